Background: an optimization exercise with open tools, aiming at small area. Do not read the settings as production practice.
In this exercise RTL edits were held to simulation tests only and were not proved equivalent to the original.
The runs stand in the order in which they began. Some may have run side by side, so a run need not build on the results above it, and the first need not be the original design.
Not every run is shown, and edits may drop behaviour that the tests do not exercise.

==> flow/design.v <==
package lpddr5_params;
  localparam int BANK_NUMBER                      = 16;
  localparam int ROW_PER_BANK_GROUP_ADDRESS_WIDTH = 16;
  localparam int COL_WIDTH                        = 6;
  localparam int DATA_WIDTH                       = 32;
  localparam int T_RCD  = 4;
  localparam int T_RP   = 4;
  localparam int T_RAS  = 10;
  localparam int T_RC   = 14;
  localparam int T_WR   = 4;
  localparam int T_RFC  = 20;
  localparam int T_REFI = 100;
  localparam int T_CL   = 4;
  localparam int CNT_W     = 5;
  localparam int REF_AGE_W = 8;
  typedef enum logic [2:0] {
    NOP = 3'd0,
    ACT = 3'd1,
    RD  = 3'd2,
    WR  = 3'd3,
    PRE = 3'd4,
    REF = 3'd5
  } lpddr5_cmd_e;
  typedef enum logic [2:0] {
    ERR_NONE = 3'd0,
    ERR_ACT  = 3'd1,
    ERR_RD   = 3'd2,
    ERR_WR   = 3'd3,
    ERR_PRE  = 3'd4,
    ERR_REF  = 3'd5,
    ERR_BUSY = 3'd6
  } lpddr5_err_e;
endpackage
import lpddr5_params::*;
module lpddr5_bank_timer #(
  parameter int ROW_W = ROW_PER_BANK_GROUP_ADDRESS_WIDTH
) (
  input  logic             clk,
  input  logic             rst,
  input  logic             act,
  input  logic             wr,
  input  logic             pre,
  input  logic [ROW_W-1:0] row,
  output logic             bank_open,
  output logic [ROW_W-1:0] open_row,
  output logic             act_ok,
  output logic             rw_ok,
  output logic             pre_ok,
  output logic             rp_idle
);
  logic [CNT_W-1:0] cnt_rcd, cnt_ras, cnt_rc, cnt_rp, cnt_wr;
  always_ff @(posedge clk) begin
    if (rst) begin
      bank_open <= 1'b0;
      open_row  <= '0;
      cnt_rcd   <= '0;
      cnt_ras   <= '0;
      cnt_rc    <= '0;
      cnt_rp    <= '0;
      cnt_wr    <= '0;
    end else begin
      cnt_rcd <= act ? (CNT_W'(T_RCD - 1)) : ((cnt_rcd == '0) ? cnt_rcd : cnt_rcd - 1'b1);
      cnt_ras <= act ? (CNT_W'(T_RAS - 1)) : ((cnt_ras == '0) ? cnt_ras : cnt_ras - 1'b1);
      cnt_rc  <= act ? (CNT_W'(T_RC - 1))  : ((cnt_rc == '0) ? cnt_rc : cnt_rc - 1'b1);
      cnt_rp  <= pre ? (CNT_W'(T_RP - 1))  : ((cnt_rp == '0) ? cnt_rp : cnt_rp - 1'b1);
      cnt_wr  <= wr  ? (CNT_W'(T_WR - 1))  : ((cnt_wr == '0) ? cnt_wr : cnt_wr - 1'b1);
      if (act) begin
        bank_open <= 1'b1;
        open_row  <= row;
      end else if (pre) begin
        bank_open <= 1'b0;
      end
    end
  end
  assign act_ok  = !bank_open && (cnt_rp == '0) && (cnt_rc == '0);
  assign rw_ok   = bank_open && (cnt_rcd == '0);
  assign pre_ok  = !bank_open || ((cnt_ras == '0) && (cnt_wr == '0));
  assign rp_idle = (cnt_rp == '0);
endmodule
import lpddr5_params::*;
module lpddr5_device_responder #(
  parameter int BANKS = BANK_NUMBER,
  parameter int ROW_W = ROW_PER_BANK_GROUP_ADDRESS_WIDTH,
  parameter int COL_W = COL_WIDTH,
  parameter int DW    = DATA_WIDTH,
  localparam int BW   = $clog2(BANKS)
) (
  input  logic             clk,
  input  logic             rst,
  input  logic             cmd_valid,
  input  logic [2:0]       cmd,
  input  logic [BW-1:0]    cmd_bank,
  input  logic [ROW_W-1:0] cmd_row,
  input  logic [COL_W-1:0] cmd_col,
  output logic             rd_valid,
  output logic [DW-1:0]    rd_data,
  output logic             err_valid,
  output logic [2:0]       err_code,
  output logic             ref_overdue
);
  logic [BANKS-1:0] act_ok, rw_ok, pre_ok, rp_idle, bank_open;
  logic [BANKS-1:0] act_go, wr_go, pre_go;
  logic [ROW_W-1:0] open_row [BANKS];
  logic [CNT_W-1:0]     cnt_rfc;
  logic [REF_AGE_W-1:0] ref_age;
  logic [2:0]           op;
  logic [2:0]           err;
  logic                 is_cmd, go, rd_go, ref_go;
  assign op     = cmd;
  assign is_cmd = (op == ACT) || (op == RD) || (op == WR) || (op == PRE) || (op == REF);
  always_comb begin
    err = ERR_NONE;
    if (cmd_valid && is_cmd) begin
      case (op)
        ACT:     if (!act_ok[cmd_bank]) err = ERR_ACT;
        RD:      if (!rw_ok[cmd_bank])  err = ERR_RD;
        WR:      if (!rw_ok[cmd_bank])  err = ERR_WR;
        PRE:     if (!pre_ok[cmd_bank]) err = ERR_PRE;
        REF:     if ((|bank_open) || !(&rp_idle)) err = ERR_REF;
        default: err = ERR_NONE;
      endcase
      if (cnt_rfc != '0) err = ERR_BUSY;
    end
  end
  assign go     = cmd_valid && is_cmd && (err == ERR_NONE);
  assign rd_go  = go && (op == RD);
  assign ref_go = go && (op == REF);
  for (genvar b = 0; b < BANKS; b++) begin : g_bank
    logic sel;
    assign sel       = (cmd_bank == BW'(b));
    assign act_go[b] = go && sel && (op == ACT);
    assign wr_go[b]  = go && sel && (op == WR);
    assign pre_go[b] = go && sel && (op == PRE) && bank_open[b];
    lpddr5_bank_timer #(.ROW_W(ROW_W)) u_bank (
      .clk       (clk),
      .rst       (rst),
      .act       (act_go[b]),
      .wr        (wr_go[b]),
      .pre       (pre_go[b]),
      .row       (cmd_row),
      .bank_open (bank_open[b]),
      .open_row  (open_row[b]),
      .act_ok    (act_ok[b]),
      .rw_ok     (rw_ok[b]),
      .pre_ok    (pre_ok[b]),
      .rp_idle   (rp_idle[b])
    );
  end
  logic [T_CL-1:0] pipe_v;
  logic [DW-1:0]   pipe_d [T_CL];
  logic [DW-1:0]   rd_word;
  assign rd_word = DW'({open_row[cmd_bank], cmd_bank, cmd_col});
  always_ff @(posedge clk) begin
    if (rst) begin
      pipe_v <= '0;
      for (int i = 0; i < T_CL; i++) pipe_d[i] <= '0;
    end else begin
      pipe_v <= {pipe_v[T_CL-2:0], rd_go};
      if (rd_go) pipe_d[0] <= rd_word;
      for (int i = 1; i < T_CL; i++) begin
        if (pipe_v[i-1]) pipe_d[i] <= pipe_d[i-1];
      end
    end
  end
  assign rd_valid = pipe_v[T_CL-1];
  assign rd_data  = pipe_d[T_CL-1];
  always_ff @(posedge clk) begin
    if (rst) begin
      err_valid <= 1'b0;
      err_code  <= ERR_NONE;
      cnt_rfc   <= '0;
      ref_age   <= '0;
    end else begin
      err_valid <= (err != ERR_NONE);
      if (err != ERR_NONE) err_code <= err;
      cnt_rfc <= ref_go ? (CNT_W'(T_RFC - 1)) : ((cnt_rfc == '0) ? cnt_rfc : cnt_rfc - 1'b1);
      if (ref_go)        ref_age <= '0;
      else if (~&ref_age) ref_age <= ref_age + 1'b1;
    end
  end
  assign ref_overdue = (ref_age > REF_AGE_W'(T_REFI));
endmodule
==> flow/run.sh <==
#!/bin/bash
# synth_recipe.tcl (not shown) runs the flow's synth.tcl, then flattens the netlist and writes it again
# the make line also repeats each setting of config.mk as NAME=value (left out here)
make -C /OpenROAD-flow-scripts/flow DESIGN_CONFIG=/design/flow/config.mk WORK_HOME=/design/flow/orfs CLKGATE_MAP_FILE= SYNTH_SCRIPT=/design/flow/synth_recipe.tcl finish
==> flow/config.mk <==
export PLATFORM = sky130hd
export DESIGN_NAME = lpddr5_device_responder
export DESIGN_NICKNAME = lpddr5_device_responder
export VERILOG_FILES = /design/flow/design.v
export SDC_FILE = /design/flow/constraint.sdc
export NUM_CORES = 4
export LEC_CHECK = 0
export CAP_MARGIN = 20
export CORE_MARGIN = 2
export CORE_UTILIZATION = 40
export SLEW_MARGIN = 20
==> flow/constraint.sdc <==
create_clock -name core_clock -period 5.0 [get_ports {clk}]
set_input_delay 1.0000 -clock core_clock [delete_from_list [all_inputs] [get_ports {clk}]]
set_output_delay 1.0000 -clock core_clock [all_outputs]
set_load 0.01 [all_outputs]
==> notes.md, run 1 <==
- Worst Setup Start Kind: input port
- P&R area growth vs syn: 14.88%
- FF+latch count, synth: 797
- Final #Nets: 4227
- Vias in the first global route: 27.18k
- Placer Congestion: 0.8878
- First-pass GRT wire length: 152300 um
- I/O Buffers: 63
- Detail Route Antenna Nets: 0
- CP Max Fanout: 31
- PostCTS Resize Cnt: 0
- Register area share after synthesis: 43.79%
- H-tree level count: 3
- Slew Viols, Final: 0
- Max-cap violations: 0
- DR WL/cell: 18.15 um
- Fmax: 0.2472 GHz
- Syn Inst Count: 4013
- Total number of vias: 29.03k
- CTS Sinks: 797
- CTS tree: built
- Outcome: finished clean
- Detail Placement HPWL: 63350 um
- Setup tns final: 0 ps
- I/O pins: 70
- Detailed Route WL: 95840 um
- Arrival @ worst endpoint: 4610 ps
- Least-Margin Pin Slew: 1054 ps
- RSZ-0062 raised after global routing: false
- Largest net degree at the start of global routing: 164
- Initial Util: 40.41%
- Clock buffer depth: 3
- Kind of critical path: input port to flop
- Period Utilization, post-route: 80.91%
- Async SR Flop Fraction: 0%
- Filler cell count: 8530
- Die Width: 305.8 um
- GRT Total Usage: 20.15%
- Clock Latency Late Sink: 670 ps
- Initial DRC Count: 2549
- Ys Warns: 5
- Final core utilization: 46.43%
- Final setup margin: 954.7 ps
- Pre-CTS setup slack: 407.4 ps
- Antenna violations before repair: 0
- Core area: 90150 um2
- Main synth FF type: dfxtp_1
- FF-to-FF Start: g_bank[1].u_bank.cnt_rcd[0]$_SDFFE_PP0P_
- DP Area: 38750 um2
- Number of synthesized flops with an enable pin: 0
- Post-route cell area: 41860 um2
- Worst rel slew slack: 29.66%
- Setup slack, reg-to-reg: 1240 ps
- Fin. Hold Viols: 0
- Die area: 93510 um2
- Critical Path End Type: flop
- Highest-count cells in the layout ignoring fill and taps: dfxtp_1 (797), a21oi_1 (305), nor2_1 (286)
- Reg clk slew, reported paths: 60 ps
- Die H: 305.8 um
- Crit path to: g_bank[4].u_bank.cnt_wr[3]$_SDFFE_PP0P_
- Remaining DRCs: 0
- Reg2reg path depth: 10
- Gr ovfl total: 0
- Min Tclk post-route: 4045 ps
- Root buf cell: clkbuf_16
- Cell variety after synth: 83
- Vias/cell: 5.499
- Most common cell after layout, fill and taps aside: dfxtp_1
- FP Rows: 110
- Required time worst endpoint: 5560 ps
- Worst min path class: flop to flop
- DR pass1 iterations: 6
- Cell Area, Synth: 36430 um2
- Total CTS buffers: 88
- Antenna cells: 0
- Setup bufs post-CTS: 0
- # hold bufs at CTS: 0
- Critical R2R Capture: g_bank[10].u_bank.cnt_wr[0]$_SDFFE_PP0P_
- Mapped Avg Cell Area: 9.079 um2
- Layout cell share with drive strength beyond 1: 9.600%
- Crit path from: cmd_bank[1]
- Final setup fails: 0
- Clock skew: 43.81 ps
==> per-layer routing <==
layer	part of all wire, %	routed length, um	GRT usage (%)	vias to the layer above
met5	0	0	0	-
met4	2.8	2652	6.587	0
met3	5.7	5495	3.238	148
met2	45	43100	32.17	719
met1	47	44600	27.70	13820
li1	-	-	-	14350
==> through the flow <==
step	instances	hold slack (ps)
finish	5280	456.3
global route	5280	475.2
CTS	5280	459.2
detailed placement	5117	450.4
global placement	5117	447.1
floorplan	4018	431.5
==> cell usage after synthesis, types with 21 or more instances <==
library cell | n | area share (%)
dfxtp_1 | 797 | 44
a21oi_1 | 305 | 4.2
nor2_1 | 287 | 3.0
nand3b_1 | 270 | 5.6
nand2_1 | 239 | 2.5
o21ai_0 | 235 | 3.2
nor3_1 | 187 | 2.6
clkbuf_1 | 182 | 1.9
inv_1 | 171 | 1.8
ha_1 | 164 | 5.6
xnor2_1 | 163 | 3.9
or3_1 | 103 | 1.8
mux2i_1 | 99 | 2.7
a22oi_1 | 61 | 1.3
nand2b_1 | 58 | 1.0
buf_2 | 51 | 0.70
mux2_2 | 51 | 1.6
nor4_1 | 50 | 0.86
nor4b_1 | 50 | 1.2
a211oi_1 | 46 | 0.95
o21ai_1 | 46 | 0.63
o32ai_1 | 33 | 0.79
nand3_1 | 30 | 0.41
xor2_1 | 30 | 0.72
a221oi_1 | 23 | 0.55
o22ai_1 | 22 | 0.38
or4b_1 | 21 | 0.58
==> registers in the layout (all words and copies together), names as in the netlist <==
| register | flops |
|---|---|
| g_bank.u_bank.cnt_wr | 80 |
| g_bank.u_bank.bank_open | 16 |
| g_bank.u_bank.cnt_rcd | 80 |
| pipe_d | 104 |
| g_bank.u_bank.cnt_rc | 80 |
| pipe_v | 4 |
| ref_age | 8 |
| g_bank.u_bank.cnt_ras | 80 |
| g_bank.u_bank.cnt_rp | 80 |
| g_bank.u_bank.open_row | 256 |
| err_valid | 1 |
| cnt_rfc | 5 |
| err_code | 3 |
==> how the worst min path moves through the flow <==
stage,from,to,slack [ps],cells past startpoint
floorplan,pipe_d[0][19]$_SDFFE_PP0P_,pipe_d[0][19]$_SDFFE_PP0P_,430,2
global placement,pipe_d[0][10]$_SDFFE_PP0P_,pipe_d[0][10]$_SDFFE_PP0P_,450,2
detailed placement,pipe_d[0][18]$_SDFFE_PP0P_,pipe_d[0][18]$_SDFFE_PP0P_,450,2
CTS,pipe_d[0][18]$_SDFFE_PP0P_,pipe_d[0][18]$_SDFFE_PP0P_,460,2
global route,pipe_d[0][10]$_SDFFE_PP0P_,pipe_d[0][10]$_SDFFE_PP0P_,480,2
finish,pipe_d[0][18]$_SDFFE_PP0P_,pipe_d[0][18]$_SDFFE_PP0P_,460,2
==> area by class of cell <==
class / count / area, um2 / area share, %
clock buffer: 126 / 2557 / 6.110
clock inverter: 37 / 544.3 / 1.300
inverter: 173 / 649.4 / 1.551
multi-input combinational: 2786 / 19030 / 45.47
sequential: 797 / 15960 / 38.12
tap: 1176 / 1471 / 3.515
timing repair buffer: 185 / 1644 / 3.928
==> logic make-up after synthesis <==
group | count (synthesis) | share of synthesized area [%]
XOR/XNOR | 193 | 4.640
adder cells (fa/ha/maj) | 164 | 5.632
flip-flops | 797 | 43.79
buffers and inverters | 435 | 4.846
multiplexers | 150 | 4.296
AO/OA/AOI/OAI | 865 | 14.77
other | 1 | 0.01029
AND/OR/NAND/NOR | 1408 | 22.01
==> worst max-delay path: stages <==
cell and delay (ps):
buf_2 310, buf_4 470, nor2_1 330, a32o_1 360
nor4_1 650, nor3_2 200, o2111ai_2 620, buf_4 320
nor2_1 100, nor4_1 240
Power of run 1 is not shown: the default activity estimate is doubtful for this run.
==> run 2: changes to the inputs <==
==> flow/design.v (replaced) <==
package lpddr5_params;
  localparam int BANK_NUMBER                      = 16;
  localparam int ROW_PER_BANK_GROUP_ADDRESS_WIDTH = 16;
  localparam int COL_WIDTH                        = 6;
  localparam int DATA_WIDTH                       = 32;
  localparam int T_RCD  = 4;
  localparam int T_RP   = 4;
  localparam int T_RAS  = 10;
  localparam int T_RC   = 14;
  localparam int T_WR   = 4;
  localparam int T_RFC  = 20;
  localparam int T_REFI = 100;
  localparam int T_CL   = 4;
  localparam int CNT_W     = 5;
  localparam int REF_AGE_W = 8;
  typedef enum logic [2:0] {
    NOP = 3'd0,
    ACT = 3'd1,
    RD  = 3'd2,
    WR  = 3'd3,
    PRE = 3'd4,
    REF = 3'd5
  } lpddr5_cmd_e;
  typedef enum logic [2:0] {
    ERR_NONE = 3'd0,
    ERR_ACT  = 3'd1,
    ERR_RD   = 3'd2,
    ERR_WR   = 3'd3,
    ERR_PRE  = 3'd4,
    ERR_REF  = 3'd5,
    ERR_BUSY = 3'd6
  } lpddr5_err_e;
endpackage
import lpddr5_params::*;
module lpddr5_bank_timer (
  input  logic       clk,
  input  logic       rst,
  input  logic       sel,     
  input  logic       act,     
  input  logic       pre,     
  input  logic       wr,      
  output logic [3:0] s
);
  logic f;
  assign f = s[0] ? (s[3] | s[2]) : (!s[3] && s[2]);
  always_ff @(posedge clk) begin
    if (rst) s <= 4'b0000;
    else begin
      s[3] <= s[2] | (sel & wr);
      s[2] <= s[1] | (sel & wr);
      s[1] <= s[0] & !(sel & wr);
      s[0] <= (f & !(sel & pre)) | (sel & (act | wr));
    end
  end
endmodule
import lpddr5_params::*;
module lpddr5_device_responder #(
  parameter int BANKS = BANK_NUMBER,
  parameter int ROW_W = ROW_PER_BANK_GROUP_ADDRESS_WIDTH,
  parameter int COL_W = COL_WIDTH,
  parameter int DW    = DATA_WIDTH,
  localparam int BW   = $clog2(BANKS)
) (
  input  logic             clk,
  input  logic             rst,
  input  logic             cmd_valid,
  input  logic [2:0]       cmd,
  input  logic [BW-1:0]    cmd_bank,
  input  logic [ROW_W-1:0] cmd_row,
  input  logic [COL_W-1:0] cmd_col,
  output logic             rd_valid,
  output logic [DW-1:0]    rd_data,
  output logic             err_valid,
  output logic [2:0]       err_code,
  output logic             ref_overdue
);
  logic [3:0]       st [BANKS];
  logic [BANKS-1:0] sel, idle;
  logic [ROW_W-1:0] open_row [BANKS];
  logic [3:0] m;
  logic       m_act_ok, m_rw_ok, m_pre_ok, m_pre_eff, m_wr_load;
  assign m         = st[cmd_bank];
  assign m_act_ok  = (m == 4'b0000);
  assign m_pre_eff = (m == 4'b1111);
  assign m_pre_ok  = m_act_ok || m_pre_eff || m == 4'b1000 || m == 4'b1100 || m == 4'b1110;
  assign m_wr_load = m_pre_eff || m == 4'b0111 || m == 4'b1011 || m == 4'b1101 || m == 4'b0110;
  assign m_rw_ok   = m_wr_load || m == 4'b0011 || m == 4'b1001;
  logic [2:0] op;
  logic [2:0] err;
  logic       busy, go, all_idle;
  logic       act_go, rd_go, wr_go, pre_go, ref_go;
  assign op       = cmd;
  assign all_idle = &idle;
  always_comb begin
    err = ERR_NONE;
    if (cmd_valid) begin
      case (op)
        ACT:     if (!m_act_ok) err = ERR_ACT;
        RD:      if (!m_rw_ok)  err = ERR_RD;
        WR:      if (!m_rw_ok)  err = ERR_WR;
        PRE:     if (!m_pre_ok) err = ERR_PRE;
        REF:     if (!all_idle) err = ERR_REF;
        default: err = ERR_NONE;
      endcase
      if (busy && op != NOP && op != 3'd6 && op != 3'd7) err = ERR_BUSY;
    end
  end
  assign go     = cmd_valid && !busy;
  assign act_go = go && (op == ACT) && m_act_ok;
  assign rd_go  = go && (op == RD)  && m_rw_ok;
  assign wr_go  = go && (op == WR)  && m_wr_load;
  assign pre_go = go && (op == PRE) && m_pre_eff;
  assign ref_go = go && (op == REF) && all_idle;
  for (genvar b = 0; b < BANKS; b++) begin : g_bank
    assign sel[b]  = (cmd_bank == BW'(b));
    assign idle[b] = (st[b] == 4'b0000);
    lpddr5_bank_timer u_bank (
      .clk (clk),
      .rst (rst),
      .sel (sel[b]),
      .act (act_go),
      .pre (pre_go),
      .wr  (wr_go),
      .s   (st[b])
    );
    always_ff @(posedge clk) begin
      if (act_go && sel[b]) open_row[b] <= cmd_row;
    end
  end
  logic [T_CL-1:0]          pipe_v;
  logic [BW+COL_W-1:0]      pipe_d [T_CL];
  always_ff @(posedge clk) begin
    if (rst) pipe_v <= '0;
    else     pipe_v <= {pipe_v[T_CL-2:0], rd_go};
  end
  always_ff @(posedge clk) begin
    pipe_d[0] <= {cmd_bank, cmd_col};
    for (int i = 1; i < T_CL; i++) pipe_d[i] <= pipe_d[i-1];
  end
  logic [BW-1:0] out_bank;
  assign out_bank = pipe_d[T_CL-1][BW+COL_W-1:COL_W];
  assign rd_valid = pipe_v[T_CL-1];
  assign rd_data  = DW'({open_row[out_bank], pipe_d[T_CL-1]});
  logic [2:0] err_q;
  always_ff @(posedge clk) begin
    if (rst) err_q <= ERR_NONE;
    else     err_q <= err;
  end
  assign err_valid = (err_q != ERR_NONE);
  assign err_code  = err_q;
  logic [6:0] ref_age;
  logic       rfc_on;
  always_ff @(posedge clk) begin
    if (rst) begin
      ref_age <= '0;
      rfc_on  <= 1'b0;
    end else begin
      if (ref_go)                         ref_age <= '0;
      else if (ref_age != 7'(T_REFI + 1)) ref_age <= ref_age + 1'b1;
      if (ref_go)                         rfc_on <= 1'b1;
      else if (ref_age == 7'(T_RFC - 2))  rfc_on <= 1'b0;
    end
  end
  assign busy        = rfc_on;
  assign ref_overdue = (ref_age == 7'(T_REFI + 1));
endmodule
--- a/flow/config.mk
+++ b/flow/config.mk
@@ -6,6 +6,7 @@
 export NUM_CORES = 4
 export LEC_CHECK = 0
+export ABC_AREA = 1
 export CAP_MARGIN = 20
 export CORE_MARGIN = 2
-export CORE_UTILIZATION = 40
+export CORE_UTILIZATION = 70
 export SLEW_MARGIN = 20
==> run 2 against run 1 <==
Effect of this change:
- synthesized cell count down 68%
- critical path type is now flop to primary output
- sequential share of layout area increased by 22 points
- utilization increased by 36 points
- still clean
- hold slack got worse by 130 ps
- register-to-register slack better by 1400 ps
==> notes.md, run 2 <==
- Syn Inst Count: 1292 (-68%)
- Synth top area cells: edfxtp_1 (54%), dfxtp_1 (17%), nand2_1 (8.9%)
- RSZ-0062 raised after global routing: false
- Final setup fails: 0 (unchanged)
- Mapped Avg Cell Area: 11.04 um2 (+22%)
- Ys Warns: 7 (+2)
- Remaining DRCs: 0 (unchanged)
- Final #Nets: 1432 (-66%)
- FF+latch count, synth: 375 (-53%)
- FF-to-FF Start: g_bank[5].u_bank.s[1]$_SDFF_PP0_
- Detail Route Antenna Nets: 0 (unchanged)
- Async SR Flop Fraction: 0% (unchanged)
- CP bufs+invs: 4 (+1)
- Reg2reg path depth: 11 (+1)
- Kind of critical path: flop to primary output
- P&R area growth vs syn: 16.52%
- WHS Endpoint: pipe_d[3][1]$_DFF_P_
- Total CTS buffers: 37 (-58%)
- Root buf cell: clkbuf_16
- Highest-count cells in the layout ignoring fill and taps: nand2_1 (337), edfxtp_1 (256), dfxtp_1 (119)
- Crit path from: pipe_d[3][6]$_DFF_P_
- Vias in the first global route: 10.23k (-62%)
- Top-count cell post-synth: nand2_1
- Setup bufs post-CTS: 0 (unchanged)
- Cell taking the most area after synthesis: edfxtp_1
- Clock Latency Late Sink: 520 ps (-150 ps)
- Die Width: 146.7 um (-52%)
- Worst rel slew slack: 29.92% (+0.26 points)
- Most common cell after layout, fill and taps aside: nand2_1
- CP Max Fanout: 16 (-48%)
- Fin. Hold Viols: 0 (unchanged)
- Hold Startpoint: pipe_d[2][1]$_DFF_P_
- Regs by FF count: open_row (256), g_bank.u_bank.s (64), pipe_d (40)
- Layout cell share with drive strength beyond 1: 9.327% (-0.27 points)
- CP cell instances: nor2_1 > buf_4 > inv_1 > nor2_1 > buf_4 > nand2_1 > nand4_1 > a2111oi_0 > a31oi_1 > clkdlybuf4s50_1
- Outcome: finished clean
- Worst Setup Start Kind: flop
- Critical R2R Capture: open_row[10][11]$_DFFE_PP_
- Max reg flops: 256 (unchanged)
- DR WL/cell: 22.42 um (+24%)
- Placer Congestion: 0.9500 (+7.0%)
- I/O pins: 70 (unchanged)
- Initial DRC Count: 1247 (-51%)
- Required time worst endpoint: 4000 ps (-1560 ps)
- Total number of vias: 10.42k (-64%)
- Post-synth top area share: 53.91% (+10 points)
- Min Tclk post-route: 4411 ps (+366.2 ps)
- Hold path cells: 0 (-2)
- Cell Area, Synth: 14260 um2 (-61%)
- Setup slack, reg-to-reg: 2680 ps (+1440 ps)
- Number of synthesized flops with an enable pin: 256 (+256)
- Die H: 146.7 um (-52%)
- Cell variety after synth: 41 (-51%)
- Largest stage delay, worst path: 740 ps (+90 ps)
- CTS tree: built
- Detail Placement HPWL: 24610 um (-61%)
- Die area: 21530 um2 (-77%)
- Fmax: 0.2267 GHz (-8.3%)
- I/O Buffers: 63 (unchanged)
- Slowest CP cell: a2111oi_0
- Register area share after synthesis: 70.62% (+27 points)
- Clock skew: 17.17 ps (-26.64 ps)
- DR pass1 iterations: 5 (-1)
- # hold bufs at CTS: 0 (unchanged)
- Synth cell count leaders: nand2_1 (337), edfxtp_1 (256), dfxtp_1 (119)
- Core area: 20100 um2 (-78%)
- Main synth FF type: edfxtp_1
- Critical Path End Type: primary output
- CTS Sinks: 375 (-53%)
- FP Rows: 52 (-53%)
- Antenna cells: 0 (unchanged)
- Reg clk slew, reported paths: 60 ps (about the same)
- Vias/cell: 6.142 (+12%)
- First-pass GRT wire length: 57300 um (-62%)
- Worst min path class: flop to flop
- Reg with most FFs: open_row
- Detailed Route WL: 38020 um (-60%)
- Gr ovfl total: 0 (unchanged)
- Slew Viols, Final: 0 (unchanged)
- Top Family by Delay on Critical Path: buffers and inverters
- PostCTS Resize Cnt: 0 (unchanged)
- GRT Total Usage: 35.86% (+16 points)
- Antenna violations before repair: 0 (unchanged)
- Initial Util: 70.92% (+31 points)
- Largest net degree at the start of global routing: 55 (-66%)
- Arrival @ worst endpoint: 3410 ps (-1200 ps)
- H-tree level count: 2 (-1)
- Clock buffer depth: 3 (unchanged)
- Setup tns final: 0 ps (unchanged)
- Max-cap violations: 0 (unchanged)
- Period Utilization, post-route: 88.23% (+7.3 points)
- Least-Margin Pin Slew: 1051 ps (-3.115 ps)
-- run 2: how the worst max path moves through the flow --
stage,to,slack [ps],depth (start not counted)
CTS,rd_data[16],520,7
finish,rd_data[16],590,10
detailed placement,open_row[10][0]$_DFFE_PP_,830,11
floorplan,open_row[1][0]$_DFFE_PP_,950,14
global route,rd_data[22],480,10
global placement,g_bank[13].u_bank.s[0]$_SDFF_PP0_,880,13
-- run 2: worst reg2reg max path: stages (launching register included) --
cell	delay [ps]
dfxtp_1	340
nand3_1	90
nand2_1	80
nor2_1	110
nand2_1	80
o21bai_2	220
inv_1	80
a21oi_1	200
nand3_2	80
buf_4	240
nor3_2	180
buf_4	300
-- run 2: through the flow --
step                worst slack (ps)  hold WS [ps]  area, um2  std cells  util, %
detailed placement             826.2         312.1      15410       1628    76.64
floorplan                      948.2         309.6      14280       1297        -
CTS                            521.4         325.2      16610       1696    82.63
global placement               875.1         310.2      15410       1628    76.64
global route                   481.7         333.0      16610       1696    82.64
finish                         588.5         325.0      16610       1696    82.64
-- run 2: cell type report --
type / count / area (um2)
multi-input cells: 775 / 3699
fillers: 1108 / 3490
repair buffers: 99 / 895.9
clock buffers: 49 / 1054
inverters: 109 / 409.1
clock inverters: 19 / 150.1
flip-flops and latches: 375 / 10070
well taps: 270 / 337.8
-- run 2: metal layers --
layer	vias up	routed length, um	track usage [%]	share of wire (%)
met3	161	3604	5.994	9.5
met1	4900	13280	44.79	35
met5	-	0	0	0
met4	0	2378	19.90	6.3
met2	674	18760	60.35	49
li1	4681	-	-	-
-- run 2: logic make-up (layout without fill, tap and decap cells) --
family / count (synthesis) / after routing / share of synthesized area, %
buffers and inverters: 147 / 276 / 4.115
and+or+nand+nor: 632 / 632 / 19.03
adders and majority gates: 3 / 3 / 0.2633
AOI/OAI and AO/OA: 133 / 133 / 5.879
xor gates and xnor gates: 1 / 1 / 0.06144
DFF: 375 / 375 / 70.62
other: 1 / 6 / 0.02630
Power of run 2 is not shown: the default activity estimate is doubtful for this run.
==> run 3: changes to the inputs <==
--- a/flow/config.mk
+++ b/flow/config.mk
@@ -10,3 +10,6 @@
 export CORE_MARGIN = 2
 export CORE_UTILIZATION = 70
+export CTS_BUF_LIST = sky130_fd_sc_hd__clkbuf_8
+export CTS_CLUSTER_DIAMETER = 50
+export CTS_CLUSTER_SIZE = 16
 export SLEW_MARGIN = 20
==> run 3 against run 2 <==
Effect of this change:
- utilization shrank 2.2 points
- hold slack gained 7.7 ps
- area after synthesis is the same
- maximum frequency shrank 0.97%
- clock-buffer cell count shrank 11
- global-route usage shrank 1.1 points
- clock skew grew 11 ps
- sequential share of layout area grew 1.7 points
- sequential cell count is the same
- first-iteration DRC count shrank 11%
- via count shrank 2.3%
- highest routed layer unchanged
==> notes.md, run 3 <==
- Outcome: finished clean
- DR WL/cell: 21.68 um (-3.3%)
- Critical R2R Capture: open_row[10][0]$_DFFE_PP_
- Reg clk slew, reported paths: 90 ps (+30 ps)
- Regs by FF count: open_row (256), g_bank.u_bank.s (64), pipe_d (40)
- RSZ-0062 raised after global routing: false
- Worst Setup Start Kind: flop
- Placer Congestion: 0.9500 (unchanged)
- Max-cap violations: 0 (unchanged)
- Top-count cell post-synth: nand2_1
- Antenna cells: 0 (unchanged)
- Detail Placement HPWL: 24610 um (unchanged)
- Total CTS buffers: 34 (-8.1%)
- GRT Total Usage: 34.71% (-1.1 points)
- Clock buffer depth: 3 (unchanged)
- Detail Route Antenna Nets: 0 (unchanged)
- Worst rel slew slack: 25.99% (-3.9 points)
- # hold bufs at CTS: 0 (unchanged)
- Highest-count cells in the layout ignoring fill and taps: nand2_1 (337), edfxtp_1 (256), dfxtp_1 (119)
- Critical Path End Type: primary output
- H-tree level count: 2 (unchanged)
- Remaining DRCs: 0 (unchanged)
- FF-to-FF Start: g_bank[5].u_bank.s[1]$_SDFF_PP0_
- Kind of critical path: flop to primary output
- P&R area growth vs syn: 13.43%
- Period Utilization, post-route: 89.09% (+0.86 points)
- Final setup fails: 0 (unchanged)
- Fin. Hold Viols: 0 (unchanged)
- Final #Nets: 1429 (-0.21%)
- Detailed Route WL: 36570 um (-3.8%)
- Clock Latency Late Sink: 560 ps (+40 ps)
- Reg with most FFs: open_row
- Arrival @ worst endpoint: 3450 ps (+40 ps)
- I/O pins: 70 (unchanged)
- Hold Startpoint: pipe_d[2][7]$_DFF_P_
- CTS tree: built
- Hold path cells: 0 (unchanged)
- Gr ovfl total: 0 (unchanged)
- Setup slack, reg-to-reg: 2680 ps (about the same)
- I/O Buffers: 63 (unchanged)
- Setup tns final: 0 ps (unchanged)
- Post-synth top area share: 53.91% (unchanged)
- Setup bufs post-CTS: 0 (unchanged)
- Slew Viols, Final: 0 (unchanged)
- Synth cell count leaders: nand2_1 (337), edfxtp_1 (256), dfxtp_1 (119)
- Initial DRC Count: 1104 (-11%)
- Async SR Flop Fraction: 0% (unchanged)
- FP Rows: 52 (unchanged)
- Reg2reg path depth: 11 (unchanged)
- Die area: 21530 um2 (unchanged)
- Worst min path class: flop to flop
- Main synth FF type: edfxtp_1
- Core area: 20100 um2 (unchanged)
- Layout cell share with drive strength beyond 1: 8.963% (-0.36 points)
- Die Width: 146.7 um (unchanged)
- Hold_ws: 332.8 ps (+7.743 ps)
- Filler cell count: 1221 (+10%)
- Initial Util: 70.92% (unchanged)
- Most common cell after layout, fill and taps aside: nand2_1
- Die H: 146.7 um (unchanged)
- Cell Area, Synth: 14260 um2 (unchanged)
- DR pass1 iterations: 5 (unchanged)
- Antenna violations before repair: 0 (unchanged)
- Largest net degree at the start of global routing: 55 (unchanged)
- Required time worst endpoint: 4000 ps (about the same)
- Min Tclk post-route: 4455 ps (+43.06 ps)
- First-pass GRT wire length: 55600 um (-3.0%)
- Mapped Avg Cell Area: 11.04 um2 (unchanged)
- PostCTS Resize Cnt: 0 (unchanged)
- Fmax: 0.2245 GHz (-0.97%)
- Cell variety after synth: 41 (unchanged)
- Ys Warns: 7 (unchanged)
- Synth top area cells: edfxtp_1 (54%), dfxtp_1 (17%), nand2_1 (8.9%)
- Vias/cell: 6.030 (-1.8%)
- Syn Inst Count: 1292 (unchanged)
- CTS Sinks: 375 (unchanged)
- CP Max Fanout: 10 (-6)
- Root buf cell: clkbuf_8
- Number of synthesized flops with an enable pin: 256 (unchanged)
- Vias in the first global route: 9962 (-2.6%)
- Register area share after synthesis: 70.62% (unchanged)
- Clock skew: 28.46 ps (+11.28 ps)
- Max reg flops: 256 (unchanged)
- WHS Endpoint: pipe_d[3][7]$_DFF_P_
- FF+latch count, synth: 375 (unchanged)
- Total number of vias: 10.17k (-2.3%)
- Least-Margin Pin Slew: 1106 ps (+54.94 ps)
- Cell taking the most area after synthesis: edfxtp_1
run 3: cell families (layout without fill, tap and decap cells):
| kind of cell | after synthesis | in the layout | synth area share [%] |
|---|---|---|---|
| xor gates and xnor gates | 1 | 1 | 0.06144 |
| other | 1 | 6 | 0.02630 |
| adders and majority gates | 3 | 3 | 0.2633 |
| and+or+nand+nor | 632 | 632 | 19.03 |
| AOI/OAI and AO/OA | 133 | 133 | 5.879 |
| DFF | 375 | 375 | 70.62 |
| buffers and inverters | 147 | 267 | 4.115 |
run 3: layer usage:
layer	up-vias	global-route usage [%]	routed length [um]
met1	4794	42.94	13070
met4	0	17.62	1939
met5	-	0	0
met2	581	58.87	18260
li1	4659	-	-
met3	139	6.863	3309
run 3: worst max-delay path: stages (launching register included):
cell and delay (ps):
dfxtp_1 440, inv_1 110, nor2_1 130, inv_1 130
nor2_1 610, buf_4 280, nand2_1 70, nand4_1 160
nor2_1 80, a31oi_1 280, clkdlybuf4s50_1 610
run 3: how the worst max path moves through the flow:
stage	cells after the start	end	startpoint	slack, ps
2_1_floorplan	14	open_row[1][0]$_DFFE_PP_	cmd_bank[1]	950
3_3_place_gp	13	g_bank[13].u_bank.s[0]$_SDFF_PP0_	cmd_bank[3]	880
3_5_place_dp	11	open_row[10][0]$_DFFE_PP_	cmd_bank[3]	830
4_1_cts	7	rd_data[16]	pipe_d[3][7]$_DFF_P_	540
5_1_grt	10	rd_data[18]	pipe_d[3][6]$_DFF_P_	400
6_report	10	rd_data[18]	pipe_d[3][6]$_DFF_P_	550
run 3: through the flow:
stage / utilization (%) / std cells / cell area (um2) / setup WS (ps)
CTS: 80.45 / 1687 / 16170 / 539.9
finish: 80.45 / 1687 / 16170 / 545.4
global route: 80.45 / 1687 / 16170 / 395.2
detailed placement: 76.64 / 1628 / 15410 / 826.2
global placement: 76.64 / 1628 / 15410 / 875.1
floorplan: - / 1297 / 14280 / 948.2
run 3: layout make-up:
cell class	count	area (um2)	share of cell area, %
clock buffer	38	523.0	3.234
inverter	109	409.1	2.530
multi-input combinational	775	3696	22.85
sequential	375	10070	62.26
timing repair buffer	99	895.9	5.539
tap	270	337.8	2.089
clock inverter	21	241.5	1.493
Power of run 3 is not shown: the default activity estimate is doubtful for this run.
==> run 4: changes to the inputs <==
--- a/flow/config.mk
+++ b/flow/config.mk
@@ -10,6 +10,6 @@
 export CORE_MARGIN = 2
 export CORE_UTILIZATION = 70
-export CTS_BUF_LIST = sky130_fd_sc_hd__clkbuf_8
-export CTS_CLUSTER_DIAMETER = 50
-export CTS_CLUSTER_SIZE = 16
+export CTS_BUF_LIST = sky130_fd_sc_hd__clkbuf_4
+export CTS_CLUSTER_DIAMETER = 40
+export CTS_CLUSTER_SIZE = 10
 export SLEW_MARGIN = 20
==> run 4 against run 3 <==
Effect of this change:
- critical path type unchanged
- synthesized cell count unchanged
- die area is the same
- highest routed layer unchanged
- still clean on timing, DRC and antenna
- clock skew grew 16 ps
- sequential cell count did not move
- critical path depth fell by 3
- critical endpoint is now rd_data[11]
- clock-buffer cell count increased by 27
- register-to-register slack lost 40 ps
- first-iteration DRC count shrank 2.8%
- routed wire length decreased by 1.2%
==> notes.md, run 4 <==
- Max-cap violations: 0 (unchanged)
- Required time worst endpoint: 4000 ps (about the same)
- Slew Viols, Final: 0 (unchanged)
- Top-count cell post-synth: nand2_1
- Filler cell count: 1262 (+3.4%)
- I/O pins: 70 (unchanged)
- CTS tree: built
- Cell variety after synth: 41 (unchanged)
- Min Tclk post-route: 4554 ps (+99.41 ps)
- Die Width: 146.7 um (unchanged)
- Clock Latency Late Sink: 690 ps (+130 ps)
- Cell Area, Synth: 14260 um2 (unchanged)
- Met3 wire length: 3052 um (-7.8%)
- Period Utilization, post-route: 91.08% (+2.0 points)
- Largest net degree at the start of global routing: 55 (unchanged)
- Remaining DRCs: 0 (unchanged)
- Slowest CP cell: nor2_1
- Total number of vias: 10.21k (+0.38%)
- FF+latch count, synth: 375 (unchanged)
- H-tree level count: 2 (unchanged)
- Number of synthesized flops with an enable pin: 256 (unchanged)
- WL met1: 13060 um (about the same)
- Ys Warns: 7 (unchanged)
- Core area: 20100 um2 (unchanged)
- First-pass GRT wire length: 55360 um (-0.44%)
- CP Max Fanout: 16 (+6)
- Highest-count cells in the layout ignoring fill and taps: nand2_1 (337), edfxtp_1 (256), dfxtp_1 (119)
- Vias in the first global route: 10.14k (+1.8%)
- I/O Buffers: 63 (unchanged)
- CP cell instances: nand2_1 > nor2_1 > nand2_1 > nand4_1 > a2111oi_0 > a31oi_1 > clkdlybuf4s50_1
- Top Family by Delay on Critical Path: simple AND/OR/NAND/NOR gates
- Fmax: 0.2196 GHz (-2.2%)
- Final #Nets: 1440 (+0.77%)
- CP dominant cell by count: nand2_1
- Setup bufs post-CTS: 0 (unchanged)
- P&R area growth vs syn: 12.34%
- Antenna violations before repair: 1 (+1)
- Clock skew: 44.76 ps (+16.31 ps)
- Die area: 21530 um2 (unchanged)
- Regs by FF count: open_row (256), g_bank.u_bank.s (64), pipe_d (40)
- Register area share after synthesis: 70.62% (unchanged)
- Critical Path End Type: primary output
- Fin. Hold Viols: 0 (unchanged)
- Reg with most FFs: open_row
- Total CTS buffers: 45 (+32%)
- GRT Total Usage: 34.48% (-0.23 points)
- Vias/cell: 5.996 (-0.56%)
- Post-synth top area share: 53.91% (unchanged)
- Outcome: finished clean
- DR WL met2: 17940 um (-1.7%)
- Initial Util: 70.92% (unchanged)
- DR top layer: met4
- Syn Inst Count: 1292 (unchanged)
- FP Rows: 52 (unchanged)
- Root buf cell: clkbuf_4
- Least-Margin Pin Slew: 1106 ps (+0.03463 ps)
- Kind of critical path: flop to primary output
- CTS Sinks: 375 (unchanged)
- Cell taking the most area after synthesis: edfxtp_1
- Mapped Avg Cell Area: 11.04 um2 (unchanged)
- Arrival @ worst endpoint: 3550 ps (+100 ps)
- Gr ovfl total: 0 (unchanged)
- Max reg flops: 256 (unchanged)
- Async SR Flop Fraction: 0% (unchanged)
- Largest stage delay, worst path: 890 ps (+280 ps)
- Detail Placement HPWL: 24610 um (unchanged)
- Die H: 146.7 um (unchanged)
- DR pass1 iterations: 6 (+1)
- Most common cell after layout, fill and taps aside: nand2_1
- Main synth FF type: edfxtp_1
- Layout cell share with drive strength beyond 1: 10.34% (+1.4 points)
- Worst Setup Start Kind: flop
- Placer Congestion: 0.9500 (unchanged)
- Clock buffer depth: 3 (unchanged)
- Reg clk slew, reported paths: 100 ps (about the same)
- Final setup fails: 0 (unchanged)
- CP bufs+invs: 1 (-3)
- Worst rel slew slack: 25.99% (about the same)
- Initial DRC Count: 1073 (-2.8%)
- # hold bufs at CTS: 0 (unchanged)
- Detail Route Antenna Nets: 0 (unchanged)
- Worst min path class: flop to flop
- Setup tns final: 0 ps (unchanged)
- Synth top area cells: edfxtp_1 (54%), dfxtp_1 (17%), nand2_1 (8.9%)
- DR WL/cell: 21.23 um (-2.1%)
- Detailed Route WL: 36150 um (-1.2%)
- RSZ-0062 raised after global routing: false
- Synth cell count leaders: nand2_1 (337), edfxtp_1 (256), dfxtp_1 (119)
- PostCTS Resize Cnt: 0 (unchanged)
[run 4: cells by family (layout without fill, tap and decap cells)]
logic type               Yosys count  count (layout)  synth area share (%)
flip-flops                       375             375                 70.62
AND/OR/NAND/NOR                  632             632                 19.03
XOR/XNOR                           1               1               0.06144
AO/OA/AOI/OAI                    133             133                 5.879
buffers and inverters            147             282                 4.115
other                              1               7               0.02630
adder cells (fa/ha/maj)            3               3                0.2633
[run 4: cell type report]
type	count	area (um2)	area share, %
flip-flops and latches	375	10070	62.87
clock inverters	9	118.9	0.7421
well taps	270	337.8	2.109
multi-input cells	775	3696	23.07
repair buffers	99	895.9	5.593
inverters	109	409.1	2.554
diodes	1	2.502	0.01562
clock buffers	65	488.0	3.046
[run 4: worst reg2reg max path, delay by kind of cell, from the launching register on]
family | cells | cell delay [ps]
buffers and inverters | 2 | 320
AND/OR/NAND/NOR | 7 | 960
flip-flops | 1 | 360
AO/OA/AOI/OAI | 3 | 630
[run 4: path summary, 6_finish.rpt]
check / slack (ps) / cells past startpoint / end / startpoint
max: 450 / 7 / rd_data[11] / pipe_d[3][7]$_DFF_P_
min: 330 / 0 / pipe_d[2][4]$_DFF_P_ / pipe_d[1][4]$_DFF_P_
max reg2reg: 2640 / 12 / g_bank[0].u_bank.s[0]$_SDFF_PP0_ / g_bank[5].u_bank.s[1]$_SDFF_PP0_
min reg2reg: 330 / 0 / pipe_d[2][4]$_DFF_P_ / pipe_d[1][4]$_DFF_P_
[run 4: metrics by stage]
step | utilization (%) | hold WS [ps] | area (um2) | std cells | worst slack [ps]
final | 79.67 | 332.2 | 16020 | 1703 | 446.0
after CTS | 79.66 | 330.7 | 16020 | 1702 | 389.3
after global routing | 79.67 | 331.8 | 16020 | 1703 | 322.7
after floorplan | - | 309.6 | 14280 | 1297 | 948.2
after global placement | 76.64 | 310.2 | 15410 | 1628 | 875.1
after detailed placement | 76.64 | 312.1 | 15410 | 1628 | 826.2
[run 4: routing by layer]
layer	track usage, %	up-vias
li1	-	4699
met1	42.16	4819
met2	57.70	552
met3	7.174	142
met4	19.61	0
met5	0	-
Power of run 4 is not shown: the default activity estimate is doubtful for this run.
==> run 5: changes to the inputs <==
--- a/flow/design.v
+++ b/flow/design.v
@@ -54,4 +54,44 @@
   end
 endmodule
+module lpddr5_mux16 (
+  input  logic [15:0] sel,
+  input  logic [15:0] d,
+  output logic        y
+);
+  logic [5:0] n;
+  logic [1:0] h;
+  for (genvar g = 0; g < 5; g++) begin : g_aoi
+    lpddr5_aoi222 u_aoi (.a1(sel[3*g]), .a2(d[3*g]), .b1(sel[3*g+1]), .b2(d[3*g+1]),
+                         .c1(sel[3*g+2]), .c2(d[3*g+2]), .y(n[g]));
+  end
+  lpddr5_nand2 u_n2  (.a(sel[15]), .b(d[15]), .y(n[5]));
+  lpddr5_nand3 u_n3a (.a(n[0]), .b(n[1]), .c(n[2]), .y(h[0]));
+  lpddr5_nand3 u_n3b (.a(n[3]), .b(n[4]), .c(n[5]), .y(h[1]));
+  lpddr5_or2   u_or  (.a(h[0]), .b(h[1]), .y(y));
+endmodule
+module lpddr5_aoi222 (
+  input  logic a1, a2, b1, b2, c1, c2,
+  output logic y
+);
+  assign y = !((a1 && a2) || (b1 && b2) || (c1 && c2));
+endmodule
+module lpddr5_nand2 (
+  input  logic a, b,
+  output logic y
+);
+  assign y = !(a && b);
+endmodule
+module lpddr5_nand3 (
+  input  logic a, b, c,
+  output logic y
+);
+  assign y = !(a && b && c);
+endmodule
+module lpddr5_or2 (
+  input  logic a, b,
+  output logic y
+);
+  assign y = a || b;
+endmodule
 import lpddr5_params::*;
 module lpddr5_device_responder #(
@@ -80,5 +120,11 @@
   logic [3:0] m;
   logic       m_act_ok, m_rw_ok, m_pre_ok, m_pre_eff, m_wr_load;
-  assign m         = st[cmd_bank];
+  for (genvar i = 0; i < 4; i++) begin : g_mmux
+    logic [BANKS-1:0] col;
+    for (genvar b = 0; b < BANKS; b++) begin : g_c
+      assign col[b] = st[b][i];
+    end
+    lpddr5_mux16 u_mux (.sel(sel), .d(col), .y(m[i]));
+  end
   assign m_act_ok  = (m == 4'b0000);
   assign m_pre_eff = (m == 4'b1111);
@@ -141,5 +187,17 @@
   assign out_bank = pipe_d[T_CL-1][BW+COL_W-1:COL_W];
   assign rd_valid = pipe_v[T_CL-1];
-  assign rd_data  = DW'({open_row[out_bank], pipe_d[T_CL-1]});
+  logic [BANKS-1:0] out_sel;
+  logic [ROW_W-1:0] out_row;
+  for (genvar b = 0; b < BANKS; b++) begin : g_osel
+    assign out_sel[b] = (out_bank == BW'(b));
+  end
+  for (genvar i = 0; i < ROW_W; i++) begin : g_rmux
+    logic [BANKS-1:0] col;
+    for (genvar b = 0; b < BANKS; b++) begin : g_c
+      assign col[b] = open_row[b][i];
+    end
+    lpddr5_mux16 u_mux (.sel(out_sel), .d(col), .y(out_row[i]));
+  end
+  assign rd_data  = DW'({out_row, pipe_d[T_CL-1]});
   logic [2:0] err_q;
   always_ff @(posedge clk) begin
--- a/flow/config.mk
+++ b/flow/config.mk
@@ -6,10 +6,11 @@
 export NUM_CORES = 4
 export LEC_CHECK = 0
-export ABC_AREA = 1
+export ABC_CLOCK_PERIOD_IN_PS = 100000
 export CAP_MARGIN = 20
 export CORE_MARGIN = 2
 export CORE_UTILIZATION = 70
-export CTS_BUF_LIST = sky130_fd_sc_hd__clkbuf_4
-export CTS_CLUSTER_DIAMETER = 40
-export CTS_CLUSTER_SIZE = 10
+export CTS_BUF_LIST = sky130_fd_sc_hd__clkbuf_8
+export CTS_CLUSTER_DIAMETER = 50
+export CTS_CLUSTER_SIZE = 16
 export SLEW_MARGIN = 20
+export SYNTH_HIERARCHICAL = 1
==> run 5 against run 4 <==
Effect of this change:
- hold slack lost 8.0 ps
- critical endpoint is now rd_data[12]
- final cell count down 24%
- die area down 6.0%
- clock-buffer cell count is 27 lower
- maximum frequency grew 1.9%
- largest cell class unchanged
- critical path type unchanged
- global-route usage decreased by 1.4 points
- area after synthesis shrank 6.1%
- routed wire length down 9.0%
- sequential cell count stayed put
- synthesized cell count down 31%
==> notes.md, run 5 <==
- Clock skew: 22.78 ps (-21.98 ps)
- Antenna cells: 0 (-1)
- Placer Congestion: 0.9231 (-2.8%)
- Reg clk slew, reported paths: 100 ps (about the same)
- Antenna violations before repair: 1 (unchanged)
- I/O pins: 70 (unchanged)
- CTS tree: built
- Remaining DRCs: 0 (unchanged)
- Cell Area, Synth: 13390 um2 (-6.1%)
- Detail Placement HPWL: 21400 um (-13%)
- Regs by FF count: open_row (256), g_bank.u_bank.s (64), pipe_d (40)
- Layout cell share with drive strength beyond 1: 11.25% (+0.91 points)
- Max reg flops: 256 (unchanged)
- Least-Margin Pin Slew: 1017 ps (-89.53 ps)
- Gr busiest metal: met2
- Cell taking the most area after synthesis: edfxtp_1
- Largest net degree at the start of global routing: 85 (+55%)
- Post-synth top area share: 57.43% (+3.5 points)
- Worst min path class: flop to flop
- Fin. Hold Viols: 0 (unchanged)
- Die area: 20240 um2 (-6.0%)
- Fmax: 0.2238 GHz (+1.9%)
- Routing usage on met3: 5.720% (-1.5 points)
- I/O Buffers: 63 (unchanged)
- Synth cell count leaders: edfxtp_1 (256), dfxtp_1 (119), a222oi_1 (100)
- Period Utilization, post-route: 89.37% (-1.7 points)
- Max-cap violations: 0 (unchanged)
- Required time worst endpoint: 4000 ps (about the same)
- Worst rel slew slack: 31.66% (+5.7 points)
- PostCTS Resize Cnt: 0 (unchanged)
- Setup tns final: 0 ps (unchanged)
- Filler cell count: 948 (-25%)
- Kind of critical path: flop to primary output
- Register area share after synthesis: 75.23% (+4.6 points)
- H-tree level count: 2 (unchanged)
- FF+latch count, synth: 375 (unchanged)
- Slew Viols, Final: 0 (unchanged)
- Critical Path End Type: primary output
- Die Width: 142.3 um (-3.0%)
- Detailed Route WL: 32890 um (-9.0%)
- RSZ-0062 raised after global routing: false
- Clock Latency Late Sink: 550 ps (-140 ps)
- Detail Route Antenna Nets: 0 (unchanged)
- Core area: 18710 um2 (-7.0%)
- Syn Inst Count: 888 (-31%)
- Reg with most FFs: open_row
- Clock buffer depth: 3 (unchanged)
- Main synth FF type: edfxtp_1
- Ys Warns: 13 (+6)
- Mapped Avg Cell Area: 15.07 um2 (+37%)
- DR pass1 iterations: 8 (+2)
- Synth top area cells: edfxtp_1 (57%), dfxtp_1 (18%), a222oi_1 (7.5%)
- Vias/cell: 7.005 (+17%)
- Async SR Flop Fraction: 0% (unchanged)
- Vias in the first global route: 8868 (-13%)
- Outcome: finished clean
- Most common cell after layout, fill and taps aside: edfxtp_1
- Number of synthesized flops with an enable pin: 256 (unchanged)
- Highest-count cells in the layout ignoring fill and taps: edfxtp_1 (256), dfxtp_1 (119), a222oi_1 (100)
- Die H: 142.3 um (-3.0%)
- GR met2 Demand/Resource: 54.26% (-3.4 points)
- Reg area: 10070 um2 (unchanged)
- P&R area growth vs syn: 16.90%
- GRT Total Usage: 33.09% (-1.4 points)
- CP Max Fanout: 9 (-7)
- Arrival @ worst endpoint: 3470 ps (-80 ps)
- # hold bufs at CTS: 0 (unchanged)
- CTS Sinks: 375 (unchanged)
- FP Rows: 50 (-3.8%)
- Worst Setup Start Kind: flop
- Final #Nets: 1067 (-26%)
- Met1 usage: 43.33% (+1.2 points)
- First-pass GRT wire length: 49830 um (-10%)
- Top-count cell post-synth: edfxtp_1
- Initial Util: 71.56% (+0.63 points)
- Setup bufs post-CTS: 0 (unchanged)
- Cell variety after synth: 42 (+2.4%)
- Total CTS buffers: 34 (-24%)
- Final setup fails: 0 (unchanged)
- Initial DRC Count: 1424 (+33%)
- Min Tclk post-route: 4468 ps (-85.60 ps)
- Multi-input logic area: 3239 um2 (-12%)
- DR WL/cell: 25.46 um (+20%)
- Root buf cell: clkbuf_8
- Gr ovfl total: 0 (unchanged)
- Total number of vias: 9050 (-11%)
-- run 5: cell families (layout without fill, tap and decap cells) --
| group | after synthesis | in the layout | synth area share, % |
|---|---|---|---|
| flip-flops | 375 | 375 | 75.23 |
| multiplexers | 17 | 17 | 1.281 |
| adder cells (fa/ha/maj) | 3 | 3 | 0.2805 |
| XOR/XNOR | 6 | 6 | 0.3926 |
| AND/OR/NAND/NOR | 238 | 238 | 8.861 |
| other | 1 | 6 | 0.02802 |
| buffers and inverters | 34 | 199 | 1.122 |
| AO/OA/AOI/OAI | 214 | 214 | 12.81 |
-- run 5: worst paths after layout --
kind                                          from                   endpoint  slack (ps)  depth (start not counted)
hold / removal                pipe_d[0][9]$_DFF_P_       pipe_d[1][9]$_DFF_P_         320                          0
hold reg to reg               pipe_d[0][9]$_DFF_P_       pipe_d[1][9]$_DFF_P_         320                          0
setup reg to reg  g_bank[3].u_bank.s[0]$_SDFF_PP0_  open_row[14][6]$_DFFE_PP_        1880                          9
setup / recovery              pipe_d[3][6]$_DFF_P_                rd_data[12]         530                          7
-- run 5: per-stage QoR --
stage,setup WS (ps),cells,hold slack (ps),util [%],instance area (um2)
2_1_floorplan,119.8,893,309.6,-,13420
3_3_place_gp,231.3,1230,309.6,79.53,14880
3_5_place_dp,79.17,1230,312.1,79.53,14880
4_1_cts,541.2,1292,332.8,83.65,15650
5_1_grt,452.5,1292,333.8,83.65,15650
6_report,531.6,1292,324.2,83.65,15650
-- run 5: layout make-up --
class	instances	share of cell area, %
sequential	375	64.35
multi-input combinational	484	20.70
timing repair buffer	115	7.612
clock buffer	38	3.342
tap	234	1.871
clock inverter	24	1.591
inverter	22	0.5277
-- run 5: metal layers --
metal	wire, um	up-vias
met4	1668	2
met2	16110	644
met1	11720	4368
li1	-	3930
met3	3379	106
met5	13	-
-- run 5: per-module statistics from Yosys, one instance, submodules excluded, a selection --
| module | flip-flops and latches | cells inside | times used | area, um2 |
|---|---|---|---|---|
| lpddr5_nand2 | 0 | 1 | 20 | 3.754 |
| lpddr5_device_responder | 311 | 484 | 1 | 9782 |
| lpddr5_aoi222 | 0 | 1 | 100 | 10.01 |
| lpddr5_bank_timer | 4 | 14 | 16 | 137.6 |
| lpddr5_or2 | 0 | 1 | 20 | 6.256 |
| lpddr5_nand3 | 0 | 1 | 40 | 5.005 |
-- run 5: critical path, stage by stage, from the launching register on --
cell and delay, ps:
dfxtp_1 600, nand2b_1 260, nor2_1 190, buf_4 220, a222oi_1 530, nand3_1 300, or2_1 320, clkdlybuf4s50_1 500
Power of run 5 is not shown: the default activity estimate is doubtful for this run.
==> run 6: changes to the inputs <==
==> flow/flow/run.sh (new file) <==
#!/bin/bash
# Own layout flow: the standard ORFS flow (standard.sh), with two changes:
#  - input/output ports are buffered with buf_1 instead of the delay buffer
#    buffer_ports picks by default;
#  - clock tree synthesis inserts no dummy loads.
# Everything else (synthesis, floorplan, power grid, taps, placement, routing)
# is the standard flow. Each tool's output goes to the logs under orfs/logs;
# the whole run's output is kept in flow_run.log.
set -euo pipefail
export BUFFER_PORTS_ARGS="-buffer_cell sky130_fd_sc_hd__buf_1"
export CTS_ARGS="-sink_clustering_enable -repair_clock_nets -dont_use_dummy_load -buf_list sky130_fd_sc_hd__clkbuf_8 -sink_clustering_size 16 -sink_clustering_max_diameter 50"
bash standard.sh finish > flow_run.log 2>&1
==> flow/standard.sh (new file) <==
#!/bin/bash
# synth_recipe.tcl (not shown) runs the flow's synth.tcl, then flattens the netlist and writes it again
# the make line also repeats each setting of config.mk as NAME=value (left out here)
make -C /OpenROAD-flow-scripts/flow DESIGN_CONFIG=/design/flow/config.mk WORK_HOME=/design/flow/orfs CLKGATE_MAP_FILE= SYNTH_SCRIPT=/design/flow/synth_recipe.tcl "${@:-finish}"
removed: flow/run.sh
==> run 6 against run 5 <==
Effect of this change:
- clock skew rose by 32 ps
- hold slack worse by 30 ps
- synthesized cell count unchanged
- critical path depth rose by 4
- first-iteration DRC count up 1.8%
- largest cell class unchanged
- non-clock buffer count decreased by 25
- clock-buffer cell count fell by 4
==> notes.md, run 6 <==
- Worst min path class: flop to flop
- RSZ-0062 raised after global routing: false
- CTS Sinks: 375 (unchanged)
- Remaining DRCs: 0 (unchanged)
- Final setup fails: 0 (unchanged)
- Setup tns final: 0 ps (unchanged)
- Initial Util: 71.56% (unchanged)
- Initial DRC Count: 1450 (+1.8%)
- Largest net degree at the start of global routing: 53 (-38%)
- Clock Latency Late Sink: 560 ps (about the same)
- Crit path from: cmd_bank[3]
- Kind of critical path: input port to flop
- Antenna cells: 0 (unchanged)
- CTS tree: built
- Clock skew: 54.93 ps (+32.15 ps)
- First-pass GRT wire length: 46220 um (-7.3%)
- Vias in the first global route: 8189 (-7.7%)
- Mapped Avg Cell Area: 15.07 um2 (unchanged)
- Hold path cells: 0 (unchanged)
- GRT Total Usage: 30.72% (-2.4 points)
- Slew Viols, Final: 0 (unchanged)
- Hold_ws: 294.7 ps (-29.55 ps)
- Root buf cell: clkbuf_8
- Gr ovfl total: 0 (unchanged)
- Min Tclk post-route: 4358 ps (-110.0 ps)
- Regs by FF count: open_row (256), g_bank.u_bank.s (64), pipe_d (40)
- FP Rows: 50 (unchanged)
- # hold bufs at CTS: 0 (unchanged)
- Stages on worst setup path: 11 (+4)
- Period Utilization, post-route: 87.17% (-2.2 points)
- Top-count cell post-synth: edfxtp_1
- Vias/cell: 7.024 (+0.28%)
- Most common cell after layout, fill and taps aside: edfxtp_1
- Largest stage delay, worst path: 600 ps (about the same)
- Cell Area, Synth: 13390 um2 (unchanged)
- Detail Route Antenna Nets: 0 (unchanged)
- Worst rel slew slack: 20.19% (-11 points)
- CP cell instances: buf_1 > nand2b_1 > nor2_1 > a222oi_1 > nand3_1 > or2_1 > or4_1 > nor4_4 > nand3_1 > nor2_1 > buf_4
- DR pass1 iterations: 13 (+5)
- Top Family by Delay on Critical Path: simple AND/OR/NAND/NOR gates
- Post-synth top area share: 57.43% (unchanged)
- Total number of vias: 8703 (-3.8%)
- Clock buffer depth: 3 (unchanged)
- Detailed Route WL: 31050 um (-5.6%)
- Register area share after synthesis: 75.23% (unchanged)
- Critical Path End Type: flop
- Post-route cell area: 14620 um2 (-6.6%)
- Fin. Hold Viols: 0 (unchanged)
- CP bufs+invs: 2 (unchanged)
- Layout cell share with drive strength beyond 1: 7.960% (-3.3 points)
- Outcome: finished clean
- FF+latch count, synth: 375 (unchanged)
- Synth cell count leaders: edfxtp_1 (256), dfxtp_1 (119), a222oi_1 (100)
- I/O Buffers: 63 (unchanged)
- I/O pins: 70 (unchanged)
- DR WL/cell: 25.06 um (-1.5%)
- Placer Congestion: 0.9502 (+2.9%)
- Reg clk slew, reported paths: 90 ps (about the same)
- Number of synthesized flops with an enable pin: 256 (unchanged)
- Total CTS buffers: 34 (unchanged)
- DP Area: 14120 um2 (-5.1%)
- Detail Placement HPWL: 20340 um (-5.0%)
- PostCTS Resize Cnt: 0 (unchanged)
- Fmax: 0.2294 GHz (+2.5%)
- Worst Setup Start Kind: input port
- H-tree level count: 2 (unchanged)
- Die H: 142.3 um (unchanged)
- CP Max Fanout: 16 (+7)
- Synth top area cells: edfxtp_1 (57%), dfxtp_1 (18%), a222oi_1 (7.5%)
- Required time worst endpoint: 5200 ps (+1200 ps)
- Setup bufs post-CTS: 0 (unchanged)
- P&R area growth vs syn: 9.189%
- Final #Nets: 1042 (-2.3%)
- Reg2reg path depth: 8 (-1)
- Max-cap violations: 0 (unchanged)
- Main synth FF type: edfxtp_1
- Arrival @ worst endpoint: 4560 ps (+1090 ps)
- Cell variety after synth: 42 (unchanged)
- Core area: 18710 um2 (unchanged)
- Hold Startpoint: pipe_d[0][9]$_DFF_P_
- Max reg flops: 256 (unchanged)
- FF-to-FF Start: g_bank[0].u_bank.s[0]$_SDFF_PP0_
- Least-Margin Pin Slew: 1191 ps (+174.0 ps)
- Highest-count cells in the layout ignoring fill and taps: edfxtp_1 (256), dfxtp_1 (119), a222oi_1 (100)
- Syn Inst Count: 888 (unchanged)
- Die area: 20240 um2 (unchanged)
- Reg with most FFs: open_row
- Ys Warns: 13 (unchanged)
- Cell taking the most area after synthesis: edfxtp_1
- Async SR Flop Fraction: 0% (unchanged)
- Antenna violations before repair: 0 (-1)
- Slowest CP cell: or4_1
- Die Width: 142.3 um (unchanged)
run 6: cell type report:
class,count,area [um2]
sequential,375,10070
multi-input combinational,484,3262
timing repair buffer,90,440.4
inverter,22,82.58
clock buffer,34,467.9
fill,1125,4090
tap,234,292.8
run 6: kinds of logic after synthesis:
group	share of synthesized area [%]
AOI/OAI and AO/OA	12.81
muxes	1.281
other	0.02802
adders and majority gates	0.2805
DFF	75.23
xor gates and xnor gates	0.3926
and+or+nand+nor	8.861
buffers and inverters	1.122
run 6: stage by stage:
step	std cells	setup slack, ps	utilization, %
floorplan	893	119.8	-
global placement	1204	301.4	75.47
detailed placement	1204	205.9	75.47
CTS	1238	737.1	77.97
global route	1239	422.1	78.13
finish	1239	641.7	78.13
run 6: worst paths after layout:
check	end	slack (ps)
setup / recovery	open_row[15][11]$_DFFE_PP_	640
hold / removal	pipe_d[1][9]$_DFF_P_	290
setup reg to reg	open_row[15][11]$_DFFE_PP_	1680
hold reg to reg	pipe_d[1][9]$_DFF_P_	290
run 6: worst register-to-register path, cell delays in order, from the launching register on:
cell and delay, ps:
dfxtp_1 350, a222oi_1 360, nand3_1 180, or2_1 300, or4_1 610, nor4_4 460
nand3_1 260, nor2_1 180, buf_4 270
run 6: Yosys stat by module (local to each module, per instance), a selection:
module	copies in the design	cells
lpddr5_nand2	20	1
lpddr5_device_responder	1	484
lpddr5_aoi222	100	1
lpddr5_nand3	40	1
lpddr5_bank_timer	16	14
lpddr5_or2	20	1
run 6: layer usage:
metal	global-route usage, %	part of all wire [%]
met5	0	0
met4	13.21	3.6
met3	4.879	12
met2	49.12	48
met1	42.72	37
Power of run 6 is not shown: the default activity estimate is doubtful for this run.
==> run 7: changes to the inputs <==
--- a/flow/design.v
+++ b/flow/design.v
@@ -207,18 +207,17 @@
   assign err_valid = (err_q != ERR_NONE);
   assign err_code  = err_q;
-  logic [6:0] ref_age;
-  logic       rfc_on;
-  always_ff @(posedge clk) begin
-    if (rst) begin
-      ref_age <= '0;
-      rfc_on  <= 1'b0;
-    end else begin
-      if (ref_go)                         ref_age <= '0;
-      else if (ref_age != 7'(T_REFI + 1)) ref_age <= ref_age + 1'b1;
-      if (ref_go)                         rfc_on <= 1'b1;
-      else if (ref_age == 7'(T_RFC - 2))  rfc_on <= 1'b0;
-    end
+  logic [6:0] rf;
+  logic       rf_fb, rfc_on;
+  assign rf_fb = (rf[6] ^ rf[5]) & (rf[0] | rf[2] | rf[3] | rf[4] | rf[5]);
+  always_ff @(posedge clk) begin
+    if (rst || ref_go) rf <= 7'b1100100;
+    else               rf <= {rf[5:0], rf_fb};
+  end
+  always_ff @(posedge clk) begin
+    if (rst)                           rfc_on <= 1'b0;
+    else if (ref_go)                   rfc_on <= 1'b1;
+    else if (rf[1] && rf[4] && rf[6])  rfc_on <= 1'b0;
   end
   assign busy        = rfc_on;
-  assign ref_overdue = (ref_age == 7'(T_REFI + 1));
-endmodule
+  assign ref_overdue = !(rf[0] || rf[1] || rf[2] || rf[3] || rf[6]);
+endmodule
--- a/flow/config.mk
+++ b/flow/config.mk
@@ -9,5 +9,5 @@
 export CAP_MARGIN = 20
 export CORE_MARGIN = 2
-export CORE_UTILIZATION = 70
+export CORE_UTILIZATION = 60
 export CTS_BUF_LIST = sky130_fd_sc_hd__clkbuf_8
 export CTS_CLUSTER_DIAMETER = 50
==> run 7 against run 6 <==
Effect of this change:
- still clean
- critical endpoint is now open_row[15][1]$_DFFE_PP_
- design area rose by 0.18%
- hold slack better by 36 ps
- final cell count up 3.1%
- utilization shrank 11 points
==> notes.md, run 7 <==
- Total number of vias: 8397 (-3.5%)
- Setup slack, reg-to-reg: 1820 ps (+140 ps)
- Period Utilization, post-route: 86.95% (-0.22 points)
- Top-count cell post-synth: edfxtp_1
- Most common cell after layout, fill and taps aside: edfxtp_1
- Kind of critical path: input port to flop
- Final #Nets: 1031 (-1.1%)
- Die Width: 152.9 um (+7.4%)
- Outcome: finished clean
- DR WL/cell: 25.13 um (+0.25%)
- Regs by FF count: open_row (256), g_bank.u_bank.s (64), pipe_d (40)
- First-pass GRT wire length: 48500 um (+4.9%)
- Arrival @ worst endpoint: 4530 ps (-30 ps)
- Required time worst endpoint: 5180 ps (-20 ps)
- P&R area growth vs syn: 10.12%
- Detail Route Antenna Nets: 0 (unchanged)
- Ys Warns: 13 (unchanged)
- Mapped Avg Cell Area: 15.14 um2 (+0.47%)
- Core area: 21760 um2 (+16%)
- Post-synth top area share: 57.81% (+0.38 points)
- Clock skew: 50.65 ps (-4.275 ps)
- Cell taking the most area after synthesis: edfxtp_1
- Syn Inst Count: 878 (-1.1%)
- # hold bufs at CTS: 0 (unchanged)
- Pre-CTS setup slack: 222.9 ps (+17.03 ps)
- Worst min path class: flop to flop
- Filler cell count: 1552 (+38%)
- FP Rows: 54 (+8.0%)
- Register area share after synthesis: 75.73% (+0.50 points)
- Multi-input logic area: 3194 um2 (-2.1%)
- Die H: 152.9 um (+7.4%)
- Vias/cell: 6.576 (-6.4%)
- Placer Congestion: 0.9543 (+0.43%)
- DR pass1 iterations: 9 (-4)
- Final setup fails: 0 (unchanged)
- I/O Buffers: 63 (unchanged)
- Non-filler cells, final: 1277 (+3.1%)
- Final setup margin: 652.7 ps (+11.06 ps)
- Max reg flops: 256 (unchanged)
- Critical R2R Capture: open_row[15][1]$_DFFE_PP_
- Die area: 23370 um2 (+15%)
- Main synth FF type: edfxtp_1
- Setup bufs post-CTS: 0 (unchanged)
- PostCTS Resize Cnt: 0 (unchanged)
- Fin. Hold Viols: 0 (unchanged)
- FF-to-FF Start: g_bank[6].u_bank.s[3]$_SDFF_PP0_
- Highest-count cells in the layout ignoring fill and taps: edfxtp_1 (256), dfxtp_1 (119), a222oi_1 (100)
- Detailed Route WL: 32090 um (+3.3%)
- Hold Startpoint: pipe_d[2][2]$_DFF_P_
- Total CTS buffers: 36 (+5.9%)
- Reg area: 10070 um2 (unchanged)
- Worst rel slew slack: 22.46% (+2.3 points)
- Cell Area, Synth: 13300 um2 (-0.66%)
- Cell variety after synth: 40 (-4.8%)
- CTS Sinks: 375 (unchanged)
- Max-cap violations: 0 (unchanged)
- CP Max Fanout: 16 (unchanged)
- Antenna cells: 0 (unchanged)
- Initial Util: 61.12% (-10 points)
- Reg with most FFs: open_row
- Synth top area cells: edfxtp_1 (58%), dfxtp_1 (18%), a222oi_1 (7.5%)
- Initial DRC Count: 1220 (-16%)
- Root buf cell: clkbuf_8
- Reg2reg path depth: 8 (unchanged)
- Fmax: 0.2300 GHz (+0.25%)
- Worst Setup Start Kind: input port
- FF+latch count, synth: 375 (unchanged)
- Reg clk slew, reported paths: 90 ps (about the same)
- Clock Latency Late Sink: 540 ps (-20 ps)
- Synth cell count leaders: edfxtp_1 (256), dfxtp_1 (119), a222oi_1 (100)
- Slew Viols, Final: 0 (unchanged)
- Vias in the first global route: 8312 (+1.5%)
- Gr ovfl total: 0 (unchanged)
- WHS Endpoint: pipe_d[3][2]$_DFF_P_
- H-tree level count: 2 (unchanged)
- I/O pins: 70 (unchanged)
- Largest net degree at the start of global routing: 95 (+79%)
- Critical Path End Type: flop
- Post-route cell area: 14640 um2 (+0.18%)
- Number of synthesized flops with an enable pin: 256 (unchanged)
- RSZ-0062 raised after global routing: false
- GRT Total Usage: 27.43% (-3.3 points)
- Async SR Flop Fraction: 0% (unchanged)
- Remaining DRCs: 0 (unchanged)
- # placed instances: 1240 (+3.0%)
- CTS tree: built
- DP Area: 14110 um2 (about the same)
- Detail Placement HPWL: 20890 um (+2.7%)
- Hold path cells: 0 (unchanged)
- Antenna violations before repair: 0 (unchanged)
- Layout cell share with drive strength beyond 1: 8.826% (+0.87 points)
- Clock buffer depth: 3 (unchanged)
- Least-Margin Pin Slew: 1159 ps (-31.77 ps)
- Setup tns final: 0 ps (unchanged)
- Min Tclk post-route: 4347 ps (-11.06 ps)
==> run 7: worst max path at each step <==
stage                      from                    endpoint  slack [ps]  cells past startpoint
global route        cmd_bank[1]  open_row[12][10]$_DFFE_PP_         470                     11
CTS                 cmd_bank[1]  open_row[12][10]$_DFFE_PP_         750                     11
finish              cmd_bank[0]   open_row[15][1]$_DFFE_PP_         650                     11
floorplan           cmd_bank[2]   open_row[12][0]$_DFFE_PP_         310                     10
global placement    cmd_bank[1]   open_row[12][9]$_DFFE_PP_         350                     11
detailed placement  cmd_bank[1]   open_row[12][9]$_DFFE_PP_         220                     11
==> run 7: kinds of logic after synthesis <==
family	count (synthesis)	share of synthesized area, %
other	1	0.02820
multiplexers	16	1.204
AND/OR/NAND/NOR	239	8.996
buffers and inverters	31	1.054
AO/OA/AOI/OAI	216	12.99
flip-flops	375	75.73
==> run 7: per-stage QoR <==
step,hold WS (ps),util (%)
6_report,330.4,67.30
5_1_grt,334.8,67.30
4_1_cts,330.7,67.14
3_5_place_dp,312.1,64.87
3_3_place_gp,310.3,64.87
2_1_floorplan,309.6,-
==> run 7: area by class of cell <==
| type | instances | share of cell area, % |
|---|---|---|
| Inverter | 17 | 0.4358 |
| Multi-Input combinational cell | 477 | 21.82 |
| Sequential cell | 375 | 68.78 |
| Timing Repair Buffer | 92 | 3.196 |
| Clock buffer | 36 | 3.384 |
| Tap cell | 280 | 2.393 |
==> run 7: Yosys stat by module (local to each module, per instance), a selection <==
module                   cell area [um2]  flip-flops and latches  cells  copies in the design
lpddr5_nand2                       3.754                       0      1                    20
lpddr5_device_responder             9693                     311    474                     1
lpddr5_bank_timer                  137.6                       4     14                    16
lpddr5_or2                         6.256                       0      1                    20
lpddr5_aoi222                      10.01                       0      1                   100
lpddr5_nand3                       5.005                       0      1                    40
==> run 7: layer usage <==
layer	up-vias	GRT usage, %	routed length, um
li1	3807	-	-
met1	4073	36.29	12370
met2	447	46.38	16050
met3	70	4.792	2631
met4	0	9.656	1043
met5	-	0	0
==> run 7: worst max-delay path, cell delays in order <==
cell	delay (ps)
buf_1	190
nand2b_1	520
nor2_1	280
a222oi_1	460
nand3_1	210
or2_1	310
or3_1	380
nor4_4	400
nand3_1	320
nor2_2	170
buf_4	270
Power of run 7 is not shown: the default activity estimate is doubtful for this run.
==> run 8: changes to the inputs <==
--- a/flow/flow/run.sh
+++ b/flow/flow/run.sh
@@ -9,4 +9,4 @@
 set -euo pipefail
 export BUFFER_PORTS_ARGS="-buffer_cell sky130_fd_sc_hd__buf_1"
-export CTS_ARGS="-sink_clustering_enable -repair_clock_nets -dont_use_dummy_load -buf_list sky130_fd_sc_hd__clkbuf_8 -sink_clustering_size 16 -sink_clustering_max_diameter 50"
+export CTS_ARGS="-sink_clustering_enable -repair_clock_nets -dont_use_dummy_load -buf_list sky130_fd_sc_hd__clkbuf_4 -sink_clustering_size 10 -sink_clustering_max_diameter 35"
 bash standard.sh finish > flow_run.log 2>&1
==> run 8 against run 7 <==
Effect of this change:
- sequential share of layout area increased by 0.56 points
- clock skew rose by 24 ps
- global-route usage is 0.072 points higher
- routed wire length rose by 0.39%
- hold slack worse by 26 ps
- utilization is 0.54 points lower
- synthesized cell count unchanged
- non-clock buffer count is the same
- register-to-register slack better by 20 ps
==> notes.md, run 8 <==
- Mapped Avg Cell Area: 15.14 um2 (unchanged)
- First-pass GRT wire length: 48610 um (+0.23%)
- CTS Sinks: 375 (unchanged)
- Layout cell share with drive strength beyond 1: 10.09% (+1.3 points)
- PostCTS Resize Cnt: 0 (unchanged)
- Slew Viols, Final: 0 (unchanged)
- Final #Nets: 1045 (+1.4%)
- Top-count cell post-synth: edfxtp_1
- Adder-cell share of the synthesized area: 0% (unchanged)
- Fin. Hold Viols: 0 (unchanged)
- Min Tclk post-route: 4267 ps (-80.42 ps)
- I/O Buffers: 63 (unchanged)
- Least-Margin Pin Slew: 1133 ps (-25.69 ps)
- FP Rows: 54 (unchanged)
- Most common cell after layout, fill and taps aside: edfxtp_1
- Core area: 21760 um2 (unchanged)
- Top Family by Delay on Critical Path: simple AND/OR/NAND/NOR gates
- Die area: 23370 um2 (unchanged)
- Die H: 152.9 um (unchanged)
- Worst min path class: flop to flop
- Syn Inst Count: 878 (unchanged)
- Highest-count cells in the layout ignoring fill and taps: edfxtp_1 (256), dfxtp_1 (119), a222oi_1 (100)
- Clock Latency Late Sink: 690 ps (+150 ps)
- Total number of vias: 8558 (+1.9%)
- Worst Setup Start Kind: flop
- Worst rel slew slack: 24.18% (+1.7 points)
- CP cell instances: nand2b_1 > nor2_1 > a222oi_1 > nand3_1 > or2_1 > buf_1
- Antenna violations before repair: 1 (+1)
- Required time worst endpoint: 4000 ps (-1180 ps)
- Setup bufs post-CTS: 0 (unchanged)
- Async SR Flop Fraction: 0% (unchanged)
- FF+latch count, synth: 375 (unchanged)
- Cell taking the most area after synthesis: edfxtp_1
- Die Width: 152.9 um (unchanged)
- Max reg flops: 256 (unchanged)
- Placer Congestion: 0.9543 (unchanged)
- Largest family of logic cells by synthesized area: compound AO/OA/AOI/OAI gates
- H-tree level count: 2 (unchanged)
- Regs by FF count: open_row (256), g_bank.u_bank.s (64), pipe_d (40)
- Detail Route Antenna Nets: 0 (unchanged)
- Post-synth top area share: 57.81% (unchanged)
- Slowest CP cell: nor2_1
- RSZ-0062 raised after global routing: false
- Clock skew: 75.09 ps (+24.44 ps)
- Reg clk slew, reported paths: 90 ps (about the same)
- Complex-gate fraction of the synthesized area: 12.99% (unchanged)
- Reg with most FFs: open_row
- Setup slack, reg-to-reg: 1840 ps (+20 ps)
- Max-cap violations: 0 (unchanged)
- Critical Path End Type: primary output
- Gr ovfl total: 0 (unchanged)
- Cell Area, Synth: 13300 um2 (unchanged)
- Period Utilization, post-route: 85.34% (-1.6 points)
- Total CTS buffers: 50 (+39%)
- Initial DRC Count: 1106 (-9.3%)
- Vias/cell: 6.624 (+0.73%)
- Ys Warns: 13 (unchanged)
- Main synth FF type: edfxtp_1
- Register area share after synthesis: 75.73% (unchanged)
- # hold bufs at CTS: 0 (unchanged)
- Detail Placement HPWL: 20890 um (unchanged)
- Remaining DRCs: 0 (unchanged)
- Synthesized-area fraction occupied by and/or/nand/nor cells: 8.996% (unchanged)
- Arrival @ worst endpoint: 3270 ps (-1260 ps)
- Cell variety after synth: 40 (unchanged)
- Clock buffer depth: 3 (unchanged)
- Kind of critical path: flop to primary output
- Number of synthesized flops with an enable pin: 256 (unchanged)
- CP bufs+invs: 1 (-1)
- Largest stage delay, worst path: 820 ps (+300 ps)
- Setup tns final: 0 ps (unchanged)
- Multiplexer share of the synthesized area: 1.204% (unchanged)
- GRT Total Usage: 27.50% (+0.072 points)
- CTS tree: built
- Detailed Route WL: 32210 um (+0.39%)
- DR WL/cell: 24.93 um (-0.78%)
- Largest net degree at the start of global routing: 95 (unchanged)
- DR pass1 iterations: 7 (-2)
- Outcome: finished clean
- Root buf cell: clkbuf_4
- CP Max Fanout: 16 (unchanged)
- Initial Util: 61.12% (unchanged)
- P&R area growth vs syn: 9.231%
- Fmax: 0.2344 GHz (+1.9%)
- I/O pins: 70 (unchanged)
- Synth top area cells: edfxtp_1 (58%), dfxtp_1 (18%), a222oi_1 (7.5%)
- Post-synthesis xor/xnor area fraction: 0% (unchanged)
- Synth cell count leaders: edfxtp_1 (256), dfxtp_1 (119), a222oi_1 (100)
- Vias in the first global route: 8400 (+1.1%)
- Final setup fails: 0 (unchanged)
[run 8: cell counts after synthesis]
Identical to the previous run, type by type.
[run 8: path summary, 6_finish.rpt]
kind / cells past startpoint / to / from
worst max register to register: 8 / open_row[14][2]$_DFFE_PP_ / g_bank[0].u_bank.s[0]$_SDFF_PP0_
worst max-delay path: 6 / rd_data[23] / pipe_d[3][9]$_DFF_P_
worst min register to register: 0 / pipe_d[2][6]$_DFF_P_ / pipe_d[1][6]$_DFF_P_
worst min-delay path: 0 / pipe_d[2][6]$_DFF_P_ / pipe_d[1][6]$_DFF_P_
[run 8: per-module statistics from Yosys (local to each module, per instance), a selection]
module,times used,cells,flops+latches
lpddr5_nand3,40,1,0
lpddr5_bank_timer,16,14,4
lpddr5_aoi222,100,1,0
lpddr5_device_responder,1,474,311
lpddr5_or2,20,1,0
lpddr5_nand2,20,1,0
[run 8: logic make-up (layout without fill, tap and decap cells)]
group                  Yosys count  in the layout
AOI/OAI and AO/OA              216            216
buffers and inverters           31            159
DFF                            375            375
muxes                           16             16
other                            1              7
and+or+nand+nor                239            239
[run 8: routing by layer]
metal	up-vias	part of all wire, %	wire (um)	track usage, %
met5	-	0	0	0
met4	0	3.6	1163	11.33
met3	77	8.4	2691	4.962
met2	437	50	16080	46.23
met1	4172	38	12270	35.78
li1	3872	-	-	-
[run 8: worst register-to-register path, cell delays in order (launching register included)]
cell      delay (ps)
dfxtp_1          360
a222oi_1         380
nand3_1          190
or2_1            310
or3_1            420
nor4_4           390
nand3_1          320
nor2_2           170
buf_4            280
[run 8: cell type report]
type                    count  area, um2
inverters                  17      63.81
diodes                      1      2.502
flip-flops and latches    375      10070
clock buffers              50      375.4
multi-input cells         477       3194
fillers                  1577       7232
repair buffers             92      467.9
well taps                 280      350.3
[run 8: stage by stage]
step	hold slack [ps]	utilization [%]	cells	cell area, um2	setup slack (ps)
global route	305.5	66.76	1292	14520	514.8
global placement	310.3	64.87	1240	14110	348.2
floorplan	309.6	-	883	13330	313.0
detailed placement	312.1	64.87	1240	14110	222.9
finish	304.5	66.76	1292	14520	733.1
CTS	301.7	66.59	1290	14490	735.4
Power of run 8 is not shown: the default activity estimate is doubtful for this run.
==> run 9: changes to the inputs <==
--- a/flow/flow/run.sh
+++ b/flow/flow/run.sh
@@ -9,4 +9,4 @@
 set -euo pipefail
 export BUFFER_PORTS_ARGS="-buffer_cell sky130_fd_sc_hd__buf_1"
-export CTS_ARGS="-sink_clustering_enable -repair_clock_nets -dont_use_dummy_load -buf_list sky130_fd_sc_hd__clkbuf_4 -sink_clustering_size 10 -sink_clustering_max_diameter 35"
+export CTS_ARGS="-sink_clustering_enable -repair_clock_nets -dont_use_dummy_load -buf_list sky130_fd_sc_hd__clkbuf_8 -sink_clustering_size 16 -sink_clustering_max_diameter 50"
 bash standard.sh finish > flow_run.log 2>&1
--- a/flow/config.mk
+++ b/flow/config.mk
@@ -7,5 +7,5 @@
 export LEC_CHECK = 0
 export ABC_CLOCK_PERIOD_IN_PS = 100000
-export CAP_MARGIN = 20
+export CAP_MARGIN = 5
 export CORE_MARGIN = 2
 export CORE_UTILIZATION = 60
@@ -13,4 +13,5 @@
 export CTS_CLUSTER_DIAMETER = 50
 export CTS_CLUSTER_SIZE = 16
-export SLEW_MARGIN = 20
+export GPL_TIMING_DRIVEN = 0
+export SLEW_MARGIN = 5
 export SYNTH_HIERARCHICAL = 1
==> run 9 against run 8 <==
Effect of this change:
- still clean
- global-route usage rose by 1.0 points
- final cell count rose by 1.2%
- via count rose by 2.8%
- routed wire length rose by 4.0%
- clock-buffer cell count fell by 15
- largest cell class unchanged
==> notes.md, run 9 <==
- CP cell instances: buf_1 > nand2b_1 > nor2_1 > a222oi_1 > nand3_1 > or2_1 > or3_1 > nor4_4 > buf_4 > nand2_1 > nor2_2 > buf_8
- Worst Setup Start Kind: input port
- Fin. Hold Viols: 0 (unchanged)
- Regs by FF count: open_row (256), g_bank.u_bank.s (64), pipe_d (40)
- RSZ-0062 raised after global routing: false
- Final setup fails: 0 (unchanged)
- Syn Inst Count: 878 (unchanged)
- DR pass1 iterations: 7 (unchanged)
- I/O Buffers: 61 (-3.2%)
- Final setup margin: 194.9 ps (-538.2 ps)
- Outcome: finished clean
- Async SR Flop Fraction: 0% (unchanged)
- GRT Total Usage: 28.53% (+1.0 points)
- Gr ovfl total: 0 (unchanged)
- Reg clk slew, reported paths: 100 ps (about the same)
- Antenna violations before repair: 2 (+1)
- Cell variety after synth: 40 (unchanged)
- Max reg flops: 256 (unchanged)
- Root buf cell: clkbuf_8
- Cell taking the most area after synthesis: edfxtp_1
- Total CTS buffers: 35 (-30%)
- Register area share after synthesis: 75.73% (unchanged)
- Worst min path class: flop to flop
- Final #Nets: 1060 (+1.4%)
- H-tree level count: 2 (unchanged)
- Vias in the first global route: 8712 (+3.7%)
- CTS Sinks: 375 (unchanged)
- Main synth FF type: edfxtp_1
- Top-count cell post-synth: edfxtp_1
- Fmax: 0.2081 GHz (-11%)
- Largest stage delay, worst path: 480 ps (-340 ps)
- DR WL/cell: 25.61 um (+2.7%)
- Vias/cell: 6.723 (+1.5%)
- CTS tree: built
- Die H: 152.9 um (unchanged)
- Required time worst endpoint: 5230 ps (+1230 ps)
- Arrival @ worst endpoint: 5030 ps (+1760 ps)
- Detailed Route WL: 33500 um (+4.0%)
- Clock buffer depth: 3 (unchanged)
- Detail Placement HPWL: 22570 um (+8.1%)
- Period Utilization, post-route: 96.10% (+11 points)
- Synth cell count leaders: edfxtp_1 (256), dfxtp_1 (119), a222oi_1 (100)
- Setup slack, reg-to-reg: 1350 ps (-490 ps)
- Slowest CP cell: a222oi_1
- Kind of critical path: input port to flop
- Critical Path End Type: flop
- Initial DRC Count: 1194 (+8.0%)
- Max-cap violations: 0 (unchanged)
- Detail Route Antenna Nets: 0 (unchanged)
- Post-synth top area share: 57.81% (unchanged)
- Mapped Avg Cell Area: 15.14 um2 (unchanged)
- Total number of vias: 8794 (+2.8%)
- FP Rows: 54 (unchanged)
- P&R area growth vs syn: 13.95%
- Core area: 21760 um2 (unchanged)
- Number of synthesized flops with an enable pin: 256 (unchanged)
- Die area: 23370 um2 (unchanged)
- Remaining DRCs: 0 (unchanged)
- Cell Area, Synth: 13300 um2 (unchanged)
- I/O pins: 70 (unchanged)
- Clock Latency Late Sink: 550 ps (-140 ps)
- Post-route cell area: 15150 um2 (+4.3%)
- CP Max Fanout: 11 (-5)
- Most common cell after layout, fill and taps aside: edfxtp_1
- FF+latch count, synth: 375 (unchanged)
- Worst rel slew slack: 31.94% (+7.8 points)
- Initial Util: 61.12% (unchanged)
- Layout cell share with drive strength beyond 1: 12.77% (+2.7 points)
- First-pass GRT wire length: 50620 um (+4.1%)
- Synth top area cells: edfxtp_1 (58%), dfxtp_1 (18%), a222oi_1 (7.5%)
- # placed instances: 1261 (+1.7%)
- Slew Viols, Final: 0 (unchanged)
- Clock skew: 42.75 ps (-32.34 ps)
- Pre-CTS setup slack: -1168 ps (-1391 ps)
- Min Tclk post-route: 4805 ps (+538.2 ps)
- Reg with most FFs: open_row
- Placer Congestion: 0.9449 (-0.99%)
- Die Width: 152.9 um (unchanged)
- DP Area: 14500 um2 (+2.7%)
- Largest net degree at the start of global routing: 61 (-36%)
- Ys Warns: 13 (unchanged)
- Highest-count cells in the layout ignoring fill and taps: edfxtp_1 (256), dfxtp_1 (119), a222oi_1 (100)
- Non-filler cells, final: 1308 (+1.2%)
- Least-Margin Pin Slew: 1015 ps (-117.7 ps)
## run 9: cell counts after synthesis
Identical to the previous run, type by type.
## run 9: what timing repair did
action                                  CTS  global route
hold buffers                              0             0
cloned                                    1             0
resized for setup                         4             2
endpoints found under the setup margin  256           159
pin swaps                                 1             3
setup buffers                             2            10
## run 9: area by class of cell
class                      count  area (um2)
tap                          280       350.3
inverter                      17       63.81
sequential                   375       10070
buffer                        11       65.06
antenna                        2       5.005
timing repair buffer         110       848.3
fill                        1467        6605
multi-input combinational    478        3267
clock buffer                  35       481.7
## run 9: worst paths after layout
kind	cells after the start	end	startpoint
worst min-delay path	0	pipe_d[2][9]$_DFF_P_	pipe_d[1][9]$_DFF_P_
worst min register to register	0	pipe_d[2][9]$_DFF_P_	pipe_d[1][9]$_DFF_P_
worst max register to register	9	open_row[3][11]$_DFFE_PP_	g_bank[0].u_bank.s[0]$_SDFF_PP0_
worst max-delay path	12	open_row[3][11]$_DFFE_PP_	cmd_bank[1]
## run 9: stage by stage
step	hold slack (ps)	util [%]	setup TNS, ps
2_1_floorplan	309.6	-	0
3_3_place_gp	310.2	63.92	-407520
3_5_place_dp	312.1	66.63	-235080
4_1_cts	291.9	69.06	0
5_1_grt	291.7	69.64	0
6_report	293.2	69.64	0
## run 9: routing by layer
layer | routed length, um | up-vias | track usage, %
met4 | 1193 | 0 | 10.27
met1 | 12330 | 4316 | 36.12
met3 | 2819 | 85 | 4.168
met2 | 17160 | 505 | 50.50
li1 | - | 3888 | -
met5 | 0 | - | 0
## run 9: logic make-up after synthesis
logic type | count (synthesis) | synth area share [%]
buf+inv | 31 | 1.054
simple gates | 239 | 8.996
other cells | 1 | 0.02820
compound gates | 216 | 12.99
flops | 375 | 75.73
mux | 16 | 1.204
## run 9: Yosys stat by module (local to each module, per instance), excerpt
module                   flip-flops and latches  cells inside  times used  cell area [um2]
lpddr5_aoi222                                 0             1         100            10.01
lpddr5_bank_timer                             4            14          16            137.6
lpddr5_device_responder                     311           474           1             9693
lpddr5_nand2                                  0             1          20            3.754
lpddr5_nand3                                  0             1          40            5.005
lpddr5_or2                                    0             1          20            6.256
## run 9: worst max-delay path: cells and delay by family
| family | cells | cell delay (ps) |
|---|---|---|
| AOI/OAI and AO/OA | 1 | 480 |
| buffers and inverters | 3 | 690 |
| and+or+nand+nor | 8 | 2860 |
Power of run 9 is not shown: the default activity estimate is doubtful for this run.
==> run 10: changes to the inputs <==
--- a/flow/flow/run.sh
+++ b/flow/flow/run.sh
@@ -9,4 +9,4 @@
 set -euo pipefail
 export BUFFER_PORTS_ARGS="-buffer_cell sky130_fd_sc_hd__buf_1"
-export CTS_ARGS="-sink_clustering_enable -repair_clock_nets -dont_use_dummy_load -buf_list sky130_fd_sc_hd__clkbuf_8 -sink_clustering_size 16 -sink_clustering_max_diameter 50"
+export CTS_ARGS="-sink_clustering_enable -repair_clock_nets -dont_use_dummy_load -buf_list sky130_fd_sc_hd__clkbuf_4 -sink_clustering_size 12 -sink_clustering_max_diameter 45"
 bash standard.sh finish > flow_run.log 2>&1
--- a/flow/config.mk
+++ b/flow/config.mk
@@ -7,5 +7,5 @@
 export LEC_CHECK = 0
 export ABC_CLOCK_PERIOD_IN_PS = 100000
-export CAP_MARGIN = 5
+export CAP_MARGIN = 20
 export CORE_MARGIN = 2
 export CORE_UTILIZATION = 60
@@ -13,5 +13,4 @@
 export CTS_CLUSTER_DIAMETER = 50
 export CTS_CLUSTER_SIZE = 16
-export GPL_TIMING_DRIVEN = 0
-export SLEW_MARGIN = 5
+export SLEW_MARGIN = 20
 export SYNTH_HIERARCHICAL = 1
==> run 10 against run 9 <==
Effect of this change:
- still clean
- register-to-register slack improved by 480 ps
- design area fell by 4.6%
- critical path depth fell by 6
- area after synthesis did not move
- maximum frequency rose by 11%
- die area did not move
- global-route usage fell by 1.2 points
- sequential share of layout area rose by 3.2 points
- final cell count fell by 1.9%
- sequential cell count did not move
- first-iteration DRC count fell by 5.9%
- hold slack improved by 24 ps
- critical path type is now flop to primary output
- largest cell class unchanged
==> notes.md, run 10 <==
- Hold_ws: 316.9 ps (+23.77 ps)
- Required time worst endpoint: 4000 ps (-1230 ps)
- Critical R2R Capture: open_row[15][15]$_DFFE_PP_
- Slowest CP cell: nor2_1
- Crit path from: pipe_d[3][6]$_DFF_P_
- Synth top area cells: edfxtp_1 (58%), dfxtp_1 (18%), a222oi_1 (7.5%)
- Number of synthesized flops with an enable pin: 256 (unchanged)
- DR WL/cell: 25.10 um (-2.0%)
- Outcome: finished clean
- DR pass1 iterations: 8 (+1)
- Stages on worst setup path: 6 (-6)
- Max reg flops: 256 (unchanged)
- Post-synth top area share: 57.81% (unchanged)
- I/O Buffers: 63 (+3.3%)
- Cell taking the most area after synthesis: edfxtp_1
- Detail Placement HPWL: 20890 um (-7.5%)
- CP bufs+invs: 1 (-2)
- Initial DRC Count: 1124 (-5.9%)
- Die area: 23370 um2 (unchanged)
- Die H: 152.9 um (unchanged)
- Register area share after synthesis: 75.73% (unchanged)
- Highest-count cells in the layout ignoring fill and taps: edfxtp_1 (256), dfxtp_1 (119), a222oi_1 (100)
- First-pass GRT wire length: 48480 um (-4.2%)
- Final setup fails: 0 (unchanged)
- Placer Congestion: 0.9543 (+0.99%)
- Slew Viols, Final: 0 (unchanged)
- Fin. Hold Viols: 0 (unchanged)
- Layout cell share with drive strength beyond 1: 9.281% (-3.5 points)
- Clock Latency Late Sink: 660 ps (+110 ps)
- Initial Util: 61.12% (unchanged)
- Total number of vias: 8514 (-3.2%)
- Regs by FF count: open_row (256), g_bank.u_bank.s (64), pipe_d (40)
- Arrival @ worst endpoint: 3320 ps (-1710 ps)
- Remaining DRCs: 0 (unchanged)
- FF+latch count, synth: 375 (unchanged)
- FF-to-FF Start: g_bank[3].u_bank.s[0]$_SDFF_PP0_
- Least-Margin Pin Slew: 1153 ps (+137.2 ps)
- CTS tree: built
- CP Max Fanout: 16 (+5)
- Fmax: 0.2313 GHz (+11%)
- Reg clk slew, reported paths: 110 ps (about the same)
- FP Rows: 54 (unchanged)
- Top-count cell post-synth: edfxtp_1
- PostCTS Resize Cnt: 0 (-4)
- Die Width: 152.9 um (unchanged)
- Crit path to: rd_data[23]
- Clock skew: 60.17 ps (+17.41 ps)
- Core area: 21760 um2 (unchanged)
- Detail Route Antenna Nets: 0 (unchanged)
- Final #Nets: 1036 (-2.3%)
- I/O pins: 70 (unchanged)
- GRT Total Usage: 27.36% (-1.2 points)
- Most common cell after layout, fill and taps aside: edfxtp_1
- Antenna violations before repair: 1 (-1)
- Ys Warns: 13 (unchanged)
- Cell variety after synth: 40 (unchanged)
- Reg with most FFs: open_row
- CP cell instances: nand2b_1 > nor2_1 > a222oi_1 > nand3_1 > or2_1 > buf_1
- Filler cell count: 1590 (+8.4%)
- Largest net degree at the start of global routing: 95 (+56%)
- RSZ-0062 raised after global routing: false
- Worst rel slew slack: 22.88% (-9.1 points)
- H-tree level count: 2 (unchanged)
- P&R area growth vs syn: 8.723%
- Max-cap violations: 0 (unchanged)
- Cell Area, Synth: 13300 um2 (unchanged)
- Kind of critical path: flop to primary output
- Vias in the first global route: 8390 (-3.7%)
- Async SR Flop Fraction: 0% (unchanged)
- Vias/cell: 6.636 (-1.3%)
- Worst min path class: flop to flop
- Root buf cell: clkbuf_4
- # hold bufs at CTS: 0 (unchanged)
- Synth cell count leaders: edfxtp_1 (256), dfxtp_1 (119), a222oi_1 (100)
- Total CTS buffers: 41 (+17%)
- CTS Sinks: 375 (unchanged)
- Main synth FF type: edfxtp_1
- Gr ovfl total: 0 (unchanged)
- Worst Setup Start Kind: flop
- Setup bufs post-CTS: 0 (-2)
- Setup slack, reg-to-reg: 1830 ps (+480 ps)
- Min Tclk post-route: 4324 ps (-480.9 ps)
- Period Utilization, post-route: 86.48% (-9.6 points)
- Mapped Avg Cell Area: 15.14 um2 (unchanged)
- Detailed Route WL: 32210 um (-3.9%)
- Clock buffer depth: 3 (unchanged)
- Critical Path End Type: primary output
- Reg2reg path depth: 8 (-1)
- Setup tns final: 0 ps (unchanged)
- Syn Inst Count: 878 (unchanged)
- Top Family by Delay on Critical Path: simple AND/OR/NAND/NOR gates
- Largest stage delay, worst path: 880 ps (+400 ps)
## run 10: cell counts after synthesis
Identical to the previous run, type by type.
## run 10: layout make-up
type | count | area (um2) | area share [%]
multi-input cells | 477 | 3194 | 22.10
diodes | 1 | 2.502 | 0.01731
inverters | 17 | 63.81 | 0.4414
clock buffers | 41 | 307.8 | 2.129
repair buffers | 92 | 467.9 | 3.237
flip-flops and latches | 375 | 10070 | 69.66
well taps | 280 | 350.3 | 2.423
## run 10: how the worst min path moves through the flow
stage	startpoint	endpoint	slack, ps	cells past startpoint
after floorplan	pipe_d[0][0]$_DFF_P_	pipe_d[1][0]$_DFF_P_	310	0
after global placement	pipe_d[0][5]$_DFF_P_	pipe_d[1][5]$_DFF_P_	310	0
after detailed placement	pipe_d[0][3]$_DFF_P_	pipe_d[1][3]$_DFF_P_	310	0
after CTS	pipe_d[0][4]$_DFF_P_	pipe_d[1][4]$_DFF_P_	320	0
after global routing	pipe_d[0][8]$_DFF_P_	pipe_d[1][8]$_DFF_P_	320	0
final	pipe_d[0][4]$_DFF_P_	pipe_d[1][4]$_DFF_P_	320	0
## run 10: worst register-to-register path: stages (launching register included)
cell	delay [ps]
dfxtp_1	380
a222oi_1	370
nand3_1	190
or2_1	310
or3_1	420
nor4_4	390
nand3_1	320
nor2_2	170
buf_4	260
## run 10: metrics by stage
step	worst slack [ps]	instance area, um2	util, %	instances
finish	675.8	14460	66.45	1283
global route	515.9	14460	66.45	1283
CTS	741.3	14420	66.28	1281
detailed placement	222.9	14110	64.87	1240
global placement	348.2	14110	64.87	1240
floorplan	313.0	13330	-	883
## run 10: per-module statistics from Yosys (local to each module, per instance), excerpt
module / cells / cell area (um2)
lpddr5_or2: 1 / 6.256
lpddr5_aoi222: 1 / 10.01
lpddr5_nand3: 1 / 5.005
lpddr5_nand2: 1 / 3.754
lpddr5_device_responder: 474 / 9693
lpddr5_bank_timer: 14 / 137.6
## run 10: kinds of logic (layout without fill, tap and decap cells)
| kind of cell | after synthesis | count (layout) | share of synthesized area [%] |
|---|---|---|---|
| compound gates | 216 | 216 | 12.99 |
| other cells | 1 | 7 | 0.02820 |
| flops | 375 | 375 | 75.73 |
| buf+inv | 31 | 150 | 1.054 |
| simple gates | 239 | 239 | 8.996 |
| mux | 16 | 16 | 1.204 |
## run 10: metal layers
metal | up-vias | global-route usage (%) | wire length, um
met5 | - | 0 | 0
met4 | 0 | 10.19 | 1085
met3 | 71 | 4.848 | 2620
met2 | 419 | 46.47 | 16050
met1 | 4177 | 35.71 | 12450
li1 | 3847 | - | -
Power of run 10 is not shown: the default activity estimate is doubtful for this run.
==> run 11: changes to the inputs <==
--- a/flow/flow/run.sh
+++ b/flow/flow/run.sh
@@ -9,4 +9,4 @@
 set -euo pipefail
 export BUFFER_PORTS_ARGS="-buffer_cell sky130_fd_sc_hd__buf_1"
-export CTS_ARGS="-sink_clustering_enable -repair_clock_nets -dont_use_dummy_load -buf_list sky130_fd_sc_hd__clkbuf_4 -sink_clustering_size 12 -sink_clustering_max_diameter 45"
+export CTS_ARGS="-sink_clustering_enable -repair_clock_nets -dont_use_dummy_load -buf_list sky130_fd_sc_hd__clkbuf_4 -sink_clustering_size 10 -sink_clustering_max_diameter 35"
 bash standard.sh finish > flow_run.log 2>&1
--- a/flow/config.mk
+++ b/flow/config.mk
@@ -7,5 +7,5 @@
 export LEC_CHECK = 0
 export ABC_CLOCK_PERIOD_IN_PS = 100000
-export CAP_MARGIN = 20
+export CAP_MARGIN = 5
 export CORE_MARGIN = 2
 export CORE_UTILIZATION = 60
@@ -13,4 +13,4 @@
 export CTS_CLUSTER_DIAMETER = 50
 export CTS_CLUSTER_SIZE = 16
-export SLEW_MARGIN = 20
+export SLEW_MARGIN = 5
 export SYNTH_HIERARCHICAL = 1
==> run 11 against run 10 <==
Effect of this change:
- area after synthesis did not move
- die area did not move
- routed wire length fell by 0.13%
- critical path depth did not move
- hold slack got worse by 15 ps
==> notes.md, run 11 <==
- PostCTS Resize Cnt: 0 (unchanged)
- Multiplexer share of the synthesized area: 1.204% (unchanged)
- Worst rel slew slack: 15.54% (-7.3 points)
- Register area share after synthesis: 75.73% (unchanged)
- Clock Latency Late Sink: 690 ps (+30 ps)
- P&R area growth vs syn: 8.977%
- Setup tns final: 0 ps (unchanged)
- Detailed Route WL: 32170 um (-0.13%)
- Period Utilization, post-route: 85.15% (-1.3 points)
- Detail Route Antenna Nets: 0 (unchanged)
- Die H: 152.9 um (unchanged)
- Cell taking the most area after synthesis: edfxtp_1
- Slowest CP cell: nor2_1
- CP bufs+invs: 1 (unchanged)
- Vias in the first global route: 8400 (+0.12%)
- Final #Nets: 1044 (+0.77%)
- Synth cell count leaders: edfxtp_1 (256), dfxtp_1 (119), a222oi_1 (100)
- First-pass GRT wire length: 48610 um (+0.27%)
- Largest stage delay, worst path: 940 ps (+60 ps)
- Mapped Avg Cell Area: 15.14 um2 (unchanged)
- Outcome: finished clean
- Non-filler cells, final: 1291 (+0.62%)
- Root buf cell: clkbuf_4
- CP Max Fanout: 16 (unchanged)
- Placer Congestion: 0.9543 (unchanged)
- Worst Setup Start Kind: flop
- Regs by FF count: open_row (256), g_bank.u_bank.s (64), pipe_d (40)
- Least-Margin Pin Slew: 1260 ps (+107.4 ps)
- I/O pins: 70 (unchanged)
- Detail Placement HPWL: 20890 um (unchanged)
- Highest-count cells in the layout ignoring fill and taps: edfxtp_1 (256), dfxtp_1 (119), a222oi_1 (100)
- Final setup fails: 0 (unchanged)
- Async SR Flop Fraction: 0% (unchanged)
- FP Rows: 54 (unchanged)
- Die Width: 152.9 um (unchanged)
- Min Tclk post-route: 4258 ps (-66.68 ps)
- Post-synth top area share: 57.81% (unchanged)
- Antenna violations before repair: 1 (unchanged)
- Number of synthesized flops with an enable pin: 256 (unchanged)
- Largest net degree at the start of global routing: 95 (unchanged)
- Vias/cell: 6.577 (-0.89%)
- Largest family of logic cells by synthesized area: compound AO/OA/AOI/OAI gates
- Slew Viols, Final: 0 (unchanged)
- Required time worst endpoint: 4000 ps (about the same)
- CTS tree: built
- Clock buffer depth: 3 (unchanged)
- Hold Startpoint: pipe_d[1][6]$_DFF_P_
- Final core utilization: 66.60% (+0.16 points)
- Top Family by Delay on Critical Path: simple AND/OR/NAND/NOR gates
- Main synth FF type: edfxtp_1
- WHS Endpoint: pipe_d[2][6]$_DFF_P_
- Cell variety after synth: 40 (unchanged)
- Worst min path class: flop to flop
- Initial Util: 61.12% (unchanged)
- DR pass1 iterations: 8 (unchanged)
- Layout cell share with drive strength beyond 1: 9.703% (+0.42 points)
- H-tree level count: 2 (unchanged)
- Reg clk slew, reported paths: 90 ps (-20 ps)
- Total CTS buffers: 50 (+22%)
- Remaining DRCs: 0 (unchanged)
- Post-synthesis xor/xnor area fraction: 0% (unchanged)
- Reg with most FFs: open_row
- # placed instances: 1240 (unchanged)
- Reg2reg path depth: 8 (unchanged)
- Fin. Hold Viols: 0 (unchanged)
- Gr ovfl total: 0 (unchanged)
- Synth top area cells: edfxtp_1 (58%), dfxtp_1 (18%), a222oi_1 (7.5%)
- Ys Warns: 13 (unchanged)
- Complex-gate fraction of the synthesized area: 12.99% (unchanged)
- Total number of vias: 8491 (-0.27%)
- Critical R2R Capture: open_row[14][2]$_DFFE_PP_
- Die area: 23370 um2 (unchanged)
- Top-count cell post-synth: edfxtp_1
- Arrival @ worst endpoint: 3260 ps (-60 ps)
- Clock skew: 69.68 ps (+9.516 ps)
- Critical Path End Type: primary output
- I/O Buffers: 63 (unchanged)
- Core area: 21760 um2 (unchanged)
- Synthesized-area fraction occupied by and/or/nand/nor cells: 8.996% (unchanged)
- FF-to-FF Start: g_bank[3].u_bank.s[0]$_SDFF_PP0_
- Max reg flops: 256 (unchanged)
- Filler cell count: 1578 (-0.75%)
- CP cell instances: nand2b_1 > nor2_1 > a222oi_1 > nand3_1 > or2_1 > buf_1
- Hold path cells: 0 (unchanged)
- Max-cap violations: 0 (unchanged)
- GRT Total Usage: 27.50% (+0.14 points)
- Syn Inst Count: 878 (unchanged)
- Adder-cell share of the synthesized area: 0% (unchanged)
- Most common cell after layout, fill and taps aside: edfxtp_1
- Initial DRC Count: 1087 (-3.3%)
- Setup bufs post-CTS: 0 (unchanged)
- FF+latch count, synth: 375 (unchanged)
- RSZ-0062 raised after global routing: false
- # hold bufs at CTS: 0 (unchanged)
- Fmax: 0.2349 GHz (+1.6%)
- Cell Area, Synth: 13300 um2 (unchanged)
- Setup slack, reg-to-reg: 1820 ps (about the same)
- CTS Sinks: 375 (unchanged)
- DR WL/cell: 24.91 um (-0.75%)
- Kind of critical path: flop to primary output
[run 11: cell counts after synthesis]
Identical to the previous run, type by type.
[run 11: logic make-up (layout without fill, tap and decap cells)]
family / after synthesis / in the layout
flip-flops: 375 / 375
AND/OR/NAND/NOR: 239 / 239
AO/OA/AOI/OAI: 216 / 216
buffers and inverters: 31 / 158
multiplexers: 16 / 16
other: 1 / 7
[run 11: worst max path at each step]
| stage | cells past startpoint | to | slack (ps) | from |
|---|---|---|---|---|
| after floorplan | 10 | open_row[12][0]$_DFFE_PP_ | 310 | cmd_bank[2] |
| after global placement | 11 | open_row[12][9]$_DFFE_PP_ | 350 | cmd_bank[1] |
| after detailed placement | 11 | open_row[12][9]$_DFFE_PP_ | 220 | cmd_bank[1] |
| after CTS | 6 | rd_data[12] | 740 | pipe_d[3][6]$_DFF_P_ |
| after global routing | 6 | rd_data[12] | 510 | pipe_d[3][6]$_DFF_P_ |
| final | 6 | rd_data[12] | 740 | pipe_d[3][6]$_DFF_P_ |
[run 11: layout make-up]
type / instances / area [um2] / area share [%]
Antenna cell: 1 / 2.502 / 0.01727
Clock buffer: 50 / 375.4 / 2.590
Multi-Input combinational cell: 477 / 3168 / 21.86
Timing Repair Buffer: 91 / 460.4 / 3.178
Inverter: 17 / 63.81 / 0.4404
Sequential cell: 375 / 10070 / 69.49
Tap cell: 280 / 350.3 / 2.418
[run 11: metal layers]
layer	wire length, um	track usage (%)	share of wire (%)	up-vias
met1	12200	35.78	38	4116
met4	1175	11.33	3.7	0
met2	16060	46.23	50	417
met5	0	0	0	-
li1	-	-	-	3877
met3	2723	4.962	8.5	81
[run 11: Yosys stat by module (local to each module, per instance), a selection]
module / cells inside / copies in the design / flops+latches
lpddr5_nand3: 1 / 40 / 0
lpddr5_or2: 1 / 20 / 0
lpddr5_aoi222: 1 / 100 / 0
lpddr5_nand2: 1 / 20 / 0
lpddr5_bank_timer: 14 / 16 / 4
lpddr5_device_responder: 474 / 1 / 311
[run 11: worst register-to-register path: cells and delay by family, from the launching register on]
family	cells	cell delay (ps)
flops	1	370
compound gates	1	370
buf+inv	1	280
simple gates	6	1820
[run 11: metrics by stage]
stage | hold slack, ps | instance area, um2 | worst slack (ps)
after floorplan | 309.6 | 13330 | 313.0
after global placement | 310.3 | 14110 | 348.2
final | 302.1 | 14490 | 742.4
after global routing | 305.5 | 14490 | 514.8
after CTS | 301.7 | 14490 | 735.4
after detailed placement | 312.1 | 14110 | 222.9
Power of run 11 is not shown: the default activity estimate is doubtful for this run.
==> run 12: changes to the inputs <==
--- a/flow/design.v
+++ b/flow/design.v
@@ -40,7 +40,9 @@
   input  logic       pre,     
   input  logic       wr,      
-  output logic [3:0] s
+  output logic [3:0] s,
+  output logic       idle     
 );
   logic f;
+  assign idle = (s == 4'b0000);
   assign f = s[0] ? (s[3] | s[2]) : (!s[3] && s[2]);
   always_ff @(posedge clk) begin
@@ -160,5 +162,4 @@
   for (genvar b = 0; b < BANKS; b++) begin : g_bank
     assign sel[b]  = (cmd_bank == BW'(b));
-    assign idle[b] = (st[b] == 4'b0000);
     lpddr5_bank_timer u_bank (
       .clk (clk),
@@ -168,5 +169,6 @@
       .pre (pre_go),
       .wr  (wr_go),
-      .s   (st[b])
+      .s   (st[b]),
+      .idle(idle[b])
     );
     always_ff @(posedge clk) begin
==> run 12 against run 11 <==
Effect of this change:
- clock skew decreased by 12 ps
- area after synthesis fell by 0.78%
- global-route usage is 0.21 points lower
- critical endpoint is now rd_data[13]
- largest cell class unchanged
- highest routed layer unchanged
==> notes.md, run 12 <==
- GRT Total Usage: 27.29% (-0.21 points)
- CP Max Fanout: 16 (unchanged)
- Worst Setup Start Kind: flop
- Mapped Avg Cell Area: 15.29 um2 (+0.94%)
- FP Rows: 54 (unchanged)
- Die Width: 152.3 um (-0.38%)
- Setup bufs post-CTS: 0 (unchanged)
- FF-to-FF Start: g_bank[12].u_bank.s[3]$_SDFF_PP0_
- Vias in the first global route: 8451 (+0.61%)
- Kind of critical path: flop to primary output
- RSZ-0062 raised after global routing: false
- Die area: 23190 um2 (-0.76%)
- CTS Sinks: 375 (unchanged)
- Layout cell share with drive strength beyond 1: 9.652% (-0.051 points)
- Critical R2R Capture: open_row[15][15]$_DFFE_PP_
- Root buf cell: clkbuf_4
- DR pass1 iterations: 6 (-2)
- Detailed Route WL: 31760 um (-1.3%)
- Clock skew: 57.21 ps (-12.47 ps)
- Fmax: 0.2387 GHz (+1.6%)
- Ys Warns: 13 (unchanged)
- FF+latch count, synth: 375 (unchanged)
- Async SR Flop Fraction: 0% (unchanged)
- # hold bufs at CTS: 0 (unchanged)
- Worst min path class: flop to flop
- Max-cap violations: 0 (unchanged)
- Synth cell count leaders: edfxtp_1 (256), dfxtp_1 (119), a222oi_1 (100)
- Register area share after synthesis: 76.33% (+0.60 points)
- Synth top area cells: edfxtp_1 (58%), dfxtp_1 (18%), a222oi_1 (7.6%)
- Slew Viols, Final: 0 (unchanged)
- Number of synthesized flops with an enable pin: 256 (unchanged)
- Remaining DRCs: 0 (unchanged)
- Regs by FF count: open_row (256), g_bank.u_bank.s (64), pipe_d (40)
- Critical Path End Type: primary output
- Reg area: 10070 um2 (unchanged)
- Period Utilization, post-route: 83.78% (-1.4 points)
- Largest net degree at the start of global routing: 88 (-7.4%)
- Cell taking the most area after synthesis: edfxtp_1
- I/O Buffers: 63 (unchanged)
- Most common cell after layout, fill and taps aside: edfxtp_1
- Total number of vias: 8492 (+0.012%)
- Outcome: finished clean
- Crit path to: rd_data[13]
- Max reg flops: 256 (unchanged)
- Initial DRC Count: 1076 (-1.0%)
- Fin. Hold Viols: 0 (unchanged)
- Vias/cell: 6.598 (+0.32%)
- Placer Congestion: 0.8638 (-9.5%)
- Reg with most FFs: open_row
- DR WL/cell: 24.68 um (-0.95%)
- Gr ovfl total: 0 (unchanged)
- Post-synth top area share: 58.27% (+0.46 points)
- Highest-count cells in the layout ignoring fill and taps: edfxtp_1 (256), dfxtp_1 (119), a222oi_1 (100)
- Pre-CTS setup slack: 215.5 ps (-7.427 ps)
- Clock buffer depth: 3 (unchanged)
- Initial Util: 60.83% (-0.29 points)
- Detail Placement HPWL: 21000 um (+0.52%)
- I/O pins: 70 (unchanged)
- Main synth FF type: edfxtp_1
- Multi-input logic area: 3062 um2 (-3.4%)
- Setup slack, reg-to-reg: 1740 ps (-80 ps)
- Reg2reg path depth: 8 (unchanged)
- Arrival @ worst endpoint: 3190 ps (-70 ps)
- P&R area growth vs syn: 9.408%
- Cell variety after synth: 36 (-10%)
- First-pass GRT wire length: 48330 um (-0.58%)
- Final setup fails: 0 (unchanged)
- Worst rel slew slack: 21.57% (+6.0 points)
- Core area: 21690 um2 (-0.31%)
- Detail Route Antenna Nets: 0 (unchanged)
- Reg clk slew, reported paths: 100 ps (about the same)
- Top-count cell post-synth: edfxtp_1
- Final setup margin: 811.0 ps (+68.52 ps)
- Cell Area, Synth: 13190 um2 (-0.78%)
- Filler cell count: 1537 (-2.6%)
- Final #Nets: 1039 (-0.48%)
- Least-Margin Pin Slew: 1172 ps (-87.96 ps)
- Min Tclk post-route: 4189 ps (-68.52 ps)
- Setup tns final: 0 ps (unchanged)
- Hold_ws: 299.1 ps (-2.958 ps)
- CTS tree: built
- H-tree level count: 2 (unchanged)
- PostCTS Resize Cnt: 0 (unchanged)
- Crit path from: pipe_d[3][7]$_DFF_P_
- Total CTS buffers: 51 (+2.0%)
- Required time worst endpoint: 4000 ps (about the same)
- Syn Inst Count: 863 (-1.7%)
- Die H: 152.3 um (-0.38%)
- Clock Latency Late Sink: 670 ps (-20 ps)
- Antenna violations before repair: 1 (unchanged)
-- run 12: stage by stage --
| stage | area, um2 | utilization (%) | instances |
|---|---|---|---|
| detailed placement | 14050 | 64.76 | 1234 |
| floorplan | 13220 | - | 868 |
| finish | 14430 | 66.55 | 1287 |
| global placement | 14050 | 64.76 | 1234 |
| CTS | 14430 | 66.53 | 1285 |
| global route | 14430 | 66.55 | 1287 |
-- run 12: critical path, stage by stage (launching register included) --
cell and delay (ps):
dfxtp_1 560, nand2b_1 210, nor2_1 870, a222oi_1 340
nand3_1 260, or2_1 130, buf_1 150
-- run 12: area by class of cell --
type	instances	share of cell area [%]
sequential	375	69.76
multi-input combinational	463	21.21
timing repair buffer	97	3.415
clock buffer	51	2.653
tap	280	2.427
inverter	19	0.4941
antenna	2	0.03467
-- run 12: logic make-up (layout without fill, tap and decap cells) --
logic type	count (synthesis)	after routing	synth area share (%)
DFF	375	375	76.33
and+or+nand+nor	230	230	8.574
AOI/OAI and AO/OA	211	211	12.83
buffers and inverters	30	167	1.024
muxes	16	16	1.214
other	1	8	0.02842
-- run 12: routing by layer --
metal  vias up  share of wire, %  global-route usage, %
met5         -                 0                      0
met4         0               3.4                  11.53
met3        69               8.4                  4.949
met2       427                49                  44.42
met1      4170                39                  36.72
li1       3826                 -                      -
-- run 12: how the worst min path moves through the flow --
stage	start	endpoint	slack [ps]	depth (start not counted)
3_3_place_gp	pipe_d[0][4]$_DFF_P_	pipe_d[1][4]$_DFF_P_	310	0
6_report	pipe_d[0][0]$_DFF_P_	pipe_d[1][0]$_DFF_P_	300	0
5_1_grt	pipe_d[0][8]$_DFF_P_	pipe_d[1][8]$_DFF_P_	310	0
4_1_cts	pipe_d[0][9]$_DFF_P_	pipe_d[1][9]$_DFF_P_	300	0
3_5_place_dp	pipe_d[0][9]$_DFF_P_	pipe_d[1][9]$_DFF_P_	310	0
2_1_floorplan	pipe_d[0][0]$_DFF_P_	pipe_d[1][0]$_DFF_P_	310	0
-- run 12: modules after synthesis, one instance, submodules excluded, excerpt --
module / flip-flops and latches / cells
lpddr5_device_responder: 311 / 443
lpddr5_bank_timer: 4 / 15
lpddr5_or2: 0 / 1
lpddr5_nand2: 0 / 1
lpddr5_aoi222: 0 / 1
lpddr5_nand3: 0 / 1
Power of run 12 is not shown: the default activity estimate is doubtful for this run.
==> run 13: changes to the inputs <==
--- a/flow/design.v
+++ b/flow/design.v
@@ -96,4 +96,10 @@
   assign y = a || b;
 endmodule
+module lpddr5_and2 (
+  input  logic a, b,
+  output logic y
+);
+  assign y = a && b;
+endmodule
 import lpddr5_params::*;
 module lpddr5_device_responder #(
@@ -118,5 +124,5 @@
 );
   logic [3:0]       st [BANKS];
-  logic [BANKS-1:0] sel, idle;
+  logic [BANKS-1:0] sel, idle, row_en;
   logic [ROW_W-1:0] open_row [BANKS];
   logic [3:0] m;
@@ -172,6 +178,7 @@
       .idle(idle[b])
     );
+    lpddr5_and2 u_en (.a(act_go), .b(sel[b]), .y(row_en[b]));
     always_ff @(posedge clk) begin
-      if (act_go && sel[b]) open_row[b] <= cmd_row;
+      if (row_en[b]) open_row[b] <= cmd_row;
     end
   end
--- a/flow/config.mk
+++ b/flow/config.mk
@@ -13,4 +13,5 @@
 export CTS_CLUSTER_DIAMETER = 50
 export CTS_CLUSTER_SIZE = 16
+export PLACE_DENSITY = 0.85
 export SLEW_MARGIN = 5
 export SYNTH_HIERARCHICAL = 1
==> run 13 against run 12 <==
Effect of this change:
- still clean on timing, DRC and antenna
- hold slack got worse by 2.8 ps
- sequential cell count stayed put
- sequential share of layout area is 0.16 points lower
- area after synthesis barely moved
- final cell count shrank 0.54%
- design area grew 0.23%
- non-clock buffer count is 1 higher
- maximum frequency shrank 7.0%
- critical path depth is the same
- critical path type unchanged
- critical endpoint is now rd_data[21]
==> notes.md, run 13 <==
- # hold bufs at CTS: 0 (unchanged)
- Cell Area, Synth: 13200 um2 (about the same)
- Total number of vias: 8510 (+0.21%)
- Async SR Flop Fraction: 0% (unchanged)
- Least-Margin Pin Slew: 1213 ps (+40.71 ps)
- Vias in the first global route: 8286 (-2.0%)
- P&R area growth vs syn: 9.643%
- Setup tns final: 0 ps (unchanged)
- Synth cell count leaders: edfxtp_1 (256), dfxtp_1 (119), a222oi_1 (100)
- CP cell instances: nand2b_1 > nor2_1 > a222oi_1 > nand3_1 > or2_1 > buf_1
- Slew Viols, Final: 0 (unchanged)
- Fin. Hold Viols: 0 (unchanged)
- Clock Latency Late Sink: 710 ps (+40 ps)
- Number of synthesized flops with an enable pin: 256 (unchanged)
- CTS Sinks: 375 (unchanged)
- WHS Endpoint: pipe_d[1][5]$_DFF_P_
- Main synth FF type: edfxtp_1
- PostCTS Resize Cnt: 0 (unchanged)
- I/O Buffers: 63 (unchanged)
- Highest-count cells in the layout ignoring fill and taps: edfxtp_1 (256), dfxtp_1 (119), a222oi_1 (100)
- Clock buffer depth: 3 (unchanged)
- Ys Warns: 13 (unchanged)
- Regs by FF count: open_row (256), g_bank.u_bank.s (64), pipe_d (40)
- DP Area: 14090 um2 (+0.31%)
- Final setup fails: 0 (unchanged)
- Root buf cell: clkbuf_4
- Cell taking the most area after synthesis: edfxtp_1
- DR WL/cell: 23.50 um (-4.8%)
- Worst rel slew slack: 18.85% (-2.7 points)
- Reg clk slew, reported paths: 90 ps (about the same)
- Register area share after synthesis: 76.31% (about the same)
- Critical R2R Capture: open_row[3][4]$_DFFE_PP_
- Detail Route Antenna Nets: 0 (unchanged)
- Setup slack, reg-to-reg: 1850 ps (+110 ps)
- GRT Total Usage: 25.62% (-1.7 points)
- Total CTS buffers: 50 (-2.0%)
- Final #Nets: 1033 (-0.58%)
- FF+latch count, synth: 375 (unchanged)
- I/O pins: 70 (unchanged)
- Clock skew: 58.13 ps (+0.9193 ps)
- Detail Placement HPWL: 19770 um (-5.9%)
- H-tree level count: 2 (unchanged)
- Setup bufs post-CTS: 0 (unchanged)
- Die Width: 152.3 um (about the same)
- Outcome: finished clean
- Remaining DRCs: 0 (unchanged)
- Hold path cells: 0 (unchanged)
- Gr ovfl total: 0 (unchanged)
- Slowest CP cell: nor2_1
- Top-count cell post-synth: edfxtp_1
- Period Utilization, post-route: 90.04% (+6.3 points)
- RSZ-0062 raised after global routing: false
- Mapped Avg Cell Area: 15.49 um2 (+1.3%)
- Initial Util: 60.84% (about the same)
- Post-synth top area share: 58.26% (about the same)
- Reg with most FFs: open_row
- Layout cell share with drive strength beyond 1: 9.910% (+0.26 points)
- Worst Setup Start Kind: flop
- Antenna violations before repair: 1 (unchanged)
- Hold Startpoint: pipe_d[0][5]$_DFF_P_
- Worst min path class: flop to flop
- Kind of critical path: flop to primary output
- Largest stage delay, worst path: 950 ps (+80 ps)
- CTS tree: built
- Vias/cell: 6.648 (+0.76%)
- Core area: 21690 um2 (unchanged)
- Detailed Route WL: 30080 um (-5.3%)
- Most common cell after layout, fill and taps aside: edfxtp_1
- CP Max Fanout: 16 (unchanged)
- Fmax: 0.2221 GHz (-7.0%)
- Post-route cell area: 14470 um2 (+0.23%)
- Largest net degree at the start of global routing: 88 (unchanged)
- Min Tclk post-route: 4502 ps (+313.0 ps)
- DR pass1 iterations: 10 (+4)
- Cell variety after synth: 35 (-2.8%)
- Die area: 23190 um2 (about the same)
- Placer Congestion: 0.8829 (+2.2%)
- Reg2reg path depth: 8 (unchanged)
- Required time worst endpoint: 4000 ps (about the same)
- Max reg flops: 256 (unchanged)
- First-pass GRT wire length: 46150 um (-4.5%)
- Max-cap violations: 0 (unchanged)
- Initial DRC Count: 1359 (+26%)
- Critical Path End Type: primary output
- Syn Inst Count: 852 (-1.3%)
- FF-to-FF Start: g_bank[0].u_bank.s[0]$_SDFF_PP0_
- Synth top area cells: edfxtp_1 (58%), dfxtp_1 (18%), a222oi_1 (7.6%)
- Arrival @ worst endpoint: 3500 ps (+310 ps)
- Die H: 152.3 um (about the same)
- FP Rows: 54 (unchanged)
==> run 13: cell families (layout without fill, tap and decap cells) <==
| kind of cell | Yosys count | after routing | synth area share (%) |
|---|---|---|---|
| AOI/OAI and AO/OA | 211 | 211 | 12.84 |
| buffers and inverters | 25 | 167 | 0.8818 |
| DFF | 375 | 375 | 76.31 |
| muxes | 16 | 16 | 1.214 |
| other | 1 | 7 | 0.02842 |
| and+or+nand+nor | 224 | 224 | 8.724 |
==> run 13: Yosys stat by module, one instance, submodules excluded, a selection <==
module                   copies in the design  flops+latches  cells  area, um2
lpddr5_and2                                16              0      1      6.256
lpddr5_or2                                 20              0      1      6.256
lpddr5_bank_timer                          16              4     15      143.9
lpddr5_aoi222                             100              0      1      10.01
lpddr5_nand2                               20              0      1      3.754
lpddr5_device_responder                     1            311    416       9392
lpddr5_nand3                               40              0      1      5.005
==> run 13: worst max path at each step <==
stage                    startpoint                         to  slack, ps  cells past startpoint
2_1_floorplan           cmd_bank[1]   open_row[0][0]$_DFFE_PP_        300                      8
3_3_place_gp            cmd_bank[0]  open_row[5][12]$_DFFE_PP_        690                     11
3_5_place_dp            cmd_bank[0]   open_row[3][4]$_DFFE_PP_        580                     11
4_1_cts        pipe_d[3][7]$_DFF_P_                rd_data[21]        550                      6
5_1_grt        pipe_d[3][7]$_DFF_P_                rd_data[21]        360                      6
6_report       pipe_d[3][7]$_DFF_P_                rd_data[21]        500                      6
==> run 13: area by class of cell <==
cell class,count,area [um2]
Sequential cell,375,10070
Fill cell,1492,7221
Multi-Input combinational cell,457,3098
Timing Repair Buffer,98,500.5
Clock buffer,50,375.4
Tap cell,280,350.3
Inverter,19,71.32
Antenna cell,1,2.502
==> run 13: per-layer routing <==
metal  part of all wire (%)  global-route usage, %
met1                     37                  33.83
met2                     49                  42.02
met3                     10                  4.778
met5                      0                      0
met4                    4.1                  11.39
==> run 13: through the flow <==
stage / setup WS [ps] / util (%) / instances / hold WS (ps)
2_1_floorplan: 300.7 / - / 857 / 309.6
3_3_place_gp: 691.3 / 64.96 / 1229 / 309.6
3_5_place_dp: 581.5 / 64.96 / 1229 / 312.8
4_1_cts: 549.0 / 66.70 / 1279 / 306.2
5_1_grt: 357.9 / 66.71 / 1280 / 306.3
6_report: 497.9 / 66.71 / 1280 / 296.4
==> run 13: worst max-delay path, delay by kind of cell (launching register included) <==
family	cells	cell delay (ps)
AND/OR/NAND/NOR	4	1570
flip-flops	1	660
AO/OA/AOI/OAI	1	380
buffers and inverters	1	170
Power of run 13 is not shown: the default activity estimate is doubtful for this run.
==> run 14: changes to the inputs <==
--- a/flow/config.mk
+++ b/flow/config.mk
@@ -13,5 +13,4 @@
 export CTS_CLUSTER_DIAMETER = 50
 export CTS_CLUSTER_SIZE = 16
-export PLACE_DENSITY = 0.85
 export SLEW_MARGIN = 5
 export SYNTH_HIERARCHICAL = 1
==> run 14 against run 13 <==
Effect of this change:
- still clean
- synthesized cell count is the same
- final cell count shrank 0.63%
- hold slack gained 34 ps
- area after synthesis is the same
- critical path type unchanged
- critical endpoint is now rd_data[12]
- largest cell class unchanged
==> notes.md, run 14 <==
- Die Width: 152.3 um (unchanged)
- Slowest CP cell: nor2_1
- Max-cap violations: 0 (unchanged)
- Syn Inst Count: 852 (unchanged)
- Period Utilization, post-route: 85.89% (-4.2 points)
- Top-count cell post-synth: edfxtp_1
- GRT Total Usage: 27.00% (+1.4 points)
- Detailed Route WL: 31050 um (+3.2%)
- I/O pins: 70 (unchanged)
- Synth top area cells: edfxtp_1 (58%), dfxtp_1 (18%), a222oi_1 (7.6%)
- Cell variety after synth: 35 (unchanged)
- Number of synthesized flops with an enable pin: 256 (unchanged)
- Kind of critical path: flop to primary output
- Total CTS buffers: 47 (-6.0%)
- Core area: 21690 um2 (unchanged)
- Worst rel slew slack: 11.34% (-7.5 points)
- Setup slack, reg-to-reg: 1910 ps (+60 ps)
- Regs by FF count: open_row (256), g_bank.u_bank.s (64), pipe_d (40)
- Final #Nets: 1024 (-0.87%)
- Detail Placement HPWL: 20710 um (+4.8%)
- Gr ovfl total: 0 (unchanged)
- Total number of vias: 8271 (-2.8%)
- CTS tree: built
- H-tree level count: 2 (unchanged)
- Outcome: finished clean
- WHS Endpoint: pipe_d[3][6]$_DFF_P_
- Detail Route Antenna Nets: 0 (unchanged)
- Slew Viols, Final: 0 (unchanged)
- Register area share after synthesis: 76.31% (unchanged)
- Critical Path End Type: primary output
- Root buf cell: clkbuf_4
- FF+latch count, synth: 375 (unchanged)
- Die H: 152.3 um (unchanged)
- Worst Setup Start Kind: flop
- Reg2reg path depth: 8 (unchanged)
- Worst min path class: flop to flop
- Reg with most FFs: open_row
- Fmax: 0.2329 GHz (+4.8%)
- # hold bufs at CTS: 0 (unchanged)
- Initial Util: 60.84% (unchanged)
- Most common cell after layout, fill and taps aside: edfxtp_1
- Highest-count cells in the layout ignoring fill and taps: edfxtp_1 (256), dfxtp_1 (119), a222oi_1 (100)
- Main synth FF type: edfxtp_1
- Antenna violations before repair: 1 (unchanged)
- Hold path cells: 0 (unchanged)
- Cell Area, Synth: 13200 um2 (unchanged)
- Setup tns final: 0 ps (unchanged)
- Final setup fails: 0 (unchanged)
- Layout cell share with drive strength beyond 1: 9.091% (-0.82 points)
- Fin. Hold Viols: 0 (unchanged)
- Required time worst endpoint: 4000 ps (about the same)
- CP Max Fanout: 16 (unchanged)
- Min Tclk post-route: 4294 ps (-207.8 ps)
- I/O Buffers: 63 (unchanged)
- P&R area growth vs syn: 9.151%
- CP cell instances: nand2b_1 > nor2_1 > a222oi_1 > nand3_1 > or2_1 > buf_1
- Async SR Flop Fraction: 0% (unchanged)
- Vias in the first global route: 8284 (-0.024%)
- Mapped Avg Cell Area: 15.49 um2 (unchanged)
- Max reg flops: 256 (unchanged)
- Largest stage delay, worst path: 900 ps (-50 ps)
- First-pass GRT wire length: 47800 um (+3.6%)
- CTS Sinks: 375 (unchanged)
- DR pass1 iterations: 6 (-4)
- Hold Startpoint: pipe_d[2][6]$_DFF_P_
- Ys Warns: 13 (unchanged)
- Placer Congestion: 0.8596 (-2.6%)
- Remaining DRCs: 0 (unchanged)
- Die area: 23190 um2 (unchanged)
- FP Rows: 54 (unchanged)
- Vias/cell: 6.502 (-2.2%)
- Critical R2R Capture: open_row[2][4]$_DFFE_PP_
- Cell taking the most area after synthesis: edfxtp_1
- DR WL/cell: 24.41 um (+3.9%)
- Clock buffer depth: 3 (unchanged)
- RSZ-0062 raised after global routing: false
- Largest net degree at the start of global routing: 88 (unchanged)
- PostCTS Resize Cnt: 0 (unchanged)
- Clock Latency Late Sink: 680 ps (-30 ps)
- Arrival @ worst endpoint: 3290 ps (-210 ps)
- Initial DRC Count: 1133 (-17%)
- Reg clk slew, reported paths: 100 ps (about the same)
- Synth cell count leaders: edfxtp_1 (256), dfxtp_1 (119), a222oi_1 (100)
- Setup bufs post-CTS: 0 (unchanged)
- Least-Margin Pin Slew: 1320 ps (+106.9 ps)
- Post-synth top area share: 58.26% (unchanged)
- Clock skew: 93.08 ps (+34.95 ps)
- FF-to-FF Start: g_bank[0].u_bank.s[0]$_SDFF_PP0_
## run 14: cell counts after synthesis
No cell type changed its count.
## run 14: how the worst max path moves through the flow
| stage | from | end | slack, ps | cells past startpoint |
|---|---|---|---|---|
| after floorplan | cmd_bank[1] | open_row[0][0]$_DFFE_PP_ | 300 | 8 |
| after global placement | cmd_bank[1] | open_row[2][9]$_DFFE_PP_ | 640 | 11 |
| after detailed placement | cmd_bank[1] | open_row[2][10]$_DFFE_PP_ | 540 | 11 |
| after CTS | pipe_d[3][7]$_DFF_P_ | rd_data[12] | 610 | 6 |
| after global routing | pipe_d[3][6]$_DFF_P_ | rd_data[19] | 440 | 6 |
| final | pipe_d[3][7]$_DFF_P_ | rd_data[12] | 710 | 6 |
## run 14: metal layers
layer	share of wire, %	track usage (%)
met1	38	35.71
met3	8.6	5.091
met2	51	45.58
met4	2.6	9.212
met5	0	0
## run 14: kinds of logic (layout without fill, tap and decap cells)
| group | Yosys count | in the layout | share of synthesized area [%] |
|---|---|---|---|
| compound gates | 211 | 211 | 12.84 |
| simple gates | 224 | 224 | 8.724 |
| flops | 375 | 375 | 76.31 |
| buf+inv | 25 | 158 | 0.8818 |
| other cells | 1 | 8 | 0.02842 |
| mux | 16 | 16 | 1.214 |
## run 14: final cells by class
type / instances / area [um2]
Clock buffer: 47 / 352.8
Multi-Input combinational cell: 457 / 3098
Tap cell: 280 / 350.3
Sequential cell: 375 / 10070
Fill cell: 1598 / 7286
Inverter: 19 / 71.32
Antenna cell: 2 / 5.005
Timing Repair Buffer: 92 / 455.4
## run 14: stage by stage
| step | hold slack, ps | cells | instance area, um2 | worst slack (ps) | util [%] |
|---|---|---|---|---|---|
| after detailed placement | 312.1 | 1223 | 14040 | 544.0 | 64.76 |
| final | 330.8 | 1272 | 14400 | 705.7 | 66.41 |
| after floorplan | 309.6 | 857 | 13230 | 300.7 | - |
| after global placement | 309.5 | 1223 | 14040 | 644.3 | 64.76 |
| after global routing | 343.2 | 1271 | 14400 | 444.1 | 66.40 |
| after CTS | 335.2 | 1270 | 14400 | 613.0 | 66.38 |
## run 14: worst max-delay path, delay by kind of cell, from the launching register on
kind / cells / cell delay (ps)
and+or+nand+nor: 4 / 1510
AOI/OAI and AO/OA: 1 / 400
buffers and inverters: 1 / 150
DFF: 1 / 580
## run 14: per-module statistics from Yosys, one instance, submodules excluded, a selection
module | flip-flops and latches | area [um2]
lpddr5_device_responder | 311 | 9392
lpddr5_bank_timer | 4 | 143.9
lpddr5_aoi222 | 0 | 10.01
lpddr5_and2 | 0 | 6.256
lpddr5_or2 | 0 | 6.256
lpddr5_nand3 | 0 | 5.005
lpddr5_nand2 | 0 | 3.754
Power of run 14 is not shown: the default activity estimate is doubtful for this run.
==> run 15: changes to the inputs <==
--- a/flow/design.v
+++ b/flow/design.v
@@ -198,6 +198,11 @@
   logic [BANKS-1:0] out_sel;
   logic [ROW_W-1:0] out_row;
+  logic [3:0] out_lo, out_hi;
+  for (genvar i = 0; i < 4; i++) begin : g_opre
+    assign out_lo[i] = (out_bank[1:0] == 2'(i));
+    assign out_hi[i] = (out_bank[3:2] == 2'(i));
+  end
   for (genvar b = 0; b < BANKS; b++) begin : g_osel
-    assign out_sel[b] = (out_bank == BW'(b));
+    lpddr5_and2 u_osel (.a(out_hi[b/4]), .b(out_lo[b%4]), .y(out_sel[b]));
   end
   for (genvar i = 0; i < ROW_W; i++) begin : g_rmux
--- a/flow/flow/run.sh
+++ b/flow/flow/run.sh
@@ -9,4 +9,4 @@
 set -euo pipefail
 export BUFFER_PORTS_ARGS="-buffer_cell sky130_fd_sc_hd__buf_1"
-export CTS_ARGS="-sink_clustering_enable -repair_clock_nets -dont_use_dummy_load -buf_list sky130_fd_sc_hd__clkbuf_4 -sink_clustering_size 10 -sink_clustering_max_diameter 35"
+export CTS_ARGS="-sink_clustering_enable -repair_clock_nets -dont_use_dummy_load -buf_list sky130_fd_sc_hd__clkbuf_4 -sink_clustering_size 10 -sink_clustering_max_diameter 45"
 bash standard.sh finish > flow_run.log 2>&1
==> run 15 against run 14 <==
Effect of this change:
- still clean on timing, DRC and antenna
- clock-buffer cell count shrank 3
- via count grew 1.1%
- non-clock buffer count shrank 4
- synthesized cell count grew 1.2%
- clock skew shrank 57 ps
- sequential cell count is the same
- design area shrank 0.15%
- die area grew 0.63%
- routed wire length shrank 1.3%
- hold slack lost 4.7 ps
- sequential share of layout area grew 0.10 points
==> notes.md, run 15 <==
- Setup slack, reg-to-reg: 2020 ps (+110 ps)
- Worst rel slew slack: 18.56% (+7.2 points)
- H-tree level count: 2 (unchanged)
- Regs by FF count: open_row (256), g_bank.u_bank.s (64), pipe_d (40)
- FF-to-FF Start: g_bank[3].u_bank.s[3]$_SDFF_PP0_
- Initial DRC Count: 1274 (+12%)
- Slew Viols, Final: 0 (unchanged)
- Max-cap violations: 0 (unchanged)
- CP Max Fanout: 16 (unchanged)
- Worst min path class: flop to flop
- Main synth FF type: edfxtp_1
- Complex-gate fraction of the synthesized area: 12.56% (-0.28 points)
- I/O pins: 70 (unchanged)
- Required time worst endpoint: 4000 ps (about the same)
- Min Tclk post-route: 4056 ps (-238.2 ps)
- Outcome: finished clean
- Gr ovfl total: 0 (unchanged)
- Synthesized-area fraction occupied by and/or/nand/nor cells: 9.318% (+0.59 points)
- Vias in the first global route: 8133 (-1.8%)
- Number of synthesized flops with an enable pin: 256 (unchanged)
- Max reg flops: 256 (unchanged)
- Clock Latency Late Sink: 670 ps (about the same)
- Kind of critical path: flop to primary output
- Placer Congestion: 0.8504 (-1.1%)
- Total CTS buffers: 44 (-6.4%)
- Clock skew: 36.28 ps (-56.79 ps)
- Detail Route Antenna Nets: 0 (unchanged)
- Setup bufs post-CTS: 0 (unchanged)
- Post-synth top area share: 57.89% (-0.37 points)
- PostCTS Resize Cnt: 0 (unchanged)
- Vias/cell: 6.585 (+1.3%)
- Antenna violations before repair: 1 (unchanged)
- Fmax: 0.2465 GHz (+5.9%)
- Clock buffer depth: 3 (unchanged)
- Critical Path End Type: primary output
- Reg with most FFs: open_row
- Critical R2R Capture: open_row[3][2]$_DFFE_PP_
- # hold bufs at CTS: 0 (unchanged)
- FP Rows: 54 (unchanged)
- Die H: 152.8 um (+0.32%)
- Total number of vias: 8363 (+1.1%)
- Register area share after synthesis: 75.82% (-0.49 points)
- Die Width: 152.8 um (+0.32%)
- Arrival @ worst endpoint: 3060 ps (-230 ps)
- FF+latch count, synth: 375 (unchanged)
- Reg2reg path depth: 9 (+1)
- Filler cell count: 1585 (-0.81%)
- Cell variety after synth: 41 (+17%)
- Synth top area cells: edfxtp_1 (58%), dfxtp_1 (18%), a222oi_1 (7.5%)
- Adder-cell share of the synthesized area: 0% (unchanged)
- Ys Warns: 13 (unchanged)
- Hold Startpoint: pipe_d[2][8]$_DFF_P_
- Multiplexer share of the synthesized area: 1.206% (-0.0078 points)
- Least-Margin Pin Slew: 1212 ps (-107.5 ps)
- Detail Placement HPWL: 19740 um (-4.7%)
- Syn Inst Count: 862 (+1.2%)
- Layout cell share with drive strength beyond 1: 7.988% (-1.1 points)
- Initial Util: 61.04% (+0.20 points)
- P&R area growth vs syn: 8.291%
- WHS Endpoint: pipe_d[3][8]$_DFF_P_
- Setup tns final: 0 ps (unchanged)
- Reg clk slew, reported paths: 90 ps (about the same)
- Largest net degree at the start of global routing: 93 (+5.7%)
- Mapped Avg Cell Area: 15.41 um2 (-0.52%)
- Core area: 21760 um2 (+0.31%)
- First-pass GRT wire length: 46610 um (-2.5%)
- I/O Buffers: 63 (unchanged)
- CTS Sinks: 375 (unchanged)
- Die area: 23340 um2 (+0.63%)
- Post-synthesis xor/xnor area fraction: 0.06595% (+0.066 points)
- Largest family of logic cells by synthesized area: compound AO/OA/AOI/OAI gates
- Top-count cell post-synth: edfxtp_1
- CTS tree: built
- Most common cell after layout, fill and taps aside: edfxtp_1
- RSZ-0062 raised after global routing: false
- DR WL/cell: 24.14 um (-1.1%)
- Remaining DRCs: 0 (unchanged)
- DR pass1 iterations: 5 (-1)
- Final setup fails: 0 (unchanged)
- Worst Setup Start Kind: flop
- Root buf cell: clkbuf_4
- Fin. Hold Viols: 0 (unchanged)
- Hold path cells: 0 (unchanged)
- Period Utilization, post-route: 81.12% (-4.8 points)
- Async SR Flop Fraction: 0% (unchanged)
- Cell Area, Synth: 13280 um2 (+0.64%)
- Synth cell count leaders: edfxtp_1 (256), dfxtp_1 (119), a222oi_1 (100)
- Cell taking the most area after synthesis: edfxtp_1
- Final #Nets: 1023 (-0.098%)
- GRT Total Usage: 26.14% (-0.87 points)
- Highest-count cells in the layout ignoring fill and taps: edfxtp_1 (256), dfxtp_1 (119), a222oi_1 (100)
- Detailed Route WL: 30660 um (-1.3%)
## run 15: worst max-delay path, cell delays in order, from the launching register on
cell      delay, ps
dfxtp_1         370
and2_1          220
and2_1          380
a222oi_1        720
nand3_1         290
or2_1           290
buf_1           130
## run 15: cell type report
cell class	instances	area [um2]	area share, %
timing repair buffer	88	437.9	3.045
antenna	1	2.502	0.01740
sequential	375	10070	70.02
tap	280	350.3	2.436
inverter	17	63.81	0.4437
clock buffer	44	330.3	2.297
multi-input combinational	465	3127	21.74
## run 15: Yosys stat by module, one instance, submodules excluded, excerpt
module	area, um2	cells inside	times used
lpddr5_device_responder	9376	410	1
lpddr5_bank_timer	143.9	15	16
lpddr5_aoi222	10.01	1	100
lpddr5_and2	6.256	1	32
lpddr5_or2	6.256	1	20
lpddr5_nand3	5.005	1	40
## run 15: logic make-up after synthesis
family                 count (synthesis)
multiplexers                          16
other                                  1
AND/OR/NAND/NOR                      233
XOR/XNOR                               1
flip-flops                           375
AO/OA/AOI/OAI                        209
buffers and inverters                 27
## run 15: worst max path at each step
stage / startpoint / endpoint / cells after the start
floorplan: cmd_bank[1] / g_bank[0].u_bank.s[0]$_SDFF_PP0_ / 9
global placement: cmd_bank[0] / open_row[4][0]$_DFFE_PP_ / 12
detailed placement: cmd_bank[0] / open_row[3][0]$_DFFE_PP_ / 12
CTS: pipe_d[3][6]$_DFF_P_ / rd_data[24] / 6
global route: pipe_d[3][9]$_DFF_P_ / rd_data[20] / 6
finish: pipe_d[3][6]$_DFF_P_ / rd_data[24] / 6
## run 15: through the flow
stage          hold slack, ps  instance area, um2  util [%]  worst slack [ps]  instances
3_5_place_dp            312.1               14050     64.57             538.8       1225
3_3_place_gp            310.0               14050     64.57             494.6       1225
6_report                326.1               14380     66.10             943.9       1270
4_1_cts                 325.4               14380     66.09             887.4       1269
5_1_grt                 323.3               14380     66.10             762.5       1270
2_1_floorplan           309.6               13320         -             155.9        867
## run 15: layer usage
| metal | global-route usage, % | up-vias | share of wire, % |
|---|---|---|---|
| met5 | 0 | - | 0 |
| met4 | 8.730 | 0 | 2.6 |
| met3 | 4.323 | 55 | 8.2 |
| met2 | 44.35 | 385 | 51 |
| met1 | 34.79 | 4130 | 39 |
| li1 | - | 3793 | - |
Power of run 15 is not shown: the default activity estimate is doubtful for this run.
==> run 16: changes to the inputs <==
--- a/flow/design.v
+++ b/flow/design.v
@@ -198,11 +198,6 @@
   logic [BANKS-1:0] out_sel;
   logic [ROW_W-1:0] out_row;
-  logic [3:0] out_lo, out_hi;
-  for (genvar i = 0; i < 4; i++) begin : g_opre
-    assign out_lo[i] = (out_bank[1:0] == 2'(i));
-    assign out_hi[i] = (out_bank[3:2] == 2'(i));
-  end
   for (genvar b = 0; b < BANKS; b++) begin : g_osel
-    lpddr5_and2 u_osel (.a(out_hi[b/4]), .b(out_lo[b%4]), .y(out_sel[b]));
+    assign out_sel[b] = (out_bank == BW'(b));
   end
   for (genvar i = 0; i < ROW_W; i++) begin : g_rmux
==> run 16 against run 15 <==
Effect of this change:
- critical path depth is the same
- utilization grew 0.22 points
- synthesized cell count shrank 1.2%
- non-clock buffer count grew 4
- hold slack gained 7.6 ps
- sequential cell count is the same
- register-to-register slack lost 110 ps
- design area is essentially flat
- critical endpoint is now rd_data[12]
- largest cell class unchanged
==> notes.md, run 16 <==
- Initial Util: 60.84% (-0.20 points)
- First-pass GRT wire length: 48110 um (+3.2%)
- Kind of critical path: flop to primary output
- Final setup margin: 708.6 ps (-235.3 ps)
- Detail Route Antenna Nets: 0 (unchanged)
- I/O Buffers: 63 (unchanged)
- CTS Sinks: 375 (unchanged)
- Regs by FF count: open_row (256), g_bank.u_bank.s (64), pipe_d (40)
- FP Rows: 54 (unchanged)
- Final #Nets: 1022 (-0.098%)
- RSZ-0062 raised after global routing: false
- Detailed Route WL: 31230 um (+1.8%)
- Clock skew: 45.34 ps (+9.052 ps)
- Most common cell after layout, fill and taps aside: edfxtp_1
- Min Tclk post-route: 4291 ps (+235.3 ps)
- Setup tns final: 0 ps (unchanged)
- Ys Warns: 13 (unchanged)
- DR WL/cell: 24.61 um (+1.9%)
- Hold path cells: 0 (unchanged)
- Pre-CTS setup slack: 544.0 ps (+5.227 ps)
- Detail Placement HPWL: 20710 um (+4.9%)
- Layout cell share with drive strength beyond 1: 8.907% (+0.92 points)
- Total number of vias: 8369 (+0.072%)
- Remaining DRCs: 0 (unchanged)
- Synth top area cells: edfxtp_1 (58%), dfxtp_1 (18%), a222oi_1 (7.6%)
- P&R area growth vs syn: 9.017%
- Slew Viols, Final: 0 (unchanged)
- FF+latch count, synth: 375 (unchanged)
- Arrival @ worst endpoint: 3290 ps (+230 ps)
- Fin. Hold Viols: 0 (unchanged)
- Gr ovfl total: 0 (unchanged)
- Fmax: 0.2330 GHz (-5.5%)
- Worst Setup Start Kind: flop
- DR pass1 iterations: 7 (+2)
- Worst min path class: flop to flop
- Multiplexer share of the synthesized area: 1.214% (+0.0078 points)
- Least-Margin Pin Slew: 1327 ps (+114.5 ps)
- Largest net degree at the start of global routing: 88 (-5.4%)
- Main synth FF type: edfxtp_1
- Reg clk slew, reported paths: 100 ps (about the same)
- Required time worst endpoint: 4000 ps (about the same)
- Adder-cell share of the synthesized area: 0% (unchanged)
- Die Width: 152.3 um (-0.31%)
- Complex-gate fraction of the synthesized area: 12.84% (+0.28 points)
- Syn Inst Count: 852 (-1.2%)
- Worst rel slew slack: 10.87% (-7.7 points)
- Cell taking the most area after synthesis: edfxtp_1
- Multi-input logic area: 3098 um2 (-0.92%)
- Total CTS buffers: 45 (+2.3%)
- Register area share after synthesis: 76.31% (+0.49 points)
- Root buf cell: clkbuf_4
- Outcome: finished clean
- Setup slack, reg-to-reg: 1910 ps (-110 ps)
- Vias in the first global route: 8270 (+1.7%)
- Cell Area, Synth: 13200 um2 (-0.64%)
- Max reg flops: 256 (unchanged)
- Placer Congestion: 0.8596 (+1.1%)
- Reg area: 10070 um2 (unchanged)
- Clock Latency Late Sink: 660 ps (about the same)
- Number of synthesized flops with an enable pin: 256 (unchanged)
- Mapped Avg Cell Area: 15.49 um2 (+0.53%)
- Post-synth top area share: 58.26% (+0.37 points)
- Core area: 21690 um2 (-0.31%)
- H-tree level count: 2 (unchanged)
- Vias/cell: 6.595 (+0.15%)
- Critical Path End Type: primary output
- I/O pins: 70 (unchanged)
- Initial DRC Count: 1212 (-4.9%)
- Reg2reg path depth: 8 (-1)
- Period Utilization, post-route: 85.83% (+4.7 points)
- GRT Total Usage: 27.16% (+1.0 points)
- Async SR Flop Fraction: 0% (unchanged)
- Synth cell count leaders: edfxtp_1 (256), dfxtp_1 (119), a222oi_1 (100)
- Die area: 23190 um2 (-0.63%)
- Highest-count cells in the layout ignoring fill and taps: edfxtp_1 (256), dfxtp_1 (119), a222oi_1 (100)
- Antenna violations before repair: 1 (unchanged)
- CTS tree: built
- Post-synthesis xor/xnor area fraction: 0% (-0.066 points)
- Top-count cell post-synth: edfxtp_1
- Filler cell count: 1591 (+0.38%)
- Die H: 152.3 um (-0.31%)
- Synthesized-area fraction occupied by and/or/nand/nor cells: 8.724% (-0.59 points)
- PostCTS Resize Cnt: 0 (unchanged)
- CP Max Fanout: 16 (unchanged)
- Final setup fails: 0 (unchanged)
- Clock buffer depth: 3 (unchanged)
- Largest family of logic cells by synthesized area: compound AO/OA/AOI/OAI gates
- Max-cap violations: 0 (unchanged)
- # hold bufs at CTS: 0 (unchanged)
- Reg with most FFs: open_row
- Cell variety after synth: 35 (-15%)
- Setup bufs post-CTS: 0 (unchanged)
-- run 16: cell types whose count changed in the layout (fill, tap and decap cells not counted), sizes merged, moves of 2 or more --
cell / delta
a21oi: -3
and2: -15
buf: +4
inv: +2
nand2b: +7
nand3: -2
nand4: -2
nor2: +8
nor2b: -4
nor3: +7
nor3b: -4
o21a: +3
or3: -2
-- run 16: final timing paths --
check / end / startpoint
worst min register to register: pipe_d[2][1]$_DFF_P_ / pipe_d[1][1]$_DFF_P_
worst max-delay path: rd_data[12] / pipe_d[3][7]$_DFF_P_
worst min-delay path: pipe_d[2][1]$_DFF_P_ / pipe_d[1][1]$_DFF_P_
worst max register to register: open_row[2][7]$_DFFE_PP_ / g_bank[3].u_bank.s[0]$_SDFF_PP0_
-- run 16: worst max-delay path: stages, from the launching register on --
cell,delay [ps]
dfxtp_1,590
nand2b_1,220
nor2_1,900
a222oi_1,390
nand3_1,230
or2_1,150
buf_1,150
-- run 16: cell type report --
class                   count  area share, %
inverters                  19         0.4958
flip-flops and latches    375          70.00
diodes                      1        0.01740
well taps                 280          2.435
clock buffers              45          2.348
multi-input cells         457          21.54
repair buffers             92          3.166
-- run 16: routing by layer --
layer  up-vias  GRT usage (%)  wire (um)
li1       3777              -          -
met1      4123          36.24      12110
met2       411          45.60      15630
met3        58          5.262       2686
met4         0          8.856        803
met5         -              0          0
-- run 16: cell families (layout without fill, tap and decap cells) --
logic type      after synthesis  count (layout)
mux                          16              16
compound gates              211             211
simple gates                224             224
buf+inv                      25             156
flops                       375             375
other cells                   1               7
-- run 16: through the flow --
| step | hold WS [ps] | area (um2) | utilization (%) | std cells |
|---|---|---|---|---|
| 3_5_place_dp | 312.1 | 14040 | 64.76 | 1223 |
| 4_1_cts | 328.3 | 14380 | 66.31 | 1268 |
| 3_3_place_gp | 309.5 | 14040 | 64.76 | 1223 |
| 6_report | 333.7 | 14390 | 66.33 | 1269 |
| 5_1_grt | 341.8 | 14390 | 66.33 | 1269 |
| 2_1_floorplan | 309.6 | 13230 | - | 857 |
-- run 16: per-module statistics from Yosys (local to each module, per instance), a selection --
module                   cells inside  flip-flops and latches
lpddr5_device_responder           416                     311
lpddr5_nand3                        1                       0
lpddr5_bank_timer                  15                       4
lpddr5_or2                          1                       0
lpddr5_nand2                        1                       0
lpddr5_aoi222                       1                       0
lpddr5_and2                         1                       0
Power of run 16 is not shown: the default activity estimate is doubtful for this run.
==> run 17: changes to the inputs <==
--- a/flow/design.v
+++ b/flow/design.v
@@ -198,6 +198,11 @@
   logic [BANKS-1:0] out_sel;
   logic [ROW_W-1:0] out_row;
+  logic [3:0] out_lo, out_hi;
+  for (genvar i = 0; i < 4; i++) begin : g_opre
+    assign out_lo[i] = (out_bank[1:0] == 2'(i));
+    assign out_hi[i] = (out_bank[3:2] == 2'(i));
+  end
   for (genvar b = 0; b < BANKS; b++) begin : g_osel
-    assign out_sel[b] = (out_bank == BW'(b));
+    lpddr5_and2 u_osel (.a(out_hi[b/4]), .b(out_lo[b%4]), .y(out_sel[b]));
   end
   for (genvar i = 0; i < ROW_W; i++) begin : g_rmux
--- a/flow/flow/run.sh
+++ b/flow/flow/run.sh
@@ -3,5 +3,7 @@
 #  - input/output ports are buffered with buf_1 instead of the delay buffer
 #    buffer_ports picks by default;
-#  - clock tree synthesis inserts no dummy loads.
+#  - clock tree synthesis inserts no dummy loads;
+#  - timing-driven global placement does not keep the buffers its trial
+#    repairs insert (the later repair steps still fix slew, load and timing).
 # Everything else (synthesis, floorplan, power grid, taps, placement, routing)
 # is the standard flow. Each tool's output goes to the logs under orfs/logs;
@@ -10,3 +12,4 @@
 export BUFFER_PORTS_ARGS="-buffer_cell sky130_fd_sc_hd__buf_1"
 export CTS_ARGS="-sink_clustering_enable -repair_clock_nets -dont_use_dummy_load -buf_list sky130_fd_sc_hd__clkbuf_4 -sink_clustering_size 10 -sink_clustering_max_diameter 45"
+export GPL_KEEP_OVERFLOW=0
 bash standard.sh finish > flow_run.log 2>&1
==> run 17 against run 16 <==
Effect of this change:
- critical path depth increased by 5
- highest routed layer unchanged
- sequential cell count unchanged
- first-iteration DRC count fell by 8.1%
- still clean on timing, DRC and antenna
- utilization fell by 0.66 points
- register-to-register slack worse by 760 ps
- non-clock buffer count down 20
- clock-buffer cell count unchanged
==> notes.md, run 17 <==
- Outcome: finished clean
- Synth cell count leaders: edfxtp_1 (256), dfxtp_1 (119), a222oi_1 (100)
- Setup tns final: 0 ps (unchanged)
- Top-count cell post-synth: edfxtp_1
- Register area share after synthesis: 75.82% (-0.49 points)
- Synth top area cells: edfxtp_1 (58%), dfxtp_1 (18%), a222oi_1 (7.5%)
- Detail Placement HPWL: 20520 um (-0.91%)
- Min Tclk post-route: 4664 ps (+373.0 ps)
- Least-Margin Pin Slew: 1274 ps (-52.98 ps)
- I/O Buffers: 63 (unchanged)
- First-pass GRT wire length: 47510 um (-1.2%)
- Highest-count cells in the layout ignoring fill and taps: edfxtp_1 (256), dfxtp_1 (119), a222oi_1 (100)
- Cell taking the most area after synthesis: edfxtp_1
- Gr ovfl total: 0 (unchanged)
- Routing usage on met3: 4.352% (-0.91 points)
- Detailed Route WL: 31540 um (+1.0%)
- Max reg flops: 256 (unchanged)
- Root buf cell: clkbuf_4
- Core area: 21760 um2 (+0.31%)
- Ys Warns: 13 (unchanged)
- Clock buffer depth: 3 (unchanged)
- Number of synthesized flops with an enable pin: 256 (unchanged)
- Hold Startpoint: pipe_d[2][1]$_DFF_P_
- PostCTS Resize Cnt: 0 (unchanged)
- Placer Congestion: 0.8624 (+0.33%)
- Kind of critical path: input port to flop
- Met1 usage: 36.94% (+0.70 points)
- Total number of vias: 8450 (+0.97%)
- GRT Total Usage: 26.68% (-0.48 points)
- Required time worst endpoint: 5260 ps (+1260 ps)
- P&R area growth vs syn: 7.575%
- Reg2reg path depth: 8 (unchanged)
- Clock Latency Late Sink: 670 ps (about the same)
- Worst rel slew slack: 14.43% (+3.6 points)
- Cell Area, Synth: 13280 um2 (+0.64%)
- Setup bufs post-CTS: 0 (unchanged)
- Setup slack, reg-to-reg: 1150 ps (-760 ps)
- Final core utilization: 65.67% (-0.66 points)
- WHS Endpoint: pipe_d[3][1]$_DFF_P_
- Most common cell after layout, fill and taps aside: edfxtp_1
- Gr busiest metal: met2
- Slew Viols, Final: 0 (unchanged)
- Largest net degree at the start of global routing: 59 (-33%)
- Die H: 152.8 um (+0.32%)
- Antenna violations before repair: 1 (unchanged)
- CTS tree: built
- Vias in the first global route: 8168 (-1.2%)
- Post-synth top area share: 57.89% (-0.37 points)
- Regs by FF count: open_row (256), g_bank.u_bank.s (64), pipe_d (40)
- Final setup fails: 0 (unchanged)
- Fmax: 0.2144 GHz (-8.0%)
- FF-to-FF Start: g_bank[3].u_bank.s[3]$_SDFF_PP0_
- Hold path cells: 0 (unchanged)
- H-tree level count: 2 (unchanged)
- Layout cell share with drive strength beyond 1: 6.674% (-2.2 points)
- Cell variety after synth: 41 (+17%)
- Period Utilization, post-route: 93.29% (+7.5 points)
- Vias/cell: 6.733 (+2.1%)
- Async SR Flop Fraction: 0% (unchanged)
- Fin. Hold Viols: 0 (unchanged)
- Clock skew: 42.70 ps (-2.635 ps)
- FF+latch count, synth: 375 (unchanged)
- # hold bufs at CTS: 0 (unchanged)
- Main synth FF type: edfxtp_1
- Final #Nets: 1008 (-1.4%)
- Total CTS buffers: 45 (unchanged)
- CP Max Fanout: 16 (unchanged)
- CTS Sinks: 375 (unchanged)
- Syn Inst Count: 862 (+1.2%)
- Mapped Avg Cell Area: 15.41 um2 (-0.52%)
- I/O pins: 70 (unchanged)
- Worst Setup Start Kind: input port
- DR pass1 iterations: 6 (-1)
- Initial Util: 61.04% (+0.20 points)
- Die area: 23340 um2 (+0.63%)
- GR met2 Demand/Resource: 43.46% (-2.1 points)
- Critical Path End Type: flop
- Critical R2R Capture: open_row[6][9]$_DFFE_PP_
- Arrival @ worst endpoint: 4930 ps (+1640 ps)
- Worst min path class: flop to flop
- Remaining DRCs: 0 (unchanged)
- RSZ-0062 raised after global routing: false
- Reg with most FFs: open_row
- Die Width: 152.8 um (+0.32%)
- FP Rows: 54 (unchanged)
- DR WL/cell: 25.13 um (+2.1%)
- Max-cap violations: 0 (unchanged)
- Initial DRC Count: 1114 (-8.1%)
- Detail Route Antenna Nets: 0 (unchanged)
- Reg clk slew, reported paths: 100 ps (about the same)
run 17: cell types whose count changed in the layout (fill, tap and decap cells not counted), moves of 4 or more:
cell      delta
nand2b_1     -7
buf_4       -24
and2_1      +15
nor3b_1      +4
nor3_2       -5
nor2_1       -7
run 17: metal layers:
metal / part of all wire [%] / routed length [um] / up-vias
li1: - / - / 3770
met1: 39 / 12450 / 4143
met2: 49 / 15320 / 461
met3: 8.6 / 2714 / 76
met4: 3.4 / 1060 / 0
met5: 0 / 0 / -
run 17: layout make-up:
type,instances,area [um2]
sequential,375,10070
tap,280,350.3
clock buffer,45,337.8
timing repair buffer,72,329.1
fill,1586,7470
multi-input combinational,465,3133
inverter,17,63.81
antenna,1,2.502
run 17: cell families after synthesis:
logic type	share of synthesized area, %
flops	75.82
simple gates	9.318
compound gates	12.56
buf+inv	0.9986
mux	1.206
xor+xnor	0.06596
other cells	0.02824
run 17: per-module statistics from Yosys, one instance, submodules excluded, excerpt:
| module | area (um2) | cells inside |
|---|---|---|
| lpddr5_device_responder | 9376 | 410 |
| lpddr5_nand2 | 3.754 | 1 |
| lpddr5_aoi222 | 10.01 | 1 |
| lpddr5_or2 | 6.256 | 1 |
| lpddr5_and2 | 6.256 | 1 |
| lpddr5_nand3 | 5.005 | 1 |
| lpddr5_bank_timer | 143.9 | 15 |
run 17: worst max-delay path by stage:
stage	startpoint	end	slack, ps	cells after the start
global route	cmd_bank[0]	open_row[6][9]$_DFFE_PP_	20	11
floorplan	cmd_bank[1]	g_bank[0].u_bank.s[0]$_SDFF_PP0_	160	9
finish	cmd_bank[0]	open_row[6][9]$_DFFE_PP_	340	11
detailed placement	cmd_bank[0]	open_row[6][1]$_DFFE_PP_	-280	11
global placement	cmd_bank[0]	open_row[12][9]$_DFFE_PP_	-2210	10
CTS	cmd_bank[0]	open_row[6][9]$_DFFE_PP_	410	11
run 17: worst max-delay path, cell delays in order:
cell and delay [ps]:
buf_1 370, nand2b_1 240, nor3_1 170, a222oi_1 470
nand3_1 180, or2_1 340, nor4_1 330, nand2_1 150
nor3_2 620, buf_4 310, and2_1 720
run 17: per-stage QoR:
| step | worst slack [ps] | hold WS, ps | std cells | area [um2] |
|---|---|---|---|---|
| floorplan | 155.9 | 309.6 | 867 | 13320 |
| global placement | -2207 | 309.5 | 1200 | 13840 |
| detailed placement | -280.2 | 312.1 | 1209 | 13950 |
| CTS | 413.6 | 323.1 | 1254 | 14280 |
| global route | 20.62 | 326.8 | 1255 | 14290 |
| finish | 335.6 | 319.1 | 1255 | 14290 |
Power of run 17 is not shown: the default activity estimate is doubtful for this run.
==> run 18: changes to the inputs <==
==> flow/flow/run.sh (replaced) <==
#!/bin/bash
# Own layout flow: the standard ORFS flow (standard.sh), with two changes:
#  - input/output ports are buffered with buf_1 instead of the delay buffer
#    buffer_ports picks by default;
#  - clock tree synthesis inserts no dummy loads.
# Everything else (synthesis, floorplan, power grid, taps, placement, routing)
# is the standard flow. Each tool's output goes to the logs under orfs/logs;
# the whole run's output is kept in flow_run.log.
set -euo pipefail
export BUFFER_PORTS_ARGS="-buffer_cell sky130_fd_sc_hd__buf_1"
export CTS_ARGS="-sink_clustering_enable -repair_clock_nets -dont_use_dummy_load -buf_list sky130_fd_sc_hd__clkbuf_4 -sink_clustering_size 10 -sink_clustering_max_diameter 45"
bash standard.sh finish > flow_run.log 2>&1
--- a/flow/config.mk
+++ b/flow/config.mk
@@ -9,5 +9,5 @@
 export CAP_MARGIN = 5
 export CORE_MARGIN = 2
-export CORE_UTILIZATION = 60
+export CORE_UTILIZATION = 70
 export CTS_BUF_LIST = sky130_fd_sc_hd__clkbuf_8
 export CTS_CLUSTER_DIAMETER = 50
==> run 18 against run 17 <==
Effect of this change:
- synthesized cell count is the same
- largest cell class unchanged
- die area shrank 14%
- register-to-register slack gained 770 ps
- clock-buffer cell count shrank 2
==> notes.md, run 18 <==
- Initial Util: 71.23% (+10 points)
- Synth cell count leaders: edfxtp_1 (256), dfxtp_1 (119), a222oi_1 (100)
- Initial DRC Count: 1613 (+45%)
- Die area: 20090 um2 (-14%)
- Outcome: finished clean
- Slew Viols, Final: 0 (unchanged)
- Clock skew: 32.78 ps (-9.922 ps)
- Kind of critical path: flop to primary output
- Regs by FF count: open_row (256), g_bank.u_bank.s (64), pipe_d (40)
- Cell variety after synth: 41 (unchanged)
- Ys Warns: 13 (unchanged)
- Detailed Route WL: 31570 um (about the same)
- Layout cell share with drive strength beyond 1: 8.174% (+1.5 points)
- Worst min path class: flop to flop
- DR pass1 iterations: 8 (+2)
- Highest-count cells in the layout ignoring fill and taps: edfxtp_1 (256), dfxtp_1 (119), a222oi_1 (100)
- H-tree level count: 2 (unchanged)
- P&R area growth vs syn: 7.990%
- Arrival @ worst endpoint: 3060 ps (-1870 ps)
- Least-Margin Pin Slew: 1125 ps (-148.9 ps)
- Clock buffer depth: 3 (unchanged)
- Placer Congestion: 0.9759 (+13%)
- Cell taking the most area after synthesis: edfxtp_1
- Clock Latency Late Sink: 670 ps (about the same)
- Cell Area, Synth: 13280 um2 (unchanged)
- Final #Nets: 1025 (+1.7%)
- Vias in the first global route: 8380 (+2.6%)
- I/O pins: 70 (unchanged)
- Setup tns final: 0 ps (unchanged)
- Max reg flops: 256 (unchanged)
- Detail Route Antenna Nets: 0 (unchanged)
- Largest stage delay, worst path: 700 ps (-20 ps)
- Worst rel slew slack: 24.43% (+10 points)
- Top Family by Delay on Critical Path: simple AND/OR/NAND/NOR gates
- Required time worst endpoint: 4000 ps (-1260 ps)
- Critical Path End Type: primary output
- Final setup fails: 0 (unchanged)
- Period Utilization, post-route: 81.26% (-12 points)
- CP bufs+invs: 1 (-1)
- Remaining DRCs: 0 (unchanged)
- CTS Sinks: 375 (unchanged)
- Setup slack, reg-to-reg: 1920 ps (+770 ps)
- Synth top area cells: edfxtp_1 (58%), dfxtp_1 (18%), a222oi_1 (7.5%)
- RSZ-0062 raised after global routing: false
- Total number of vias: 8690 (+2.8%)
- Gr ovfl total: 0 (unchanged)
- Mapped Avg Cell Area: 15.41 um2 (unchanged)
- Non-filler cells, final: 1227 (-2.2%)
- Die H: 141.7 um (-7.2%)
- Slowest CP cell: a222oi_1
- Fmax: 0.2461 GHz (+15%)
- Root buf cell: clkbuf_4
- PostCTS Resize Cnt: 0 (unchanged)
- Filler cell count: 1183 (-25%)
- Main synth FF type: edfxtp_1
- CP cell instances: nor2b_1 > and2_1 > a222oi_1 > nand3_1 > or2_1 > buf_1
- Top-count cell post-synth: edfxtp_1
- FF+latch count, synth: 375 (unchanged)
- Die Width: 141.7 um (-7.2%)
- Number of synthesized flops with an enable pin: 256 (unchanged)
- Max-cap violations: 0 (unchanged)
- Largest net degree at the start of global routing: 93 (+58%)
- Detail Placement HPWL: 20910 um (+1.9%)
- # placed instances: 1182 (-2.2%)
- Async SR Flop Fraction: 0% (unchanged)
- Worst Setup Start Kind: flop
- Reg with most FFs: open_row
- I/O Buffers: 63 (unchanged)
- CTS tree: built
- GRT Total Usage: 31.97% (+5.3 points)
- Reg clk slew, reported paths: 90 ps (about the same)
- Total CTS buffers: 43 (-4.4%)
- Min Tclk post-route: 4063 ps (-601.6 ps)
- Register area share after synthesis: 75.82% (unchanged)
- Most common cell after layout, fill and taps aside: edfxtp_1
- CP Max Fanout: 16 (unchanged)
- FP Rows: 50 (-7.4%)
- Setup bufs post-CTS: 0 (unchanged)
- Syn Inst Count: 862 (unchanged)
- Post-synth top area share: 57.89% (unchanged)
- DR WL/cell: 25.73 um (+2.4%)
- Fin. Hold Viols: 0 (unchanged)
- Antenna violations before repair: 3 (+2)
- First-pass GRT wire length: 48000 um (+1.0%)
- Core area: 18640 um2 (-14%)
- Vias/cell: 7.082 (+5.2%)
- # hold bufs at CTS: 0 (unchanged)
[run 18: per-module statistics from Yosys, one instance, submodules excluded, a selection]
| module | flops+latches | times used | cells inside | cell area [um2] |
|---|---|---|---|---|
| lpddr5_device_responder | 311 | 1 | 410 | 9376 |
| lpddr5_bank_timer | 4 | 16 | 15 | 143.9 |
| lpddr5_aoi222 | 0 | 100 | 1 | 10.01 |
| lpddr5_and2 | 0 | 32 | 1 | 6.256 |
| lpddr5_or2 | 0 | 20 | 1 | 6.256 |
| lpddr5_nand3 | 0 | 40 | 1 | 5.005 |
| lpddr5_nand2 | 0 | 20 | 1 | 3.754 |
[run 18: worst register-to-register path: cells and delay by family, from the launching register on]
family | cells | cell delay (ps)
buffers and inverters | 2 | 650
AO/OA/AOI/OAI | 1 | 420
flip-flops | 1 | 370
AND/OR/NAND/NOR | 6 | 1290
[run 18: cell families after synthesis]
group | Yosys count | synth area share, %
other | 1 | 0.02824
and+or+nand+nor | 233 | 9.318
xor gates and xnor gates | 1 | 0.06596
buffers and inverters | 27 | 0.9986
AOI/OAI and AO/OA | 209 | 12.56
muxes | 16 | 1.206
DFF | 375 | 75.82
[run 18: final cells by class]
| cell class | instances | area [um2] | area share [%] |
|---|---|---|---|
| Inverter | 17 | 63.81 | 0.4449 |
| Clock buffer | 43 | 322.8 | 2.251 |
| Sequential cell | 375 | 10070 | 70.21 |
| Timing Repair Buffer | 91 | 460.4 | 3.211 |
| Multi-Input combinational cell | 465 | 3127 | 21.80 |
| Tap cell | 234 | 292.8 | 2.042 |
| Antenna cell | 2 | 5.005 | 0.03490 |
[run 18: through the flow]
stage | worst slack (ps) | hold WS (ps) | utilization (%) | area [um2]
6_report | 937.2 | 333.6 | 76.93 | 14340
5_1_grt | 873.1 | 335.4 | 76.91 | 14340
4_1_cts | 996.5 | 333.8 | 76.90 | 14340
3_5_place_dp | 565.1 | 312.1 | 75.17 | 14010
3_3_place_gp | 636.0 | 310.1 | 75.17 | 14010
2_1_floorplan | 155.9 | 309.6 | - | 13320
[run 18: path summary, 6_finish.rpt]
kind,depth (start not counted),endpoint,start
setup / recovery,6,rd_data[18],pipe_d[3][9]$_DFF_P_
hold / removal,0,pipe_d[1][3]$_DFF_P_,pipe_d[0][3]$_DFF_P_
setup reg to reg,9,open_row[5][14]$_DFFE_PP_,g_bank[0].u_bank.s[0]$_SDFF_PP0_
hold reg to reg,0,pipe_d[1][3]$_DFF_P_,pipe_d[0][3]$_DFF_P_
[run 18: layer usage]
metal  part of all wire [%]  wire length (um)  global-route usage, %
met1                     38             11890                  44.16
met2                     48             15200                  51.30
met3                     10              3291                  6.277
met4                    3.8              1194                  12.32
met5                      0                 0                      0
Power of run 18 is not shown: the default activity estimate is doubtful for this run.
==> run 19: changes to the inputs <==
--- a/flow/design.v
+++ b/flow/design.v
@@ -96,10 +96,4 @@
   assign y = a || b;
 endmodule
-module lpddr5_and2 (
-  input  logic a, b,
-  output logic y
-);
-  assign y = a && b;
-endmodule
 import lpddr5_params::*;
 module lpddr5_device_responder #(
@@ -124,5 +118,5 @@
 );
   logic [3:0]       st [BANKS];
-  logic [BANKS-1:0] sel, idle, row_en;
+  logic [BANKS-1:0] sel, idle;
   logic [ROW_W-1:0] open_row [BANKS];
   logic [3:0] m;
@@ -178,7 +172,6 @@
       .idle(idle[b])
     );
-    lpddr5_and2 u_en (.a(act_go), .b(sel[b]), .y(row_en[b]));
     always_ff @(posedge clk) begin
-      if (row_en[b]) open_row[b] <= cmd_row;
+      if (act_go && sel[b]) open_row[b] <= cmd_row;
     end
   end
@@ -198,11 +191,6 @@
   logic [BANKS-1:0] out_sel;
   logic [ROW_W-1:0] out_row;
-  logic [3:0] out_lo, out_hi;
-  for (genvar i = 0; i < 4; i++) begin : g_opre
-    assign out_lo[i] = (out_bank[1:0] == 2'(i));
-    assign out_hi[i] = (out_bank[3:2] == 2'(i));
-  end
   for (genvar b = 0; b < BANKS; b++) begin : g_osel
-    lpddr5_and2 u_osel (.a(out_hi[b/4]), .b(out_lo[b%4]), .y(out_sel[b]));
+    assign out_sel[b] = (out_bank == BW'(b));
   end
   for (genvar i = 0; i < ROW_W; i++) begin : g_rmux
--- a/flow/flow/run.sh
+++ b/flow/flow/run.sh
@@ -3,5 +3,7 @@
 #  - input/output ports are buffered with buf_1 instead of the delay buffer
 #    buffer_ports picks by default;
-#  - clock tree synthesis inserts no dummy loads.
+#  - clock tree synthesis inserts no dummy loads;
+#  - timing-driven global placement does not keep the buffers its trial
+#    repairs insert (the later repair steps still fix slew, load and timing).
 # Everything else (synthesis, floorplan, power grid, taps, placement, routing)
 # is the standard flow. Each tool's output goes to the logs under orfs/logs;
@@ -10,3 +12,4 @@
 export BUFFER_PORTS_ARGS="-buffer_cell sky130_fd_sc_hd__buf_1"
 export CTS_ARGS="-sink_clustering_enable -repair_clock_nets -dont_use_dummy_load -buf_list sky130_fd_sc_hd__clkbuf_4 -sink_clustering_size 10 -sink_clustering_max_diameter 45"
+export GPL_KEEP_OVERFLOW=0
 bash standard.sh finish > flow_run.log 2>&1
--- a/flow/config.mk
+++ b/flow/config.mk
@@ -9,5 +9,5 @@
 export CAP_MARGIN = 5
 export CORE_MARGIN = 2
-export CORE_UTILIZATION = 70
+export CORE_UTILIZATION = 60
 export CTS_BUF_LIST = sky130_fd_sc_hd__clkbuf_8
 export CTS_CLUSTER_DIAMETER = 50
==> run 19 against run 18 <==
Effect of this change:
- final cell count up 3.1%
- design area rose by 0.93%
- clock skew is 50 ps higher
- hold slack worse by 7.9 ps
- critical path type is now input port to flop
- still clean on timing, DRC and antenna
- sequential share of layout area fell by 0.65 points
- critical endpoint is now open_row[6][3]$_DFFE_PP_
- die area increased by 15%
- synthesized cell count increased by 0.12%
- via count shrank 2.8%
==> notes.md, run 19 <==
- Outcome: finished clean
- Critical Path End Type: flop
- Number of synthesized flops with an enable pin: 256 (unchanged)
- Post-synth top area share: 58.27% (+0.38 points)
- Async SR Flop Fraction: 0% (unchanged)
- Reg with most FFs: open_row
- Largest net degree at the start of global routing: 60 (-35%)
- RSZ-0062 raised after global routing: false
- CTS Sinks: 375 (unchanged)
- Slew Viols, Final: 0 (unchanged)
- DR pass1 iterations: 8 (unchanged)
- Arrival @ worst endpoint: 5020 ps (+1960 ps)
- I/O pins: 70 (unchanged)
- Gr ovfl total: 0 (unchanged)
- Worst min path class: flop to flop
- Detail Route Antenna Nets: 0 (unchanged)
- Worst rel slew slack: 7.290% (-17 points)
- Total CTS buffers: 45 (+4.7%)
- Total number of vias: 8449 (-2.8%)
- Vias in the first global route: 8332 (-0.57%)
- Placer Congestion: 0.8499 (-13%)
- Die area: 23190 um2 (+15%)
- Hold path cells: 0 (unchanged)
- Max reg flops: 256 (unchanged)
- Detail Placement HPWL: 20600 um (-1.5%)
- Fin. Hold Viols: 0 (unchanged)
- FP Rows: 54 (+8.0%)
- Cell taking the most area after synthesis: edfxtp_1
- Main synth FF type: edfxtp_1
- Die Width: 152.3 um (+7.4%)
- H-tree level count: 2 (unchanged)
- Final #Nets: 1018 (-0.68%)
- Hold Startpoint: pipe_d[2][3]$_DFF_P_
- Setup slack, reg-to-reg: 1320 ps (-600 ps)
- Required time worst endpoint: 5320 ps (+1320 ps)
- Top-count cell post-synth: edfxtp_1
- Cell Area, Synth: 13190 um2 (-0.66%)
- First-pass GRT wire length: 47960 um (about the same)
- WHS Endpoint: pipe_d[3][3]$_DFF_P_
- Core area: 21690 um2 (+16%)
- Critical R2R Capture: open_row[6][3]$_DFFE_PP_
- Remaining DRCs: 0 (unchanged)
- Register area share after synthesis: 76.33% (+0.50 points)
- Clock Latency Late Sink: 670 ps (about the same)
- Least-Margin Pin Slew: 1379 ps (+254.3 ps)
- Fmax: 0.2126 GHz (-14%)
- Period Utilization, post-route: 94.07% (+13 points)
- Reg clk slew, reported paths: 100 ps (about the same)
- Clock skew: 83.15 ps (+50.37 ps)
- Final setup fails: 0 (unchanged)
- Setup tns final: 0 ps (unchanged)
- Mapped Avg Cell Area: 15.29 um2 (-0.77%)
- Max-cap violations: 0 (unchanged)
- Cell variety after synth: 36 (-12%)
- FF-to-FF Start: g_bank[3].u_bank.s[0]$_SDFF_PP0_
- Detailed Route WL: 31700 um (+0.41%)
- Ys Warns: 13 (unchanged)
- Syn Inst Count: 863 (+0.12%)
- Vias/cell: 6.679 (-5.7%)
- CP Max Fanout: 10 (-6)
- I/O Buffers: 63 (unchanged)
- Die H: 152.3 um (+7.4%)
- GRT Total Usage: 27.02% (-4.9 points)
- Antenna violations before repair: 1 (-2)
- DR WL/cell: 25.06 um (-2.6%)
- Initial Util: 60.83% (-10 points)
- Reg2reg path depth: 9 (unchanged)
- P&R area growth vs syn: 9.721%
- Regs by FF count: open_row (256), g_bank.u_bank.s (64), pipe_d (40)
- Layout cell share with drive strength beyond 1: 9.553% (+1.4 points)
- Synth cell count leaders: edfxtp_1 (256), dfxtp_1 (119), a222oi_1 (100)
- CTS tree: built
- Root buf cell: clkbuf_4
- # hold bufs at CTS: 0 (unchanged)
- Kind of critical path: input port to flop
- Worst Setup Start Kind: input port
- Synth top area cells: edfxtp_1 (58%), dfxtp_1 (18%), a222oi_1 (7.6%)
- FF+latch count, synth: 375 (unchanged)
- Highest-count cells in the layout ignoring fill and taps: edfxtp_1 (256), dfxtp_1 (119), a222oi_1 (100)
- Clock buffer depth: 3 (unchanged)
- Min Tclk post-route: 4703 ps (+640.5 ps)
- Initial DRC Count: 1194 (-26%)
- Most common cell after layout, fill and taps aside: edfxtp_1
## run 19: cell count changes in the layout (fill, tap and decap cells not counted), moves of 3 or more
cell	before	now
nor2_1	46	58
nor3_2	1	6
and2_1	34	3
nand2b_1	5	12
nor3b_1	4	0
o21a_1	0	3
nor2b_1	8	5
nor2_4	0	13
buf_4	27	8
a21oi_1	37	34
buf_6	0	5
nor2_2	0	3
## run 19: per-layer routing
metal  share of wire [%]  GRT usage, %
met5                   0             0
met4                 3.0         10.77
met3                 8.0         5.404
met2                  49         44.36
met1                  39         35.96
## run 19: what timing repair did
action                                  4_1_cts  5_1_grt
cloned                                        1        0
pin swaps                                     1        1
resized for setup                            11       15
endpoints found under the setup margin      224      218
setup buffers                                 0        3
## run 19: final cells by class
| cell class | instances | area (um2) |
|---|---|---|
| flip-flops and latches | 375 | 10070 |
| diodes | 1 | 2.502 |
| multi-input cells | 464 | 3184 |
| fillers | 1566 | 7213 |
| inverters | 19 | 71.32 |
| repair buffers | 81 | 459.2 |
| clock buffers | 45 | 337.8 |
| well taps | 280 | 350.3 |
## run 19: worst max-delay path: stages
cell and delay (ps):
buf_1 140, nand2_1 510, nor3_1 300, a222oi_1 450
nand3_1 180, or2_1 300, or4_1 670, nor4_4 250
buf_4 200, nand2b_1 270, nor2_2 440, buf_4 290
## run 19: cells by family (layout without fill, tap and decap cells)
family | after synthesis | after routing | synth area share [%]
AOI/OAI and AO/OA | 211 | 211 | 12.83
buffers and inverters | 30 | 145 | 1.024
DFF | 375 | 375 | 76.33
and+or+nand+nor | 230 | 231 | 8.574
other | 1 | 7 | 0.02842
muxes | 16 | 16 | 1.214
## run 19: worst max-delay path by stage
stage / slack, ps / start / end / depth (start not counted)
after floorplan: 130 / cmd_bank[2] / open_row[12][0]$_DFFE_PP_ / 10
after global placement: -1270 / cmd_bank[0] / open_row[9][15]$_DFFE_PP_ / 10
after detailed placement: -1400 / cmd_bank[1] / open_row[8][2]$_DFFE_PP_ / 10
after CTS: -20 / cmd_bank[0] / open_row[10][9]$_DFFE_PP_ / 10
after global routing: 170 / cmd_bank[1] / open_row[6][3]$_DFFE_PP_ / 12
final: 300 / cmd_bank[0] / open_row[6][3]$_DFFE_PP_ / 12
## run 19: per-module statistics from Yosys, one instance, submodules excluded, a selection
module / flops+latches / times used / cells inside / cell area (um2)
lpddr5_nand2: 0 / 20 / 1 / 3.754
lpddr5_aoi222: 0 / 100 / 1 / 10.01
lpddr5_bank_timer: 4 / 16 / 15 / 143.9
lpddr5_or2: 0 / 20 / 1 / 6.256
lpddr5_nand3: 0 / 40 / 1 / 5.005
lpddr5_device_responder: 311 / 1 / 443 / 9489
## run 19: metrics by stage
step	util, %	std cells	setup WS, ps	hold slack [ps]	area [um2]
finish	66.74	1265	296.7	325.7	14480
global route	66.74	1265	169.5	338.5	14480
CTS	66.30	1261	-18.38	327.9	14380
detailed placement	64.56	1215	-1402	312.1	14000
global placement	63.38	1200	-1274	309.6	13750
floorplan	-	868	130.4	309.6	13220
Power of run 19 is not shown: the default activity estimate is doubtful for this run.
==> run 20: changes to the inputs <==
--- a/flow/design.v
+++ b/flow/design.v
@@ -96,4 +96,10 @@
   assign y = a || b;
 endmodule
+module lpddr5_and2 (
+  input  logic a, b,
+  output logic y
+);
+  assign y = a && b;
+endmodule
 import lpddr5_params::*;
 module lpddr5_device_responder #(
@@ -118,5 +124,5 @@
 );
   logic [3:0]       st [BANKS];
-  logic [BANKS-1:0] sel, idle;
+  logic [BANKS-1:0] sel, idle, row_en;
   logic [ROW_W-1:0] open_row [BANKS];
   logic [3:0] m;
@@ -172,6 +178,7 @@
       .idle(idle[b])
     );
+    lpddr5_and2 u_en (.a(act_go), .b(sel[b]), .y(row_en[b]));
     always_ff @(posedge clk) begin
-      if (act_go && sel[b]) open_row[b] <= cmd_row;
+      if (row_en[b]) open_row[b] <= cmd_row;
     end
   end
==> run 20 against run 19 <==
Effect of this change:
- still clean
- synthesized cell count is 1.3% lower
- maximum frequency is 1.3% lower
- final cell count is 0.71% lower
- via count is 0.22% lower
- worst setup slack worse by 61 ps
- routed wire length is 1.6% lower
- hold slack better by 3.6 ps
- die area hardly changed
- non-clock buffer count is 1 lower
- sequential share of layout area is 0.63 points higher
- critical path type unchanged
- critical endpoint is now open_row[5][2]$_DFFE_PP_
==> notes.md, run 20 <==
- Total CTS buffers: 44 (-2.2%)
- I/O pins: 70 (unchanged)
- Mapped Avg Cell Area: 15.49 um2 (+1.3%)
- Top Family by Delay on Critical Path: simple AND/OR/NAND/NOR gates
- FF+latch count, synth: 375 (unchanged)
- I/O Buffers: 63 (unchanged)
- Slowest CP cell: nor4_4
- Initial Util: 60.84% (about the same)
- CP bufs+invs: 2 (-1)
- First-pass GRT wire length: 48240 um (+0.60%)
- Layout cell share with drive strength beyond 1: 7.795% (-1.8 points)
- CP Max Fanout: 18 (+8)
- Max reg flops: 256 (unchanged)
- Detail Placement HPWL: 21440 um (+4.1%)
- Largest stage delay, worst path: 790 ps (+120 ps)
- Vias in the first global route: 8249 (-1.0%)
- PostCTS Resize Cnt: 0 (-11)
- Reg with most FFs: open_row
- Remaining DRCs: 0 (unchanged)
- Fin. Hold Viols: 0 (unchanged)
- Max-cap violations: 0 (unchanged)
- Cell Area, Synth: 13200 um2 (about the same)
- DR WL/cell: 24.85 um (-0.85%)
- Required time worst endpoint: 5250 ps (-70 ps)
- RSZ-0062 raised after global routing: false
- Highest-count cells in the layout ignoring fill and taps: edfxtp_1 (256), dfxtp_1 (119), a222oi_1 (100)
- Regs by FF count: open_row (256), g_bank.u_bank.s (64), pipe_d (40)
- Vias/cell: 6.712 (+0.49%)
- Post-route cell area: 14350 um2 (-0.90%)
- Most common cell after layout, fill and taps aside: edfxtp_1
- P&R area growth vs syn: 8.714%
- Clock skew: 51.10 ps (-32.04 ps)
- FP Rows: 54 (unchanged)
- Critical Path End Type: flop
- Kind of critical path: input port to flop
- Die Width: 152.3 um (about the same)
- Min Tclk post-route: 4764 ps (+60.53 ps)
- Antenna violations before repair: 1 (unchanged)
- Top-count cell post-synth: edfxtp_1
- Cell variety after synth: 35 (-2.8%)
- Post-synth top area share: 58.26% (about the same)
- H-tree level count: 2 (unchanged)
- Syn Inst Count: 852 (-1.3%)
- Final setup fails: 0 (unchanged)
- CTS Sinks: 375 (unchanged)
- Outcome: finished clean
- Placer Congestion: 0.9249 (+8.8%)
- Synth cell count leaders: edfxtp_1 (256), dfxtp_1 (119), a222oi_1 (100)
- Worst Setup Start Kind: input port
- Worst min path class: flop to flop
- Clock Latency Late Sink: 660 ps (about the same)
- # hold bufs at CTS: 0 (unchanged)
- GRT Total Usage: 26.86% (-0.16 points)
- Worst rel slew slack: 15.85% (+8.6 points)
- Largest net degree at the start of global routing: 56 (-6.7%)
- CTS tree: built
- Number of synthesized flops with an enable pin: 256 (unchanged)
- Register area share after synthesis: 76.31% (about the same)
- Fmax: 0.2099 GHz (-1.3%)
- Period Utilization, post-route: 95.28% (+1.2 points)
- Setup bufs post-CTS: 0 (unchanged)
- Slew Viols, Final: 0 (unchanged)
- Ys Warns: 13 (unchanged)
- Die H: 152.3 um (about the same)
- Cell taking the most area after synthesis: edfxtp_1
- Root buf cell: clkbuf_4
- Detailed Route WL: 31210 um (-1.6%)
- Main synth FF type: edfxtp_1
- DP Area: 14000 um2 (about the same)
- Clock buffer depth: 3 (unchanged)
- Detail Route Antenna Nets: 0 (unchanged)
- Die area: 23190 um2 (about the same)
- Synth top area cells: edfxtp_1 (58%), dfxtp_1 (18%), a222oi_1 (7.6%)
- Arrival @ worst endpoint: 5020 ps (about the same)
- DR pass1 iterations: 6 (-2)
- Async SR Flop Fraction: 0% (unchanged)
- Filler cell count: 1511 (-3.5%)
- Reg clk slew, reported paths: 100 ps (about the same)
- Gr ovfl total: 0 (unchanged)
- Least-Margin Pin Slew: 1253 ps (-126.6 ps)
- Core area: 21690 um2 (unchanged)
- CP cell instances: buf_1 > nand2b_1 > nor2_1 > a222oi_1 > nand3_1 > or2_1 > or4_4 > nor4_4 > buf_6 > and2_1
- Initial DRC Count: 1146 (-4.0%)
- Final #Nets: 1009 (-0.88%)
- Total number of vias: 8430 (-0.22%)
## run 20: path summary, 6_finish.rpt
check	startpoint	endpoint	slack [ps]	cells past startpoint
max	cmd_bank[1]	open_row[5][2]$_DFFE_PP_	240	10
min	pipe_d[2][4]$_DFF_P_	pipe_d[3][4]$_DFF_P_	330	0
max reg2reg	g_bank[9].u_bank.s[0]$_SDFF_PP0_	open_row[5][2]$_DFFE_PP_	1060	7
min reg2reg	pipe_d[2][4]$_DFF_P_	pipe_d[3][4]$_DFF_P_	330	0
## run 20: cells by family after synthesis
kind of cell,synth area share [%]
buf+inv,0.8818
simple gates,8.724
flops,76.31
compound gates,12.84
mux,1.214
other cells,0.02842
## run 20: per-layer routing
| metal | global-route usage (%) | up-vias | routed length (um) |
|---|---|---|---|
| met1 | 36.29 | 4147 | 12200 |
| met4 | 10.55 | 0 | 1107 |
| li1 | - | 3767 | - |
| met2 | 44.44 | 446 | 15340 |
| met3 | 4.209 | 70 | 2560 |
| met5 | 0 | - | 0 |
## run 20: final cells by class
cell class	count	area (um2)	share of cell area, %
Sequential cell	375	10070	70.20
Antenna cell	1	2.502	0.01744
Timing Repair Buffer	80	416.7	2.904
Multi-Input combinational cell	457	3104	21.64
Clock buffer	44	330.3	2.303
Inverter	19	71.32	0.4972
Tap cell	280	350.3	2.442
## run 20: worst reg2reg max path, stage by stage (launching register included)
cell and delay, ps:
dfxtp_1 360, a222oi_1 360, nand3_1 140, or2_1 310, or4_4 590, nor4_4 790, buf_6 270, and2_1 730
## run 20: modules after synthesis, one instance, submodules excluded, excerpt
module	area (um2)	copies in the design
lpddr5_nand3	5.005	40
lpddr5_bank_timer	143.9	16
lpddr5_device_responder	9392	1
lpddr5_or2	6.256	20
lpddr5_aoi222	10.01	100
lpddr5_and2	6.256	16
lpddr5_nand2	3.754	20
## run 20: through the flow
stage	cells	setup slack [ps]	util [%]	TNS [ps]	hold WS (ps)
after global routing	1256	18.30	66.14	0	341.9
final	1256	236.1	66.14	0	329.3
after detailed placement	1209	-438.6	64.55	-75130	312.1
after floorplan	857	300.7	-	0	309.6
after global placement	1194	-1810	63.51	-426110	310.5
after CTS	1253	252.7	66.07	0	334.2
Power of run 20 is not shown: the default activity estimate is doubtful for this run.
==> run 21: changes to the inputs <==
--- a/flow/design.v
+++ b/flow/design.v
@@ -198,6 +198,11 @@
   logic [BANKS-1:0] out_sel;
   logic [ROW_W-1:0] out_row;
+  logic [3:0] out_lo, out_hi;
+  for (genvar i = 0; i < 4; i++) begin : g_opre
+    assign out_lo[i] = (out_bank[1:0] == 2'(i));
+    assign out_hi[i] = (out_bank[3:2] == 2'(i));
+  end
   for (genvar b = 0; b < BANKS; b++) begin : g_osel
-    assign out_sel[b] = (out_bank == BW'(b));
+    lpddr5_and2 u_osel (.a(out_hi[b/4]), .b(out_lo[b%4]), .y(out_sel[b]));
   end
   for (genvar i = 0; i < ROW_W; i++) begin : g_rmux
--- a/flow/flow/run.sh
+++ b/flow/flow/run.sh
@@ -11,5 +11,5 @@
 set -euo pipefail
 export BUFFER_PORTS_ARGS="-buffer_cell sky130_fd_sc_hd__buf_1"
-export CTS_ARGS="-sink_clustering_enable -repair_clock_nets -dont_use_dummy_load -buf_list sky130_fd_sc_hd__clkbuf_4 -sink_clustering_size 10 -sink_clustering_max_diameter 45"
+export CTS_ARGS="-sink_clustering_enable -repair_clock_nets -dont_use_dummy_load -buf_list sky130_fd_sc_hd__clkbuf_4 -sink_clustering_size 10 -sink_clustering_max_diameter 55"
 export GPL_KEEP_OVERFLOW=0
 bash standard.sh finish > flow_run.log 2>&1
==> run 21 against run 20 <==
Effect of this change:
- clock skew increased by 3.3 ps
- highest routed layer unchanged
- worst setup slack improved by 140 ps
- routed wire length about the same
- die area increased by 0.63%
- area after synthesis increased by 0.64%
- design area decreased by 0.51%
- sequential cell count unchanged
- sequential share of layout area increased by 0.36 points
- maximum frequency increased by 3.0%
- critical endpoint is now open_row[6][0]$_DFFE_PP_
- hold slack got worse by 4.1 ps
- critical path type unchanged
==> notes.md, run 21 <==
- Initial Util: 61.04% (+0.20 points)
- Fmax: 0.2162 GHz (+3.0%)
- Initial DRC Count: 1110 (-3.1%)
- Detail Placement HPWL: 20520 um (-4.3%)
- FP Rows: 54 (unchanged)
- Fin. Hold Viols: 0 (unchanged)
- # hold bufs at CTS: 0 (unchanged)
- Cell taking the most area after synthesis: edfxtp_1
- DR WL/cell: 24.93 um (+0.34%)
- Ys Warns: 13 (unchanged)
- Total CTS buffers: 43 (-2.3%)
- Slowest CP cell: and2_1
- Worst min path class: flop to flop
- I/O Buffers: 63 (unchanged)
- Reg clk slew, reported paths: 100 ps (about the same)
- Largest net degree at the start of global routing: 59 (+5.4%)
- Kind of critical path: input port to flop
- GRT Total Usage: 26.48% (-0.38 points)
- Min Tclk post-route: 4626 ps (-138.0 ps)
- Worst rel slew slack: 15.11% (-0.74 points)
- Max-cap violations: 0 (unchanged)
- Remaining DRCs: 0 (unchanged)
- Reg with most FFs: open_row
- CP cell instances: buf_1 > nand2b_1 > nor3_1 > a222oi_1 > nand3_1 > or2_1 > nor4_1 > nand2_1 > nor3_2 > buf_4 > and2_1
- Syn Inst Count: 862 (+1.2%)
- Final #Nets: 1006 (-0.30%)
- Layout cell share with drive strength beyond 1: 6.481% (-1.3 points)
- Root buf cell: clkbuf_4
- Cell variety after synth: 41 (+17%)
- First-pass GRT wire length: 47090 um (-2.4%)
- Regs by FF count: open_row (256), g_bank.u_bank.s (64), pipe_d (40)
- Worst Setup Start Kind: input port
- Main synth FF type: edfxtp_1
- Hold_ws: 325.1 ps (-4.145 ps)
- Detail Route Antenna Nets: 0 (unchanged)
- Vias/cell: 6.671 (-0.60%)
- Cell Area, Synth: 13280 um2 (+0.64%)
- Gr ovfl total: 0 (unchanged)
- Outcome: finished clean
- CTS Sinks: 375 (unchanged)
- Max reg flops: 256 (unchanged)
- Clock skew: 54.37 ps (+3.268 ps)
- P&R area growth vs syn: 7.462%
- Post-synth top area share: 57.89% (-0.37 points)
- Placer Congestion: 0.8624 (-6.8%)
- DR pass1 iterations: 10 (+4)
- Clock buffer depth: 3 (unchanged)
- Core area: 21760 um2 (+0.31%)
- Top-count cell post-synth: edfxtp_1
- Period Utilization, post-route: 92.52% (-2.8 points)
- Critical Path End Type: flop
- I/O pins: 70 (unchanged)
- Final setup fails: 0 (unchanged)
- Highest-count cells in the layout ignoring fill and taps: edfxtp_1 (256), dfxtp_1 (119), a222oi_1 (100)
- CP Max Fanout: 16 (-2)
- Mapped Avg Cell Area: 15.41 um2 (-0.52%)
- Most common cell after layout, fill and taps aside: edfxtp_1
- Largest stage delay, worst path: 710 ps (-80 ps)
- Async SR Flop Fraction: 0% (unchanged)
- Synth cell count leaders: edfxtp_1 (256), dfxtp_1 (119), a222oi_1 (100)
- Number of synthesized flops with an enable pin: 256 (unchanged)
- Die Width: 152.8 um (+0.32%)
- Slew Viols, Final: 0 (unchanged)
- Least-Margin Pin Slew: 1264 ps (+11.07 ps)
- Die area: 23340 um2 (+0.63%)
- Detailed Route WL: 31240 um (about the same)
- Setup bufs post-CTS: 0 (unchanged)
- Required time worst endpoint: 5260 ps (about the same)
- Register area share after synthesis: 75.82% (-0.49 points)
- RSZ-0062 raised after global routing: false
- Synth top area cells: edfxtp_1 (58%), dfxtp_1 (18%), a222oi_1 (7.5%)
- Antenna violations before repair: 1 (unchanged)
- Vias in the first global route: 8112 (-1.7%)
- CP bufs+invs: 2 (unchanged)
- CTS tree: built
- Die H: 152.8 um (+0.32%)
- FF+latch count, synth: 375 (unchanged)
- Clock Latency Late Sink: 670 ps (about the same)
- H-tree level count: 2 (unchanged)
- PostCTS Resize Cnt: 0 (unchanged)
- Arrival @ worst endpoint: 4890 ps (-130 ps)
- Total number of vias: 8359 (-0.84%)
- Top Family by Delay on Critical Path: simple AND/OR/NAND/NOR gates
- Filler cell count: 1585 (+4.9%)
[run 21: cell count changes after synthesis, moves of 3 or more]
cell | before | now
nor3_1 | 15 | 8
o21a_1 | 3 | 0
nor3b_1 | 0 | 4
nor2b_1 | 5 | 8
a21oi_1 | 34 | 37
nand2b_1 | 12 | 5
nor2_1 | 53 | 46
and2_1 | 19 | 34
[run 21: kinds of logic after synthesis]
| logic type | share of synthesized area (%) |
|---|---|
| and+or+nand+nor | 9.318 |
| DFF | 75.82 |
| buffers and inverters | 0.9986 |
| AOI/OAI and AO/OA | 12.56 |
| muxes | 1.206 |
| xor gates and xnor gates | 0.06596 |
| other | 0.02824 |
[run 21: worst register-to-register path, cell delays in order, from the launching register on]
cell and delay [ps]:
dfxtp_1 350, a222oi_1 450, nand3_1 220, or2_1 330, nor4_1 290, nand2_1 150
nor3_2 630, buf_4 310, and2_1 710
[run 21: metal layers]
metal	global-route usage [%]	vias to the layer above	wire length, um
met1	36.30	4103	12280
li1	-	3762	-
met4	9.392	0	1049
met3	4.693	75	2643
met2	43.31	419	15260
met5	0	-	0
[run 21: per-module statistics from Yosys, one instance, submodules excluded, excerpt]
module                   copies in the design  flops+latches
lpddr5_nand3                               40              0
lpddr5_aoi222                             100              0
lpddr5_device_responder                     1            311
lpddr5_and2                                32              0
lpddr5_bank_timer                          16              4
lpddr5_or2                                 20              0
lpddr5_nand2                               20              0
[run 21: worst paths after layout]
| kind | from | to | slack [ps] | cells past startpoint |
|---|---|---|---|---|
| max | cmd_bank[0] | open_row[6][0]$_DFFE_PP_ | 370 | 11 |
| min | pipe_d[2][9]$_DFF_P_ | pipe_d[3][9]$_DFF_P_ | 330 | 0 |
| min reg2reg | pipe_d[2][9]$_DFF_P_ | pipe_d[3][9]$_DFF_P_ | 330 | 0 |
| max reg2reg | g_bank[3].u_bank.s[3]$_SDFF_PP0_ | open_row[6][0]$_DFFE_PP_ | 1140 | 8 |
[run 21: per-stage QoR]
| step | setup slack [ps] | TNS [ps] | cell area (um2) | utilization, % | cells |
|---|---|---|---|---|---|
| floorplan | 155.9 | 0 | 13320 | - | 867 |
| global placement | -2207 | -646410 | 13840 | 63.60 | 1200 |
| detailed placement | -280.2 | -40950 | 13950 | 64.10 | 1209 |
| CTS | 421.6 | 0 | 14270 | 65.59 | 1252 |
| global route | 43.12 | 0 | 14270 | 65.60 | 1253 |
| finish | 374.1 | 0 | 14270 | 65.60 | 1253 |
[run 21: layout make-up]
cell class	instances	area, um2	share of cell area [%]
timing repair buffer	72	329.1	2.306
tap	280	350.3	2.455
multi-input combinational	465	3133	21.95
sequential	375	10070	70.56
inverter	17	63.81	0.4471
clock buffer	43	322.8	2.262
antenna	1	2.502	0.01753
Power of run 21 is not shown: the default activity estimate is doubtful for this run.

[re-timing with driven ports]
In the flow no input, the clock included, has a driving cell. The finished layouts below were timed again as built, in two steps. Step 1 (the two cells are an assumption about what drives the block):
set clk [get_ports {clk}]
set_driving_cell -lib_cell sky130_fd_sc_hd__clkbuf_16 $clk
set_driving_cell -lib_cell sky130_fd_sc_hd__buf_2 [delete_from_list [all_inputs] $clk]
Step 2 adds t to the input delays and takes it off the output delays; t is the mean of the earliest and latest rising clock arrival at the registers after step 1. Input paths then give back, and output paths get back, about the clock's delay inside the block. Slacks: no drivers / after step 1 / after step 2; pairs: no drivers / after step 1.
run	t, ns	setup slack, ns	hold slack, ns	worst setup path at the end	clock arrival spread, ns
run 1	0.724	0.955 / 0.988 / 0.264	0.456 / 0.456 / 0.456	input to register	0.045 / 0.045
run 2	0.558	0.589 / 0.543 / 0.690	0.325 / 0.325 / 0.325	input to register	0.017 / 0.018
run 3	0.587	0.545 / 0.504 / 0.727	0.333 / 0.333 / 0.333	input to register	0.028 / 0.029
run 4	0.706	0.446 / 0.406 / 0.717	0.332 / 0.332 / 0.332	input to register	0.051 / 0.050
run 5	0.581	0.532 / 0.488 / 0.043	0.324 / 0.324 / 0.324	input to register	0.023 / 0.023
run 6	0.570	0.642 / 0.646 / 0.076	0.295 / 0.295 / 0.295	input to register	0.055 / 0.054
run 7	0.557	0.653 / 0.673 / 0.115	0.330 / 0.330 / 0.330	input to register	0.051 / 0.051
run 8	0.694	0.733 / 0.695 / 0.115	0.304 / 0.304 / 0.304	input to register	0.075 / 0.075
run 9	0.573	0.195 / 0.212 / -0.360	0.293 / 0.293 / 0.293	input to register	0.043 / 0.043
run 10	0.670	0.676 / 0.635 / 0.156	0.317 / 0.317 / 0.317	input to register	0.060 / 0.060
run 11	0.694	0.742 / 0.704 / 0.100	0.302 / 0.302 / 0.302	input to register	0.070 / 0.070
run 12	0.682	0.811 / 0.771 / 0.169	0.299 / 0.299 / 0.299	input to register	0.064 / 0.065
run 13	0.722	0.498 / 0.455 / 0.467	0.296 / 0.296 / 0.296	input to register	0.058 / 0.058
run 14	0.678	0.706 / 0.662 / 0.503	0.331 / 0.331 / 0.331	input to register	0.094 / 0.094
run 15	0.696	0.944 / 0.903 / 0.413	0.326 / 0.326 / 0.326	input to register	0.036 / 0.036
run 16	0.683	0.709 / 0.665 / 0.496	0.334 / 0.334 / 0.334	input to register	0.045 / 0.045
run 17	0.688	0.336 / 0.355 / -0.333	0.319 / 0.319 / 0.319	input to register	0.048 / 0.048
run 18	0.696	0.937 / 0.897 / 0.438	0.334 / 0.334 / 0.334	input to register	0.033 / 0.033
run 19	0.670	0.297 / 0.316 / -0.355	0.326 / 0.326 / 0.326	input to register	0.083 / 0.083
run 20	0.677	0.236 / 0.256 / -0.422	0.329 / 0.329 / 0.329	input to register	0.051 / 0.051
run 21	0.683	0.374 / 0.390 / -0.293	0.325 / 0.325 / 0.325	input to register	0.054 / 0.054
Met with ideal ports but missed after step 2: setup timing in 5 of these runs. For run 1, which loses most, drivers alone change the setup slack by +0.033 ns; drivers and shift together by -0.691 ns.
